From an optimization exercise on the open Yosys and OpenROAD flow, aimed at small area, a short achievable clock period and few clock cycles; shortcuts taken in it are not production practice. Where RTL was checked, it was by simulation tests only, not by an equivalence proof against the original. The runs stand in the order in which they began. Some may have run side by side, so a run need not build on the results above it, and the first need not be the original design. Not every run is shown, and edits may drop behaviour that the tests do not exercise. Function not checked in runs 1, 3 and 4: the RTL went through the layout flow alone. The clock port is modelled as an ideal driver; clocking choices that lean on that would not hold on a real chip. No activity file was given, so power comes from the tool's default toggle rates.

==> design.v <==
package cpu_pkg;
	typedef logic [31:0] word_t;
	typedef logic [4:0] reg_addr_t;
	typedef enum logic [6:0] {
		opc_op     = 7'b0110011,
		opc_op_imm = 7'b0010011,
		opc_load   = 7'b0000011,
		opc_store  = 7'b0100011,
		opc_branch = 7'b1100011,
		opc_jal    = 7'b1101111
	} opcode_e;
	typedef enum logic [2:0] {
		fn_add,
		fn_slt,
		fn_xor,
		fn_or,
		fn_and
	} alu_fn_e;
endpackage
`timescale 1ns/1ps
module cpu #(
	parameter cpu_pkg::word_t reset_pc = 32'h0000_0000
) (
	input logic clock,
	input logic reset,
	output cpu_pkg::word_t instr_addr,
	input cpu_pkg::word_t instr_data,
	output cpu_pkg::word_t data_addr,
	output cpu_pkg::word_t data_wdata,
	output logic data_wen,
	output logic data_ren,
	input cpu_pkg::word_t data_rdata
);
	cpu_pkg::word_t pc;
	logic x_valid;
	logic x_ld;
	logic x_st;
	logic x_br;
	logic x_wr;       
	logic x_pred;     
	logic x_sub;
	cpu_pkg::alu_fn_e x_fn;
	cpu_pkg::reg_addr_t x_rd;
	cpu_pkg::word_t x_a;   
	cpu_pkg::word_t x_b;   
	cpu_pkg::word_t x_c;   
	cpu_pkg::word_t rf [1:31];
	cpu_pkg::word_t b_eff;
	cpu_pkg::word_t sum;
	logic lt;
	cpu_pkg::word_t alu;
	cpu_pkg::word_t result;
	logic eq;
	logic mispredict;
	assign b_eff = x_b ^ {32{x_sub}};
	assign sum = x_a + b_eff + {31'b0, x_sub};
	assign lt = (x_a[31] != x_b[31]) ? x_a[31] : sum[31];
	always_comb begin
		case (x_fn)
			cpu_pkg::fn_slt: alu = {31'b0, lt};
			cpu_pkg::fn_xor: alu = x_a ^ x_b;
			cpu_pkg::fn_or: alu = x_a | x_b;
			cpu_pkg::fn_and: alu = x_a & x_b;
			default: alu = sum;
		endcase
	end
	assign result = x_ld ? data_rdata : alu;
	assign eq = x_a == x_b;
	assign mispredict = x_valid && x_br && (eq != x_pred);
	assign data_addr = sum;
	assign data_wdata = x_c;
	assign data_ren = x_valid && x_ld;
	assign data_wen = x_valid && x_st;
	always_ff @(posedge clock) begin
		if (x_valid && x_wr) begin
			rf[x_rd] <= result;
		end
	end
	cpu_pkg::word_t ins;
	logic [6:0] opc;
	cpu_pkg::reg_addr_t rs1;
	cpu_pkg::reg_addr_t rs2;
	cpu_pkg::reg_addr_t rd;
	logic is_op;
	logic is_opi;
	logic is_ld;
	logic is_st;
	logic is_br;
	logic is_jal;
	logic pred;
	cpu_pkg::word_t imm_i;
	cpu_pkg::word_t imm_s;
	cpu_pkg::word_t imm_b;
	cpu_pkg::word_t imm_j;
	cpu_pkg::word_t pc4;
	cpu_pkg::word_t target;
	cpu_pkg::word_t rf_a;
	cpu_pkg::word_t rf_b;
	logic fwd_a;
	logic fwd_b;
	cpu_pkg::word_t rs1_val;
	cpu_pkg::word_t rs2_val;
	cpu_pkg::word_t pc_next;
	logic wr;
	logic sub;
	cpu_pkg::alu_fn_e fn;
	assign ins = instr_data;
	assign instr_addr = pc;
	assign opc = ins[6:0];
	assign rs1 = ins[19:15];
	assign rs2 = ins[24:20];
	assign rd = ins[11:7];
	assign is_op = opc == cpu_pkg::opc_op;
	assign is_opi = opc == cpu_pkg::opc_op_imm;
	assign is_ld = opc == cpu_pkg::opc_load;
	assign is_st = opc == cpu_pkg::opc_store;
	assign is_br = opc == cpu_pkg::opc_branch;
	assign is_jal = opc == cpu_pkg::opc_jal;
	assign imm_i = {{20{ins[31]}}, ins[31:20]};
	assign imm_s = {{20{ins[31]}}, ins[31:25], ins[11:7]};
	assign imm_b = {{19{ins[31]}}, ins[31], ins[7], ins[30:25], ins[11:8], 1'b0};
	assign imm_j = {{11{ins[31]}}, ins[31], ins[19:12], ins[20], ins[30:21], 1'b0};
	assign pred = ins[31] || rs1 == rs2;
	assign pc4 = pc + 32'd4;
	assign target = pc + (is_jal ? imm_j : imm_b);
	always_comb begin
		if (mispredict) begin
			pc_next = x_c;
		end else if (is_jal || (is_br && pred)) begin
			pc_next = target;
		end else begin
			pc_next = pc4;
		end
	end
	assign rf_a = (rs1 == '0) ? '0 : rf[rs1];
	assign rf_b = (rs2 == '0) ? '0 : rf[rs2];
	assign fwd_a = x_valid && x_wr && x_rd == rs1;
	assign fwd_b = x_valid && x_wr && x_rd == rs2;
	assign rs1_val = fwd_a ? result : rf_a;
	assign rs2_val = fwd_b ? result : rf_b;
	assign wr = (is_op || is_opi || is_ld || is_jal) && rd != '0;
	assign sub = is_op && ((ins[14:12] == 3'b000 && ins[30]) || ins[14:12] == 3'b010);
	always_comb begin
		fn = cpu_pkg::fn_add;
		if (is_op) begin
			case (ins[14:12])
				3'b010: fn = cpu_pkg::fn_slt;
				3'b100: fn = cpu_pkg::fn_xor;
				3'b110: fn = cpu_pkg::fn_or;
				3'b111: fn = cpu_pkg::fn_and;
				default: fn = cpu_pkg::fn_add;
			endcase
		end
	end
	always_ff @(posedge clock or negedge reset) begin
		if (!reset) begin
			pc <= reset_pc;
			x_valid <= 1'b0;
		end else begin
			pc <= pc_next;
			x_valid <= !mispredict;
		end
	end
	always_ff @(posedge clock) begin
		x_ld <= is_ld;
		x_st <= is_st;
		x_br <= is_br;
		x_wr <= wr;
		x_pred <= pred;
		x_sub <= sub;
		x_fn <= fn;
		x_rd <= rd;
		x_a <= is_jal ? '0 : rs1_val;
		x_b <= (is_op || is_br) ? rs2_val : (is_jal ? pc4 : (is_st ? imm_s : imm_i));
		x_c <= is_st ? rs2_val : (pred ? pc4 : target);
	end
endmodule
==> run.sh <==
#!/bin/bash
# synth_recipe.tcl (not shown) runs the flow's synth.tcl, then flattens the netlist and writes it again
# the make line also repeats each setting of config.mk as NAME=value (left out here)
make -C /OpenROAD-flow-scripts/flow DESIGN_CONFIG=/design/flow/config.mk WORK_HOME=/design/flow/orfs CLKGATE_MAP_FILE= SYNTH_SCRIPT=/design/flow/synth_recipe.tcl finish
==> config.mk <==
export PLATFORM = sky130hd
export DESIGN_NAME = cpu
export DESIGN_NICKNAME = cpu
export VERILOG_FILES = /design/flow/design.v
export SDC_FILE = /design/flow/constraint.sdc
export NUM_CORES = 4
export LEC_CHECK = 0
export CAP_MARGIN = 20
export CORE_MARGIN = 2
export CORE_UTILIZATION = 40
export PLACE_DENSITY = 0.6
export SLEW_MARGIN = 20
==> constraint.sdc <==
create_clock -name core_clock -period 7.0 [get_ports {clock}]
set_input_delay 1.4000 -clock core_clock [delete_from_list [all_inputs] [get_ports {clock}]]
set_output_delay 1.4000 -clock core_clock [all_outputs]
set_load 0.01 [all_outputs]
==> summary.txt, run 1 <==
Outcome
  – Status: complete, no violations

Setup path
  – Worst Path Arrival: 4770 ps
  – WP data required: about 5600 ps
  – CP endpoint kind: output pin
  – CP Launch Type: flip-flop
  – CP Max Fanout: 21
  – CP Class: flip-flop to output pin

Logic synthesis
  – Synth Instances: 4008
  – #FFs+latches synth: 1135
  – Async S/R FF share, synth: 0.0291
  – Commonest register cell after synthesis: edfxtp_1
  – Number of flops mapped to enable cells by yosys: a little under 1000
  – Sequential area share after synthesis: 0.561
  – Synth Cell Area: ~59000 um2
  – Yosys top cell by area: edfxtp_1
  – Netlist cell types: 97
  – Top post-synthesis cells by area: edfxtp_1 51%, mux4_2 17%, dfxtp_1 3.8%
  – Avg Cell Area, Syn: about 15 um2
  – Syn nets: about 4200
  – Post-synth top area share: 0.509
  – Most frequent cell after synthesis: edfxtp_1
  – Ys Warns: 1
  – Top post-synthesis cells by count: 992 x edfxtp_1, 436 x mux4_2, 306 x a21oi_1

Floorplan
  – Initial Util: 0.402
  – Die W: 386 um
  – Ports: approximately 160
  – Num rows: 140
  – DIE AREA: ~150000 um2
  – Die height: approximately 390 um
  – Core area: approximately 150000 um2

Layout
  – Share of cells above drive strength 1: 0.232
  – Fin nets: 4344
  – Fillcell total: roughly 13000
  – Util after Layout: 0.461
  – Area growth syn-to-layout: 14.5%

Detailed routing
  – Drt first pass iters: 6
  – DRT iter0 DRCs: between 4000 and 5000
  – DR vias/cell: approximately 6.4
  – Total wire length: 203 mm
  – # DRC: 0
  – Routed via count: roughly 39000
  – Drt wl/cell: approximately 33 um
  – DRT antenna net count: 0

Clock tree
  – Hold Buf Count CTS: 0
  – Worst skew pair latency: 760 ps
  – Clk slew on worst S/H paths: around 70 ps
  – CTS tree: built
  – CTS H-tree depth: 3
  – Root Buffer: clkbuf_16
  – Sink Count: about 1100
  – CTS max path bufs: 3
  – TritonCTS Buffers: approximately 120
  – Resized cells post-CTS: 0
  – Post-CTS Setup Inserts: 0

Timing
  – F_max: 0.162 GHz
  – Tightest Pin Transition: roughly 1100 ps
  – Max-slew violations: 0
  – RSZ-0062 raised after global routing: false
  – Tcrit/Tclk final: 0.881
  – Setup_tns: 0 ps
  – Clk_skew: ~39 ps
  – PnR worst setup slack: about 830 ps
  – Relative slew slack: 0.256
  – Final hold violation count: 0
  – Final setup vio count: 0
  – Final Critical Period: 6170 ps

Global route
  – Global-route wire length before repair: 287 mm
  – Vias in the first global route: approximately 39000
  – Initial antenna violation count: 4
  – Total GRT Usage: 0.267
  – Grt ovf: 0
  – Largest net degree at the start of global routing: 86

Place
  – Final HPWL DP: between 100 and 150 mm
  – I/O Buffers: 163
  – Post-place setup slack: between 1000 and 1500 ps
  – Routability congestion estimate: around 0.97

Pwr
  – Static Leakage: 22.6 nW
  – Peak supply drop: approximately 0.00021 V
  – Power Dens Cells: slightly below 300 nW/um2

Min path
  – Worst Hold Class: flip-flop to flip-flop

Job
  – Max-cap violations: 0
layout by cell type (no fill, tap or decap), drive strengths merged, types with 36 or more instances in the layout:
master,Yosys,layout
mux2i,170,170
nor2,203,203
mux2,89,89
a21o,43,43
o22ai,42,42
nand3,37,37
buf,139,169
edfxtp,992,992
a21oi,311,311
o21ai,174,174
clkinv,0,50
clkdlybuf4s50,0,152
xnor2,64,64
inv,98,103
clkbuf,156,135
nor3,88,88
dfxtp,110,110
nand2,177,177
ha,125,125
nand2b,36,36
a221oi,86,86
xor2,69,69
mux4,436,436
report_power, final:
| group | switching (mW) | leakage [nW] | internal (mW) |
|---|---|---|---|
| sequential | 0.345 | 10.2 | 8.16 |
| combinational | 2.82 | 10.5 | 1.75 |
| clock | 2.72 | 1.89 | 3.67 |
| total | 5.88 | 22.6 | 13.6 |
per-stage QoR:
stage / area, um2 / total power [mW] / hold WS (ps) / instances
2_1_floorplan: 58500 / 11.1 / 464 / 4008
3_3_place_gp: 63100 / 13.1 / 446 / 5951
3_5_place_dp: 63100 / 13.1 / 445 / 5951
4_1_cts: 67000 / 19.5 / 455 / 6165
5_1_grt: 67000 / 20.1 / 476 / 6165
6_report: 67000 / 19.5 / 454 / 6167
cell families after synthesis:
family / count (synthesis) / share of synthesized area
XOR/XNOR: 133 / 0.0200
buffers and inverters: 393 / 0.0285
flip-flops: 1135 / 0.561
AO/OA/AOI/OAI: 869 / 0.0964
AND/OR/NAND/NOR: 656 / 0.0527
adder cells (fa/ha/maj): 127 / 0.0274
multiplexers: 695 / 0.214
state kept, by name, indices dropped and copies added (netlist names), 3 cells and up:
name,cells
rf,992
pc,32
x_a,32
x_b,32
x_c,32
x_rd,5
x_fn,3
final timing paths:
| kind | from | end | slack [ps] | cells past startpoint |
|---|---|---|---|---|
| min in group asynchronous | reset | pc[15] | 800 | 1 |
| worst min register to register | x_c[22] | pc[22] | 450 | 2 |
| worst max register to register | x_sub | rf[26][30] | 2070 | 10 |
| worst min-delay path | x_c[22] | pc[22] | 450 | 2 |
| worst max-delay path | x_sub | data_addr[30] | 830 | 11 |
| max in group asynchronous | reset | pc[7] | 5600 | 1 |
layout make-up:
class                   instances  area, um2  area share
inverters                      98        368     0.00549
well taps                    1917       2400      0.0358
clock inverters                79        837      0.0125
repair buffers                321       2950      0.0440
clock buffers                 135       3020      0.0451
flip-flops and latches       1135      32800       0.490
multi-input cells            2480      24600       0.367
diodes                          2       5.00   0.0000747
routing by layer:
layer / GRT usage / up-vias / routed length [um]
met5: 0 / - / 26
met2: 0.426 / 2189 / 94900
met3: 0.0565 / 451 / 19400
met1: 0.350 / 20400 / 78500
met4: 0.124 / 4 / 10700
li1: - / 16400 / -
worst max-delay path, cell delays in order (launching register included):
cell and delay [ps]:
dfxtp_2 840, xor2_1 220, fa_1 440, a21oi_1 200, o21ai_1 150, a211oi_2 490, o41ai_2 190, o21bai_1 380
nand2_1 150, a21oi_1 200, xnor2_1 160, clkdlybuf4s50_1 560
==> run 2: changes to the inputs <==
--- a/design.v
+++ b/design.v
@@ -32,4 +32,23 @@
 	input cpu_pkg::word_t data_rdata
 );
+	function automatic cpu_pkg::word_t add32(input cpu_pkg::word_t a, input cpu_pkg::word_t b,
+		input logic cin);
+		logic [31:0] g;
+		logic [31:0] p;
+		logic [31:0] gg;
+		logic [31:0] pp;
+		g = a & b;
+		p = a ^ b;
+		gg = g;
+		pp = p;
+		gg[0] = g[0] | (p[0] & cin);
+		for (int d = 1; d < 32; d = d * 2) begin
+			for (int i = 31; i >= d; i--) begin
+				gg[i] = gg[i] | (pp[i] & gg[i - d]);
+				pp[i] = pp[i] & pp[i - d];
+			end
+		end
+		add32 = p ^ {gg[30:0], cin};
+	endfunction
 	cpu_pkg::word_t pc;
 	logic x_valid;
@@ -45,15 +64,30 @@
 	cpu_pkg::word_t x_b;   
 	cpu_pkg::word_t x_c;   
+	logic m_ren;
+	logic m_wen;
+	logic m_wr;
+	logic m_ld;
+	cpu_pkg::reg_addr_t m_rd;
+	cpu_pkg::word_t m_res;
+	cpu_pkg::word_t m_wdata;
 	cpu_pkg::word_t rf [1:31];
-	cpu_pkg::word_t b_eff;
+	cpu_pkg::word_t m_val;
+	assign data_addr = m_res;
+	assign data_wdata = m_wdata;
+	assign data_ren = m_ren;
+	assign data_wen = m_wen;
+	assign m_val = m_ld ? data_rdata : m_res;
+	always_ff @(posedge clock) begin
+		if (m_wr) begin
+			rf[m_rd] <= m_val;
+		end
+	end
 	cpu_pkg::word_t sum;
 	logic lt;
 	cpu_pkg::word_t alu;
-	cpu_pkg::word_t result;
 	logic eq;
 	logic mispredict;
-	assign b_eff = x_b ^ {32{x_sub}};
-	assign sum = x_a + b_eff + {31'b0, x_sub};
-	assign lt = (x_a[31] != x_b[31]) ? x_a[31] : sum[31];
+	assign sum = add32(x_a, x_b, x_sub);
+	assign lt = (x_a[31] == x_b[31]) ? x_a[31] : sum[31];
 	always_comb begin
 		case (x_fn)
@@ -65,15 +99,22 @@
 		endcase
 	end
-	assign result = x_ld ? data_rdata : alu;
 	assign eq = x_a == x_b;
 	assign mispredict = x_valid && x_br && (eq != x_pred);
-	assign data_addr = sum;
-	assign data_wdata = x_c;
-	assign data_ren = x_valid && x_ld;
-	assign data_wen = x_valid && x_st;
+	always_ff @(posedge clock or negedge reset) begin
+		if (!reset) begin
+			m_ren <= 1'b0;
+			m_wen <= 1'b0;
+			m_wr <= 1'b0;
+		end else begin
+			m_ren <= x_valid && x_ld;
+			m_wen <= x_valid && x_st;
+			m_wr <= x_valid && x_wr;
+		end
+	end
 	always_ff @(posedge clock) begin
-		if (x_valid && x_wr) begin
-			rf[x_rd] <= result;
-		end
+		m_ld <= x_ld;
+		m_rd <= x_rd;
+		m_res <= alu;
+		m_wdata <= x_c;
 	end
 	cpu_pkg::word_t ins;
@@ -88,5 +129,8 @@
 	logic is_br;
 	logic is_jal;
+	logic uses_rs1;
+	logic uses_rs2;
 	logic pred;
+	logic stall;
 	cpu_pkg::word_t imm_i;
 	cpu_pkg::word_t imm_s;
@@ -97,6 +141,8 @@
 	cpu_pkg::word_t rf_a;
 	cpu_pkg::word_t rf_b;
-	logic fwd_a;
-	logic fwd_b;
+	logic fwd_xa;
+	logic fwd_xb;
+	logic fwd_ma;
+	logic fwd_mb;
 	cpu_pkg::word_t rs1_val;
 	cpu_pkg::word_t rs2_val;
@@ -117,4 +163,6 @@
 	assign is_br = opc == cpu_pkg::opc_branch;
 	assign is_jal = opc == cpu_pkg::opc_jal;
+	assign uses_rs1 = is_op || is_opi || is_ld || is_st || is_br;
+	assign uses_rs2 = is_op || is_st || is_br;
 	assign imm_i = {{20{ins[31]}}, ins[31:20]};
 	assign imm_s = {{20{ins[31]}}, ins[31:25], ins[11:7]};
@@ -123,8 +171,12 @@
 	assign pred = ins[31] || rs1 == rs2;
 	assign pc4 = pc + 32'd4;
-	assign target = pc + (is_jal ? imm_j : imm_b);
+	assign target = add32(pc, ins[3] ? imm_j : imm_b, 1'b0);
+	assign stall = x_valid && x_ld && x_wr &&
+		((uses_rs1 && x_rd == rs1) || (uses_rs2 && x_rd == rs2));
 	always_comb begin
 		if (mispredict) begin
 			pc_next = x_c;
+		end else if (stall) begin
+			pc_next = pc;
 		end else if (is_jal || (is_br && pred)) begin
 			pc_next = target;
@@ -135,8 +187,10 @@
 	assign rf_a = (rs1 == '0) ? '0 : rf[rs1];
 	assign rf_b = (rs2 == '0) ? '0 : rf[rs2];
-	assign fwd_a = x_valid && x_wr && x_rd == rs1;
-	assign fwd_b = x_valid && x_wr && x_rd == rs2;
-	assign rs1_val = fwd_a ? result : rf_a;
-	assign rs2_val = fwd_b ? result : rf_b;
+	assign fwd_xa = x_valid && x_wr && x_rd == rs1;
+	assign fwd_xb = x_valid && x_wr && x_rd == rs2;
+	assign fwd_ma = m_wr && m_rd == rs1;
+	assign fwd_mb = m_wr && m_rd == rs2;
+	assign rs1_val = fwd_xa ? alu : (fwd_ma ? m_val : rf_a);
+	assign rs2_val = fwd_xb ? alu : (fwd_mb ? m_val : rf_b);
 	assign wr = (is_op || is_opi || is_ld || is_jal) && rd != '0;
 	assign sub = is_op && ((ins[14:12] == 3'b000 && ins[30]) || ins[14:12] == 3'b010);
@@ -159,5 +213,5 @@
 		end else begin
 			pc <= pc_next;
-			x_valid <= !mispredict;
+			x_valid <= !mispredict && !stall;
 		end
 	end
@@ -172,5 +226,5 @@
 		x_rd <= rd;
 		x_a <= is_jal ? '0 : rs1_val;
-		x_b <= (is_op || is_br) ? rs2_val : (is_jal ? pc4 : (is_st ? imm_s : imm_i));
+		x_b <= (is_op || is_br) ? (rs2_val ^ {32{sub}}) : (is_jal ? pc4 : (is_st ? imm_s : imm_i));
 		x_c <= is_st ? rs2_val : (pred ? pc4 : target);
 	end
--- a/config.mk
+++ b/config.mk
@@ -6,7 +6,13 @@
 export NUM_CORES = 4
 export LEC_CHECK = 0
+export ABC_CLOCK_PERIOD_IN_PS = 3000
 export CAP_MARGIN = 20
+export CELL_PAD_IN_SITES_DETAIL_PLACEMENT = 1
+export CELL_PAD_IN_SITES_GLOBAL_PLACEMENT = 2
 export CORE_MARGIN = 2
-export CORE_UTILIZATION = 40
-export PLACE_DENSITY = 0.6
+export CORE_UTILIZATION = 35
+export CTS_BUF_LIST = sky130_fd_sc_hd__clkbuf_4 sky130_fd_sc_hd__clkbuf_8
+export PLACE_DENSITY = 0.5
+export SETUP_SLACK_MARGIN = 3.6
 export SLEW_MARGIN = 20
+export TNS_END_PERCENT = 10
==> summary.txt, run 2 <==
Min path
  – Hold Crit Depth: 0
  – Worst hold endpoint: m_wdata[30]
  – Worst Hold Class: flip-flop to flip-flop
  – Hold path start: x_c[30]

Setup path
  – WP data required: around 7900 ps
  – Reg-to-reg slack, setup: between 3000 and 4000 ps
  – CP Max Fanout: 27
  – CP top delay family: buffers and inverters
  – Slowest CP cell: nor3_1
  – CP endpoint kind: flip-flop
  – CP Launch Type: primary input
  – CP Class: primary input to flip-flop
  – Worst path cell trace: buf_6 > buf_4 > nor3_2 > buf_4 > buf_4 > a21oi_1 > o21ai_0 > a221oi_1 > nor3_1 > a21oi_1 > a211oi_1
  – RR Endpoint: x_a[21]
  – Buf/Inv on CP: 4
  – R2R depth: 11
  – Critical path's most frequent cell: buf_4
  – Worst Path Arrival: 4540 ps
  – Critical path's largest stage delay: 690 ps
  – Worst flop-to-flop path startpoint: x_b[9]

Layout
  – Fin nets: 4600
  – Largest Register: rf
  – Most common cell after layout, fill and taps aside: edfxtp_1
  – Max reg flops: 992
  – Most frequent cells in the layout: 992 x edfxtp_1, 492 x mux4_2, 248 x a21oi_1
  – Fillcell total: roughly 17000
  – Share of cells above drive strength 1: 0.296
  – Area growth syn-to-layout: 17.7%

Outcome
  – Status: complete, no violations

Logic synthesis
  – Synth Cell Area: just over 60000 um2
  – Post-synth top area share: 0.490
  – Synth Instances: approximately 4200
  – Number of flops mapped to enable cells by yosys: around 1000
  – Syn nets: 4336
  – Async S/R FF share, synth: 0.0298
  – Commonest register cell after synthesis: edfxtp_1
  – Top post-synthesis cells by area: edfxtp_1 49%, mux4_2 18%, dfxtp_1 5.9%
  – Sequential area share after synthesis: 0.564
  – Netlist cell types: roughly 80
  – Yosys top cell by area: edfxtp_1
  – Top post-synthesis cells by count: 992 x edfxtp_1, 492 x mux4_2, 269 x nor2_1
  – Avg Cell Area, Syn: ~15 um2
  – Ys Warns: 1
  – #FFs+latches synth: between 1000 and 1500
  – Most frequent cell after synthesis: edfxtp_1

Global route
  – Initial antenna violation count: 16
  – Met3 Use GR: 0.0358
  – Met1 GRT Util: 0.396
  – GRT busiest layer: met2
  – Grt ovf: 0
  – Vias in the first global route: ~43000
  – Global-route wire length before repair: 355 mm
  – Total GRT Usage: 0.291
  – Largest net degree at the start of global routing: 50
  – GR Util met2: 0.494

Pwr
  – Power Dens Cells: 302 nW/um2
  – Static Leakage: 24.1 nW
  – Peak supply drop: 0.000238 V
  – PnR Total Power: between 20 and 25 mW

Timing
  – Tightest Pin Transition: ~1100 ps
  – Final hold violation count: 0
  – Relative slew slack: 0.249
  – Clk_skew: 61.2 ps
  – Max-slew violations: 0
  – Final Critical Period: around 3600 ps
  – F_max: about 0.27 GHz
  – Final setup vio count: 0
  – Setup_tns: 0 ps
  – Tcrit/Tclk final: 0.520
  – RSZ-0062 raised after global routing: true

Clock tree
  – Worst skew pair latency: approximately 1000 ps
  – Hold Buf Count CTS: 0
  – Clk slew on worst S/H paths: roughly 60 ps
  – CTS H-tree depth: 4
  – Sink Count: between 1000 and 1500
  – CTS tree: built
  – Root Buffer: clkbuf_8
  – TritonCTS Buffers: roughly 220
  – CTS max path bufs: 3

Place
  – Routability congestion estimate: 0.840
  – I/O Buffers: around 160
  – Final HPWL DP: between 150 and 200 mm

Floorplan
  – Die height: about 420 um
  – Core area: ~170000 um2
  – Ports: ~160
  – Die W: 421 um
  – DIE AREA: about 180000 um2
  – Initial Util: 0.351
  – Num rows: between 150 and 200

Job
  – Max-cap violations: 0

Detailed routing
  – DRT iter0 DRCs: around 3600
  – Routed via count: roughly 41000
  – Drt first pass iters: 5
  – # DRC: 0
  – DR vias/cell: 5.96
  – Drt wl/cell: between 30 and 40 um
  – DRT antenna net count: 0
  – Total wire length: between 200 and 300 mm
## run 2: cell count changes after synthesis, sizes merged, moves of 21 or more
cell	previous run	this run
a211oi	35	77
a21oi	311	262
a221oi	86	63
clkbuf	156	189
dfxtp	110	180
ha	125	95
mux2i	170	146
mux4	436	492
nand2	177	200
nor2	203	269
o31ai	31	10
## run 2: through the flow
stage                     cells  cell area, um2  hold slack [ps]  setup WS (ps)  utilization
final                      6948           71600              325           3360        0.413
after global routing       6945           71600              333           3310        0.413
after CTS                  6912           71000              325           3330        0.410
after detailed placement   6495           65700              337           1620        0.379
after global placement     6493           65700              336           1620        0.379
after floorplan            4172           61000              323           2490            -
## run 2: per-layer routing
layer,vias up,part of all wire
met3,308,0.048
met5,-,0.000050
met2,1219,0.50
li1,17400,-
met1,22500,0.43
met4,2,0.025
## run 2: kinds of logic after synthesis
kind of cell | count (synthesis) | synth area share
buffers and inverters | 412 | 0.0284
AO/OA/AOI/OAI | 848 | 0.0909
multiplexers | 729 | 0.223
adder cells (fa/ha/maj) | 98 | 0.0205
XOR/XNOR | 101 | 0.0145
flip-flops | 1208 | 0.564
AND/OR/NAND/NOR | 776 | 0.0588
## run 2: worst max-delay path by stage
stage	slack, ps	end	cells past startpoint	startpoint
floorplan	2490	pc[31]	18	instr_data[21]
global placement	1620	pc[31]	13	instr_data[31]
detailed placement	1620	pc[31]	13	instr_data[31]
CTS	3330	instr_addr[13]	1	pc[13]
global route	3310	x_a[26]	8	instr_data[15]
finish	3360	x_a[16]	11	instr_data[18]
## run 2: area by class of cell
type	count	area, um2	share of cell area
Tap cell	2325	2910	0.0406
Inverter	92	349	0.00488
Clock buffer	308	3760	0.0525
Clock inverter	95	785	0.0110
Timing Repair Buffer	361	3560	0.0498
Multi-Input combinational cell	2554	25900	0.362
Sequential cell	1208	34300	0.479
Antenna cell	5	12.5	0.000175
## run 2: what timing repair did
item / in CTS / in global routing
endpoints found under the setup margin: 188 / 163
pin swaps: 14 / 27
gates cloned: 6 / 2
setup buffers: 8 / 28
resized for setup: 146 / 75
## run 2: report_power, final
part           switching [mW]  total (mW)  internal, mW
clock network            3.26        7.11          3.85
registers               0.480        9.32          8.84
logic                    3.32        5.16          1.83
Testbench counts for the RTL of run 2, summed over its fixed seeds: cycles 142,315.
==> run 3: changes to the inputs <==
--- a/design.v
+++ b/design.v
@@ -32,23 +32,4 @@
 	input cpu_pkg::word_t data_rdata
 );
-	function automatic cpu_pkg::word_t add32(input cpu_pkg::word_t a, input cpu_pkg::word_t b,
-		input logic cin);
-		logic [31:0] g;
-		logic [31:0] p;
-		logic [31:0] gg;
-		logic [31:0] pp;
-		g = a & b;
-		p = a ^ b;
-		gg = g;
-		pp = p;
-		gg[0] = g[0] | (p[0] & cin);
-		for (int d = 1; d < 32; d = d * 2) begin
-			for (int i = 31; i >= d; i--) begin
-				gg[i] = gg[i] | (pp[i] & gg[i - d]);
-				pp[i] = pp[i] & pp[i - d];
-			end
-		end
-		add32 = p ^ {gg[30:0], cin};
-	endfunction
 	cpu_pkg::word_t pc;
 	logic x_valid;
@@ -58,4 +39,7 @@
 	logic x_wr;       
 	logic x_pred;     
+	logic x_jal;
+	logic x_fix;      
+	cpu_pkg::word_t x_pc;
 	logic x_sub;
 	cpu_pkg::alu_fn_e x_fn;
@@ -64,11 +48,19 @@
 	cpu_pkg::word_t x_b;   
 	cpu_pkg::word_t x_c;   
+	logic x_ma;       
+	logic x_mb;       
+	logic x_mc;       
+	logic x_wa;       
+	logic x_wb;
+	logic x_wc;
 	logic m_ren;
 	logic m_wen;
 	logic m_wr;
 	logic m_ld;
+	logic m_redirect;  
 	cpu_pkg::reg_addr_t m_rd;
 	cpu_pkg::word_t m_res;
-	cpu_pkg::word_t m_wdata;
+	cpu_pkg::word_t m_wdata;  
+	cpu_pkg::word_t w_val;    
 	cpu_pkg::word_t rf [1:31];
 	cpu_pkg::word_t m_val;
@@ -82,5 +74,10 @@
 			rf[m_rd] <= m_val;
 		end
-	end
+		w_val <= m_val;
+	end
+	cpu_pkg::word_t op_a;
+	cpu_pkg::word_t op_b;
+	cpu_pkg::word_t st_data;
+	logic [32:0] sum_c;
 	cpu_pkg::word_t sum;
 	logic lt;
@@ -88,17 +85,25 @@
 	logic eq;
 	logic mispredict;
-	assign sum = add32(x_a, x_b, x_sub);
-	assign lt = (x_a[31] == x_b[31]) ? x_a[31] : sum[31];
+	cpu_pkg::word_t tgt_full;
+	cpu_pkg::word_t tgt_seq;
+	assign op_a = x_ma ? m_res : (x_wa ? w_val : x_a);
+	assign op_b = x_mb ? (m_res ^ {32{x_sub}}) : (x_wb ? (w_val ^ {32{x_sub}}) : x_b);
+	assign st_data = x_mc ? m_res : (x_wc ? w_val : x_c);
+	assign sum_c = {op_a, 1'b1} + {op_b, x_sub};
+	assign sum = sum_c[32:1];
+	assign lt = (op_a[31] == op_b[31]) ? op_a[31] : sum[31];
 	always_comb begin
 		case (x_fn)
 			cpu_pkg::fn_slt: alu = {31'b0, lt};
-			cpu_pkg::fn_xor: alu = x_a ^ x_b;
-			cpu_pkg::fn_or: alu = x_a | x_b;
-			cpu_pkg::fn_and: alu = x_a & x_b;
+			cpu_pkg::fn_xor: alu = op_a ^ op_b;
+			cpu_pkg::fn_or: alu = op_a | op_b;
+			cpu_pkg::fn_and: alu = op_a & op_b;
 			default: alu = sum;
 		endcase
 	end
-	assign eq = x_a == x_b;
-	assign mispredict = x_valid && x_br && (eq != x_pred);
+	assign eq = op_a == op_b;
+	assign tgt_full = x_pc + x_c;
+	assign tgt_seq = x_pc + 32'd4;
+	assign mispredict = x_valid && ((x_br && (eq != x_pred)) || (x_fix && (x_jal || eq)));
 	always_ff @(posedge clock or negedge reset) begin
 		if (!reset) begin
@@ -106,8 +111,10 @@
 			m_wen <= 1'b0;
 			m_wr <= 1'b0;
+			m_redirect <= 1'b0;
 		end else begin
 			m_ren <= x_valid && x_ld;
 			m_wen <= x_valid && x_st;
 			m_wr <= x_valid && x_wr;
+			m_redirect <= mispredict;
 		end
 	end
@@ -116,5 +123,9 @@
 		m_rd <= x_rd;
 		m_res <= alu;
-		m_wdata <= x_c;
+		if (x_br || x_jal) begin
+			m_wdata <= (x_br && !eq) ? tgt_seq : tgt_full;
+		end else begin
+			m_wdata <= st_data;
+		end
 	end
 	cpu_pkg::word_t ins;
@@ -131,6 +142,8 @@
 	logic uses_rs1;
 	logic uses_rs2;
+	logic use_b;
 	logic pred;
 	logic stall;
+	logic hold;
 	cpu_pkg::word_t imm_i;
 	cpu_pkg::word_t imm_s;
@@ -138,13 +151,14 @@
 	cpu_pkg::word_t imm_j;
 	cpu_pkg::word_t pc4;
-	cpu_pkg::word_t target;
+	logic [13:0] low_b;
+	logic [13:0] low_j;
+	logic fix_b;
+	logic fix_j;
 	cpu_pkg::word_t rf_a;
 	cpu_pkg::word_t rf_b;
-	logic fwd_xa;
-	logic fwd_xb;
-	logic fwd_ma;
-	logic fwd_mb;
-	cpu_pkg::word_t rs1_val;
-	cpu_pkg::word_t rs2_val;
+	logic ma;
+	logic mb;
+	logic wa;
+	logic wb;
 	cpu_pkg::word_t pc_next;
 	logic wr;
@@ -165,4 +179,5 @@
 	assign uses_rs1 = is_op || is_opi || is_ld || is_st || is_br;
 	assign uses_rs2 = is_op || is_st || is_br;
+	assign use_b = is_op || is_br;
 	assign imm_i = {{20{ins[31]}}, ins[31:20]};
 	assign imm_s = {{20{ins[31]}}, ins[31:25], ins[11:7]};
@@ -171,14 +186,20 @@
 	assign pred = ins[31] || rs1 == rs2;
 	assign pc4 = pc + 32'd4;
-	assign target = add32(pc, ins[3] ? imm_j : imm_b, 1'b0);
+	assign low_b = {1'b0, pc[12:0]} + {1'b0, imm_b[12:0]};
+	assign low_j = {1'b0, pc[12:0]} + {1'b0, imm_j[12:0]};
+	assign fix_b = low_b[13] != ins[31];
+	assign fix_j = !((!low_j[13] && imm_j[31:13] == '0) || (low_j[13] && imm_j[31:13] == '1));
 	assign stall = x_valid && x_ld && x_wr &&
 		((uses_rs1 && x_rd == rs1) || (uses_rs2 && x_rd == rs2));
+	assign hold = mispredict || m_redirect;
 	always_comb begin
-		if (mispredict) begin
-			pc_next = x_c;
+		if (m_redirect) begin
+			pc_next = m_wdata;
 		end else if (stall) begin
 			pc_next = pc;
-		end else if (is_jal || (is_br && pred)) begin
-			pc_next = target;
+		end else if (is_jal) begin
+			pc_next = {pc[31:13], low_j[12:0]};
+		end else if (is_br && pred) begin
+			pc_next = {pc[31:13], low_b[12:0]};
 		end else begin
 			pc_next = pc4;
@@ -187,10 +208,8 @@
 	assign rf_a = (rs1 == '0) ? '0 : rf[rs1];
 	assign rf_b = (rs2 == '0) ? '0 : rf[rs2];
-	assign fwd_xa = x_valid && x_wr && x_rd == rs1;
-	assign fwd_xb = x_valid && x_wr && x_rd == rs2;
-	assign fwd_ma = m_wr && m_rd == rs1;
-	assign fwd_mb = m_wr && m_rd == rs2;
-	assign rs1_val = fwd_xa ? alu : (fwd_ma ? m_val : rf_a);
-	assign rs2_val = fwd_xb ? alu : (fwd_mb ? m_val : rf_b);
+	assign ma = x_valid && x_wr && x_rd == rs1;
+	assign mb = x_valid && x_wr && x_rd == rs2;
+	assign wa = m_wr && m_rd == rs1;
+	assign wb = m_wr && m_rd == rs2;
 	assign wr = (is_op || is_opi || is_ld || is_jal) && rd != '0;
 	assign sub = is_op && ((ins[14:12] == 3'b000 && ins[30]) || ins[14:12] == 3'b010);
@@ -213,5 +232,5 @@
 		end else begin
 			pc <= pc_next;
-			x_valid <= !mispredict && !stall;
+			x_valid <= !hold && !stall;
 		end
 	end
@@ -222,10 +241,19 @@
 		x_wr <= wr;
 		x_pred <= pred;
+		x_jal <= is_jal;
+		x_fix <= (is_jal && fix_j) || (is_br && pred && fix_b);
+		x_pc <= pc;
 		x_sub <= sub;
 		x_fn <= fn;
 		x_rd <= rd;
-		x_a <= is_jal ? '0 : rs1_val;
-		x_b <= (is_op || is_br) ? (rs2_val ^ {32{sub}}) : (is_jal ? pc4 : (is_st ? imm_s : imm_i));
-		x_c <= is_st ? rs2_val : (pred ? pc4 : target);
+		x_ma <= ma && !is_jal;
+		x_mb <= mb && use_b;
+		x_mc <= mb;
+		x_wa <= wa && !is_jal;
+		x_wb <= wb && use_b;
+		x_wc <= wb;
+		x_a <= is_jal ? '0 : rf_a;
+		x_b <= use_b ? (rf_b ^ {32{sub}}) : (is_jal ? pc4 : (is_st ? imm_s : imm_i));
+		x_c <= is_st ? rf_b : (is_jal ? imm_j : imm_b);
 	end
 endmodule
==> summary.txt, run 3 <==
Outcome
  – Status: complete, no violations

Logic synthesis
  – Syn nets: roughly 4600
  – Netlist cell types: 78
  – #FFs+latches synth: 1281
  – Ys Warns: 1
  – Most frequent cell after synthesis: edfxtp_1
  – Commonest register cell after synthesis: edfxtp_1
  – Post-synth top area share: 0.462
  – Async S/R FF share, synth: 0.0289
  – Synth Cell Area: 64500 um2
  – Yosys top cell by area: edfxtp_1
  – Synth Instances: between 4000 and 5000
  – Avg Cell Area, Syn: approximately 15 um2
  – Top post-synthesis cells by area: edfxtp_1 46%, mux4_2 19%, dfxtp_1 7.8%
  – Top post-synthesis cells by count: 992 x edfxtp_1, 544 x mux4_2, 291 x nor2_1
  – Sequential area share after synthesis: 0.554
  – Number of flops mapped to enable cells by yosys: slightly below 1000

Floorplan
  – Die height: ~430 um
  – Core area: around 180000 um2
  – Die W: roughly 430 um
  – Ports: 164
  – Num rows: between 150 and 200
  – DIE AREA: 188000 um2
  – Initial Util: 0.352

Timing
  – PnR worst setup slack: 3410 ps
  – Tcrit/Tclk final: 0.513
  – Clk_skew: 52.9 ps
  – F_max: about 0.28 GHz
  – Final hold violation count: 0
  – RSZ-0062 raised after global routing: true
  – Max-slew violations: 0
  – Final Critical Period: roughly 3600 ps
  – Relative slew slack: 0.241
  – Tightest Pin Transition: roughly 1100 ps
  – Setup_tns: 0 ps
  – Final setup vio count: 0

Pwr
  – Power Dens Cells: between 200 and 300 nW/um2
  – Static Leakage: between 20 and 30 nW
  – Clock power share: 0.352
  – Net Switching: ~7 mW
  – Pint: around 15 mW
  – Switch share: 0.312
  – Sequential Power Share: 0.456
  – Power share of the combinational group: 0.193
  – Peak supply drop: about 0.00016 V

Detailed routing
  – Total wire length: approximately 260 mm
  – DRT antenna net count: 0
  – Drt first pass iters: 5
  – DR vias/cell: 5.78
  – Routed via count: 42400
  – Drt wl/cell: approximately 36 um
  – # DRC: 0
  – DRT iter0 DRCs: approximately 3500

Min path
  – Hold path start: x_ld
  – Worst Hold Class: flip-flop to flip-flop

Place
  – Post-place setup slack: between 1500 and 2000 ps
  – I/O Buffers: between 150 and 200
  – Final HPWL DP: approximately 170 mm
  – Routability congestion estimate: 0.862

Global route
  – Total GRT Usage: 0.279
  – Grt ovf: 0
  – Global-route wire length before repair: 366 mm
  – Vias in the first global route: 44800
  – Largest net degree at the start of global routing: approximately 110
  – Initial antenna violation count: 19

Setup path
  – Worst flop-to-flop path startpoint: x_wa
  – Worst Path Arrival: ~4500 ps
  – CP endpoint kind: flip-flop
  – WP data required: 7920 ps
  – CP startpoint: x_wa
  – CP Max Fanout: 14
  – CP Class: flip-flop to flip-flop
  – CP Launch Type: flip-flop

Layout
  – Most common cell after layout, fill and taps aside: edfxtp_1
  – Fin nets: slightly below 5000
  – Share of cells above drive strength 1: 0.284
  – Max reg flops: roughly 1000
  – Most frequent cells in the layout: 992 x edfxtp_1, 544 x mux4_2, 252 x clkbuf_8
  – Area growth syn-to-layout: 17.7%
  – Largest Register: rf

Clock tree
  – Clk slew on worst S/H paths: roughly 70 ps
  – TritonCTS Buffers: between 200 and 250
  – Hold Buf Count CTS: 0
  – Root Buffer: clkbuf_8
  – Worst skew pair latency: 1000 ps
  – CTS H-tree depth: 4
  – CTS max path bufs: 3
  – CTS tree: built
  – Sink Count: between 1000 and 1500

Job
  – Max-cap violations: 0
-- run 3: per-stage QoR --
| step | instances | util | power [mW] | instance area, um2 | hold WS (ps) |
|---|---|---|---|---|---|
| after floorplan | 4445 | - | 11.9 | 64600 | 323 |
| after global placement | 6849 | 0.378 | 14.1 | 69200 | 382 |
| after detailed placement | 6850 | 0.378 | 14.0 | 69200 | 377 |
| after CTS | 7319 | 0.412 | 22.0 | 75400 | 391 |
| after global routing | 7337 | 0.415 | 22.7 | 75900 | 397 |
| final | 7341 | 0.415 | 21.8 | 75900 | 394 |
-- run 3: power groups by stage --
stage / Sequential [mW] / Clock [mW] / Combinational, mW
after floorplan: 9.63 / 0 / 2.30
after global placement: 10.1 / 0 / 3.97
after detailed placement: 10.1 / 0 / 3.98
after CTS: 9.94 / 7.87 / 4.15
after global routing: 9.95 / 8.19 / 4.53
final: 9.94 / 7.67 / 4.20
-- run 3: layout make-up --
cell class                 instances  area [um2]
fill                           18400      107000
sequential                      1281       35900
multi-input combinational       2734       28300
clock buffer                     315        3940
timing repair buffer             334        3430
tap                             2464        3080
clock inverter                   109         988
inverter                          98         379
antenna                            5        12.5
timing repair inverter             1        5.00
-- run 3: logic make-up (layout without fill, tap and decap cells) --
family | Yosys count | after routing | synth area share
simple gates | 739 | 739 | 0.0512
compound gates | 888 | 888 | 0.0878
flops | 1281 | 1281 | 0.554
xor+xnor | 197 | 197 | 0.0267
other cells | 0 | 5 | 0
mux | 791 | 791 | 0.229
fa+ha+maj | 119 | 119 | 0.0235
buf+inv | 430 | 857 | 0.0275
-- run 3: repair_timing --
action                     4_1_cts  5_1_grt
setup endpoints to repair      231      232
gates resized for setup        218       81
gates cloned                     3        3
setup buffers                   42       14
pin swaps                       35       28
-- run 3: critical path: stages (launching register included) --
cell and delay, ps:
dfxtp_4 430, buf_6 260, mux2i_1 130, o21ai_2 320, inv_1 160, fa_2 430, nor2b_4 130, o21ai_2 70
o21a_2 230, o31ai_4 260, nand4_1 250, a21oi_4 290, buf_4 160, o41ai_4 80, xor2_1 170, a21oi_1 150
-- run 3: worst paths after layout --
| path | slack [ps] | cells after the start | to |
|---|---|---|---|
| min in group asynchronous | 520 | 2 | pc[15] |
| hold reg to reg | 390 | 0 | m_ld |
| setup reg to reg | 3410 | 15 | m_res[31] |
| max in group asynchronous | 5970 | 2 | pc[3] |
| setup / recovery | 3410 | 15 | m_res[31] |
| hold / removal | 390 | 0 | m_ld |
-- run 3: layer usage --
layer / up-vias / track usage / share of wire
li1: 18200 / - / -
met1: 22800 / 0.357 / 0.42
met2: 1127 / 0.490 / 0.51
met3: 316 / 0.0365 / 0.042
met4: 0 / 0.0863 / 0.032
met5: - / 0 / 0
==> run 4: changes to the inputs <==
--- a/design.v
+++ b/design.v
@@ -51,7 +51,4 @@
 	logic x_mb;       
 	logic x_mc;       
-	logic x_wa;       
-	logic x_wb;
-	logic x_wc;
 	logic m_ren;
 	logic m_wen;
@@ -62,5 +59,4 @@
 	cpu_pkg::word_t m_res;
 	cpu_pkg::word_t m_wdata;  
-	cpu_pkg::word_t w_val;    
 	cpu_pkg::word_t rf [1:31];
 	cpu_pkg::word_t m_val;
@@ -74,5 +70,4 @@
 			rf[m_rd] <= m_val;
 		end
-		w_val <= m_val;
 	end
 	cpu_pkg::word_t op_a;
@@ -87,7 +82,7 @@
 	cpu_pkg::word_t tgt_full;
 	cpu_pkg::word_t tgt_seq;
-	assign op_a = x_ma ? m_res : (x_wa ? w_val : x_a);
-	assign op_b = x_mb ? (m_res ^ {32{x_sub}}) : (x_wb ? (w_val ^ {32{x_sub}}) : x_b);
-	assign st_data = x_mc ? m_res : (x_wc ? w_val : x_c);
+	assign op_a = x_ma ? m_res : x_a;
+	assign op_b = x_mb ? (m_res ^ {32{x_sub}}) : x_b;
+	assign st_data = x_mc ? m_res : x_c;
 	assign sum_c = {op_a, 1'b1} + {op_b, x_sub};
 	assign sum = sum_c[32:1];
@@ -161,4 +156,6 @@
 	logic wa;
 	logic wb;
+	cpu_pkg::word_t rs1_val;
+	cpu_pkg::word_t rs2_val;
 	cpu_pkg::word_t pc_next;
 	logic wr;
@@ -212,4 +209,6 @@
 	assign wa = m_wr && m_rd == rs1;
 	assign wb = m_wr && m_rd == rs2;
+	assign rs1_val = wa ? m_val : rf_a;
+	assign rs2_val = wb ? m_val : rf_b;
 	assign wr = (is_op || is_opi || is_ld || is_jal) && rd != '0;
 	assign sub = is_op && ((ins[14:12] == 3'b000 && ins[30]) || ins[14:12] == 3'b010);
@@ -250,10 +249,7 @@
 		x_mb <= mb && use_b;
 		x_mc <= mb;
-		x_wa <= wa && !is_jal;
-		x_wb <= wb && use_b;
-		x_wc <= wb;
-		x_a <= is_jal ? '0 : rf_a;
-		x_b <= use_b ? (rf_b ^ {32{sub}}) : (is_jal ? pc4 : (is_st ? imm_s : imm_i));
-		x_c <= is_st ? rf_b : (is_jal ? imm_j : imm_b);
+		x_a <= is_jal ? '0 : rs1_val;
+		x_b <= use_b ? (rs2_val ^ {32{sub}}) : (is_jal ? pc4 : (is_st ? imm_s : imm_i));
+		x_c <= is_st ? rs2_val : (is_jal ? imm_j : imm_b);
 	end
 endmodule
==> summary.txt, run 4 <==
Global route
  – Vias in the first global route: about 44000
  – Largest net degree at the start of global routing: 75
  – Initial antenna violation count: 15
  – Grt ovf: 0
  – Met1 GRT Util: 0.365
  – GR Util met2: 0.459
  – Total GRT Usage: 0.271
  – Global-route wire length before repair: ~350 mm
  – Met3 Use GR: 0.0337
  – GRT busiest layer: met2

Timing
  – Clk_skew: roughly 56 ps
  – Tightest Pin Transition: roughly 1100 ps
  – Final hold violation count: 0
  – Setup_tns: 0 ps
  – F_max: approximately 0.28 GHz
  – Final setup vio count: 0
  – Final Critical Period: between 3000 and 4000 ps
  – Max-slew violations: 0
  – Tcrit/Tclk final: 0.519
  – RSZ-0062 raised after global routing: true
  – PnR worst setup slack: between 3000 and 4000 ps
  – Relative slew slack: 0.250

Floorplan
  – Initial Util: 0.353
  – Die height: between 400 and 500 um
  – Core area: 179000 um2
  – Ports: 164
  – Die W: approximately 430 um
  – Num rows: between 150 and 200
  – DIE AREA: 184000 um2

Setup path
  – WP data required: 7810 ps
  – Slowest CP cell: mux4_2
  – CP Launch Type: primary input
  – CP endpoint kind: flip-flop
  – CP Class: primary input to flip-flop
  – Worst path cell trace: buf_12 > buf_16 > buf_4 > mux4_2 > mux4_2 > mux2i_1 > o22ai_1 > nor2_1 > a31oi_1
  – Worst Path Arrival: roughly 4400 ps
  – Critical path's largest stage delay: around 460 ps
  – CP Max Fanout: 68
  – Critical path's most frequent cell: mux4_2
  – Reg-to-reg slack, setup: 3510 ps

Layout
  – Multi-input gate area: 27600 um2
  – Fin nets: 4784
  – Fillcell total: between 15000 and 20000
  – FF+latch area: around 35000 um2
  – Area growth syn-to-layout: 17.2%
  – Max reg flops: 992
  – Most common cell after layout, fill and taps aside: edfxtp_1
  – Share of cells above drive strength 1: 0.293
  – Util after Layout: 0.414
  – Most frequent cells in the layout: 992 x edfxtp_1, 544 x mux4_2, 274 x nor2_1
  – Largest Register: rf

Clock tree
  – Clk slew on worst S/H paths: ~50 ps
  – CTS tree: built
  – Sink Count: 1246
  – CTS max path bufs: 3
  – CTS H-tree depth: 4
  – Root Buffer: clkbuf_8
  – TritonCTS Buffers: ~220
  – Worst skew pair latency: ~1000 ps

Place
  – I/O Buffers: 163
  – Post-place setup slack: between 1500 and 2000 ps
  – Final HPWL DP: between 150 and 200 mm
  – Routability congestion estimate: about 0.82

Detailed routing
  – DRT antenna net count: 0
  – Drt wl/cell: approximately 35 um
  – Drt first pass iters: 5
  – Routed via count: between 40000 and 50000
  – # DRC: 0
  – DRT iter0 DRCs: approximately 3400
  – Total wire length: 251 mm
  – DR vias/cell: between 5 and 6

Logic synthesis
  – Commonest register cell after synthesis: edfxtp_1
  – Synth Cell Area: about 63000 um2
  – Most frequent cell after synthesis: edfxtp_1
  – Async S/R FF share, synth: 0.0297
  – #FFs+latches synth: ~1200
  – Yosys top cell by area: edfxtp_1
  – Netlist cell types: 70
  – Top post-synthesis cells by count: 992 x edfxtp_1, 544 x mux4_2, 312 x nor2_1
  – Number of flops mapped to enable cells by yosys: about 990
  – Sequential area share after synthesis: 0.555
  – Syn nets: between 4000 and 5000
  – Avg Cell Area, Syn: roughly 14 um2
  – Post-synth top area share: 0.471
  – Top post-synthesis cells by area: edfxtp_1 47%, mux4_2 19%, dfxtp_1 6.9%
  – Synth Instances: 4367
  – Ys Warns: 1

Outcome
  – Status: complete, no violations

Pwr
  – Power Dens Cells: between 200 and 300 nW/um2
  – Peak supply drop: approximately 0.0002 V
  – Static Leakage: ~25 nW

Job
  – Max-cap violations: 0

Min path
  – Worst Hold Class: flip-flop to flip-flop
## run 4: cell count changes after synthesis, sizes merged, moves of 30 or more
| cell | before | now |
|---|---|---|
| a21o | 83 | 40 |
| dfxtp | 252 | 217 |
| mux2i | 205 | 158 |
| xor2 | 111 | 81 |
| a22oi | 53 | 10 |
| a21oi | 220 | 274 |
| xnor2 | 86 | 117 |
| mux2 | 42 | 73 |
## run 4: metrics by stage
step	cell area (um2)	cells	total power, mW	hold slack, ps
after floorplan	63300	4367	11.6	323
after global placement	67700	6667	13.6	325
after detailed placement	67800	6670	13.6	333
after CTS	73500	7125	20.9	339
after global routing	74100	7135	21.6	360
final	74100	7139	20.7	339
## run 4: logic make-up after synthesis
logic type | count (synthesis) | synth area share
muxes | 775 | 0.232
xor gates and xnor gates | 198 | 0.0274
adders and majority gates | 119 | 0.0240
DFF | 1246 | 0.555
AOI/OAI and AO/OA | 838 | 0.0824
and+or+nand+nor | 743 | 0.0517
buffers and inverters | 448 | 0.0279
## run 4: critical path: cells and delay by family
kind | cells | cell delay (ps)
muxes | 3 | 1220
and+or+nand+nor | 1 | 240
AOI/OAI and AO/OA | 2 | 360
buffers and inverters | 3 | 960
## run 4: layout make-up
class                   instances  share of cell area
inverters                     125             0.00643
clock inverters                86             0.00735
multi-input cells            2673               0.372
repair buffers                332              0.0466
diodes                          5            0.000169
flip-flops and latches       1246               0.475
well taps                    2355              0.0398
clock buffers                 317              0.0526
## run 4: final timing paths
| path | start | cells after the start | end |
|---|---|---|---|
| max | instr_data[21] | 9 | x_c[11] |
| min | x_ld | 0 | m_ld |
| max reg2reg | x_sub | 15 | m_res[25] |
| min reg2reg | x_ld | 0 | m_ld |
| max in group asynchronous | reset | 2 | pc[23] |
| min in group asynchronous | reset | 2 | pc[4] |
## run 4: routing by layer
layer,up-vias,share of wire
li1,17800,-
met1,22400,0.44
met2,1051,0.49
met3,340,0.039
met4,2,0.028
met5,-,0.000052
## run 4: repair_timing
item	in CTS	in global routing
setup buffers	51	6
hold buffers	0	0
setup endpoints to repair	256	271
pin swaps	31	24
gates resized for setup	206	95
gates cloned	1	3
## run 4: where the power goes
part | internal, mW | total, mW | leakage, nW | switching, mW
clock network | 3.75 | 6.96 | 2.36 | 3.22
registers | 8.95 | 9.50 | 11.2 | 0.552
logic | 1.57 | 4.25 | 11.4 | 2.69
==> run 5: changes to the inputs <==
==> design.v: back to that of run 2 <==
==> flow/run.sh (new file) <==
#!/bin/bash
# The standard layout (standard.sh, all ORFS steps through finish),
# with one change: the buffers that buffer_ports puts on every input and
# output port are buf_4 cells instead of the delay cell it picks on its own.
# ORFS writes each step's log under orfs/logs/; make's own output goes to
# flow_make.log here.
set -euo pipefail
bash standard.sh 'BUFFER_PORTS_ARGS=-buffer_cell sky130_fd_sc_hd__buf_4' finish > flow_make.log 2>&1
==> standard.sh (new file) <==
#!/bin/bash
# synth_recipe.tcl (not shown) runs the flow's synth.tcl, then flattens the netlist and writes it again
# the make line also repeats each setting of config.mk as NAME=value (left out here)
make -C /OpenROAD-flow-scripts/flow DESIGN_CONFIG=/design/flow/config.mk WORK_HOME=/design/flow/orfs CLKGATE_MAP_FILE= SYNTH_SCRIPT=/design/flow/synth_recipe.tcl "${@:-finish}"
--- a/config.mk
+++ b/config.mk
@@ -14,5 +14,5 @@
 export CTS_BUF_LIST = sky130_fd_sc_hd__clkbuf_4 sky130_fd_sc_hd__clkbuf_8
 export PLACE_DENSITY = 0.5
-export SETUP_SLACK_MARGIN = 3.6
+export SETUP_SLACK_MARGIN = 4.0
 export SLEW_MARGIN = 20
 export TNS_END_PERCENT = 10
removed: run.sh
==> summary.txt, run 5 <==
Global route
  – Grt ovf: 0
  – Largest net degree at the start of global routing: 65
  – Global-route wire length before repair: between 300 and 400 mm
  – Vias in the first global route: 44500
  – Initial antenna violation count: 12
  – Total GRT Usage: 0.304

Timing
  – Relative slew slack: 0.241
  – RSZ-0062 raised after global routing: true
  – Max-slew violations: 0
  – Setup_tns: 0 ps
  – Clk_skew: roughly 81 ps
  – PnR worst setup slack: between 3000 and 4000 ps
  – Final hold violation count: 0
  – Final Critical Period: about 3400 ps
  – Tightest Pin Transition: around 1100 ps
  – F_max: about 0.29 GHz
  – Final setup vio count: 0
  – Tcrit/Tclk final: 0.493
  – Hold Slack: 351 ps

Logic synthesis
  – Number of flops mapped to enable cells by yosys: around 990
  – Synth Cell Area: between 60000 and 70000 um2
  – Syn nets: ~4300
  – Post-synth top area share: 0.490
  – Top post-synthesis cells by count: 992 x edfxtp_1, 492 x mux4_2, 269 x nor2_1
  – Most frequent cell after synthesis: edfxtp_1
  – Avg Cell Area, Syn: 14.6 um2
  – Netlist cell types: between 80 and 90
  – Synth Instances: 4172
  – Async S/R FF share, synth: 0.0298
  – Sequential area share after synthesis: 0.564
  – Top post-synthesis cells by area: edfxtp_1 49%, mux4_2 18%, dfxtp_1 5.9%
  – Yosys top cell by area: edfxtp_1
  – #FFs+latches synth: between 1000 and 1500
  – Ys Warns: 1
  – Commonest register cell after synthesis: edfxtp_1

Detailed routing
  – Total wire length: ~270 mm
  – DR vias/cell: about 6.1
  – DRT antenna net count: 0
  – Routed via count: about 43000
  – DRT iter0 DRCs: roughly 3900
  – Drt wl/cell: 38.9 um
  – Drt first pass iters: 5
  – # DRC: 0

Floorplan
  – Die height: approximately 420 um
  – Core area: 173000 um2
  – Die W: between 400 and 500 um
  – Ports: around 160
  – Initial Util: 0.351
  – DIE AREA: about 180000 um2
  – Num rows: ~150

Setup path
  – CP Class: primary input to flip-flop
  – Worst flop-to-flop path startpoint: m_wr
  – Critical path's largest stage delay: around 600 ps
  – CP endpoint kind: flip-flop
  – CP Launch Type: primary input
  – CP Max Fanout: 25
  – WP data required: 7780 ps
  – Slowest CP cell: mux4_2
  – RR Endpoint: rf[21][12]
  – R2R depth: 3
  – Reg-to-reg slack, setup: between 3000 and 4000 ps
  – Worst path cell trace: buf_16 > buf_4 > buf_12 > buf_16 > mux4_2 > mux4_2 > a32oi_4 > nand2_2 > o21a_1 > o211ai_1
  – Worst Path Arrival: ~4200 ps

Clock tree
  – Root Buffer: clkbuf_8
  – Clk slew on worst S/H paths: 60 ps
  – CTS tree: built
  – Sink Count: 1208
  – TritonCTS Buffers: between 200 and 250
  – Worst skew pair latency: ~1000 ps
  – CTS max path bufs: 3
  – CTS H-tree depth: 4

Layout
  – Max reg flops: roughly 990
  – Most common cell after layout, fill and taps aside: edfxtp_1
  – Fin nets: ~4700
  – Final Instance Count excl. Fillers: around 7000
  – Largest Register: rf
  – Most frequent cells in the layout: 992 x edfxtp_1, 492 x mux4_2, 329 x buf_4
  – Area growth syn-to-layout: 20.9%
  – Share of cells above drive strength 1: 0.357
  – Util after Layout: 0.424
  – Fillcell total: 17200

Min path
  – Worst hold endpoint: m_wdata[0]
  – Hold path start: x_c[0]
  – Hold Crit Depth: 0
  – Worst Hold Class: flip-flop to flip-flop

Job
  – Max-cap violations: 0

Pwr
  – Power Dens Cells: about 300 nW/um2
  – Peak supply drop: 0.000209 V
  – Static Leakage: roughly 25 nW

Place
  – I/O Buffers: 163
  – Post-place setup slack: about 1300 ps
  – Final HPWL DP: approximately 170 mm
  – Placed cells: 6470
  – Routability congestion estimate: around 0.86

Outcome
  – Status: complete, no violations
run 5: changes by cell type in the layout (fill, tap and decap cells not counted), sizes merged, moves of 43 or more:
cell | previous run | this run
clkdlybuf4s50 | 151 | 0
nor3 | 32 | 82
xnor2 | 117 | 46
mux4 | 544 | 492
a221oi | 14 | 63
nor2 | 312 | 269
a211oi | 131 | 77
buf | 176 | 408
run 5: how the worst max path moves through the flow:
stage,depth (start not counted),slack (ps),endpoint,start
detailed placement,10,1290,x_b[15],instr_data[23]
finish,10,3550,x_b[15],instr_data[21]
global placement,10,1140,x_b[15],instr_data[23]
floorplan,18,2490,pc[31],instr_data[21]
CTS,3,3550,rf[26][18],m_wr
global route,16,3540,x_c[25],instr_data[3]
run 5: logic make-up (layout without fill, tap and decap cells):
| family | count (synthesis) | count (layout) | synth area share |
|---|---|---|---|
| AOI/OAI and AO/OA | 848 | 850 | 0.0909 |
| other | 0 | 8 | 0 |
| adders and majority gates | 98 | 98 | 0.0205 |
| and+or+nand+nor | 776 | 776 | 0.0588 |
| DFF | 1208 | 1208 | 0.564 |
| xor gates and xnor gates | 101 | 101 | 0.0145 |
| muxes | 729 | 729 | 0.223 |
| buffers and inverters | 412 | 907 | 0.0284 |
run 5: repair_timing:
item / in CTS / in global routing
setup endpoints to repair: 492 / 551
hold endpoints to repair: 0 / 0
setup buffers: 74 / 34
gates cloned: 21 / 6
pin swaps: 71 / 48
hold buffers: 0 / 0
gates resized for setup: 366 / 103
run 5: report_power, final:
part           leakage, nW  switching (mW)  internal [mW]  total [mW]
registers             10.9           0.548           8.84        9.38
clock network         2.26            3.12           3.60        6.72
logic                 11.9            3.61           2.02        5.63
run 5: layer usage:
metal	vias up	part of all wire	track usage	wire, um
li1	17500	-	-	-
met3	345	0.055	0.0424	14900
met5	-	0.000092	0	25
met1	23500	0.43	0.412	116000
met4	4	0.029	0.0900	7940
met2	1559	0.49	0.507	133000
run 5: critical path: cells and delay by family:
kind	cells	cell delay [ps]
compound gates	3	990
buf+inv	4	610
mux	2	940
simple gates	1	200
run 5: area by class of cell:
cell class              instances  area [um2]  area share
diodes                          8        20.0    0.000272
clock buffers                 298        3670      0.0499
clock inverters                91         602     0.00819
inverters                      92         358     0.00487
multi-input cells            2554       27000       0.368
flip-flops and latches       1208       34300       0.467
well taps                    2325        2910      0.0396
repair buffers                426        4630      0.0630
run 5: metrics by stage:
step	power [mW]	instance area, um2
3_5_place_dp	14.4	65200
4_1_cts	21.7	72600
2_1_floorplan	11.9	61000
3_3_place_gp	14.3	65100
5_1_grt	22.5	73500
6_report	21.7	73500
Testbench counts for the RTL of run 5, summed over its fixed seeds: cycles 142,315.
==> run 6: changes to the inputs <==
--- a/config.mk
+++ b/config.mk
@@ -14,5 +14,5 @@
 export CTS_BUF_LIST = sky130_fd_sc_hd__clkbuf_4 sky130_fd_sc_hd__clkbuf_8
 export PLACE_DENSITY = 0.5
-export SETUP_SLACK_MARGIN = 4.0
+export SETUP_SLACK_MARGIN = 3.6
 export SLEW_MARGIN = 20
 export TNS_END_PERCENT = 10
==> summary.txt, run 6 <==
Detailed routing
  – Drt wl/cell: roughly 38 um
  – Routed via count: 42100
  – Drt first pass iters: 5
  – DRT iter0 DRCs: 3696
  – Total wire length: approximately 260 mm
  – DR vias/cell: 6.09
  – # DRC: 0
  – DRT antenna net count: 0

Logic synthesis
  – Avg Cell Area, Syn: ~15 um2
  – Yosys top cell by area: edfxtp_1
  – Syn nets: about 4300
  – Async S/R FF share, synth: 0.0298
  – Number of flops mapped to enable cells by yosys: 992
  – Synth Instances: ~4200
  – Synth Cell Area: 60800 um2
  – Sequential area share after synthesis: 0.564
  – Post-synth top area share: 0.490
  – Netlist cell types: slightly above 80
  – Most frequent cell after synthesis: edfxtp_1
  – Top post-synthesis cells by count: 992 x edfxtp_1, 492 x mux4_2, 269 x nor2_1
  – #FFs+latches synth: approximately 1200
  – Ys Warns: 1
  – Top post-synthesis cells by area: edfxtp_1 49%, mux4_2 18%, dfxtp_1 5.9%
  – Commonest register cell after synthesis: edfxtp_1

Timing
  – Final hold violation count: 0
  – Max-slew violations: 0
  – Final setup vio count: 0
  – Tightest Pin Transition: approximately 1100 ps
  – Clk_skew: roughly 73 ps
  – Setup_tns: 0 ps
  – PnR worst setup slack: approximately 3400 ps
  – RSZ-0062 raised after global routing: true
  – Hold Slack: about 350 ps
  – Relative slew slack: 0.232
  – Final Critical Period: approximately 3600 ps
  – Tcrit/Tclk final: 0.517
  – F_max: between 0.2 and 0.3 GHz

Layout
  – Final instance area: about 71000 um2
  – Final Instance Count excl. Fillers: 6917
  – Fillcell total: around 17000
  – Util after Layout: 0.411
  – Area growth syn-to-layout: 16.9%
  – Most frequent cells in the layout: 992 x edfxtp_1, 492 x mux4_2, 281 x buf_4
  – Most common cell after layout, fill and taps aside: edfxtp_1
  – Share of cells above drive strength 1: 0.320
  – Max reg flops: just under 1000
  – Fin nets: 4575
  – FF+latch area: about 34000 um2
  – Largest Register: rf
  – Multi-input gate area: around 26000 um2

Setup path
  – R2R depth: 3
  – WP data required: ~7800 ps
  – CP endpoint kind: flip-flop
  – Critical path's most frequent cell: mux4_2
  – CP Class: primary input to flip-flop
  – CP Launch Type: primary input
  – Worst path cell trace: buf_16 > buf_8 > mux4_2 > mux4_2 > a32oi_2 > nand2_2 > o21a_1 > o211ai_1
  – RR Endpoint: rf[22][14]
  – Critical path's largest stage delay: 610 ps
  – End of the critical path: x_b[15]
  – CP Max Fanout: 19
  – Worst Path Arrival: 4380 ps
  – CP startpoint: instr_data[20]
  – Slowest CP cell: mux4_2
  – Reg-to-reg slack, setup: between 3000 and 4000 ps
  – Worst flop-to-flop path startpoint: m_wr

Clock tree
  – Clk slew on worst S/H paths: approximately 70 ps
  – Worst skew pair latency: 990 ps
  – TritonCTS Buffers: about 210
  – Root Buffer: clkbuf_8
  – CTS H-tree depth: 4
  – Sink Count: ~1200
  – Hold Buf Count CTS: 0
  – CTS tree: built
  – CTS max path bufs: 3

Place
  – Post-place setup slack: about 1300 ps
  – Placed Instance Area: between 60000 and 70000 um2
  – Placed cells: between 6000 and 7000
  – Routability congestion estimate: 0.865
  – I/O Buffers: about 160
  – Final HPWL DP: 168 mm

Floorplan
  – Num rows: between 150 and 200
  – Core area: ~170000 um2
  – Initial Util: 0.351
  – Ports: 164
  – DIE AREA: between 150000 and 200000 um2
  – Die height: 421 um
  – Die W: between 400 and 500 um

Global route
  – Vias in the first global route: approximately 44000
  – Total GRT Usage: 0.295
  – Global-route wire length before repair: 361 mm
  – Grt ovf: 0
  – Largest net degree at the start of global routing: 73
  – Initial antenna violation count: 13

Min path
  – Worst Hold Class: flip-flop to flip-flop

Pwr
  – PnR Total Power: ~21 mW
  – Peak supply drop: roughly 0.00021 V
  – Static Leakage: between 20 and 25 nW
  – Power Dens Cells: 299 nW/um2

Outcome
  – Status: complete, no violations

Job
  – Max-cap violations: 0
run 6: worst min path at each step:
stage | end | startpoint | slack, ps | cells after the start
after floorplan | m_wdata[30] | x_c[30] | 320 | 0
after global placement | m_wdata[0] | x_c[0] | 340 | 0
after detailed placement | m_wdata[0] | x_c[0] | 340 | 0
after CTS | pc[0] | reset | 350 | 1
after global routing | m_wdata[0] | x_c[0] | 360 | 0
final | m_wdata[0] | x_c[0] | 350 | 0
run 6: area by class of cell:
cell class                 count  area share
clock inverter                91     0.00846
antenna                        7    0.000246
clock buffer                 298      0.0516
sequential                  1208       0.482
tap                         2325      0.0409
multi-input combinational   2555       0.365
inverter                      92     0.00486
timing repair buffer         341      0.0463
run 6: kinds of logic (layout without fill, tap and decap cells):
logic type,count (synthesis),after routing,share of synthesized area
compound gates,848,850,0.0909
mux,729,729,0.223
fa+ha+maj,98,98,0.0205
simple gates,776,777,0.0588
flops,1208,1208,0.564
buf+inv,412,822,0.0284
other cells,0,7,0
xor+xnor,101,101,0.0145
run 6: repair_timing:
item / 4_1_cts / 5_1_grt
gates resized for setup: 102 / 116
setup buffers: 8 / 30
gates cloned: 7 / 6
endpoints found under the setup margin: 131 / 217
pin swaps: 13 / 29
run 6: power by group:
group / total, mW / switching, mW / internal (mW)
clock: 6.71 / 3.11 / 3.60
sequential: 9.37 / 0.540 / 8.83
combinational: 5.16 / 3.42 / 1.74
total: 21.2 / 7.07 / 14.2
run 6: worst max-delay path, delay by kind of cell:
kind	cells	cell delay (ps)
AND/OR/NAND/NOR	1	220
multiplexers	2	1180
buffers and inverters	2	510
AO/OA/AOI/OAI	3	1040
run 6: per-layer routing:
| layer | global-route usage | up-vias | routed length (um) |
|---|---|---|---|
| met4 | 0.0878 | 2 | 7370 |
| li1 | - | 17300 | - |
| met2 | 0.492 | 1463 | 130000 |
| met3 | 0.0419 | 346 | 15000 |
| met5 | 0 | - | 13 |
| met1 | 0.400 | 22900 | 112000 |
==> run 7: changes to the inputs <==
--- a/design.v
+++ b/design.v
@@ -191,6 +191,6 @@
 	assign fwd_ma = m_wr && m_rd == rs1;
 	assign fwd_mb = m_wr && m_rd == rs2;
-	assign rs1_val = fwd_xa ? alu : (fwd_ma ? m_val : rf_a);
-	assign rs2_val = fwd_xb ? alu : (fwd_mb ? m_val : rf_b);
+	assign rs1_val = fwd_ma ? m_val : rf_a;
+	assign rs2_val = fwd_mb ? m_val : rf_b;
 	assign wr = (is_op || is_opi || is_ld || is_jal) && rd != '0;
 	assign sub = is_op && ((ins[14:12] == 3'b000 && ins[30]) || ins[14:12] == 3'b010);
@@ -225,7 +225,19 @@
 		x_fn <= fn;
 		x_rd <= rd;
-		x_a <= is_jal ? '0 : rs1_val;
-		x_b <= (is_op || is_br) ? (rs2_val ^ {32{sub}}) : (is_jal ? pc4 : (is_st ? imm_s : imm_i));
-		x_c <= is_st ? rs2_val : (pred ? pc4 : target);
+		if (fwd_xa && !is_jal) begin
+			x_a <= alu;
+		end else begin
+			x_a <= is_jal ? '0 : rs1_val;
+		end
+		if (fwd_xb && (is_op || is_br)) begin
+			x_b <= alu ^ {32{sub}};
+		end else begin
+			x_b <= (is_op || is_br) ? (rs2_val ^ {32{sub}}) : (is_jal ? pc4 : (is_st ? imm_s : imm_i));
+		end
+		if (fwd_xb && is_st) begin
+			x_c <= alu;
+		end else begin
+			x_c <= is_st ? rs2_val : (pred ? pc4 : target);
+		end
 	end
 endmodule
==> flow/run.sh (replaced) <==
#!/bin/bash
# The standard layout (standard.sh, all ORFS steps through finish),
# with three changes:
#  - the buffers that buffer_ports puts on every input and output port are
#    buf_4 cells instead of the delay cell it picks on its own;
#  - resizing may swap a cell for one of another footprint (same function);
#  - the CTS step ends with one more setup repair pass (flow/extra_cts.tcl).
# ORFS writes each step's log under orfs/logs/; make's own output goes to
# flow_make.log here.
set -euo pipefail
bash standard.sh 'BUFFER_PORTS_ARGS=-buffer_cell sky130_fd_sc_hd__buf_4' \
	'MATCH_CELL_FOOTPRINT=0' "POST_CTS_TCL=$PWD/flow/extra_cts.tcl" finish > flow_make.log 2>&1
==> flow/extra_cts.tcl (new file) <==
# Runs at the end of ORFS's CTS step (POST_CTS_TCL), after its own setup
# repair and legalization: one more setup repair pass on the placement
# parasitics, over every violating endpoint, then legalize again.
log_cmd estimate_parasitics -placement
log_cmd repair_timing -setup -setup_margin 4.0 -repair_tns 100 -verbose
log_cmd detailed_placement
check_placement -verbose
report_worst_slack -max
==> summary.txt, run 7 <==
Timing
  – PnR worst setup slack: between 3000 and 4000 ps
  – Tightest Pin Transition: 1260 ps
  – Final setup vio count: 0
  – Max-slew violations: 0
  – Clk_skew: roughly 60 ps
  – F_max: about 0.29 GHz
  – Final hold violation count: 0
  – RSZ-0062 raised after global routing: true
  – Setup_tns: 0 ps
  – Relative slew slack: 0.153
  – Tcrit/Tclk final: 0.501
  – Final Critical Period: around 3500 ps
  – Hold Slack: about 360 ps

Setup path
  – CP endpoint kind: flip-flop
  – Slowest CP cell: o211ai_1
  – CP top delay family: compound AO/OA/AOI/OAI gates
  – Worst Path Arrival: between 4000 and 5000 ps
  – WP data required: between 7000 and 8000 ps
  – Critical path's largest stage delay: 840 ps
  – Worst path cell trace: inv_2 > fa_2 > buf_6 > nor2b_4 > o2111ai_4 > a2111oi_4 > o211ai_1 > a21boi_2 > o31ai_4 > o211ai_1 > o21ai_1
  – Reg-to-reg slack, setup: roughly 3500 ps
  – CP Max Fanout: 3
  – Buf/Inv on CP: 2
  – CP Launch Type: flip-flop
  – CP Class: flip-flop to flip-flop
  – Critical path's most frequent cell: o211ai_1

Logic synthesis
  – #FFs+latches synth: between 1000 and 1500
  – Top post-synthesis cells by count: 992 x edfxtp_1, 476 x mux4_2, 265 x a21oi_1
  – Yosys top cell by area: edfxtp_1
  – Top post-synthesis cells by area: edfxtp_1 49%, mux4_2 18%, dfxtp_1 5.9%
  – Commonest register cell after synthesis: edfxtp_1
  – Synth Cell Area: just over 60000 um2
  – Netlist cell types: a little over 80
  – Synth Instances: between 4000 and 5000
  – Most frequent cell after synthesis: edfxtp_1
  – Avg Cell Area, Syn: about 14 um2
  – Syn nets: 4391
  – Sequential area share after synthesis: 0.560
  – Async S/R FF share, synth: 0.0298
  – Post-synth top area share: 0.487
  – Ys Warns: 1
  – Number of flops mapped to enable cells by yosys: roughly 1000

Global route
  – Grt ovf: 0
  – Global-route wire length before repair: roughly 380 mm
  – Initial antenna violation count: 16
  – Vias in the first global route: ~45000
  – Largest net degree at the start of global routing: 52
  – Total GRT Usage: 0.310

Detailed routing
  – # DRC: 0
  – Drt wl/cell: between 30 and 40 um
  – Drt first pass iters: 5
  – Total wire length: ~280 mm
  – Routed via count: about 43000
  – Uppermost routed layer: met4
  – Wire length on met3: 14.1 mm
  – DRT iter0 DRCs: 3937
  – DRT antenna net count: 0
  – DR vias/cell: about 6.0
  – Met1 WL: roughly 110 mm
  – Routed met2 length: between 100 and 150 mm

Layout
  – Max reg flops: 992
  – Final Instance Count excl. Fillers: around 7200
  – Largest Register: rf
  – Most common cell after layout, fill and taps aside: edfxtp_1
  – Area growth syn-to-layout: 22.7%
  – Fin nets: approximately 4800
  – Share of cells above drive strength 1: 0.385
  – Most frequent cells in the layout: 992 x edfxtp_1, 477 x mux4_2, 372 x buf_4

Pwr
  – Peak supply drop: approximately 0.00022 V
  – Static Leakage: roughly 26 nW
  – Power Dens Cells: slightly above 300 nW/um2

Floorplan
  – Num rows: between 150 and 200
  – Die W: around 420 um
  – Initial Util: 0.352
  – Die height: approximately 420 um
  – Core area: 174000 um2
  – Ports: ~160
  – DIE AREA: around 180000 um2

Place
  – Routability congestion estimate: around 0.9
  – Placed cells: 6551
  – Final HPWL DP: about 170 mm
  – Post-place setup slack: 1600 ps
  – I/O Buffers: 163

Clock tree
  – CTS tree: built
  – Sink Count: about 1200
  – Worst skew pair latency: 1000 ps
  – Clk slew on worst S/H paths: roughly 60 ps

Job
  – Max-cap violations: 0

Outcome
  – Status: complete, no violations

Min path
  – Worst Hold Class: flip-flop to flip-flop
run 7: changes by cell type after synthesis, moves of 18 or more:
| cell | change |
|---|---|
| inv_1 | +48 |
| mux2_2 | -19 |
| and3_1 | -18 |
| mux2i_1 | +37 |
| a211oi_1 | -44 |
| buf_2 | -39 |
| nor2_1 | -23 |
| o22ai_1 | +26 |
| nand2_1 | +26 |
run 7: worst reg2reg max path: cells and delay by family (launching register included):
| kind | cells | cell delay, ps |
|---|---|---|
| buffers and inverters | 2 | 190 |
| and+or+nand+nor | 1 | 150 |
| DFF | 1 | 340 |
| AOI/OAI and AO/OA | 7 | 2250 |
| adders and majority gates | 1 | 380 |
run 7: layout make-up:
class / count / area (um2)
diodes: 3 / 7.51
clock buffers: 303 / 3680
clock inverters: 97 / 669
fillers: 17400 / 98700
inverters: 139 / 536
multi-input cells: 2561 / 27400
flip-flops and latches: 1208 / 34400
well taps: 2325 / 2910
repair buffers: 538 / 5540
repair inverters: 3 / 15.0
run 7: metrics by stage:
| stage | total power, mW | utilization | instance area (um2) |
|---|---|---|---|
| after floorplan | 12.0 | - | 61500 |
| after global placement | 14.8 | 0.378 | 65600 |
| after detailed placement | 14.8 | 0.379 | 65800 |
| after global routing | 23.6 | 0.432 | 75100 |
| final | 22.7 | 0.432 | 75100 |
run 7: where the power goes:
group / switching (mW) / internal, mW
clock network: 3.18 / 3.65
logic: 4.09 / 2.41
registers: 0.442 / 8.90
total: 7.71 / 15.0
run 7: path summary, 6_finish.rpt:
kind / start / endpoint / depth (start not counted)
setup reg to reg: x_a[0] / x_c[21] / 11
hold / removal: x_c[27] / m_wdata[27] / 0
setup / recovery: x_a[0] / x_c[21] / 11
max in group asynchronous: reset / pc[6] / 1
hold reg to reg: x_c[27] / m_wdata[27] / 0
min in group asynchronous: reset / pc[27] / 1
run 7: cell families after synthesis:
family / Yosys count / share of synthesized area
flip-flops: 1208 / 0.560
AND/OR/NAND/NOR: 753 / 0.0558
multiplexers: 747 / 0.225
AO/OA/AOI/OAI: 854 / 0.0898
buffers and inverters: 459 / 0.0332
XOR/XNOR: 108 / 0.0155
adder cells (fa/ha/maj): 98 / 0.0204
run 7: per-layer routing:
metal  GRT usage  up-vias
met5           0        -
met1       0.394    23600
li1            -    17900
met4       0.122        0
met3      0.0446      374
met2       0.533     1426
Testbench counts for the RTL of run 7, summed over its fixed seeds: cycles 142,315.
==> run 8: changes to the inputs <==
--- a/design.v
+++ b/design.v
@@ -191,6 +191,6 @@
 	assign fwd_ma = m_wr && m_rd == rs1;
 	assign fwd_mb = m_wr && m_rd == rs2;
-	assign rs1_val = fwd_ma ? m_val : rf_a;
-	assign rs2_val = fwd_mb ? m_val : rf_b;
+	assign rs1_val = fwd_xa ? alu : (fwd_ma ? m_val : rf_a);
+	assign rs2_val = fwd_xb ? alu : (fwd_mb ? m_val : rf_b);
 	assign wr = (is_op || is_opi || is_ld || is_jal) && rd != '0;
 	assign sub = is_op && ((ins[14:12] == 3'b000 && ins[30]) || ins[14:12] == 3'b010);
@@ -225,19 +225,7 @@
 		x_fn <= fn;
 		x_rd <= rd;
-		if (fwd_xa && !is_jal) begin
-			x_a <= alu;
-		end else begin
-			x_a <= is_jal ? '0 : rs1_val;
-		end
-		if (fwd_xb && (is_op || is_br)) begin
-			x_b <= alu ^ {32{sub}};
-		end else begin
-			x_b <= (is_op || is_br) ? (rs2_val ^ {32{sub}}) : (is_jal ? pc4 : (is_st ? imm_s : imm_i));
-		end
-		if (fwd_xb && is_st) begin
-			x_c <= alu;
-		end else begin
-			x_c <= is_st ? rs2_val : (pred ? pc4 : target);
-		end
+		x_a <= is_jal ? '0 : rs1_val;
+		x_b <= (is_op || is_br) ? (rs2_val ^ {32{sub}}) : (is_jal ? pc4 : (is_st ? imm_s : imm_i));
+		x_c <= is_st ? rs2_val : (pred ? pc4 : target);
 	end
 endmodule
==> flow/run.sh (replaced) <==
#!/bin/bash
# The standard layout (standard.sh, all ORFS steps through finish),
# with two changes:
#  - the buffers that buffer_ports puts on every input and output port are
#    buf_4 cells instead of the delay cell it picks on its own;
#  - clock tree synthesis adds no dummy loads (the ORFS arguments otherwise).
# ORFS writes each step's log under orfs/logs/; make's own output goes to
# flow_make.log here.
set -euo pipefail
bash standard.sh 'BUFFER_PORTS_ARGS=-buffer_cell sky130_fd_sc_hd__buf_4' \
	'CTS_ARGS=-sink_clustering_enable -repair_clock_nets -dont_use_dummy_load -buf_list {sky130_fd_sc_hd__clkbuf_4 sky130_fd_sc_hd__clkbuf_8}' \
	finish > flow_make.log 2>&1
--- a/config.mk
+++ b/config.mk
@@ -11,8 +11,8 @@
 export CELL_PAD_IN_SITES_GLOBAL_PLACEMENT = 2
 export CORE_MARGIN = 2
-export CORE_UTILIZATION = 35
+export CORE_UTILIZATION = 45
 export CTS_BUF_LIST = sky130_fd_sc_hd__clkbuf_4 sky130_fd_sc_hd__clkbuf_8
-export PLACE_DENSITY = 0.5
-export SETUP_SLACK_MARGIN = 3.6
+export PLACE_DENSITY = 0.55
+export SETUP_SLACK_MARGIN = 4.0
 export SLEW_MARGIN = 20
 export TNS_END_PERCENT = 10
removed: flow/extra_cts.tcl
==> summary.txt, run 8 <==
Detailed routing
  – Routed via count: 42900
  – DR vias/cell: about 6.9
  – Drt first pass iters: 6
  – DRT iter0 DRCs: around 5500
  – # DRC: 0
  – Drt wl/cell: a little under 40 um
  – DRT antenna net count: 0
  – Total wire length: 245 mm

Clock tree
  – CTS tree: built
  – Worst skew pair latency: roughly 930 ps
  – CTS H-tree depth: 4
  – Root Buffer: clkbuf_8
  – Hold Buf Count CTS: 0
  – TritonCTS Buffers: 202
  – CTS max path bufs: 3
  – Sink Count: 1208
  – Clk slew on worst S/H paths: around 60 ps

Global route
  – Total GRT Usage: 0.354
  – Vias in the first global route: about 43000
  – Grt ovf: 0
  – Global-route wire length before repair: ~340 mm
  – Initial antenna violation count: 11
  – Largest net degree at the start of global routing: 74

Setup path
  – CP startpoint: instr_data[20]
  – Critical path's largest stage delay: about 350 ps
  – CP endpoint kind: flip-flop
  – Worst path cell trace: buf_16 > buf_12 > mux2_4 > ha_4 > nand2_4 > nor3b_4 > o31ai_4 > buf_12 > a2111oi_4 > o221ai_2 > buf_4 > a21oi_4 > and3_1 > nor4_2 > a221o_1
  – Slowest CP cell: a2111oi_4
  – Critical path's most frequent cell: buf_12
  – WP data required: between 7000 and 8000 ps
  – CP Launch Type: primary input
  – End of the critical path: pc[31]
  – CP top delay family: compound AO/OA/AOI/OAI gates
  – Reg-to-reg slack, setup: 3580 ps
  – R2R depth: 14
  – Worst Path Arrival: roughly 4300 ps
  – Buf/Inv on CP: 4
  – Worst path depth: 15
  – RR Endpoint: x_c[10]
  – Worst flop-to-flop path startpoint: x_b[0]
  – CP Max Fanout: 7
  – CP Class: primary input to flip-flop

Place
  – Routability congestion estimate: 0.876
  – Final HPWL DP: about 150 mm
  – I/O Buffers: 163

Timing
  – Setup_tns: 0 ps
  – Final hold violation count: 0
  – Final Critical Period: roughly 3500 ps
  – Hold Slack: 350 ps
  – Tightest Pin Transition: 1110 ps
  – Clk_skew: between 70 and 80 ps
  – F_max: 0.288 GHz
  – RSZ-0062 raised after global routing: true
  – Final setup vio count: 0
  – Relative slew slack: 0.254
  – Tcrit/Tclk final: 0.495
  – Max-slew violations: 0

Logic synthesis
  – Avg Cell Area, Syn: 14.6 um2
  – Top post-synthesis cells by area: edfxtp_1 49%, mux4_2 18%, dfxtp_1 5.9%
  – Simple-Gate Fraction of Synth Area: 0.0588
  – Netlist cell types: slightly above 80
  – Async S/R FF share, synth: 0.0298
  – Most frequent cell after synthesis: edfxtp_1
  – Largest family of logic cells by synthesized area: multiplexers
  – Sequential area share after synthesis: 0.564
  – Yosys top cell by area: edfxtp_1
  – Top post-synthesis cells by count: 992 x edfxtp_1, 492 x mux4_2, 269 x nor2_1
  – #FFs+latches synth: approximately 1200
  – Adder-cell share of the synthesized area: 0.0205
  – Number of flops mapped to enable cells by yosys: just under 1000
  – Area fraction in compound gates after synthesis: 0.0909
  – Syn nets: about 4300
  – Ys Warns: 1
  – Post-synthesis xor/xnor area fraction: 0.0145
  – Post-synth top area share: 0.490
  – Synth Cell Area: ~61000 um2
  – Synth Instances: roughly 4200
  – Mux contribution to synthesized area: 0.223
  – Commonest register cell after synthesis: edfxtp_1

Layout
  – Most common cell after layout, fill and taps aside: edfxtp_1
  – Fin nets: approximately 4600
  – Max reg flops: between 900 and 1000
  – Share of cells above drive strength 1: 0.345
  – Area growth syn-to-layout: 17.1%
  – Largest Register: rf
  – Most frequent cells in the layout: 992 x edfxtp_1, 492 x mux4_2, 322 x buf_4

Job
  – Max-cap violations: 0

Floorplan
  – Die W: 372 um
  – Die height: about 370 um
  – Ports: about 160
  – Initial Util: 0.455
  – DIE AREA: 138000 um2
  – Core area: between 100000 and 150000 um2
  – Num rows: ~130

Pwr
  – Static Leakage: roughly 24 nW
  – Peak supply drop: around 0.00017 V
  – Power Dens Cells: 283 nW/um2

Outcome
  – Status: complete, no violations

Min path
  – Worst Hold Class: flip-flop to flip-flop
  – Hold Crit Depth: 0
run 8: cell types whose count changed after synthesis, sizes merged, moves of 16 or more:
cell / delta
a211oi: +44
mux2: +19
nand2: -26
inv: -50
and3: +19
nor2: +23
xnor2: -16
mux2i: -37
o22ai: -26
run 8: worst min-delay path by stage:
stage                        to  slack, ps  startpoint
finish              m_wdata[28]        350     x_c[28]
global route        m_wdata[28]        360     x_c[28]
CTS                 m_wdata[28]        350     x_c[28]
detailed placement  m_wdata[28]        340     x_c[28]
global placement    m_wdata[28]        340     x_c[28]
floorplan           m_wdata[30]        320     x_c[30]
run 8: logic make-up (layout without fill, tap and decap cells):
group,count (synthesis),count (layout)
simple gates,776,777
mux,729,729
buf+inv,412,717
compound gates,848,849
fa+ha+maj,98,98
flops,1208,1208
other cells,0,5
xor+xnor,101,101
run 8: cell type report:
| cell class | instances | area [um2] |
|---|---|---|
| Fill cell | 12600 | 62600 |
| Sequential cell | 1208 | 34300 |
| Multi-Input combinational cell | 2554 | 27000 |
| Timing Repair Buffer | 423 | 4560 |
| Clock buffer | 202 | 2780 |
| Tap cell | 1768 | 2210 |
| Inverter | 92 | 354 |
| Antenna cell | 5 | 12.5 |
run 8: through the flow:
stage          total power, mW  utilization  instances  cell area (um2)  setup WS (ps)
3_5_place_dp              14.3        0.481       5907            64400           1640
6_report                  20.2        0.532       6252            71200           3530
4_1_cts                   19.9        0.522       6198            69800           3600
5_1_grt                   20.9        0.532       6249            71200           3430
3_3_place_gp              14.3        0.481       5904            64300           1680
2_1_floorplan             11.9            -       4172            61000           2490
run 8: where the power goes:
| part | switching, mW | internal (mW) | total [mW] |
|---|---|---|---|
| Clock | 2.63 | 2.52 | 5.15 |
| Combinational | 3.64 | 2.06 | 5.69 |
| Sequential | 0.486 | 8.84 | 9.33 |
| Total | 6.76 | 13.4 | 20.2 |
run 8: repair_timing:
| item | in CTS | in global routing |
|---|---|---|
| setup buffers | 66 | 45 |
| pin swaps | 67 | 59 |
| gates resized for setup | 324 | 190 |
| cloned | 23 | 4 |
| endpoints found under the hold margin | 0 | 0 |
| endpoints found under the setup margin | 318 | 317 |
run 8: layer usage:
layer  share of wire  track usage  up-vias
met1            0.40        0.475    22900
met3           0.078       0.0578      489
met4           0.047        0.148        0
met2            0.48        0.573     2192
li1                -            -    17300
met5               0            0        -
Testbench counts for the RTL of run 8, summed over its fixed seeds: cycles 142,315.
==> run 9: changes to the inputs <==
--- a/design.v
+++ b/design.v
@@ -191,6 +191,6 @@
 	assign fwd_ma = m_wr && m_rd == rs1;
 	assign fwd_mb = m_wr && m_rd == rs2;
-	assign rs1_val = fwd_xa ? alu : (fwd_ma ? m_val : rf_a);
-	assign rs2_val = fwd_xb ? alu : (fwd_mb ? m_val : rf_b);
+	assign rs1_val = fwd_ma ? m_val : rf_a;
+	assign rs2_val = fwd_mb ? m_val : rf_b;
 	assign wr = (is_op || is_opi || is_ld || is_jal) && rd != '0;
 	assign sub = is_op && ((ins[14:12] == 3'b000 && ins[30]) || ins[14:12] == 3'b010);
@@ -225,7 +225,19 @@
 		x_fn <= fn;
 		x_rd <= rd;
-		x_a <= is_jal ? '0 : rs1_val;
-		x_b <= (is_op || is_br) ? (rs2_val ^ {32{sub}}) : (is_jal ? pc4 : (is_st ? imm_s : imm_i));
-		x_c <= is_st ? rs2_val : (pred ? pc4 : target);
+		if (fwd_xa && !is_jal) begin
+			x_a <= alu;
+		end else begin
+			x_a <= is_jal ? '0 : rs1_val;
+		end
+		if (fwd_xb && (is_op || is_br)) begin
+			x_b <= alu ^ {32{sub}};
+		end else begin
+			x_b <= (is_op || is_br) ? (rs2_val ^ {32{sub}}) : (is_jal ? pc4 : (is_st ? imm_s : imm_i));
+		end
+		if (fwd_xb && is_st) begin
+			x_c <= alu;
+		end else begin
+			x_c <= is_st ? rs2_val : (pred ? pc4 : target);
+		end
 	end
 endmodule
--- a/config.mk
+++ b/config.mk
@@ -14,5 +14,5 @@
 export CTS_BUF_LIST = sky130_fd_sc_hd__clkbuf_4 sky130_fd_sc_hd__clkbuf_8
 export PLACE_DENSITY = 0.55
-export SETUP_SLACK_MARGIN = 4.0
+export SETUP_SLACK_MARGIN = 3.6
 export SLEW_MARGIN = 20
 export TNS_END_PERCENT = 10
==> summary.txt, run 9 <==
Detailed routing
  – Drt wl/cell: slightly below 40 um
  – # DRC: 0
  – Routed via count: around 42000
  – Total wire length: 245 mm
  – DR vias/cell: approximately 6.7
  – DRT antenna net count: 0
  – Drt first pass iters: 5
  – DRT iter0 DRCs: about 4500

Global route
  – Total GRT Usage: 0.346
  – Initial antenna violation count: 8
  – Vias in the first global route: about 43000
  – Global-route wire length before repair: between 300 and 400 mm
  – Grt ovf: 0
  – Largest net degree at the start of global routing: 91

Timing
  – Final hold violation count: 0
  – RSZ-0062 raised after global routing: true
  – Relative slew slack: 0.232
  – Max-slew violations: 0
  – Final setup vio count: 0
  – Clk_skew: around 110 ps
  – Tightest Pin Transition: between 1000 and 1500 ps
  – PnR worst setup slack: roughly 3400 ps
  – F_max: approximately 0.28 GHz
  – Setup_tns: 0 ps
  – Hold Slack: around 360 ps
  – Final Critical Period: about 3600 ps
  – Tcrit/Tclk final: 0.511

Setup path
  – Buf/Inv on CP: 4
  – Critical path's largest stage delay: 400 ps
  – RR Endpoint: x_c[21]
  – CP startpoint: instr_data[21]
  – Slowest CP cell: buf_6
  – Worst path depth: 12
  – End of the critical path: x_b[11]
  – WP data required: a little under 8000 ps
  – Worst flop-to-flop path startpoint: x_b[18]
  – Worst Path Arrival: around 4400 ps
  – Worst path cell trace: buf_16 > nor3_2 > buf_6 > nand2_1 > nand2_8 > buf_4 > buf_4 > o32a_1 > nand2_1 > o21ai_0 > o22ai_1 > a221o_1
  – R2R depth: 10
  – Reg-to-reg slack, setup: 3500 ps
  – CP Class: primary input to flip-flop
  – CP Max Fanout: 24
  – CP endpoint kind: flip-flop
  – CP top delay family: buffers and inverters
  – CP Launch Type: primary input

Layout
  – Share of cells above drive strength 1: 0.301
  – Area growth syn-to-layout: 13.7%
  – Fin nets: ~4600
  – Fillcell total: around 13000
  – Final instance area: around 70000 um2
  – Largest Register: rf
  – Most common cell after layout, fill and taps aside: edfxtp_1
  – Max reg flops: 992
  – Most frequent cells in the layout: 992 x edfxtp_1, 476 x mux4_2, 311 x buf_4

Logic synthesis
  – Commonest register cell after synthesis: edfxtp_1
  – Mux contribution to synthesized area: 0.225
  – Most frequent cell after synthesis: edfxtp_1
  – Ys Warns: 1
  – Post-synth top area share: 0.487
  – Adder-cell share of the synthesized area: 0.0204
  – Top post-synthesis cells by area: edfxtp_1 49%, mux4_2 18%, dfxtp_1 5.9%
  – Syn nets: about 4400
  – Yosys top cell by area: edfxtp_1
  – Simple-Gate Fraction of Synth Area: 0.0558
  – Async S/R FF share, synth: 0.0298
  – Top post-synthesis cells by count: 992 x edfxtp_1, 476 x mux4_2, 265 x a21oi_1
  – Post-synthesis xor/xnor area fraction: 0.0155
  – #FFs+latches synth: between 1000 and 1500
  – Synth Instances: between 4000 and 5000
  – Number of flops mapped to enable cells by yosys: approximately 990
  – Netlist cell types: 82
  – Largest family of logic cells by synthesized area: multiplexers
  – Avg Cell Area, Syn: 14.5 um2
  – Sequential area share after synthesis: 0.560
  – Area fraction in compound gates after synthesis: 0.0898
  – Synth Cell Area: 61200 um2

Clock tree
  – TritonCTS Buffers: ~200
  – CTS H-tree depth: 4
  – Hold Buf Count CTS: 0
  – CTS tree: built
  – Sink Count: 1208
  – Worst skew pair latency: 980 ps
  – Root Buffer: clkbuf_8
  – Clk slew on worst S/H paths: around 60 ps
  – CTS max path bufs: 3

Floorplan
  – Die W: about 370 um
  – Ports: around 160
  – Core area: 135000 um2
  – Initial Util: 0.452
  – Num rows: between 100 and 150
  – Die height: roughly 370 um
  – DIE AREA: ~140000 um2

Place
  – Final HPWL DP: roughly 160 mm
  – Routability congestion estimate: slightly above 0.9
  – I/O Buffers: approximately 160
  – Placed Instance Area: around 65000 um2
  – Post-place setup slack: 1340 ps

Job
  – Max-cap violations: 0

Pwr
  – PnR Total Power: 20.0 mW
  – Power Dens Cells: 288 nW/um2
  – Static Leakage: 23.7 nW
  – Switch share: 0.336
  – Pint: 13.3 mW
  – Power share of the combinational group: 0.274
  – Clock power share: 0.258
  – Peak supply drop: 0.000201 V
  – Sequential Power Share: 0.469
  – Net Switching: ~6.7 mW

Min path
  – Worst Hold Class: flip-flop to flip-flop

Outcome
  – Status: complete, no violations
==> run 9: cell types whose count changed after synthesis, moves of 23 or more <==
cell,before,now
o22ai_1,29,55
buf_2,81,42
a211oi_1,77,33
nand2_1,200,226
mux2i_1,146,183
nor2_1,269,246
inv_1,89,137
==> run 9: final cells by class <==
cell class	count	area (um2)	area share
flip-flops and latches	1208	34300	0.493
multi-input cells	2561	26300	0.378
repair buffers	364	3400	0.0489
clock buffers	203	2790	0.0401
well taps	1781	2230	0.0320
inverters	139	546	0.00784
repair inverters	4	20.0	0.000288
diodes	3	7.51	0.000108
==> run 9: worst min path at each step <==
stage             from           to  slack [ps]  cells after the start
4_1_cts         x_c[0]   m_wdata[0]         360                      0
6_report        x_c[0]   m_wdata[0]         360                      0
3_3_place_gp    x_c[0]   m_wdata[0]         350                      0
5_1_grt         x_c[0]   m_wdata[0]         370                      0
2_1_floorplan  x_c[16]  m_wdata[16]         330                      0
3_5_place_dp    x_c[0]   m_wdata[0]         350                      0
==> run 9: repair_timing <==
| item | 4_1_cts | 5_1_grt |
|---|---|---|
| setup buffers | 19 | 18 |
| pin swaps | 17 | 16 |
| gates cloned | 9 | 8 |
| gates resized for setup | 163 | 91 |
| endpoints found under the setup margin | 140 | 127 |
==> run 9: power by group through the flow <==
| stage | logic [mW] | registers (mW) | clock network [mW] |
|---|---|---|---|
| floorplan | 2.72 | 9.33 | 0 |
| global placement | 5.00 | 9.53 | 0 |
| detailed placement | 5.04 | 9.53 | 0 |
| CTS | 5.30 | 9.39 | 5.27 |
| global route | 5.82 | 9.42 | 5.52 |
| finish | 5.48 | 9.40 | 5.17 |
==> run 9: cell families after synthesis <==
| family | Yosys count |
|---|---|
| mux | 747 |
| simple gates | 753 |
| xor+xnor | 108 |
| flops | 1208 |
| compound gates | 854 |
| buf+inv | 459 |
| fa+ha+maj | 98 |
==> run 9: worst reg2reg max path, cell delays in order, from the launching register on <==
cell	delay, ps
dfxtp_1	510
inv_1	90
ha_1	430
a21oi_1	320
o211a_1	210
o211ai_1	150
o211a_1	280
nor3_2	440
o31ai_4	220
o211ai_1	530
o21ai_0	160
==> run 9: stage by stage <==
step,util,std cells
6_report,0.514,6263
5_1_grt,0.514,6261
4_1_cts,0.509,6234
3_3_place_gp,0.480,6003
3_5_place_dp,0.480,6003
2_1_floorplan,-,4227
==> run 9: layer usage <==
metal | vias up | GRT usage | wire length, um
li1 | 17300 | - | -
met1 | 22500 | 0.449 | 96700
met2 | 1952 | 0.563 | 118000
met3 | 495 | 0.0676 | 18600
met4 | 0 | 0.158 | 12200
met5 | - | 0 | 0
Testbench counts for the RTL of run 9, summed over its fixed seeds: cycles 142,315.
==> run 10: changes to the inputs <==
--- a/design.v
+++ b/design.v
@@ -191,6 +191,6 @@
 	assign fwd_ma = m_wr && m_rd == rs1;
 	assign fwd_mb = m_wr && m_rd == rs2;
-	assign rs1_val = fwd_ma ? m_val : rf_a;
-	assign rs2_val = fwd_mb ? m_val : rf_b;
+	assign rs1_val = fwd_xa ? alu : (fwd_ma ? m_val : rf_a);
+	assign rs2_val = fwd_xb ? alu : (fwd_mb ? m_val : rf_b);
 	assign wr = (is_op || is_opi || is_ld || is_jal) && rd != '0;
 	assign sub = is_op && ((ins[14:12] == 3'b000 && ins[30]) || ins[14:12] == 3'b010);
@@ -225,19 +225,7 @@
 		x_fn <= fn;
 		x_rd <= rd;
-		if (fwd_xa && !is_jal) begin
-			x_a <= alu;
-		end else begin
-			x_a <= is_jal ? '0 : rs1_val;
-		end
-		if (fwd_xb && (is_op || is_br)) begin
-			x_b <= alu ^ {32{sub}};
-		end else begin
-			x_b <= (is_op || is_br) ? (rs2_val ^ {32{sub}}) : (is_jal ? pc4 : (is_st ? imm_s : imm_i));
-		end
-		if (fwd_xb && is_st) begin
-			x_c <= alu;
-		end else begin
-			x_c <= is_st ? rs2_val : (pred ? pc4 : target);
-		end
+		x_a <= is_jal ? '0 : rs1_val;
+		x_b <= (is_op || is_br) ? (rs2_val ^ {32{sub}}) : (is_jal ? pc4 : (is_st ? imm_s : imm_i));
+		x_c <= is_st ? rs2_val : (pred ? pc4 : target);
 	end
 endmodule
--- a/config.mk
+++ b/config.mk
@@ -14,5 +14,5 @@
 export CTS_BUF_LIST = sky130_fd_sc_hd__clkbuf_4 sky130_fd_sc_hd__clkbuf_8
 export PLACE_DENSITY = 0.55
-export SETUP_SLACK_MARGIN = 3.6
+export SETUP_SLACK_MARGIN = 4.4
 export SLEW_MARGIN = 20
 export TNS_END_PERCENT = 10
==> summary.txt, run 10 <==
Outcome
  – Status: complete, no violations

Logic synthesis
  – #FFs+latches synth: around 1200
  – Number of flops mapped to enable cells by yosys: ~990
  – Largest family of logic cells by synthesized area: multiplexers
  – Top post-synthesis cells by count: 992 x edfxtp_1, 492 x mux4_2, 269 x nor2_1
  – Yosys top cell by area: edfxtp_1
  – Mux contribution to synthesized area: 0.223
  – Adder-cell share of the synthesized area: 0.0205
  – Syn nets: between 4000 and 5000
  – Synth Instances: 4172
  – Simple-Gate Fraction of Synth Area: 0.0588
  – Post-synth top area share: 0.490
  – Sequential area share after synthesis: 0.564
  – Avg Cell Area, Syn: about 15 um2
  – Post-synthesis xor/xnor area fraction: 0.0145
  – Ys Warns: 1
  – Netlist cell types: 82
  – Area fraction in compound gates after synthesis: 0.0909
  – Commonest register cell after synthesis: edfxtp_1
  – Most frequent cell after synthesis: edfxtp_1
  – Synth Cell Area: slightly above 60000 um2
  – Async S/R FF share, synth: 0.0298
  – Top post-synthesis cells by area: edfxtp_1 49%, mux4_2 18%, dfxtp_1 5.9%

Setup path
  – CP endpoint kind: flip-flop
  – Buf/Inv on CP: 4
  – Critical path's most frequent cell: buf_4
  – WP data required: approximately 7800 ps
  – Worst Path Arrival: ~4300 ps
  – Worst path cell trace: buf_16 > buf_4 > mux2_4 > ha_4 > o21a_1 > o31a_1 > o31ai_4 > buf_6 > a2111oi_4 > o221ai_2 > buf_4 > a21oi_4 > and3_1 > nor4_1 > a221o_1
  – Slowest CP cell: a2111oi_4
  – CP Max Fanout: 7
  – CP Launch Type: primary input
  – Critical path's largest stage delay: between 300 and 400 ps
  – CP top delay family: compound AO/OA/AOI/OAI gates
  – CP Class: primary input to flip-flop

Place
  – Placed Instance Area: about 64000 um2
  – Placed cells: roughly 5900
  – Routability congestion estimate: around 0.93
  – Final HPWL DP: around 150 mm
  – I/O Buffers: between 150 and 200
  – Post-place setup slack: ~1700 ps

Detailed routing
  – DRT antenna net count: 0
  – Total wire length: 257 mm
  – Drt wl/cell: between 30 and 40 um
  – # DRC: 0
  – DRT iter0 DRCs: roughly 5800
  – DR vias/cell: about 7
  – Routed via count: 44400
  – Drt first pass iters: 6

Global route
  – Global-route wire length before repair: ~340 mm
  – Grt ovf: 0
  – Initial antenna violation count: 10
  – Total GRT Usage: 0.361
  – Largest net degree at the start of global routing: 78
  – Vias in the first global route: 44000

Clock tree
  – CTS max path bufs: 3
  – Root Buffer: clkbuf_8
  – Worst skew pair latency: between 900 and 1000 ps
  – Clk slew on worst S/H paths: around 60 ps
  – CTS tree: built
  – TritonCTS Buffers: 206
  – CTS H-tree depth: 4
  – Sink Count: about 1200

Pwr
  – Power Dens Cells: 277 nW/um2
  – Static Leakage: 25.7 nW
  – Peak supply drop: just over 0.0002 V
  – PnR Total Power: just over 20 mW

Timing
  – Final Critical Period: ~3500 ps
  – Clk_skew: around 98 ps
  – Final setup vio count: 0
  – RSZ-0062 raised after global routing: true
  – Relative slew slack: 0.261
  – Max-slew violations: 0
  – Tcrit/Tclk final: 0.504
  – Setup_tns: 0 ps
  – PnR worst setup slack: around 3500 ps
  – F_max: approximately 0.28 GHz
  – Hold Slack: 354 ps
  – Tightest Pin Transition: 1110 ps
  – Final hold violation count: 0

Layout
  – Area growth syn-to-layout: 23.0%
  – Most frequent cells in the layout: 992 x edfxtp_1, 492 x mux4_2, 414 x buf_4
  – Final instance area: about 75000 um2
  – Share of cells above drive strength 1: 0.398
  – Final Instance Count excl. Fillers: roughly 6400
  – Util after Layout: 0.559
  – Most common cell after layout, fill and taps aside: edfxtp_1
  – Max reg flops: between 900 and 1000
  – Fin nets: 4826
  – Largest Register: rf

Floorplan
  – Core area: about 130000 um2
  – DIE AREA: ~140000 um2
  – Ports: between 150 and 200
  – Initial Util: 0.455
  – Die height: ~370 um
  – Die W: between 300 and 400 um
  – Num rows: approximately 130

Min path
  – Worst Hold Class: flip-flop to flip-flop

Job
  – Max-cap violations: 0
[run 10: worst paths after layout]
check                                   start     endpoint  slack, ps  cells past startpoint
worst max-delay path            instr_data[3]       pc[31]       3470                     15
worst min-delay path                  x_c[30]  m_wdata[30]        350                      0
worst max register to register           m_wr   rf[12][28]       3650                      3
worst min register to register        x_c[30]  m_wdata[30]        350                      0
max in group asynchronous               reset        pc[3]       5990                      1
min in group asynchronous               reset       pc[22]        540                      1
[run 10: cell type report]
cell class / instances / area (um2)
Sequential cell: 1208 / 34300
Timing Repair Buffer: 598 / 6930
Clock buffer: 206 / 2840
Tap cell: 1768 / 2210
Inverter: 92 / 370
Multi-Input combinational cell: 2556 / 28100
Fill cell: 12400 / 59000
Antenna cell: 4 / 10.0
[run 10: cells by family (layout without fill, tap and decap cells)]
group / after synthesis / in the layout
xor+xnor: 101 / 101
mux: 729 / 729
flops: 1208 / 1208
other cells: 0 / 4
simple gates: 776 / 779
fa+ha+maj: 98 / 98
buf+inv: 412 / 896
compound gates: 848 / 849
[run 10: repair_timing]
| item | CTS | global route |
|---|---|---|
| hold buffers | 0 | 0 |
| setup buffers | 126 | 140 |
| endpoints found under the setup margin | 779 | 1101 |
| gates cloned | 36 | 21 |
| pin swaps | 113 | 131 |
| resized for setup | 518 | 288 |
[run 10: report_power, final]
part           total, mW  leakage, nW  switching [mW]  internal [mW]
clock network       5.24         1.48            2.68           2.57
registers           9.32         10.9           0.483           8.84
logic               6.12         13.3            3.74           2.38
total               20.7         25.7            6.90           13.8
[run 10: metal layers]
metal / wire [um] / vias to the layer above / GRT usage
met5: 13 / - / 0
met4: 13500 / 2 / 0.158
met3: 23200 / 581 / 0.0660
met2: 120000 / 2523 / 0.571
met1: 100000 / 23600 / 0.488
li1: - / 17700 / -
Testbench counts for the RTL of run 10, summed over its fixed seeds: cycles 142,315.
==> run 11: changes to the inputs <==
--- a/design.v
+++ b/design.v
@@ -191,6 +191,6 @@
 	assign fwd_ma = m_wr && m_rd == rs1;
 	assign fwd_mb = m_wr && m_rd == rs2;
-	assign rs1_val = fwd_xa ? alu : (fwd_ma ? m_val : rf_a);
-	assign rs2_val = fwd_xb ? alu : (fwd_mb ? m_val : rf_b);
+	assign rs1_val = fwd_ma ? m_val : rf_a;
+	assign rs2_val = fwd_mb ? m_val : rf_b;
 	assign wr = (is_op || is_opi || is_ld || is_jal) && rd != '0;
 	assign sub = is_op && ((ins[14:12] == 3'b000 && ins[30]) || ins[14:12] == 3'b010);
@@ -225,7 +225,19 @@
 		x_fn <= fn;
 		x_rd <= rd;
-		x_a <= is_jal ? '0 : rs1_val;
-		x_b <= (is_op || is_br) ? (rs2_val ^ {32{sub}}) : (is_jal ? pc4 : (is_st ? imm_s : imm_i));
-		x_c <= is_st ? rs2_val : (pred ? pc4 : target);
+		if (fwd_xa && !is_jal) begin
+			x_a <= alu;
+		end else begin
+			x_a <= is_jal ? '0 : rs1_val;
+		end
+		if (fwd_xb && (is_op || is_br)) begin
+			x_b <= alu ^ {32{sub}};
+		end else begin
+			x_b <= (is_op || is_br) ? (rs2_val ^ {32{sub}}) : (is_jal ? pc4 : (is_st ? imm_s : imm_i));
+		end
+		if (fwd_xb && is_st) begin
+			x_c <= alu;
+		end else begin
+			x_c <= is_st ? rs2_val : (pred ? pc4 : target);
+		end
 	end
 endmodule
--- a/config.mk
+++ b/config.mk
@@ -11,8 +11,8 @@
 export CELL_PAD_IN_SITES_GLOBAL_PLACEMENT = 2
 export CORE_MARGIN = 2
-export CORE_UTILIZATION = 45
+export CORE_UTILIZATION = 52
 export CTS_BUF_LIST = sky130_fd_sc_hd__clkbuf_4 sky130_fd_sc_hd__clkbuf_8
-export PLACE_DENSITY = 0.55
-export SETUP_SLACK_MARGIN = 4.4
+export PLACE_DENSITY = 0.6
+export SETUP_SLACK_MARGIN = 4.0
 export SLEW_MARGIN = 20
 export TNS_END_PERCENT = 10
==> summary.txt, run 11 <==
Outcome
  – Status: complete, no violations

Global route
  – GRT busiest layer: met2
  – Total GRT Usage: 0.410
  – Largest net degree at the start of global routing: 67
  – Met1 GRT Util: 0.531
  – Global-route wire length before repair: 345 mm
  – GR Util met2: 0.649
  – Grt ovf: 0
  – Initial antenna violation count: 10
  – Vias in the first global route: about 45000
  – Met3 Use GR: 0.0850

Logic synthesis
  – Yosys top cell by area: edfxtp_1
  – Syn nets: around 4400
  – Async S/R FF share, synth: 0.0298
  – Number of flops mapped to enable cells by yosys: slightly below 1000
  – Synth Cell Area: 61200 um2
  – Netlist cell types: 82
  – Top post-synthesis cells by count: 992 x edfxtp_1, 476 x mux4_2, 265 x a21oi_1
  – Commonest register cell after synthesis: edfxtp_1
  – Most frequent cell after synthesis: edfxtp_1
  – Synth Instances: around 4200
  – Ys Warns: 1
  – Avg Cell Area, Syn: between 10 and 15 um2
  – #FFs+latches synth: approximately 1200
  – Top post-synthesis cells by area: edfxtp_1 49%, mux4_2 18%, dfxtp_1 5.9%
  – Post-synth top area share: 0.487
  – Sequential area share after synthesis: 0.560

Floorplan
  – DIE AREA: about 120000 um2
  – Initial Util: 0.525
  – Core area: ~120000 um2
  – Die height: 347 um
  – Die W: approximately 350 um
  – Num rows: roughly 130
  – Ports: between 150 and 200

Layout
  – FF+latch area: 34300 um2
  – Final instance area: between 70000 and 80000 um2
  – Share of cells above drive strength 1: 0.371
  – Most common cell after layout, fill and taps aside: edfxtp_1
  – Area growth syn-to-layout: 19.5%
  – Fillcell total: around 11000
  – Largest Register: rf
  – Max reg flops: just under 1000
  – Most frequent cells in the layout: 992 x edfxtp_1, 477 x mux4_2, 408 x buf_4
  – Multi-input gate area: about 28000 um2
  – Fin nets: about 4800

Setup path
  – Buf/Inv on CP: 2
  – CP Max Fanout: 15
  – CP Class: primary input to flip-flop
  – Worst path cell trace: buf_16 > buf_6 > mux2_2 > a22oi_1 > nor3_1 > a311o_1 > a21oi_1 > o32ai_2 > nor2_1 > a211oi_1 > a211o_1
  – Critical path's largest stage delay: 380 ps
  – CP endpoint kind: flip-flop
  – CP top delay family: compound AO/OA/AOI/OAI gates
  – CP Launch Type: primary input
  – Slowest CP cell: mux2_2
  – Worst Path Arrival: ~4200 ps
  – WP data required: about 7800 ps

Pwr
  – Power share of the combinational group: 0.302
  – Net Switching: about 7 mW
  – Sequential Power Share: 0.454
  – Static Leakage: between 20 and 30 nW
  – Pint: ~14 mW
  – Clock power share: 0.244
  – Switch share: 0.340
  – Peak supply drop: roughly 0.00017 V
  – Power Dens Cells: around 280 nW/um2

Clock tree
  – Sink Count: 1208
  – CTS H-tree depth: 4
  – CTS max path bufs: 3
  – TritonCTS Buffers: roughly 200
  – Hold Buf Count CTS: 0
  – Clk slew on worst S/H paths: approximately 60 ps
  – Root Buffer: clkbuf_8
  – Worst skew pair latency: around 930 ps
  – CTS tree: built

Detailed routing
  – DR vias/cell: 7.33
  – DRT antenna net count: 0
  – DRT iter0 DRCs: roughly 5900
  – Total wire length: ~250 mm
  – # DRC: 0
  – Routed via count: ~45000
  – Drt first pass iters: 6
  – Drt wl/cell: about 41 um

Timing
  – Clk_skew: 97.4 ps
  – Final setup vio count: 0
  – F_max: between 0.2 and 0.3 GHz
  – Tightest Pin Transition: 1150 ps
  – Tcrit/Tclk final: 0.490
  – Final Critical Period: 3430 ps
  – Final hold violation count: 0
  – Max-slew violations: 0
  – Relative slew slack: 0.211
  – Setup_tns: 0 ps
  – RSZ-0062 raised after global routing: true

Place
  – Placed Instance Area: roughly 65000 um2
  – Routability congestion estimate: 0.965
  – Final HPWL DP: 153 mm
  – I/O Buffers: between 150 and 200

Min path
  – Worst Hold Class: flip-flop to flip-flop

Job
  – Max-cap violations: 0
## run 11: cell type report
class                      count  share of cell area
timing repair buffer         534              0.0785
timing repair inverter         4            0.000274
tap                         1524              0.0261
sequential                  1208               0.469
multi-input combinational   2562               0.382
clock buffer                 196              0.0369
inverter                     139             0.00749
antenna                        3            0.000103
## run 11: power by group through the flow
stage	Combinational [mW]	Sequential, mW	Clock (mW)
finish	6.25	9.40	5.05
global route	6.53	9.42	5.35
CTS	5.48	9.38	5.08
detailed placement	4.94	9.52	0
global placement	4.87	9.52	0
floorplan	2.72	9.33	0
## run 11: final timing paths
kind,start,endpoint,slack (ps),cells after the start
worst min-delay path,x_c[26],m_wdata[26],350,0
worst max register to register,x_a[0],x_b[18],3610,13
max in group asynchronous,reset,pc[12],6030,1
min in group asynchronous,reset,pc[25],530,1
worst min register to register,x_c[26],m_wdata[26],350,0
worst max-delay path,instr_data[22],x_b[26],3570,11
## run 11: cell families after synthesis
kind of cell / share of synthesized area
AO/OA/AOI/OAI: 0.0898
flip-flops: 0.560
AND/OR/NAND/NOR: 0.0558
buffers and inverters: 0.0332
multiplexers: 0.225
adder cells (fa/ha/maj): 0.0204
XOR/XNOR: 0.0155
## run 11: metal layers
| layer | routed length, um | up-vias |
|---|---|---|
| met3 | 28000 | 770 |
| met2 | 119000 | 3346 |
| met5 | 68 | - |
| met4 | 18100 | 10 |
| met1 | 89500 | 23400 |
| li1 | - | 17700 |
## run 11: timing repair
action | CTS | global route
endpoints found under the setup margin | 395 | 617
setup buffers | 69 | 116
pin swaps | 65 | 106
cloned | 31 | 14
gates resized for setup | 306 | 350
## run 11: through the flow
stage                      util  total power, mW  hold slack [ps]  cells  setup slack [ps]
final                     0.628             20.7              354   6170              3570
after floorplan               -             12.1              326   4227              2640
after CTS                 0.603             19.9              324   6035              3600
after global placement    0.554             14.4              350   5738              1730
after global routing      0.628             21.3              357   6169              3580
after detailed placement  0.555             14.5              346   5739              1750
Testbench counts for the RTL of run 11, summed over its fixed seeds: cycles 142,315.
==> run 12: changes to the inputs <==
--- a/config.mk
+++ b/config.mk
@@ -11,7 +11,7 @@
 export CELL_PAD_IN_SITES_GLOBAL_PLACEMENT = 2
 export CORE_MARGIN = 2
-export CORE_UTILIZATION = 52
+export CORE_UTILIZATION = 45
 export CTS_BUF_LIST = sky130_fd_sc_hd__clkbuf_4 sky130_fd_sc_hd__clkbuf_8
-export PLACE_DENSITY = 0.6
+export PLACE_DENSITY = 0.55
 export SETUP_SLACK_MARGIN = 4.0
 export SLEW_MARGIN = 20
==> summary.txt, run 12 <==
Outcome
  – Status: complete, no violations

Global route
  – Grt ovf: 0
  – Vias in the first global route: roughly 44000
  – Global-route wire length before repair: 351 mm
  – Initial antenna violation count: 12
  – Largest net degree at the start of global routing: 63
  – Total GRT Usage: 0.361

Floorplan
  – Die height: 373 um
  – Ports: about 160
  – Core area: between 100000 and 150000 um2
  – DIE AREA: approximately 140000 um2
  – Num rows: about 140
  – Initial Util: 0.452
  – Die W: 373 um

Place
  – Final HPWL DP: between 150 and 200 mm
  – Post-place setup slack: roughly 1300 ps
  – Placed Instance Area: about 65000 um2
  – Routability congestion estimate: 0.917
  – I/O Buffers: about 160

Setup path
  – CP Launch Type: primary input
  – Reg-to-reg slack, setup: 3650 ps
  – WP data required: ~8000 ps
  – Worst Path Arrival: roughly 4100 ps
  – CP Max Fanout: 56
  – Worst flop-to-flop path startpoint: x_a[0]
  – R2R depth: 16
  – CP endpoint kind: flip-flop
  – CP Class: primary input to flip-flop
  – RR Endpoint: x_b[14]
  – End of the critical path: x_a[5]
  – CP startpoint: instr_data[16]

Min path
  – Worst Hold Class: flip-flop to flip-flop
  – Hold path start: x_c[0]

Detailed routing
  – Routed via count: approximately 44000
  – DR vias/cell: roughly 7
  – DRT iter0 DRCs: around 4700
  – # DRC: 0
  – Drt wl/cell: between 30 and 40 um
  – Drt first pass iters: 7
  – Total wire length: between 200 and 300 mm
  – DRT antenna net count: 0

Clock tree
  – CTS max path bufs: 3
  – Clk slew on worst S/H paths: ~60 ps
  – CTS H-tree depth: 4
  – CTS tree: built
  – TritonCTS Buffers: 203
  – Root Buffer: clkbuf_8
  – Worst skew pair latency: between 900 and 1000 ps
  – Hold Buf Count CTS: 0
  – Sink Count: roughly 1200

Logic synthesis
  – Simple-Gate Fraction of Synth Area: 0.0558
  – Synth Cell Area: 61200 um2
  – Avg Cell Area, Syn: roughly 14 um2
  – Top post-synthesis cells by count: 992 x edfxtp_1, 476 x mux4_2, 265 x a21oi_1
  – Syn nets: approximately 4400
  – Synth Instances: 4227
  – Mux contribution to synthesized area: 0.225
  – Adder-cell share of the synthesized area: 0.0204
  – Most frequent cell after synthesis: edfxtp_1
  – Post-synthesis xor/xnor area fraction: 0.0155
  – Sequential area share after synthesis: 0.560
  – Ys Warns: 1
  – Top post-synthesis cells by area: edfxtp_1 49%, mux4_2 18%, dfxtp_1 5.9%
  – Area fraction in compound gates after synthesis: 0.0898
  – Netlist cell types: 82
  – Async S/R FF share, synth: 0.0298
  – Commonest register cell after synthesis: edfxtp_1
  – Post-synth top area share: 0.487
  – #FFs+latches synth: roughly 1200
  – Largest family of logic cells by synthesized area: multiplexers
  – Yosys top cell by area: edfxtp_1
  – Number of flops mapped to enable cells by yosys: roughly 990

Timing
  – Max-slew violations: 0
  – Final hold violation count: 0
  – Hold Slack: between 300 and 400 ps
  – Tcrit/Tclk final: 0.479
  – RSZ-0062 raised after global routing: true
  – Setup_tns: 0 ps
  – Final setup vio count: 0
  – PnR worst setup slack: about 3600 ps
  – F_max: around 0.3 GHz
  – Tightest Pin Transition: 1150 ps
  – Clk_skew: about 110 ps
  – Final Critical Period: around 3400 ps
  – Relative slew slack: 0.226

Pwr
  – Power Dens Cells: roughly 280 nW/um2
  – Peak supply drop: 0.000211 V
  – PnR Total Power: a little over 20 mW
  – Static Leakage: 25.0 nW

Layout
  – Most frequent cells in the layout: 992 x edfxtp_1, 477 x mux4_2, 390 x buf_4
  – Share of cells above drive strength 1: 0.360
  – Max reg flops: 992
  – Fin nets: approximately 4800
  – Final instance area: between 70000 and 80000 um2
  – Most common cell after layout, fill and taps aside: edfxtp_1
  – Largest Register: rf
  – Area growth syn-to-layout: 18.9%

Job
  – Max-cap violations: 0
run 12: stage by stage:
stage / std cells / util
finish: 6407 / 0.538
global route: 6407 / 0.538
CTS: 6333 / 0.526
detailed placement: 6003 / 0.480
global placement: 6003 / 0.480
floorplan: 4227 / -
run 12: metal layers:
| layer | part of all wire | global-route usage | vias to the layer above |
|---|---|---|---|
| li1 | - | - | 17600 |
| met1 | 0.39 | 0.462 | 23200 |
| met2 | 0.47 | 0.586 | 2158 |
| met3 | 0.081 | 0.0765 | 614 |
| met4 | 0.059 | 0.177 | 4 |
| met5 | 0.00013 | 0 | - |
run 12: worst max-delay path: stages:
cell and delay [ps]:
buf_16 230, buf_12 320, mux4_2 380, mux4_2 480, mux2i_1 810, o22ai_1 190, nor2_1 140, nor3_1 50
run 12: kinds of logic after synthesis:
group / count (synthesis)
DFF: 1208
and+or+nand+nor: 753
muxes: 747
adders and majority gates: 98
xor gates and xnor gates: 108
AOI/OAI and AO/OA: 854
buffers and inverters: 459
run 12: worst min path at each step:
stage	endpoint	cells after the start
after floorplan	m_wdata[16]	0
after global placement	m_wdata[0]	0
after detailed placement	m_wdata[0]	0
after CTS	m_wdata[0]	0
after global routing	m_wdata[0]	0
final	m_wdata[0]	0
run 12: power by group:
part | switching [mW] | leakage (nW) | internal [mW] | total [mW]
clock network | 2.66 | 1.46 | 2.53 | 5.19
registers | 0.534 | 10.9 | 8.87 | 9.41
logic | 3.86 | 12.6 | 2.27 | 6.13
run 12: area by class of cell:
type                    instances  area [um2]
well taps                    1781        2230
repair inverters                5        25.0
flip-flops and latches       1208       34300
repair buffers                506        5270
clock buffers                 203        2790
fillers                     12700       62500
inverters                     139         552
multi-input cells            2563       27600
diodes                          2        5.00
run 12: what timing repair did:
action / CTS / global route
setup buffers: 97 / 66
endpoints found under the hold margin: 0 / 0
endpoints found under the setup margin: 376 / 525
gates cloned: 30 / 6
gates resized for setup: 403 / 210
pin swaps: 74 / 75
==> run 13: changes to the inputs <==
--- a/config.mk
+++ b/config.mk
@@ -6,4 +6,5 @@
 export NUM_CORES = 4
 export LEC_CHECK = 0
+export ABC_AREA = 1
 export ABC_CLOCK_PERIOD_IN_PS = 3000
 export CAP_MARGIN = 20
==> summary.txt, run 13 <==
Floorplan
  – Core area: about 140000 um2
  – Die height: slightly below 400 um
  – Ports: ~160
  – Initial Util: 0.454
  – DIE AREA: roughly 150000 um2
  – Die W: roughly 390 um
  – Num rows: about 140

Setup path
  – Worst path cell trace: buf_4 > buf_4 > or2_2 > a21oi_1 > nand3_1 > nor2_1 > nand2_1 > buf_4 > inv_4 > nand2_1 > nand2_1
  – Buf/Inv on CP: 4
  – CP top delay family: simple AND/OR/NAND/NOR gates
  – CP Class: primary input to flip-flop
  – CP endpoint kind: flip-flop
  – Worst Path Arrival: approximately 4000 ps
  – CP Max Fanout: 19
  – Critical path's largest stage delay: roughly 340 ps
  – CP Launch Type: primary input
  – WP data required: slightly below 8000 ps
  – Slowest CP cell: or2_2

Timing
  – Setup_tns: 0 ps
  – Final setup vio count: 0
  – Relative slew slack: 0.232
  – Tcrit/Tclk final: 0.450
  – Clk_skew: between 90 and 100 ps
  – Hold Slack: between 300 and 400 ps
  – Tightest Pin Transition: ~1200 ps
  – F_max: 0.317 GHz
  – Max-slew violations: 0
  – Final hold violation count: 0
  – RSZ-0062 raised after global routing: true
  – Final Critical Period: roughly 3200 ps

Place
  – Final HPWL DP: 194 mm
  – I/O Buffers: roughly 160
  – Placed Instance Area: about 68000 um2
  – Routability congestion estimate: around 0.94

Logic synthesis
  – Top post-synthesis cells by area: edfxtp_1 46%, nand2_1 12%, nand3_1 6.1%
  – Yosys top cell by area: edfxtp_1
  – Sequential area share after synthesis: 0.524
  – Synth Cell Area: approximately 65000 um2
  – Post-synth top area share: 0.455
  – Syn nets: roughly 8000
  – Number of flops mapped to enable cells by yosys: slightly below 1000
  – Ys Warns: 1
  – Avg Cell Area, Syn: about 8.3 um2
  – Netlist cell types: 54
  – Synth Instances: around 8000
  – Most frequent cell after synthesis: nand2_1
  – #FFs+latches synth: roughly 1200
  – Top post-synthesis cells by count: 2051 x nand2_1, 992 x edfxtp_1, 802 x nand3_1
  – Async S/R FF share, synth: 0.0298
  – Commonest register cell after synthesis: edfxtp_1

Clock tree
  – Root Buffer: clkbuf_8
  – Hold Buf Count CTS: 0
  – CTS max path bufs: 3
  – CTS tree: built
  – CTS H-tree depth: 4
  – Worst skew pair latency: approximately 960 ps
  – TritonCTS Buffers: 210
  – Sink Count: around 1200
  – Clk slew on worst S/H paths: 60 ps

Layout
  – Final instance area: roughly 74000 um2
  – Area growth syn-to-layout: 12.8%
  – Max reg flops: between 900 and 1000
  – Util after Layout: 0.512
  – Fin nets: 8125
  – Most common cell after layout, fill and taps aside: nand2_1
  – Share of cells above drive strength 1: 0.113
  – FF+latch area: approximately 34000 um2
  – Most frequent cells in the layout: 1989 x nand2_1, 992 x edfxtp_1, 772 x nand3_1
  – Multi-input gate area: between 20000 and 30000 um2
  – Largest Register: rf
  – Fillcell total: around 17000

Detailed routing
  – DRT iter0 DRCs: 7976
  – Drt first pass iters: 9
  – DRT antenna net count: 0
  – DR vias/cell: 6.38
  – Routed via count: about 63000
  – Total wire length: around 310 mm
  – Drt wl/cell: approximately 32 um
  – # DRC: 0

Global route
  – Largest net degree at the start of global routing: 166
  – Global-route wire length before repair: around 430 mm
  – Initial antenna violation count: 11
  – Grt ovf: 0
  – Total GRT Usage: 0.404
  – Vias in the first global route: ~61000

Pwr
  – Peak supply drop: around 0.00023 V
  – Pint: around 13 mW
  – Sequential Power Share: 0.451
  – Net Switching: 7.59 mW
  – Static Leakage: 29.5 nW
  – Power Dens Cells: 278 nW/um2
  – PnR Total Power: between 20 and 25 mW
  – Switch share: 0.370
  – Clock power share: 0.265
  – Power share of the combinational group: 0.284

Job
  – Max-cap violations: 0

Min path
  – Worst Hold Class: flip-flop to flip-flop

Outcome
  – Status: complete, no violations
[run 13: worst reg2reg max path, cell delays in order (launching register included)]
cell     delay, ps
dfrtp_1        490
nand3_1        660
nor2_4        1120
buf_4          490
[run 13: worst paths after layout]
path / depth (start not counted) / to / slack (ps) / start
worst max register to register: 3 / rf[5][1] / 3860 / m_wr
worst max-delay path: 11 / x_a[2] / 3850 / instr_data[18]
max in group asynchronous: 1 / pc[2] / 6040 / reset
worst min-delay path: 0 / m_rd[0] / 350 / x_rd[0]
worst min register to register: 0 / m_rd[0] / 350 / x_rd[0]
min in group asynchronous: 1 / pc[27] / 500 / reset
[run 13: kinds of logic after synthesis]
logic type                 Yosys count  share of synthesized area
xor gates and xnor gates            48                    0.00643
adders and majority gates           98                     0.0191
AOI/OAI and AO/OA                 1712                      0.148
muxes                               17                    0.00260
DFF                               1208                      0.524
and+or+nand+nor                   3579                      0.226
buffers and inverters             1187                     0.0734
[run 13: layer usage]
metal | vias to the layer above | global-route usage | part of all wire
met5 | - | 0 | 0.00042
li1 | 27000 | - | -
met4 | 8 | 0.195 | 0.052
met1 | 31600 | 0.556 | 0.40
met2 | 3614 | 0.604 | 0.44
met3 | 727 | 0.0889 | 0.11
[run 13: cell type report]
| type | instances | share of cell area |
|---|---|---|
| inverter | 698 | 0.0381 |
| tap | 1903 | 0.0323 |
| antenna | 7 | 0.000237 |
| timing repair inverter | 11 | 0.00137 |
| sequential | 1208 | 0.465 |
| timing repair buffer | 376 | 0.0525 |
| multi-input combinational | 5456 | 0.371 |
| clock buffer | 210 | 0.0392 |
[run 13: power groups by stage]
| stage | clock network [mW] | logic, mW | registers (mW) |
|---|---|---|---|
| after detailed placement | 0 | 5.21 | 9.34 |
| after global routing | 5.70 | 6.14 | 9.25 |
| final | 5.42 | 5.83 | 9.25 |
| after floorplan | 0 | 2.67 | 9.14 |
| after CTS | 5.43 | 5.33 | 9.20 |
| after global placement | 0 | 5.12 | 9.34 |
[run 13: what timing repair did]
action	in CTS	in global routing
pin swaps	9	36
resized for setup	149	240
endpoints found under the setup margin	197	203
cloned	11	19
setup buffers	16	34
[run 13: per-stage QoR]
stage	instances	setup slack, ps
3_3_place_gp	9569	1970
5_1_grt	9864	3840
6_report	9869	3850
2_1_floorplan	7849	3490
3_5_place_dp	9572	1940
4_1_cts	9809	3810
==> run 14: changes to the inputs <==
--- a/design.v
+++ b/design.v
@@ -191,6 +191,6 @@
 	assign fwd_ma = m_wr && m_rd == rs1;
 	assign fwd_mb = m_wr && m_rd == rs2;
-	assign rs1_val = fwd_ma ? m_val : rf_a;
-	assign rs2_val = fwd_mb ? m_val : rf_b;
+	assign rs1_val = fwd_xa ? alu : (fwd_ma ? m_val : rf_a);
+	assign rs2_val = fwd_xb ? alu : (fwd_mb ? m_val : rf_b);
 	assign wr = (is_op || is_opi || is_ld || is_jal) && rd != '0;
 	assign sub = is_op && ((ins[14:12] == 3'b000 && ins[30]) || ins[14:12] == 3'b010);
@@ -225,19 +225,7 @@
 		x_fn <= fn;
 		x_rd <= rd;
-		if (fwd_xa && !is_jal) begin
-			x_a <= alu;
-		end else begin
-			x_a <= is_jal ? '0 : rs1_val;
-		end
-		if (fwd_xb && (is_op || is_br)) begin
-			x_b <= alu ^ {32{sub}};
-		end else begin
-			x_b <= (is_op || is_br) ? (rs2_val ^ {32{sub}}) : (is_jal ? pc4 : (is_st ? imm_s : imm_i));
-		end
-		if (fwd_xb && is_st) begin
-			x_c <= alu;
-		end else begin
-			x_c <= is_st ? rs2_val : (pred ? pc4 : target);
-		end
+		x_a <= is_jal ? '0 : rs1_val;
+		x_b <= (is_op || is_br) ? (rs2_val ^ {32{sub}}) : (is_jal ? pc4 : (is_st ? imm_s : imm_i));
+		x_c <= is_st ? rs2_val : (pred ? pc4 : target);
 	end
 endmodule
==> summary.txt, run 14 <==
Logic synthesis
  – Most frequent cell after synthesis: nand2_1
  – Top post-synthesis cells by count: 1420 x nand2_1, 992 x edfxtp_1, 968 x o21ai_0
  – Simple-Gate Fraction of Synth Area: 0.174
  – Adder-cell share of the synthesized area: 0.0193
  – Yosys top cell by area: edfxtp_1
  – #FFs+latches synth: around 1200
  – Ys Warns: 1
  – Async S/R FF share, synth: 0.0298
  – Synth Instances: ~7500
  – Largest family of logic cells by synthesized area: compound AO/OA/AOI/OAI gates
  – Mux contribution to synthesized area: 0.00503
  – Synth Cell Area: approximately 65000 um2
  – Commonest register cell after synthesis: edfxtp_1
  – Number of flops mapped to enable cells by yosys: around 990
  – Post-synth top area share: 0.460
  – Netlist cell types: 63
  – Top post-synthesis cells by area: edfxtp_1 46%, nand2_1 8.2%, o21ai_0 7.5%
  – Post-synthesis xor/xnor area fraction: 0.00812
  – Avg Cell Area, Syn: a little under 9 um2
  – Area fraction in compound gates after synthesis: 0.183
  – Syn nets: between 7000 and 8000
  – Sequential area share after synthesis: 0.530

Min path
  – Worst Hold Class: flip-flop to flip-flop
  – Hold Crit Depth: 0
  – Hold path start: x_c[28]
  – Worst hold endpoint: m_wdata[28]

Floorplan
  – Ports: 164
  – Core area: approximately 140000 um2
  – Die height: roughly 380 um
  – DIE AREA: around 150000 um2
  – Die W: about 380 um
  – Initial Util: 0.452
  – Num rows: roughly 140

Setup path
  – Worst Path Arrival: 4080 ps
  – CP Launch Type: primary input
  – CP Max Fanout: 194
  – Reg-to-reg slack, setup: between 3000 and 4000 ps
  – CP endpoint kind: flip-flop
  – RR Endpoint: rf[30][27]
  – R2R depth: 3
  – Worst flop-to-flop path startpoint: m_rd[1]
  – WP data required: approximately 7800 ps
  – CP Class: primary input to flip-flop

Place
  – I/O Buffers: 163
  – Routability congestion estimate: approximately 1.0
  – Placed Instance Area: between 60000 and 70000 um2
  – Final HPWL DP: around 190 mm

Timing
  – Final Critical Period: 3280 ps
  – F_max: just over 0.3 GHz
  – Clk_skew: about 120 ps
  – Max-slew violations: 0
  – Final setup vio count: 0
  – Tcrit/Tclk final: 0.469
  – Relative slew slack: 0.269
  – Setup_tns: 0 ps
  – Tightest Pin Transition: 1090 ps
  – Final hold violation count: 0
  – RSZ-0062 raised after global routing: true

Detailed routing
  – Drt first pass iters: 6
  – DRT antenna net count: 0
  – DR vias/cell: around 6.4
  – Total wire length: 304 mm
  – DRT iter0 DRCs: about 7200
  – # DRC: 0
  – Drt wl/cell: ~32 um
  – Routed via count: between 60000 and 70000

Layout
  – Largest Register: rf
  – Share of cells above drive strength 1: 0.116
  – Most common cell after layout, fill and taps aside: nand2_1
  – Max reg flops: just under 1000
  – Final instance area: ~73000 um2
  – Fin nets: around 7700
  – Area growth syn-to-layout: 12.7%
  – Fillcell total: 16600
  – Most frequent cells in the layout: 1382 x nand2_1, 992 x edfxtp_1, 946 x o21ai_0

Pwr
  – Static Leakage: about 28 nW
  – Peak supply drop: approximately 0.00023 V
  – Power Dens Cells: between 200 and 300 nW/um2

Clock tree
  – CTS tree: built
  – Worst skew pair latency: 990 ps
  – CTS H-tree depth: 4
  – Hold Buf Count CTS: 0
  – TritonCTS Buffers: 210
  – Root Buffer: clkbuf_8
  – Clk slew on worst S/H paths: around 50 ps
  – CTS max path bufs: 3
  – Sink Count: roughly 1200

Global route
  – Initial antenna violation count: 12
  – Largest net degree at the start of global routing: 208
  – Grt ovf: 0
  – Vias in the first global route: between 50000 and 60000
  – Total GRT Usage: 0.402
  – Global-route wire length before repair: approximately 430 mm

Outcome
  – Status: complete, no violations

Job
  – Max-cap violations: 0
## run 14: how the worst max path moves through the flow
stage | slack [ps] | endpoint | start
6_report | 3720 | x_a[19] | instr_data[15]
5_1_grt | 3750 | rf[30][27] | m_rd[1]
4_1_cts | 3690 | x_b[26] | m_ld
3_5_place_dp | 1760 | x_b[30] | instr_data[23]
3_3_place_gp | 1780 | pc[29] | instr_data[23]
2_1_floorplan | 3400 | pc[31] | instr_data[21]
## run 14: logic make-up after synthesis
| group | count (synthesis) |
|---|---|
| adders and majority gates | 98 |
| muxes | 31 |
| AOI/OAI and AO/OA | 2130 |
| xor gates and xnor gates | 60 |
| DFF | 1208 |
| buffers and inverters | 1278 |
| and+or+nand+nor | 2673 |
## run 14: per-stage QoR
| stage | util | std cells | total power, mW | hold WS (ps) | setup slack [ps] |
|---|---|---|---|---|---|
| 3_5_place_dp | 0.471 | 9177 | 14.5 | 361 | 1760 |
| 3_3_place_gp | 0.471 | 9176 | 14.4 | 356 | 1780 |
| 5_1_grt | 0.510 | 9487 | 21.1 | 372 | 3750 |
| 4_1_cts | 0.501 | 9437 | 20.0 | 369 | 3690 |
| 6_report | 0.510 | 9491 | 20.4 | 368 | 3720 |
| 2_1_floorplan | - | 7478 | 11.9 | 331 | 3400 |
## run 14: repair_timing
| action | 4_1_cts | 5_1_grt |
|---|---|---|
| setup endpoints to repair | 306 | 442 |
| gates cloned | 18 | 8 |
| gates resized for setup | 160 | 184 |
| setup buffers | 32 | 38 |
| pin swaps | 15 | 39 |
## run 14: routing by layer
layer  share of wire  wire [um]  up-vias  track usage
met5         0.00025         77        -            0
met4           0.062      18900       10        0.223
li1                -          -    26100            -
met2            0.44     133000     3369        0.603
met1            0.40     122000    30600        0.542
met3            0.10      30500      738       0.0853
## run 14: layout make-up
cell class	count	area, um2	share of cell area
Antenna cell	6	15.0	0.000206
Clock buffer	210	2890	0.0396
Inverter	786	3140	0.0431
Multi-Input combinational cell	4995	26400	0.361
Sequential cell	1208	34300	0.470
Tap cell	1903	2380	0.0326
Timing Repair Buffer	377	3800	0.0521
Timing Repair inverter	6	40.0	0.000549
## run 14: critical path: stages
cell and delay, ps:
buf_16 250, buf_12 580, nand2_1 160, o211ai_1 130, nand3_1 100, nand3_1 170, o2111ai_1 490, nand3_1 260
a21oi_1 90, o21ai_0 100, inv_1 60
## run 14: report_power, final
part	switching, mW	total, mW	internal (mW)
combinational	4.10	5.76	1.66
clock	2.79	5.40	2.61
sequential	0.525	9.24	8.72
total	7.42	20.4	13.0
Testbench counts for the RTL of run 14, summed over its fixed seeds: cycles 142,315.
==> run 15: changes to the inputs <==
--- a/design.v
+++ b/design.v
@@ -191,6 +191,6 @@
 	assign fwd_ma = m_wr && m_rd == rs1;
 	assign fwd_mb = m_wr && m_rd == rs2;
-	assign rs1_val = fwd_xa ? alu : (fwd_ma ? m_val : rf_a);
-	assign rs2_val = fwd_xb ? alu : (fwd_mb ? m_val : rf_b);
+	assign rs1_val = fwd_ma ? m_val : rf_a;
+	assign rs2_val = fwd_mb ? m_val : rf_b;
 	assign wr = (is_op || is_opi || is_ld || is_jal) && rd != '0;
 	assign sub = is_op && ((ins[14:12] == 3'b000 && ins[30]) || ins[14:12] == 3'b010);
@@ -225,7 +225,19 @@
 		x_fn <= fn;
 		x_rd <= rd;
-		x_a <= is_jal ? '0 : rs1_val;
-		x_b <= (is_op || is_br) ? (rs2_val ^ {32{sub}}) : (is_jal ? pc4 : (is_st ? imm_s : imm_i));
-		x_c <= is_st ? rs2_val : (pred ? pc4 : target);
+		if (fwd_xa && !is_jal) begin
+			x_a <= alu;
+		end else begin
+			x_a <= is_jal ? '0 : rs1_val;
+		end
+		if (fwd_xb && (is_op || is_br)) begin
+			x_b <= alu ^ {32{sub}};
+		end else begin
+			x_b <= (is_op || is_br) ? (rs2_val ^ {32{sub}}) : (is_jal ? pc4 : (is_st ? imm_s : imm_i));
+		end
+		if (fwd_xb && is_st) begin
+			x_c <= alu;
+		end else begin
+			x_c <= is_st ? rs2_val : (pred ? pc4 : target);
+		end
 	end
 endmodule
--- a/config.mk
+++ b/config.mk
@@ -15,5 +15,5 @@
 export CTS_BUF_LIST = sky130_fd_sc_hd__clkbuf_4 sky130_fd_sc_hd__clkbuf_8
 export PLACE_DENSITY = 0.55
-export SETUP_SLACK_MARGIN = 4.0
+export SETUP_SLACK_MARGIN = 4.2
 export SLEW_MARGIN = 20
 export TNS_END_PERCENT = 10
==> summary.txt, run 15 <==
Detailed routing
  – DRT antenna net count: 0
  – Drt first pass iters: 6
  – Total wire length: 326 mm
  – Routed via count: 64400
  – Drt wl/cell: approximately 33 um
  – # DRC: 0
  – DR vias/cell: 6.48
  – DRT iter0 DRCs: between 8000 and 9000

Logic synthesis
  – Syn nets: 8013
  – Most frequent cell after synthesis: nand2_1
  – Async S/R FF share, synth: 0.0298
  – Sequential area share after synthesis: 0.524
  – Top post-synthesis cells by area: edfxtp_1 46%, nand2_1 12%, nand3_1 6.1%
  – Avg Cell Area, Syn: 8.33 um2
  – Netlist cell types: between 50 and 60
  – Synth Instances: around 7800
  – Synth Cell Area: roughly 65000 um2
  – Number of flops mapped to enable cells by yosys: 992
  – Ys Warns: 1
  – Commonest register cell after synthesis: edfxtp_1
  – Yosys top cell by area: edfxtp_1
  – Post-synth top area share: 0.455
  – #FFs+latches synth: approximately 1200
  – Top post-synthesis cells by count: 2051 x nand2_1, 992 x edfxtp_1, 802 x nand3_1

Place
  – Routability congestion estimate: roughly 0.97
  – I/O Buffers: approximately 160
  – Final HPWL DP: between 150 and 200 mm
  – Placed cells: roughly 9600
  – Post-place setup slack: approximately 2000 ps
  – Placed Instance Area: 68400 um2

Clock tree
  – CTS max path bufs: 3
  – Hold Buf Count CTS: 0
  – CTS tree: built
  – Clk slew on worst S/H paths: 50 ps
  – Sink Count: roughly 1200
  – Root Buffer: clkbuf_8
  – CTS H-tree depth: 4
  – Worst skew pair latency: about 970 ps
  – TritonCTS Buffers: ~210

Layout
  – Fin nets: 8200
  – Most frequent cells in the layout: 1938 x nand2_1, 992 x edfxtp_1, 761 x nand3_1
  – Fillcell total: around 17000
  – FF+latch area: about 34000 um2
  – Largest Register: rf
  – Most common cell after layout, fill and taps aside: nand2_1
  – Max reg flops: about 990
  – Area growth syn-to-layout: 15.7%
  – Share of cells above drive strength 1: 0.132
  – Final instance area: roughly 76000 um2
  – Multi-input gate area: 28300 um2
  – Final Instance Count excl. Fillers: between 9000 and 10000

Floorplan
  – DIE AREA: ~150000 um2
  – Die W: 385 um
  – Ports: 164
  – Initial Util: 0.454
  – Die height: 385 um
  – Num rows: 139
  – Core area: around 140000 um2

Outcome
  – Status: complete, no violations

Setup path
  – CP Launch Type: flip-flop
  – CP Max Fanout: 19
  – CP endpoint kind: flip-flop
  – CP Class: flip-flop to flip-flop
  – WP data required: 7490 ps
  – Worst Path Arrival: roughly 3700 ps

Timing
  – PnR worst setup slack: 3750 ps
  – Final setup vio count: 0
  – Final Critical Period: about 3200 ps
  – Max-slew violations: 0
  – Setup_tns: 0 ps
  – Final hold violation count: 0
  – Relative slew slack: 0.197
  – Tcrit/Tclk final: 0.464
  – Tightest Pin Transition: around 1200 ps
  – Clk_skew: between 100 and 150 ps
  – RSZ-0062 raised after global routing: true
  – F_max: around 0.3 GHz

Global route
  – Vias in the first global route: 62000
  – Largest net degree at the start of global routing: 153
  – Initial antenna violation count: 11
  – Total GRT Usage: 0.413
  – Grt ovf: 0
  – Global-route wire length before repair: about 440 mm

Pwr
  – Peak supply drop: 0.000246 V
  – Static Leakage: just over 30 nW
  – Power Dens Cells: 278 nW/um2

Min path
  – Worst Hold Class: flip-flop to flip-flop

Job
  – Max-cap violations: 0
run 15: worst paths after layout:
| check | start | to | slack [ps] | cells after the start |
|---|---|---|---|---|
| max | m_wr | rf[14][27] | 3750 | 3 |
| min | x_rd[1] | m_rd[1] | 370 | 0 |
| max reg2reg | m_wr | rf[14][27] | 3750 | 3 |
| min reg2reg | x_rd[1] | m_rd[1] | 370 | 0 |
| max in group asynchronous | reset | pc[2] | 6040 | 1 |
| min in group asynchronous | reset | m_ren | 460 | 1 |
run 15: metrics by stage:
step	hold WS [ps]	power, mW	util
floorplan	324	11.8	-
CTS	371	20.4	0.510
detailed placement	381	14.5	0.475
finish	369	21.1	0.526
global route	380	21.6	0.526
global placement	382	14.5	0.475
run 15: final cells by class:
type / count / share of cell area
clock buffers: 211 / 0.0384
well taps: 1903 / 0.0315
repair inverters: 10 / 0.00122
repair buffers: 443 / 0.0646
multi-input cells: 5464 / 0.373
inverters: 698 / 0.0373
flip-flops and latches: 1208 / 0.453
diodes: 10 / 0.000331
run 15: per-layer routing:
metal / up-vias / routed length, um / GRT usage
met5: - / 43 / 0
met4: 6 / 20000 / 0.223
met3: 869 / 40100 / 0.0923
met2: 4198 / 136000 / 0.601
met1: 32200 / 129000 / 0.570
li1: 27200 / - / -
run 15: power by group:
part	switching, mW	internal, mW	total, mW
clock network	2.83	2.63	5.46
registers	0.560	8.68	9.24
logic	4.53	1.83	6.35
run 15: cell families after synthesis:
family                     after synthesis  synth area share
AOI/OAI and AO/OA                     1712             0.148
muxes                                   17           0.00260
xor gates and xnor gates                48           0.00643
DFF                                   1208             0.524
adders and majority gates               98            0.0191
and+or+nand+nor                       3579             0.226
buffers and inverters                 1187            0.0734
run 15: worst max-delay path, stage by stage, from the launching register on:
cell and delay, ps:
dfrtp_1 460, nand3_1 670, nor2_4 1030, buf_4 620
run 15: what timing repair did:
item	in CTS	in global routing
resized for setup	307	306
endpoints found under the setup margin	409	392
setup buffers	57	56
gates cloned	19	32
pin swaps	39	56
Testbench counts for the RTL of run 15, summed over its fixed seeds: cycles 142,315.
==> run 16: changes to the inputs <==
--- a/config.mk
+++ b/config.mk
@@ -15,5 +15,5 @@
 export CTS_BUF_LIST = sky130_fd_sc_hd__clkbuf_4 sky130_fd_sc_hd__clkbuf_8
 export PLACE_DENSITY = 0.55
-export SETUP_SLACK_MARGIN = 4.2
+export SETUP_SLACK_MARGIN = 3.8
 export SLEW_MARGIN = 20
 export TNS_END_PERCENT = 10
==> summary.txt, run 16 <==
Pwr
  – PnR Total Power: approximately 20 mW
  – Clock power share: 0.272
  – Net Switching: 7.49 mW
  – Sequential Power Share: 0.454
  – Power share of the combinational group: 0.274
  – Power Dens Cells: ~280 nW/um2
  – Switch share: 0.369
  – Static Leakage: 29.1 nW
  – Peak supply drop: 0.000181 V
  – Pint: 12.8 mW

Clock tree
  – Sink Count: ~1200
  – CTS H-tree depth: 4
  – CTS tree: built
  – Clk slew on worst S/H paths: 50 ps
  – TritonCTS Buffers: 215
  – Worst skew pair latency: about 970 ps
  – Root Buffer: clkbuf_8
  – CTS max path bufs: 3
  – Hold Buf Count CTS: 0

Logic synthesis
  – Top post-synthesis cells by count: 2051 x nand2_1, 992 x edfxtp_1, 802 x nand3_1
  – Most frequent cell after synthesis: nand2_1
  – Yosys top cell by area: edfxtp_1
  – Top post-synthesis cells by area: edfxtp_1 46%, nand2_1 12%, nand3_1 6.1%
  – Syn nets: 8013
  – Async S/R FF share, synth: 0.0298
  – Synth Cell Area: approximately 65000 um2
  – Netlist cell types: 54
  – Ys Warns: 1
  – Post-synth top area share: 0.455
  – Number of flops mapped to enable cells by yosys: between 900 and 1000
  – Synth Instances: 7849
  – Sequential area share after synthesis: 0.524
  – Commonest register cell after synthesis: edfxtp_1
  – #FFs+latches synth: 1208
  – Avg Cell Area, Syn: ~8.3 um2

Timing
  – Tightest Pin Transition: 1220 ps
  – Relative slew slack: 0.185
  – Final setup vio count: 0
  – Hold Slack: 351 ps
  – RSZ-0062 raised after global routing: true
  – Clk_skew: between 100 and 150 ps
  – Final hold violation count: 0
  – Tcrit/Tclk final: 0.490
  – Max-slew violations: 0
  – F_max: about 0.29 GHz
  – Setup_tns: 0 ps
  – Final Critical Period: around 3400 ps

Setup path
  – Worst path depth: 14
  – WP data required: roughly 7800 ps
  – Worst Path Arrival: approximately 4200 ps
  – Critical path's most frequent cell: nand2_1
  – CP Launch Type: primary input
  – CP Max Fanout: 24
  – CP top delay family: buffers and inverters
  – CP Class: primary input to flip-flop
  – CP endpoint kind: flip-flop
  – Worst path cell trace: buf_4 > buf_4 > nor2_2 > buf_4 > clkinvlp_4 > buf_4 > o21ai_0 > a21oi_1 > nand2_1 > nand2_1 > nand2_1 > nand2_1 > nand2_1 > nand2_1
  – Buf/Inv on CP: 5
  – R2R depth: 3
  – Slowest CP cell: clkinvlp_4
  – Critical path's largest stage delay: 370 ps

Layout
  – Largest Register: rf
  – Fillcell total: about 17000
  – Max reg flops: 992
  – Area growth syn-to-layout: 11.0%
  – Fin nets: between 8000 and 9000
  – Share of cells above drive strength 1: 0.0945
  – Most common cell after layout, fill and taps aside: nand2_1
  – Most frequent cells in the layout: 2014 x nand2_1, 992 x edfxtp_1, 783 x nand3_1

Detailed routing
  – Drt wl/cell: between 30 and 40 um
  – DRT antenna net count: 0
  – Routed via count: around 62000
  – # DRC: 0
  – Drt first pass iters: 5
  – DRT iter0 DRCs: 7450
  – DR vias/cell: 6.35
  – Total wire length: approximately 310 mm

Floorplan
  – DIE AREA: about 150000 um2
  – Core area: around 140000 um2
  – Die height: just under 400 um
  – Initial Util: 0.454
  – Num rows: 139
  – Die W: slightly below 400 um
  – Ports: between 150 and 200

Global route
  – Total GRT Usage: 0.400
  – Initial antenna violation count: 9
  – Largest net degree at the start of global routing: approximately 210
  – Grt ovf: 0
  – Global-route wire length before repair: 429 mm
  – Vias in the first global route: 61300

Min path
  – Worst Hold Class: flip-flop to flip-flop
  – Hold Crit Depth: 0

Place
  – Routability congestion estimate: 0.933
  – I/O Buffers: roughly 160
  – Final HPWL DP: around 200 mm

Outcome
  – Status: complete, no violations

Job
  – Max-cap violations: 0
==> run 16: path summary, 6_finish.rpt <==
check | startpoint | endpoint | slack [ps]
max in group asynchronous | reset | pc[8] | 6080
max | instr_data[18] | x_a[21] | 3570
max reg2reg | m_rd[1] | rf[15][24] | 3650
min in group asynchronous | reset | pc[1] | 470
min | x_c[3] | m_wdata[3] | 350
min reg2reg | x_c[3] | m_wdata[3] | 350
==> run 16: metrics by stage <==
stage | cell area [um2] | utilization | std cells | setup WS [ps]
detailed placement | 68400 | 0.475 | 9566 | 1750
global route | 72600 | 0.504 | 9819 | 3600
finish | 72600 | 0.504 | 9823 | 3570
CTS | 71900 | 0.500 | 9798 | 3610
floorplan | 65500 | - | 7849 | 3490
global placement | 68400 | 0.475 | 9564 | 1740
==> run 16: final cells by class <==
class | instances | area [um2] | share of cell area
diodes | 5 | 12.5 | 0.000172
clock buffers | 215 | 2960 | 0.0408
inverters | 698 | 2750 | 0.0379
multi-input cells | 5457 | 27000 | 0.372
flip-flops and latches | 1208 | 34300 | 0.472
well taps | 1903 | 2380 | 0.0328
repair buffers | 332 | 3120 | 0.0430
repair inverters | 5 | 45.0 | 0.000620
==> run 16: timing repair <==
action / in CTS / in global routing
cloned: 7 / 8
setup endpoints to repair: 156 / 167
pin swaps: 3 / 9
setup buffers: 10 / 12
endpoints found under the hold margin: 0 / 0
resized for setup: 104 / 102
==> run 16: routing by layer <==
metal  wire length [um]  up-vias  track usage
li1                   -    26900            -
met1             126000    31300        0.559
met2             131000     3539        0.594
met3              32100      674       0.0811
met4              16100        6        0.190
met5                 39        -            0
==> run 16: kinds of logic (layout without fill, tap and decap cells) <==
logic type | Yosys count | after routing | synth area share
flops | 1208 | 1208 | 0.524
buf+inv | 1187 | 1250 | 0.0734
simple gates | 3579 | 3582 | 0.226
xor+xnor | 48 | 48 | 0.00643
mux | 17 | 17 | 0.00260
compound gates | 1712 | 1712 | 0.148
other cells | 0 | 5 | 0
fa+ha+maj | 98 | 98 | 0.0191
==> run 16: worst reg2reg max path: cells and delay by family (launching register included) <==
family        cells  cell delay (ps)
flops             1              500
buf+inv           1              620
simple gates      2             1860
==> run 16: power by group through the flow <==
stage / Sequential, mW / Combinational [mW] / Clock, mW
2_1_floorplan: 9.14 / 2.67 / 0
3_5_place_dp: 9.32 / 5.22 / 0
5_1_grt: 9.22 / 5.87 / 5.78
4_1_cts: 9.19 / 5.29 / 5.52
6_report: 9.22 / 5.55 / 5.52
3_3_place_gp: 9.33 / 5.14 / 0

==> what the ideal ports hide <==
Ports are ideal in the flow. The routed layouts listed here were re-timed in OpenROAD. Step 1, drivers: a clkbuf_16 drives clock and a buf_2 each remaining input, both assumed. Step 2, shift: input delay + t, output delay - t, t = (earliest + latest rising clock arrival at the registers) / 2. This alone moves slack from input paths to output paths. Three values: no drivers, after step 1, after step 2; two values: the first two.
run | t, ns | setup slack, ns | clock arrival spread, ns | slew at the worst register clock pin (ns)
run 1 | 0.822 | 0.833 / 0.750 / 1.051 | 0.039 / 0.039 | 0.08 / 0.08
run 2 | 1.056 | 3.359 / 3.186 / 2.130 | 0.067 / 0.067 | 0.07 / 0.07
run 3 | 1.055 | 3.409 / 3.369 / 2.384 | 0.053 / 0.053 | 0.07 / 0.07
run 4 | 1.066 | 3.368 / 3.383 / 2.317 | 0.056 / 0.056 | 0.07 / 0.07
run 5 | 1.046 | 3.551 / 3.201 / 2.154 | 0.087 / 0.087 | 0.07 / 0.07
run 6 | 1.039 | 3.384 / 3.154 / 2.115 | 0.076 / 0.076 | 0.07 / 0.07
run 7 | 1.047 | 3.495 / 3.359 / 2.312 | 0.064 / 0.065 | 0.07 / 0.07
run 8 | 0.974 | 3.533 / 3.266 / 2.292 | 0.080 / 0.080 | 0.07 / 0.07
run 9 | 0.990 | 3.425 / 3.232 / 2.243 | 0.115 / 0.115 | 0.07 / 0.07
run 10 | 0.970 | 3.472 / 3.299 / 2.330 | 0.107 / 0.107 | 0.07 / 0.07
run 11 | 0.963 | 3.570 / 3.214 / 2.252 | 0.131 / 0.131 | 0.07 / 0.07
run 12 | 1.014 | 3.645 / 3.334 / 2.319 | 0.109 / 0.109 | 0.07 / 0.07
run 13 | 0.994 | 3.849 / 3.804 / 2.811 | 0.096 / 0.097 | 0.07 / 0.07
run 14 | 1.008 | 3.720 / 3.441 / 2.434 | 0.121 / 0.121 | 0.06 / 0.06
run 15 | 0.990 | 3.752 / 3.684 / 2.695 | 0.128 / 0.129 | 0.07 / 0.07
run 16 | 1.016 | 3.569 / 3.613 / 2.598 | 0.108 / 0.109 | 0.07 / 0.07
After both steps every run listed still meets setup and hold. The setup slack of run 5, which loses most, moves by -0.350 ns with the drivers and by -1.397 ns with both steps.
